What follows belongs to an exercise in optimizing a design on an open flow for small area, a short achievable clock period and few clock cycles; a production flow would make more cautious choices.
The RTL was checked by simulation tests, not by an equivalence proof against the original design.
Order is by start time. A run may have started before the one above it ended, and the first run may already hold edits.
Some runs may be left out. An edit can pass the tests and still lose a function that they never use.
Power figures rest on the tool's default switching activity, not on a simulated workload.

===== flow/design.v =====
module score_matmul #(
  parameter int DATA_W = 32,
  parameter int ADDR_W = 16,
  parameter int DIM_W  = 16
) (
  input  logic              clk,
  input  logic              reset_n,
  input  logic              score_valid,
  output logic              score_ready,
  output logic              score_done,
  input  logic [DIM_W-1:0]  seq_len,
  input  logic [DIM_W-1:0]  head_dim,
  input  logic [ADDR_W-1:0] q_base,
  input  logic [ADDR_W-1:0] k_base,
  input  logic [ADDR_W-1:0] s_base,
  output logic [ADDR_W-1:0] sram_result_read_address,
  input  logic [DATA_W-1:0] sram_result_read_data,
  output logic [ADDR_W-1:0] sram_scratchpad_read_address,
  input  logic [DATA_W-1:0] sram_scratchpad_read_data,
  output logic              sram_result_write_enable,
  output logic [ADDR_W-1:0] sram_result_write_address,
  output logic [DATA_W-1:0] sram_result_write_data
);
  localparam logic [DIM_W-1:0]  ONE_D = {{(DIM_W-1){1'b0}}, 1'b1};
  localparam logic [ADDR_W-1:0] ONE_A = {{(ADDR_W-1){1'b0}}, 1'b1};
  logic              ready_r;    
  logic              busy_r;     
  logic              l2_r, l3_r, l4_r;   
  logic              e2_r, e3_r, e4_r;   
  logic              we_r;
  logic              done_r;
  logic [DIM_W-1:0]  d_r;        
  logic [DIM_W-1:0]  n_r;        
  logic [ADDR_W-1:0] kb_r;       
  logic [DIM_W-1:0]  k_cnt_r;    
  logic [DIM_W-1:0]  j_cnt_r;    
  logic [DIM_W-1:0]  i_cnt_r;    
  logic [ADDR_W-1:0] q_row_r;    
  logic [ADDR_W-1:0] q_addr_r;
  logic [ADDR_W-1:0] k_addr_r;
  logic              f1_r;       
  logic              f2_r, f3_r;
  logic [DATA_W-1:0] qd_r, kd_r;
  logic [DATA_W-1:0] acc_s_r, acc_c_r;
  logic [DATA_W-1:0] wdata_r;
  logic [ADDR_W-1:0] s_addr_r;
  logic k_last, j_last, i_last, l1, e1, empty;
  assign k_last = (k_cnt_r == ONE_D);
  assign j_last = (j_cnt_r == ONE_D);
  assign i_last = (i_cnt_r == ONE_D);
  assign l1     = busy_r && k_last;
  assign e1     = l1 && j_last && i_last;
  assign empty  = (seq_len == '0) || (head_dim == '0);
  logic [DATA_W-1:0] a, b, xs, xc, ts, tc;
  logic [15:0] bo, bt, bn;
  assign a  = qd_r;
  assign b  = kd_r;
  assign xs = f3_r ? '0 : acc_s_r;
  assign xc = f3_r ? '0 : acc_c_r;
  logic p1, p2, p3, p4, p5, p6, p7, p8, p9, p10, p11, p12;
  logic p13, p14, p15, p16, p17, p18, p19, p20, p21, p22, p23, p24;
  logic p25, p26, p27, p28, p29, p30, p31, p32, p33, p34, p35, p36;
  logic p37, p38, p39, p40, p41, p42, p43, p44, p45, p46, p47, p48;
  logic p49, p50, p51, p52, p53, p54, p55, p56, p57, p58, p59, p60;
  logic p61, p62, p63, p64, p65, p66, p67, p68, p69, p70, p71, p72;
  logic p73, p74, p75, p76, p77, p78, p79, p80, p81, p82, p83, p84;
  logic p85, p86, p87, p88, p89, p90, p91, p92, p93, p94, p95, p96;
  logic p97, p98, p99, p100, p101, p102, p103, p104, p105, p106, p107, p108;
  logic p109, p110, p111, p112, p113, p114, p115, p116, p117, p118, p119, p120;
  logic p121, p122, p123, p124, p125, p126, p127, p128, p129, p130, p131, p132;
  logic p133, p134, p135, p136, p137, p138, p139, p140, p141, p142, p143, p144;
  logic p145, p146, p147, p148, p149, p150, p151, p152, p153, p154, p155, p156;
  logic p157, p158, p159, p160, p161, p162, p163, p164, p165, p166, p167, p168;
  logic p169, p170, p171, p172, p173, p174, p175, p176, p177, p178, p179, p180;
  logic p181, p182, p183, p184, p185, p186, p187, p188, p189, p190, p191, p192;
  logic p193, p194, p195, p196, p197, p198, p199, p200, p201, p202, p203, p204;
  logic p205, p206, p207, p208, p209, p210, p211, p212, p213, p214, p215, p216;
  logic p217, p218, p219, p220, p221, p222, p223, p224, p225, p226, p227, p228;
  logic p229, p230, p231, p232, p233, p234, p235, p236, p237, p238, p239, p240;
  logic p241, p242, p243, p244, p245, p246, p247, p248, p249, p250, p251, p252;
  logic p253, p254, p255, p256, p257, p258, p259, p260, p261, p262, p263, p264;
  logic p265, p266, p267, p268, p269, p270, p271, p272, s273, c274, s275, c276;
  logic s277, c278, s279, c280, s281, c282, s283, c284, s285, c286, s287, c288;
  logic s289, c290, s291, c292, s293, c294, s295, c296, s297, c298, s299, c300;
  logic s301, c302, s303, c304, s305, c306, s307, c308, s309, c310, s311, c312;
  logic s313, c314, s315, c316, s317, c318, s319, c320, s321, c322, s323, c324;
  logic s325, c326, s327, c328, s329, c330, s331, c332, s333, c334, s335, c336;
  logic s337, c338, s339, c340, s341, c342, s343, c344, s345, c346, s347, c348;
  logic s349, c350, s351, c352, s353, c354, s355, c356, s357, c358, s359, c360;
  logic s361, c362, s363, c364, s365, c366, s367, c368, s369, c370, s371, c372;
  logic s373, c374, s375, c376, s377, c378, s379, c380, s381, c382, s383, c384;
  logic s385, c386, s387, c388, s389, c390, s391, c392, s393, c394, s395, c396;
  logic s397, c398, s399, c400, s401, c402, s403, c404, s405, c406, s407, c408;
  logic s409, c410, s411, c412, s413, c414, s415, c416, s417, c418, s419, c420;
  logic s421, c422, s423, c424, s425, c426, s427, c428, s429, c430, s431, c432;
  logic s433, c434, s435, c436, s437, c438, s439, c440, s441, c442, s443, c444;
  logic s445, c446, s447, c448, s449, c450, s451, c452, s453, c454, s455, c456;
  logic s457, c458, s459, c460, s461, c462, s463, c464, s465, c466, s467, c468;
  logic s469, c470, s471, c472, s473, c474, s475, c476, s477, c478, s479, c480;
  logic s481, c482, s483, c484, s485, c486, s487, c488, s489, c490, s491, c492;
  logic s493, c494, s495, c496, s497, c498, s499, c500, s501, c502, s503, c504;
  logic s505, c506, s507, c508, s509, c510, s511, c512, s513, c514, s515, c516;
  logic s517, c518, s519, c520, s521, c522, s523, c524, s525, c526, s527, c528;
  logic s529, c530, s531, c532, s533, c534, s535, c536, s537, c538, s539, c540;
  logic s541, c542, s543, c544, s545, c546, s547, c548, s549, c550, s551, c552;
  logic s553, c554, s555, c556, s557, c558, s559, c560, s561, c562, s563, c564;
  logic s565, c566, s567, c568, s569, c570, s571, c572, s573, c574, s575, c576;
  logic s577, c578, s579, c580, s581, c582, s583, c584, s585, c586, s587, c588;
  logic s589, c590, s591, c592, s593, c594, s595, c596, s597, c598, s599, c600;
  logic s601, c602, s603, c604, s605, c606, s607, c608, s609, c610, s611, c612;
  logic s613, c614, s615, c616, s617, c618, s619, c620, s621, c622, s623, c624;
  logic s625, c626, s627, c628, s629, c630, s631, c632, s633, c634, s635, c636;
  logic s637, c638, s639, c640, s641, c642, s643, c644, s645, c646, s647, c648;
  logic s649, c650, s651, c652, s653, c654, s655, c656, s657, c658, s659, c660;
  logic s661, c662, s663, c664, s665, c666, s667, c668, s669, c670, s671, c672;
  logic s673, c674, s675, c676, s677, c678, s679, c680, s681, c682, s683, c684;
  logic s685, c686, s687, c688, s689, c690, s691, c692, s693, c694, s695, c696;
  logic s697, c698, s699, c700, s701, c702, s703, c704, s705, c706, s707, c708;
  logic s709, c710, s711, c712, s713, c714, s715, c716, s717, c718, s719, c720;
  logic s721, c722, s723, c724, s725, c726, s727, c728, s729, c730, s731, c732;
  logic s733, c734, s735, c736, s737, c738, s739, c740, s741, c742, s743, c744;
  logic s745, c746, s747, c748, s749, c750, s751, c752, s753, c754, s755, c756;
  logic s757, c758, s759, c760, s761, c762, s763, c764, s765, c766, s767, c768;
  logic s769, c770, s771, c772, s773, c774, s775, c776, s777, c778, s779, c780;
  logic s781, c782, s783, c784, s785, c786, s787, c788, s789, c790, s791, c792;
  logic s793, c794, s795, c796, s797, c798, s799, c800, s801, c802, s803, c804;
  logic s805, c806, s807, c808, s809, c810, s811, c812, s813, c814, s815, c816;
  logic s817, c818, s819, c820, s821, c822, s823, c824, s825, c826, s827, c828;
  logic s829, c830, s831, c832, s833, c834, s835, c836, s837, c838, s839, c840;
  logic s841, c842, s843, c844, s845, c846, s847, c848, s849, c850, s851, c852;
  logic s853, c854, s855, c856, s857, c858, s859, c860, s861, c862, s863, c864;
  logic s865, c866, s867, c868, s869, c870, s871, c872, s873, c874, s875, c876;
  logic s877, c878, s879, c880;
  assign bo[0] = b[0] ^ 1'b0;
  assign bt[0] = (b[1] & ~b[0] & ~1'b0) | (~b[1] & b[0] & 1'b0);
  assign bn[0] = b[1];
  assign p1 = (bo[0] & a[0]) ^ bn[0];
  assign p2 = ((bo[0] & a[1]) | (bt[0] & a[0])) ^ bn[0];
  assign p3 = ((bo[0] & a[2]) | (bt[0] & a[1])) ^ bn[0];
  assign p4 = ((bo[0] & a[3]) | (bt[0] & a[2])) ^ bn[0];
  assign p5 = ((bo[0] & a[4]) | (bt[0] & a[3])) ^ bn[0];
  assign p6 = ((bo[0] & a[5]) | (bt[0] & a[4])) ^ bn[0];
  assign p7 = ((bo[0] & a[6]) | (bt[0] & a[5])) ^ bn[0];
  assign p8 = ((bo[0] & a[7]) | (bt[0] & a[6])) ^ bn[0];
  assign p9 = ((bo[0] & a[8]) | (bt[0] & a[7])) ^ bn[0];
  assign p10 = ((bo[0] & a[9]) | (bt[0] & a[8])) ^ bn[0];
  assign p11 = ((bo[0] & a[10]) | (bt[0] & a[9])) ^ bn[0];
  assign p12 = ((bo[0] & a[11]) | (bt[0] & a[10])) ^ bn[0];
  assign p13 = ((bo[0] & a[12]) | (bt[0] & a[11])) ^ bn[0];
  assign p14 = ((bo[0] & a[13]) | (bt[0] & a[12])) ^ bn[0];
  assign p15 = ((bo[0] & a[14]) | (bt[0] & a[13])) ^ bn[0];
  assign p16 = ((bo[0] & a[15]) | (bt[0] & a[14])) ^ bn[0];
  assign p17 = ((bo[0] & a[16]) | (bt[0] & a[15])) ^ bn[0];
  assign p18 = ((bo[0] & a[17]) | (bt[0] & a[16])) ^ bn[0];
  assign p19 = ((bo[0] & a[18]) | (bt[0] & a[17])) ^ bn[0];
  assign p20 = ((bo[0] & a[19]) | (bt[0] & a[18])) ^ bn[0];
  assign p21 = ((bo[0] & a[20]) | (bt[0] & a[19])) ^ bn[0];
  assign p22 = ((bo[0] & a[21]) | (bt[0] & a[20])) ^ bn[0];
  assign p23 = ((bo[0] & a[22]) | (bt[0] & a[21])) ^ bn[0];
  assign p24 = ((bo[0] & a[23]) | (bt[0] & a[22])) ^ bn[0];
  assign p25 = ((bo[0] & a[24]) | (bt[0] & a[23])) ^ bn[0];
  assign p26 = ((bo[0] & a[25]) | (bt[0] & a[24])) ^ bn[0];
  assign p27 = ((bo[0] & a[26]) | (bt[0] & a[25])) ^ bn[0];
  assign p28 = ((bo[0] & a[27]) | (bt[0] & a[26])) ^ bn[0];
  assign p29 = ((bo[0] & a[28]) | (bt[0] & a[27])) ^ bn[0];
  assign p30 = ((bo[0] & a[29]) | (bt[0] & a[28])) ^ bn[0];
  assign p31 = ((bo[0] & a[30]) | (bt[0] & a[29])) ^ bn[0];
  assign p32 = ((bo[0] & a[31]) | (bt[0] & a[30])) ^ bn[0];
  assign bo[1] = b[2] ^ b[1];
  assign bt[1] = (b[3] & ~b[2] & ~b[1]) | (~b[3] & b[2] & b[1]);
  assign bn[1] = b[3];
  assign p33 = (bo[1] & a[0]) ^ bn[1];
  assign p34 = ((bo[1] & a[1]) | (bt[1] & a[0])) ^ bn[1];
  assign p35 = ((bo[1] & a[2]) | (bt[1] & a[1])) ^ bn[1];
  assign p36 = ((bo[1] & a[3]) | (bt[1] & a[2])) ^ bn[1];
  assign p37 = ((bo[1] & a[4]) | (bt[1] & a[3])) ^ bn[1];
  assign p38 = ((bo[1] & a[5]) | (bt[1] & a[4])) ^ bn[1];
  assign p39 = ((bo[1] & a[6]) | (bt[1] & a[5])) ^ bn[1];
  assign p40 = ((bo[1] & a[7]) | (bt[1] & a[6])) ^ bn[1];
  assign p41 = ((bo[1] & a[8]) | (bt[1] & a[7])) ^ bn[1];
  assign p42 = ((bo[1] & a[9]) | (bt[1] & a[8])) ^ bn[1];
  assign p43 = ((bo[1] & a[10]) | (bt[1] & a[9])) ^ bn[1];
  assign p44 = ((bo[1] & a[11]) | (bt[1] & a[10])) ^ bn[1];
  assign p45 = ((bo[1] & a[12]) | (bt[1] & a[11])) ^ bn[1];
  assign p46 = ((bo[1] & a[13]) | (bt[1] & a[12])) ^ bn[1];
  assign p47 = ((bo[1] & a[14]) | (bt[1] & a[13])) ^ bn[1];
  assign p48 = ((bo[1] & a[15]) | (bt[1] & a[14])) ^ bn[1];
  assign p49 = ((bo[1] & a[16]) | (bt[1] & a[15])) ^ bn[1];
  assign p50 = ((bo[1] & a[17]) | (bt[1] & a[16])) ^ bn[1];
  assign p51 = ((bo[1] & a[18]) | (bt[1] & a[17])) ^ bn[1];
  assign p52 = ((bo[1] & a[19]) | (bt[1] & a[18])) ^ bn[1];
  assign p53 = ((bo[1] & a[20]) | (bt[1] & a[19])) ^ bn[1];
  assign p54 = ((bo[1] & a[21]) | (bt[1] & a[20])) ^ bn[1];
  assign p55 = ((bo[1] & a[22]) | (bt[1] & a[21])) ^ bn[1];
  assign p56 = ((bo[1] & a[23]) | (bt[1] & a[22])) ^ bn[1];
  assign p57 = ((bo[1] & a[24]) | (bt[1] & a[23])) ^ bn[1];
  assign p58 = ((bo[1] & a[25]) | (bt[1] & a[24])) ^ bn[1];
  assign p59 = ((bo[1] & a[26]) | (bt[1] & a[25])) ^ bn[1];
  assign p60 = ((bo[1] & a[27]) | (bt[1] & a[26])) ^ bn[1];
  assign p61 = ((bo[1] & a[28]) | (bt[1] & a[27])) ^ bn[1];
  assign p62 = ((bo[1] & a[29]) | (bt[1] & a[28])) ^ bn[1];
  assign bo[2] = b[4] ^ b[3];
  assign bt[2] = (b[5] & ~b[4] & ~b[3]) | (~b[5] & b[4] & b[3]);
  assign bn[2] = b[5];
  assign p63 = (bo[2] & a[0]) ^ bn[2];
  assign p64 = ((bo[2] & a[1]) | (bt[2] & a[0])) ^ bn[2];
  assign p65 = ((bo[2] & a[2]) | (bt[2] & a[1])) ^ bn[2];
  assign p66 = ((bo[2] & a[3]) | (bt[2] & a[2])) ^ bn[2];
  assign p67 = ((bo[2] & a[4]) | (bt[2] & a[3])) ^ bn[2];
  assign p68 = ((bo[2] & a[5]) | (bt[2] & a[4])) ^ bn[2];
  assign p69 = ((bo[2] & a[6]) | (bt[2] & a[5])) ^ bn[2];
  assign p70 = ((bo[2] & a[7]) | (bt[2] & a[6])) ^ bn[2];
  assign p71 = ((bo[2] & a[8]) | (bt[2] & a[7])) ^ bn[2];
  assign p72 = ((bo[2] & a[9]) | (bt[2] & a[8])) ^ bn[2];
  assign p73 = ((bo[2] & a[10]) | (bt[2] & a[9])) ^ bn[2];
  assign p74 = ((bo[2] & a[11]) | (bt[2] & a[10])) ^ bn[2];
  assign p75 = ((bo[2] & a[12]) | (bt[2] & a[11])) ^ bn[2];
  assign p76 = ((bo[2] & a[13]) | (bt[2] & a[12])) ^ bn[2];
  assign p77 = ((bo[2] & a[14]) | (bt[2] & a[13])) ^ bn[2];
  assign p78 = ((bo[2] & a[15]) | (bt[2] & a[14])) ^ bn[2];
  assign p79 = ((bo[2] & a[16]) | (bt[2] & a[15])) ^ bn[2];
  assign p80 = ((bo[2] & a[17]) | (bt[2] & a[16])) ^ bn[2];
  assign p81 = ((bo[2] & a[18]) | (bt[2] & a[17])) ^ bn[2];
  assign p82 = ((bo[2] & a[19]) | (bt[2] & a[18])) ^ bn[2];
  assign p83 = ((bo[2] & a[20]) | (bt[2] & a[19])) ^ bn[2];
  assign p84 = ((bo[2] & a[21]) | (bt[2] & a[20])) ^ bn[2];
  assign p85 = ((bo[2] & a[22]) | (bt[2] & a[21])) ^ bn[2];
  assign p86 = ((bo[2] & a[23]) | (bt[2] & a[22])) ^ bn[2];
  assign p87 = ((bo[2] & a[24]) | (bt[2] & a[23])) ^ bn[2];
  assign p88 = ((bo[2] & a[25]) | (bt[2] & a[24])) ^ bn[2];
  assign p89 = ((bo[2] & a[26]) | (bt[2] & a[25])) ^ bn[2];
  assign p90 = ((bo[2] & a[27]) | (bt[2] & a[26])) ^ bn[2];
  assign bo[3] = b[6] ^ b[5];
  assign bt[3] = (b[7] & ~b[6] & ~b[5]) | (~b[7] & b[6] & b[5]);
  assign bn[3] = b[7];
  assign p91 = (bo[3] & a[0]) ^ bn[3];
  assign p92 = ((bo[3] & a[1]) | (bt[3] & a[0])) ^ bn[3];
  assign p93 = ((bo[3] & a[2]) | (bt[3] & a[1])) ^ bn[3];
  assign p94 = ((bo[3] & a[3]) | (bt[3] & a[2])) ^ bn[3];
  assign p95 = ((bo[3] & a[4]) | (bt[3] & a[3])) ^ bn[3];
  assign p96 = ((bo[3] & a[5]) | (bt[3] & a[4])) ^ bn[3];
  assign p97 = ((bo[3] & a[6]) | (bt[3] & a[5])) ^ bn[3];
  assign p98 = ((bo[3] & a[7]) | (bt[3] & a[6])) ^ bn[3];
  assign p99 = ((bo[3] & a[8]) | (bt[3] & a[7])) ^ bn[3];
  assign p100 = ((bo[3] & a[9]) | (bt[3] & a[8])) ^ bn[3];
  assign p101 = ((bo[3] & a[10]) | (bt[3] & a[9])) ^ bn[3];
  assign p102 = ((bo[3] & a[11]) | (bt[3] & a[10])) ^ bn[3];
  assign p103 = ((bo[3] & a[12]) | (bt[3] & a[11])) ^ bn[3];
  assign p104 = ((bo[3] & a[13]) | (bt[3] & a[12])) ^ bn[3];
  assign p105 = ((bo[3] & a[14]) | (bt[3] & a[13])) ^ bn[3];
  assign p106 = ((bo[3] & a[15]) | (bt[3] & a[14])) ^ bn[3];
  assign p107 = ((bo[3] & a[16]) | (bt[3] & a[15])) ^ bn[3];
  assign p108 = ((bo[3] & a[17]) | (bt[3] & a[16])) ^ bn[3];
  assign p109 = ((bo[3] & a[18]) | (bt[3] & a[17])) ^ bn[3];
  assign p110 = ((bo[3] & a[19]) | (bt[3] & a[18])) ^ bn[3];
  assign p111 = ((bo[3] & a[20]) | (bt[3] & a[19])) ^ bn[3];
  assign p112 = ((bo[3] & a[21]) | (bt[3] & a[20])) ^ bn[3];
  assign p113 = ((bo[3] & a[22]) | (bt[3] & a[21])) ^ bn[3];
  assign p114 = ((bo[3] & a[23]) | (bt[3] & a[22])) ^ bn[3];
  assign p115 = ((bo[3] & a[24]) | (bt[3] & a[23])) ^ bn[3];
  assign p116 = ((bo[3] & a[25]) | (bt[3] & a[24])) ^ bn[3];
  assign bo[4] = b[8] ^ b[7];
  assign bt[4] = (b[9] & ~b[8] & ~b[7]) | (~b[9] & b[8] & b[7]);
  assign bn[4] = b[9];
  assign p117 = (bo[4] & a[0]) ^ bn[4];
  assign p118 = ((bo[4] & a[1]) | (bt[4] & a[0])) ^ bn[4];
  assign p119 = ((bo[4] & a[2]) | (bt[4] & a[1])) ^ bn[4];
  assign p120 = ((bo[4] & a[3]) | (bt[4] & a[2])) ^ bn[4];
  assign p121 = ((bo[4] & a[4]) | (bt[4] & a[3])) ^ bn[4];
  assign p122 = ((bo[4] & a[5]) | (bt[4] & a[4])) ^ bn[4];
  assign p123 = ((bo[4] & a[6]) | (bt[4] & a[5])) ^ bn[4];
  assign p124 = ((bo[4] & a[7]) | (bt[4] & a[6])) ^ bn[4];
  assign p125 = ((bo[4] & a[8]) | (bt[4] & a[7])) ^ bn[4];
  assign p126 = ((bo[4] & a[9]) | (bt[4] & a[8])) ^ bn[4];
  assign p127 = ((bo[4] & a[10]) | (bt[4] & a[9])) ^ bn[4];
  assign p128 = ((bo[4] & a[11]) | (bt[4] & a[10])) ^ bn[4];
  assign p129 = ((bo[4] & a[12]) | (bt[4] & a[11])) ^ bn[4];
  assign p130 = ((bo[4] & a[13]) | (bt[4] & a[12])) ^ bn[4];
  assign p131 = ((bo[4] & a[14]) | (bt[4] & a[13])) ^ bn[4];
  assign p132 = ((bo[4] & a[15]) | (bt[4] & a[14])) ^ bn[4];
  assign p133 = ((bo[4] & a[16]) | (bt[4] & a[15])) ^ bn[4];
  assign p134 = ((bo[4] & a[17]) | (bt[4] & a[16])) ^ bn[4];
  assign p135 = ((bo[4] & a[18]) | (bt[4] & a[17])) ^ bn[4];
  assign p136 = ((bo[4] & a[19]) | (bt[4] & a[18])) ^ bn[4];
  assign p137 = ((bo[4] & a[20]) | (bt[4] & a[19])) ^ bn[4];
  assign p138 = ((bo[4] & a[21]) | (bt[4] & a[20])) ^ bn[4];
  assign p139 = ((bo[4] & a[22]) | (bt[4] & a[21])) ^ bn[4];
  assign p140 = ((bo[4] & a[23]) | (bt[4] & a[22])) ^ bn[4];
  assign bo[5] = b[10] ^ b[9];
  assign bt[5] = (b[11] & ~b[10] & ~b[9]) | (~b[11] & b[10] & b[9]);
  assign bn[5] = b[11];
  assign p141 = (bo[5] & a[0]) ^ bn[5];
  assign p142 = ((bo[5] & a[1]) | (bt[5] & a[0])) ^ bn[5];
  assign p143 = ((bo[5] & a[2]) | (bt[5] & a[1])) ^ bn[5];
  assign p144 = ((bo[5] & a[3]) | (bt[5] & a[2])) ^ bn[5];
  assign p145 = ((bo[5] & a[4]) | (bt[5] & a[3])) ^ bn[5];
  assign p146 = ((bo[5] & a[5]) | (bt[5] & a[4])) ^ bn[5];
  assign p147 = ((bo[5] & a[6]) | (bt[5] & a[5])) ^ bn[5];
  assign p148 = ((bo[5] & a[7]) | (bt[5] & a[6])) ^ bn[5];
  assign p149 = ((bo[5] & a[8]) | (bt[5] & a[7])) ^ bn[5];
  assign p150 = ((bo[5] & a[9]) | (bt[5] & a[8])) ^ bn[5];
  assign p151 = ((bo[5] & a[10]) | (bt[5] & a[9])) ^ bn[5];
  assign p152 = ((bo[5] & a[11]) | (bt[5] & a[10])) ^ bn[5];
  assign p153 = ((bo[5] & a[12]) | (bt[5] & a[11])) ^ bn[5];
  assign p154 = ((bo[5] & a[13]) | (bt[5] & a[12])) ^ bn[5];
  assign p155 = ((bo[5] & a[14]) | (bt[5] & a[13])) ^ bn[5];
  assign p156 = ((bo[5] & a[15]) | (bt[5] & a[14])) ^ bn[5];
  assign p157 = ((bo[5] & a[16]) | (bt[5] & a[15])) ^ bn[5];
  assign p158 = ((bo[5] & a[17]) | (bt[5] & a[16])) ^ bn[5];
  assign p159 = ((bo[5] & a[18]) | (bt[5] & a[17])) ^ bn[5];
  assign p160 = ((bo[5] & a[19]) | (bt[5] & a[18])) ^ bn[5];
  assign p161 = ((bo[5] & a[20]) | (bt[5] & a[19])) ^ bn[5];
  assign p162 = ((bo[5] & a[21]) | (bt[5] & a[20])) ^ bn[5];
  assign bo[6] = b[12] ^ b[11];
  assign bt[6] = (b[13] & ~b[12] & ~b[11]) | (~b[13] & b[12] & b[11]);
  assign bn[6] = b[13];
  assign p163 = (bo[6] & a[0]) ^ bn[6];
  assign p164 = ((bo[6] & a[1]) | (bt[6] & a[0])) ^ bn[6];
  assign p165 = ((bo[6] & a[2]) | (bt[6] & a[1])) ^ bn[6];
  assign p166 = ((bo[6] & a[3]) | (bt[6] & a[2])) ^ bn[6];
  assign p167 = ((bo[6] & a[4]) | (bt[6] & a[3])) ^ bn[6];
  assign p168 = ((bo[6] & a[5]) | (bt[6] & a[4])) ^ bn[6];
  assign p169 = ((bo[6] & a[6]) | (bt[6] & a[5])) ^ bn[6];
  assign p170 = ((bo[6] & a[7]) | (bt[6] & a[6])) ^ bn[6];
  assign p171 = ((bo[6] & a[8]) | (bt[6] & a[7])) ^ bn[6];
  assign p172 = ((bo[6] & a[9]) | (bt[6] & a[8])) ^ bn[6];
  assign p173 = ((bo[6] & a[10]) | (bt[6] & a[9])) ^ bn[6];
  assign p174 = ((bo[6] & a[11]) | (bt[6] & a[10])) ^ bn[6];
  assign p175 = ((bo[6] & a[12]) | (bt[6] & a[11])) ^ bn[6];
  assign p176 = ((bo[6] & a[13]) | (bt[6] & a[12])) ^ bn[6];
  assign p177 = ((bo[6] & a[14]) | (bt[6] & a[13])) ^ bn[6];
  assign p178 = ((bo[6] & a[15]) | (bt[6] & a[14])) ^ bn[6];
  assign p179 = ((bo[6] & a[16]) | (bt[6] & a[15])) ^ bn[6];
  assign p180 = ((bo[6] & a[17]) | (bt[6] & a[16])) ^ bn[6];
  assign p181 = ((bo[6] & a[18]) | (bt[6] & a[17])) ^ bn[6];
  assign p182 = ((bo[6] & a[19]) | (bt[6] & a[18])) ^ bn[6];
  assign bo[7] = b[14] ^ b[13];
  assign bt[7] = (b[15] & ~b[14] & ~b[13]) | (~b[15] & b[14] & b[13]);
  assign bn[7] = b[15];
  assign p183 = (bo[7] & a[0]) ^ bn[7];
  assign p184 = ((bo[7] & a[1]) | (bt[7] & a[0])) ^ bn[7];
  assign p185 = ((bo[7] & a[2]) | (bt[7] & a[1])) ^ bn[7];
  assign p186 = ((bo[7] & a[3]) | (bt[7] & a[2])) ^ bn[7];
  assign p187 = ((bo[7] & a[4]) | (bt[7] & a[3])) ^ bn[7];
  assign p188 = ((bo[7] & a[5]) | (bt[7] & a[4])) ^ bn[7];
  assign p189 = ((bo[7] & a[6]) | (bt[7] & a[5])) ^ bn[7];
  assign p190 = ((bo[7] & a[7]) | (bt[7] & a[6])) ^ bn[7];
  assign p191 = ((bo[7] & a[8]) | (bt[7] & a[7])) ^ bn[7];
  assign p192 = ((bo[7] & a[9]) | (bt[7] & a[8])) ^ bn[7];
  assign p193 = ((bo[7] & a[10]) | (bt[7] & a[9])) ^ bn[7];
  assign p194 = ((bo[7] & a[11]) | (bt[7] & a[10])) ^ bn[7];
  assign p195 = ((bo[7] & a[12]) | (bt[7] & a[11])) ^ bn[7];
  assign p196 = ((bo[7] & a[13]) | (bt[7] & a[12])) ^ bn[7];
  assign p197 = ((bo[7] & a[14]) | (bt[7] & a[13])) ^ bn[7];
  assign p198 = ((bo[7] & a[15]) | (bt[7] & a[14])) ^ bn[7];
  assign p199 = ((bo[7] & a[16]) | (bt[7] & a[15])) ^ bn[7];
  assign p200 = ((bo[7] & a[17]) | (bt[7] & a[16])) ^ bn[7];
  assign bo[8] = b[16] ^ b[15];
  assign bt[8] = (b[17] & ~b[16] & ~b[15]) | (~b[17] & b[16] & b[15]);
  assign bn[8] = b[17];
  assign p201 = (bo[8] & a[0]) ^ bn[8];
  assign p202 = ((bo[8] & a[1]) | (bt[8] & a[0])) ^ bn[8];
  assign p203 = ((bo[8] & a[2]) | (bt[8] & a[1])) ^ bn[8];
  assign p204 = ((bo[8] & a[3]) | (bt[8] & a[2])) ^ bn[8];
  assign p205 = ((bo[8] & a[4]) | (bt[8] & a[3])) ^ bn[8];
  assign p206 = ((bo[8] & a[5]) | (bt[8] & a[4])) ^ bn[8];
  assign p207 = ((bo[8] & a[6]) | (bt[8] & a[5])) ^ bn[8];
  assign p208 = ((bo[8] & a[7]) | (bt[8] & a[6])) ^ bn[8];
  assign p209 = ((bo[8] & a[8]) | (bt[8] & a[7])) ^ bn[8];
  assign p210 = ((bo[8] & a[9]) | (bt[8] & a[8])) ^ bn[8];
  assign p211 = ((bo[8] & a[10]) | (bt[8] & a[9])) ^ bn[8];
  assign p212 = ((bo[8] & a[11]) | (bt[8] & a[10])) ^ bn[8];
  assign p213 = ((bo[8] & a[12]) | (bt[8] & a[11])) ^ bn[8];
  assign p214 = ((bo[8] & a[13]) | (bt[8] & a[12])) ^ bn[8];
  assign p215 = ((bo[8] & a[14]) | (bt[8] & a[13])) ^ bn[8];
  assign p216 = ((bo[8] & a[15]) | (bt[8] & a[14])) ^ bn[8];
  assign bo[9] = b[18] ^ b[17];
  assign bt[9] = (b[19] & ~b[18] & ~b[17]) | (~b[19] & b[18] & b[17]);
  assign bn[9] = b[19];
  assign p217 = (bo[9] & a[0]) ^ bn[9];
  assign p218 = ((bo[9] & a[1]) | (bt[9] & a[0])) ^ bn[9];
  assign p219 = ((bo[9] & a[2]) | (bt[9] & a[1])) ^ bn[9];
  assign p220 = ((bo[9] & a[3]) | (bt[9] & a[2])) ^ bn[9];
  assign p221 = ((bo[9] & a[4]) | (bt[9] & a[3])) ^ bn[9];
  assign p222 = ((bo[9] & a[5]) | (bt[9] & a[4])) ^ bn[9];
  assign p223 = ((bo[9] & a[6]) | (bt[9] & a[5])) ^ bn[9];
  assign p224 = ((bo[9] & a[7]) | (bt[9] & a[6])) ^ bn[9];
  assign p225 = ((bo[9] & a[8]) | (bt[9] & a[7])) ^ bn[9];
  assign p226 = ((bo[9] & a[9]) | (bt[9] & a[8])) ^ bn[9];
  assign p227 = ((bo[9] & a[10]) | (bt[9] & a[9])) ^ bn[9];
  assign p228 = ((bo[9] & a[11]) | (bt[9] & a[10])) ^ bn[9];
  assign p229 = ((bo[9] & a[12]) | (bt[9] & a[11])) ^ bn[9];
  assign p230 = ((bo[9] & a[13]) | (bt[9] & a[12])) ^ bn[9];
  assign bo[10] = b[20] ^ b[19];
  assign bt[10] = (b[21] & ~b[20] & ~b[19]) | (~b[21] & b[20] & b[19]);
  assign bn[10] = b[21];
  assign p231 = (bo[10] & a[0]) ^ bn[10];
  assign p232 = ((bo[10] & a[1]) | (bt[10] & a[0])) ^ bn[10];
  assign p233 = ((bo[10] & a[2]) | (bt[10] & a[1])) ^ bn[10];
  assign p234 = ((bo[10] & a[3]) | (bt[10] & a[2])) ^ bn[10];
  assign p235 = ((bo[10] & a[4]) | (bt[10] & a[3])) ^ bn[10];
  assign p236 = ((bo[10] & a[5]) | (bt[10] & a[4])) ^ bn[10];
  assign p237 = ((bo[10] & a[6]) | (bt[10] & a[5])) ^ bn[10];
  assign p238 = ((bo[10] & a[7]) | (bt[10] & a[6])) ^ bn[10];
  assign p239 = ((bo[10] & a[8]) | (bt[10] & a[7])) ^ bn[10];
  assign p240 = ((bo[10] & a[9]) | (bt[10] & a[8])) ^ bn[10];
  assign p241 = ((bo[10] & a[10]) | (bt[10] & a[9])) ^ bn[10];
  assign p242 = ((bo[10] & a[11]) | (bt[10] & a[10])) ^ bn[10];
  assign bo[11] = b[22] ^ b[21];
  assign bt[11] = (b[23] & ~b[22] & ~b[21]) | (~b[23] & b[22] & b[21]);
  assign bn[11] = b[23];
  assign p243 = (bo[11] & a[0]) ^ bn[11];
  assign p244 = ((bo[11] & a[1]) | (bt[11] & a[0])) ^ bn[11];
  assign p245 = ((bo[11] & a[2]) | (bt[11] & a[1])) ^ bn[11];
  assign p246 = ((bo[11] & a[3]) | (bt[11] & a[2])) ^ bn[11];
  assign p247 = ((bo[11] & a[4]) | (bt[11] & a[3])) ^ bn[11];
  assign p248 = ((bo[11] & a[5]) | (bt[11] & a[4])) ^ bn[11];
  assign p249 = ((bo[11] & a[6]) | (bt[11] & a[5])) ^ bn[11];
  assign p250 = ((bo[11] & a[7]) | (bt[11] & a[6])) ^ bn[11];
  assign p251 = ((bo[11] & a[8]) | (bt[11] & a[7])) ^ bn[11];
  assign p252 = ((bo[11] & a[9]) | (bt[11] & a[8])) ^ bn[11];
  assign bo[12] = b[24] ^ b[23];
  assign bt[12] = (b[25] & ~b[24] & ~b[23]) | (~b[25] & b[24] & b[23]);
  assign bn[12] = b[25];
  assign p253 = (bo[12] & a[0]) ^ bn[12];
  assign p254 = ((bo[12] & a[1]) | (bt[12] & a[0])) ^ bn[12];
  assign p255 = ((bo[12] & a[2]) | (bt[12] & a[1])) ^ bn[12];
  assign p256 = ((bo[12] & a[3]) | (bt[12] & a[2])) ^ bn[12];
  assign p257 = ((bo[12] & a[4]) | (bt[12] & a[3])) ^ bn[12];
  assign p258 = ((bo[12] & a[5]) | (bt[12] & a[4])) ^ bn[12];
  assign p259 = ((bo[12] & a[6]) | (bt[12] & a[5])) ^ bn[12];
  assign p260 = ((bo[12] & a[7]) | (bt[12] & a[6])) ^ bn[12];
  assign bo[13] = b[26] ^ b[25];
  assign bt[13] = (b[27] & ~b[26] & ~b[25]) | (~b[27] & b[26] & b[25]);
  assign bn[13] = b[27];
  assign p261 = (bo[13] & a[0]) ^ bn[13];
  assign p262 = ((bo[13] & a[1]) | (bt[13] & a[0])) ^ bn[13];
  assign p263 = ((bo[13] & a[2]) | (bt[13] & a[1])) ^ bn[13];
  assign p264 = ((bo[13] & a[3]) | (bt[13] & a[2])) ^ bn[13];
  assign p265 = ((bo[13] & a[4]) | (bt[13] & a[3])) ^ bn[13];
  assign p266 = ((bo[13] & a[5]) | (bt[13] & a[4])) ^ bn[13];
  assign bo[14] = b[28] ^ b[27];
  assign bt[14] = (b[29] & ~b[28] & ~b[27]) | (~b[29] & b[28] & b[27]);
  assign bn[14] = b[29];
  assign p267 = (bo[14] & a[0]) ^ bn[14];
  assign p268 = ((bo[14] & a[1]) | (bt[14] & a[0])) ^ bn[14];
  assign p269 = ((bo[14] & a[2]) | (bt[14] & a[1])) ^ bn[14];
  assign p270 = ((bo[14] & a[3]) | (bt[14] & a[2])) ^ bn[14];
  assign bo[15] = b[30] ^ b[29];
  assign bt[15] = (b[31] & ~b[30] & ~b[29]) | (~b[31] & b[30] & b[29]);
  assign bn[15] = b[31];
  assign p271 = (bo[15] & a[0]) ^ bn[15];
  assign p272 = ((bo[15] & a[1]) | (bt[15] & a[0])) ^ bn[15];
  assign s273 = p21 ^ p51;
  assign c274 = p21 & p51;
  assign s275 = p22 ^ p52;
  assign c276 = p22 & p52;
  assign s277 = p23 ^ p53 ^ p81;
  assign c278 = (p23 & p53) | (p23 & p81) | (p53 & p81);
  assign s279 = p107 ^ p131;
  assign c280 = p107 & p131;
  assign s281 = p24 ^ p54 ^ p82;
  assign c282 = (p24 & p54) | (p24 & p82) | (p54 & p82);
  assign s283 = p108 ^ p132;
  assign c284 = p108 & p132;
  assign s285 = p25 ^ p55 ^ p83;
  assign c286 = (p25 & p55) | (p25 & p83) | (p55 & p83);
  assign s287 = p109 ^ p133 ^ p155;
  assign c288 = (p109 & p133) | (p109 & p155) | (p133 & p155);
  assign s289 = p175 ^ p193;
  assign c290 = p175 & p193;
  assign s291 = p26 ^ p56 ^ p84;
  assign c292 = (p26 & p56) | (p26 & p84) | (p56 & p84);
  assign s293 = p110 ^ p134 ^ p156;
  assign c294 = (p110 & p134) | (p110 & p156) | (p134 & p156);
  assign s295 = p176 ^ p194;
  assign c296 = p176 & p194;
  assign s297 = p27 ^ p57 ^ p85;
  assign c298 = (p27 & p57) | (p27 & p85) | (p57 & p85);
  assign s299 = p111 ^ p135 ^ p157;
  assign c300 = (p111 & p135) | (p111 & p157) | (p135 & p157);
  assign s301 = p177 ^ p195 ^ p211;
  assign c302 = (p177 & p195) | (p177 & p211) | (p195 & p211);
  assign s303 = p225 ^ p237;
  assign c304 = p225 & p237;
  assign s305 = p28 ^ p58 ^ p86;
  assign c306 = (p28 & p58) | (p28 & p86) | (p58 & p86);
  assign s307 = p112 ^ p136 ^ p158;
  assign c308 = (p112 & p136) | (p112 & p158) | (p136 & p158);
  assign s309 = p178 ^ p196 ^ p212;
  assign c310 = (p178 & p196) | (p178 & p212) | (p196 & p212);
  assign s311 = p226 ^ p238;
  assign c312 = p226 & p238;
  assign s313 = p29 ^ p59 ^ p87;
  assign c314 = (p29 & p59) | (p29 & p87) | (p59 & p87);
  assign s315 = p113 ^ p137 ^ p159;
  assign c316 = (p113 & p137) | (p113 & p159) | (p137 & p159);
  assign s317 = p179 ^ p197 ^ p213;
  assign c318 = (p179 & p197) | (p179 & p213) | (p197 & p213);
  assign s319 = p227 ^ p239 ^ p249;
  assign c320 = (p227 & p239) | (p227 & p249) | (p239 & p249);
  assign s321 = p257 ^ p263;
  assign c322 = p257 & p263;
  assign s323 = p30 ^ p60 ^ p88;
  assign c324 = (p30 & p60) | (p30 & p88) | (p60 & p88);
  assign s325 = p114 ^ p138 ^ p160;
  assign c326 = (p114 & p138) | (p114 & p160) | (p138 & p160);
  assign s327 = p180 ^ p198 ^ p214;
  assign c328 = (p180 & p198) | (p180 & p214) | (p198 & p214);
  assign s329 = p228 ^ p240 ^ p250;
  assign c330 = (p228 & p240) | (p228 & p250) | (p240 & p250);
  assign s331 = p258 ^ p264;
  assign c332 = p258 & p264;
  assign s333 = p31 ^ p61 ^ p89;
  assign c334 = (p31 & p61) | (p31 & p89) | (p61 & p89);
  assign s335 = p115 ^ p139 ^ p161;
  assign c336 = (p115 & p139) | (p115 & p161) | (p139 & p161);
  assign s337 = p181 ^ p199 ^ p215;
  assign c338 = (p181 & p199) | (p181 & p215) | (p199 & p215);
  assign s339 = p229 ^ p241 ^ p251;
  assign c340 = (p229 & p241) | (p229 & p251) | (p241 & p251);
  assign s341 = p259 ^ p265 ^ p269;
  assign c342 = (p259 & p265) | (p259 & p269) | (p265 & p269);
  assign s343 = p271 ^ bn[15];
  assign c344 = p271 & bn[15];
  assign s345 = p32 ^ p62 ^ p90;
  assign c346 = (p32 & p62) | (p32 & p90) | (p62 & p90);
  assign s347 = p116 ^ p140 ^ p162;
  assign c348 = (p116 & p140) | (p116 & p162) | (p140 & p162);
  assign s349 = p182 ^ p200 ^ p216;
  assign c350 = (p182 & p200) | (p182 & p216) | (p200 & p216);
  assign s351 = p230 ^ p242 ^ p252;
  assign c352 = (p230 & p242) | (p230 & p252) | (p242 & p252);
  assign s353 = p260 ^ p266 ^ p270;
  assign c354 = (p260 & p266) | (p260 & p270) | (p266 & p270);
  assign s355 = p272 ^ xs[31];
  assign c356 = p272 & xs[31];
  assign s357 = p13 ^ p43;
  assign c358 = p13 & p43;
  assign s359 = p14 ^ p44;
  assign c360 = p14 & p44;
  assign s361 = p15 ^ p45 ^ p73;
  assign c362 = (p15 & p45) | (p15 & p73) | (p45 & p73);
  assign s363 = p99 ^ p123;
  assign c364 = p99 & p123;
  assign s365 = p16 ^ p46 ^ p74;
  assign c366 = (p16 & p46) | (p16 & p74) | (p46 & p74);
  assign s367 = p100 ^ p124;
  assign c368 = p100 & p124;
  assign s369 = p17 ^ p47 ^ p75;
  assign c370 = (p17 & p47) | (p17 & p75) | (p47 & p75);
  assign s371 = p101 ^ p125 ^ p147;
  assign c372 = (p101 & p125) | (p101 & p147) | (p125 & p147);
  assign s373 = p167 ^ p185;
  assign c374 = p167 & p185;
  assign s375 = p18 ^ p48 ^ p76;
  assign c376 = (p18 & p48) | (p18 & p76) | (p48 & p76);
  assign s377 = p102 ^ p126 ^ p148;
  assign c378 = (p102 & p126) | (p102 & p148) | (p126 & p148);
  assign s379 = p168 ^ p186;
  assign c380 = p168 & p186;
  assign s381 = p19 ^ p49 ^ p77;
  assign c382 = (p19 & p49) | (p19 & p77) | (p49 & p77);
  assign s383 = p103 ^ p127 ^ p149;
  assign c384 = (p103 & p127) | (p103 & p149) | (p127 & p149);
  assign s385 = p169 ^ p187 ^ p203;
  assign c386 = (p169 & p187) | (p169 & p203) | (p187 & p203);
  assign s387 = p217 ^ bn[9];
  assign c388 = p217 & bn[9];
  assign s389 = p20 ^ p50 ^ p78;
  assign c390 = (p20 & p50) | (p20 & p78) | (p50 & p78);
  assign s391 = p104 ^ p128 ^ p150;
  assign c392 = (p104 & p128) | (p104 & p150) | (p128 & p150);
  assign s393 = p170 ^ p188 ^ p204;
  assign c394 = (p170 & p188) | (p170 & p204) | (p188 & p204);
  assign s395 = p218 ^ xs[19];
  assign c396 = p218 & xs[19];
  assign s397 = s273 ^ p79 ^ p105;
  assign c398 = (s273 & p79) | (s273 & p105) | (p79 & p105);
  assign s399 = p129 ^ p151 ^ p171;
  assign c400 = (p129 & p151) | (p129 & p171) | (p151 & p171);
  assign s401 = p189 ^ p205 ^ p219;
  assign c402 = (p189 & p205) | (p189 & p219) | (p205 & p219);
  assign s403 = p231 ^ bn[10] ^ xs[20];
  assign c404 = (p231 & bn[10]) | (p231 & xs[20]) | (bn[10] & xs[20]);
  assign s405 = s275 ^ p80 ^ p106;
  assign c406 = (s275 & p80) | (s275 & p106) | (p80 & p106);
  assign s407 = p130 ^ p152 ^ p172;
  assign c408 = (p130 & p152) | (p130 & p172) | (p152 & p172);
  assign s409 = p190 ^ p206 ^ p220;
  assign c410 = (p190 & p206) | (p190 & p220) | (p206 & p220);
  assign s411 = p232 ^ xs[21] ^ xc[21];
  assign c412 = (p232 & xs[21]) | (p232 & xc[21]) | (xs[21] & xc[21]);
  assign s413 = s277 ^ s279 ^ p153;
  assign c414 = (s277 & s279) | (s277 & p153) | (s279 & p153);
  assign s415 = p173 ^ p191 ^ p207;
  assign c416 = (p173 & p191) | (p173 & p207) | (p191 & p207);
  assign s417 = p221 ^ p233 ^ p243;
  assign c418 = (p221 & p233) | (p221 & p243) | (p233 & p243);
  assign s419 = bn[11] ^ xs[22] ^ xc[22];
  assign c420 = (bn[11] & xs[22]) | (bn[11] & xc[22]) | (xs[22] & xc[22]);
  assign s421 = s281 ^ s283 ^ p154;
  assign c422 = (s281 & s283) | (s281 & p154) | (s283 & p154);
  assign s423 = p174 ^ p192 ^ p208;
  assign c424 = (p174 & p192) | (p174 & p208) | (p192 & p208);
  assign s425 = p222 ^ p234 ^ p244;
  assign c426 = (p222 & p234) | (p222 & p244) | (p234 & p244);
  assign s427 = xs[23] ^ xc[23] ^ c278;
  assign c428 = (xs[23] & xc[23]) | (xs[23] & c278) | (xc[23] & c278);
  assign s429 = s285 ^ s287 ^ s289;
  assign c430 = (s285 & s287) | (s285 & s289) | (s287 & s289);
  assign s431 = p209 ^ p223 ^ p235;
  assign c432 = (p209 & p223) | (p209 & p235) | (p223 & p235);
  assign s433 = p245 ^ p253 ^ bn[12];
  assign c434 = (p245 & p253) | (p245 & bn[12]) | (p253 & bn[12]);
  assign s435 = xs[24] ^ xc[24] ^ c282;
  assign c436 = (xs[24] & xc[24]) | (xs[24] & c282) | (xc[24] & c282);
  assign s437 = s291 ^ s293 ^ s295;
  assign c438 = (s291 & s293) | (s291 & s295) | (s293 & s295);
  assign s439 = p210 ^ p224 ^ p236;
  assign c440 = (p210 & p224) | (p210 & p236) | (p224 & p236);
  assign s441 = p246 ^ p254 ^ xs[25];
  assign c442 = (p246 & p254) | (p246 & xs[25]) | (p254 & xs[25]);
  assign s443 = xc[25] ^ c286 ^ c288;
  assign c444 = (xc[25] & c286) | (xc[25] & c288) | (c286 & c288);
  assign s445 = s297 ^ s299 ^ s301;
  assign c446 = (s297 & s299) | (s297 & s301) | (s299 & s301);
  assign s447 = s303 ^ p247 ^ p255;
  assign c448 = (s303 & p247) | (s303 & p255) | (p247 & p255);
  assign s449 = p261 ^ bn[13] ^ xs[26];
  assign c450 = (p261 & bn[13]) | (p261 & xs[26]) | (bn[13] & xs[26]);
  assign s451 = xc[26] ^ c292 ^ c294;
  assign c452 = (xc[26] & c292) | (xc[26] & c294) | (c292 & c294);
  assign s453 = s305 ^ s307 ^ s309;
  assign c454 = (s305 & s307) | (s305 & s309) | (s307 & s309);
  assign s455 = s311 ^ p248 ^ p256;
  assign c456 = (s311 & p248) | (s311 & p256) | (p248 & p256);
  assign s457 = p262 ^ xs[27] ^ xc[27];
  assign c458 = (p262 & xs[27]) | (p262 & xc[27]) | (xs[27] & xc[27]);
  assign s459 = c298 ^ c300 ^ c302;
  assign c460 = (c298 & c300) | (c298 & c302) | (c300 & c302);
  assign s461 = s313 ^ s315 ^ s317;
  assign c462 = (s313 & s315) | (s313 & s317) | (s315 & s317);
  assign s463 = s319 ^ s321 ^ p267;
  assign c464 = (s319 & s321) | (s319 & p267) | (s321 & p267);
  assign s465 = bn[14] ^ xs[28] ^ xc[28];
  assign c466 = (bn[14] & xs[28]) | (bn[14] & xc[28]) | (xs[28] & xc[28]);
  assign s467 = c306 ^ c308 ^ c310;
  assign c468 = (c306 & c308) | (c306 & c310) | (c308 & c310);
  assign s469 = s323 ^ s325 ^ s327;
  assign c470 = (s323 & s325) | (s323 & s327) | (s325 & s327);
  assign s471 = s329 ^ s331 ^ p268;
  assign c472 = (s329 & s331) | (s329 & p268) | (s331 & p268);
  assign s473 = xs[29] ^ xc[29] ^ c314;
  assign c474 = (xs[29] & xc[29]) | (xs[29] & c314) | (xc[29] & c314);
  assign s475 = c316 ^ c318 ^ c320;
  assign c476 = (c316 & c318) | (c316 & c320) | (c318 & c320);
  assign s477 = s333 ^ s335 ^ s337;
  assign c478 = (s333 & s335) | (s333 & s337) | (s335 & s337);
  assign s479 = s339 ^ s341 ^ s343;
  assign c480 = (s339 & s341) | (s339 & s343) | (s341 & s343);
  assign s481 = xs[30] ^ xc[30] ^ c324;
  assign c482 = (xs[30] & xc[30]) | (xs[30] & c324) | (xc[30] & c324);
  assign s483 = c326 ^ c328 ^ c330;
  assign c484 = (c326 & c328) | (c326 & c330) | (c328 & c330);
  assign s485 = s345 ^ s347 ^ s349;
  assign c486 = (s345 & s347) | (s345 & s349) | (s347 & s349);
  assign s487 = s351 ^ s353 ^ s355;
  assign c488 = (s351 & s353) | (s351 & s355) | (s353 & s355);
  assign s489 = xc[31] ^ c334 ^ c336;
  assign c490 = (xc[31] & c334) | (xc[31] & c336) | (c334 & c336);
  assign s491 = c338 ^ c340 ^ c342;
  assign c492 = (c338 & c340) | (c338 & c342) | (c340 & c342);
  assign s493 = p7 ^ p37;
  assign c494 = p7 & p37;
  assign s495 = p8 ^ p38;
  assign c496 = p8 & p38;
  assign s497 = p9 ^ p39 ^ p67;
  assign c498 = (p9 & p39) | (p9 & p67) | (p39 & p67);
  assign s499 = p93 ^ p117;
  assign c500 = p93 & p117;
  assign s501 = p10 ^ p40 ^ p68;
  assign c502 = (p10 & p40) | (p10 & p68) | (p40 & p68);
  assign s503 = p94 ^ p118;
  assign c504 = p94 & p118;
  assign s505 = p11 ^ p41 ^ p69;
  assign c506 = (p11 & p41) | (p11 & p69) | (p41 & p69);
  assign s507 = p95 ^ p119 ^ p141;
  assign c508 = (p95 & p119) | (p95 & p141) | (p119 & p141);
  assign s509 = bn[5] ^ xs[10];
  assign c510 = bn[5] & xs[10];
  assign s511 = p12 ^ p42 ^ p70;
  assign c512 = (p12 & p42) | (p12 & p70) | (p42 & p70);
  assign s513 = p96 ^ p120 ^ p142;
  assign c514 = (p96 & p120) | (p96 & p142) | (p120 & p142);
  assign s515 = xs[11] ^ xc[11];
  assign c516 = xs[11] & xc[11];
  assign s517 = s357 ^ p71 ^ p97;
  assign c518 = (s357 & p71) | (s357 & p97) | (p71 & p97);
  assign s519 = p121 ^ p143 ^ p163;
  assign c520 = (p121 & p143) | (p121 & p163) | (p143 & p163);
  assign s521 = bn[6] ^ xs[12] ^ xc[12];
  assign c522 = (bn[6] & xs[12]) | (bn[6] & xc[12]) | (xs[12] & xc[12]);
  assign s523 = s359 ^ p72 ^ p98;
  assign c524 = (s359 & p72) | (s359 & p98) | (p72 & p98);
  assign s525 = p122 ^ p144 ^ p164;
  assign c526 = (p122 & p144) | (p122 & p164) | (p144 & p164);
  assign s527 = xs[13] ^ xc[13] ^ c358;
  assign c528 = (xs[13] & xc[13]) | (xs[13] & c358) | (xc[13] & c358);
  assign s529 = s361 ^ s363 ^ p145;
  assign c530 = (s361 & s363) | (s361 & p145) | (s363 & p145);
  assign s531 = p165 ^ p183 ^ bn[7];
  assign c532 = (p165 & p183) | (p165 & bn[7]) | (p183 & bn[7]);
  assign s533 = xs[14] ^ xc[14] ^ c360;
  assign c534 = (xs[14] & xc[14]) | (xs[14] & c360) | (xc[14] & c360);
  assign s535 = s365 ^ s367 ^ p146;
  assign c536 = (s365 & s367) | (s365 & p146) | (s367 & p146);
  assign s537 = p166 ^ p184 ^ xs[15];
  assign c538 = (p166 & p184) | (p166 & xs[15]) | (p184 & xs[15]);
  assign s539 = xc[15] ^ c362 ^ c364;
  assign c540 = (xc[15] & c362) | (xc[15] & c364) | (c362 & c364);
  assign s541 = s369 ^ s371 ^ s373;
  assign c542 = (s369 & s371) | (s369 & s373) | (s371 & s373);
  assign s543 = p201 ^ bn[8] ^ xs[16];
  assign c544 = (p201 & bn[8]) | (p201 & xs[16]) | (bn[8] & xs[16]);
  assign s545 = xc[16] ^ c366 ^ c368;
  assign c546 = (xc[16] & c366) | (xc[16] & c368) | (c366 & c368);
  assign s547 = s375 ^ s377 ^ s379;
  assign c548 = (s375 & s377) | (s375 & s379) | (s377 & s379);
  assign s549 = p202 ^ xs[17] ^ xc[17];
  assign c550 = (p202 & xs[17]) | (p202 & xc[17]) | (xs[17] & xc[17]);
  assign s551 = c370 ^ c372 ^ c374;
  assign c552 = (c370 & c372) | (c370 & c374) | (c372 & c374);
  assign s553 = s381 ^ s383 ^ s385;
  assign c554 = (s381 & s383) | (s381 & s385) | (s383 & s385);
  assign s555 = s387 ^ xs[18] ^ xc[18];
  assign c556 = (s387 & xs[18]) | (s387 & xc[18]) | (xs[18] & xc[18]);
  assign s557 = c376 ^ c378 ^ c380;
  assign c558 = (c376 & c378) | (c376 & c380) | (c378 & c380);
  assign s559 = s389 ^ s391 ^ s393;
  assign c560 = (s389 & s391) | (s389 & s393) | (s391 & s393);
  assign s561 = s395 ^ xc[19] ^ c382;
  assign c562 = (s395 & xc[19]) | (s395 & c382) | (xc[19] & c382);
  assign s563 = c384 ^ c386 ^ c388;
  assign c564 = (c384 & c386) | (c384 & c388) | (c386 & c388);
  assign s565 = s397 ^ s399 ^ s401;
  assign c566 = (s397 & s399) | (s397 & s401) | (s399 & s401);
  assign s567 = s403 ^ xc[20] ^ c390;
  assign c568 = (s403 & xc[20]) | (s403 & c390) | (xc[20] & c390);
  assign s569 = c392 ^ c394 ^ c396;
  assign c570 = (c392 & c394) | (c392 & c396) | (c394 & c396);
  assign s571 = s405 ^ s407 ^ s409;
  assign c572 = (s405 & s407) | (s405 & s409) | (s407 & s409);
  assign s573 = s411 ^ c274 ^ c398;
  assign c574 = (s411 & c274) | (s411 & c398) | (c274 & c398);
  assign s575 = c400 ^ c402 ^ c404;
  assign c576 = (c400 & c402) | (c400 & c404) | (c402 & c404);
  assign s577 = s413 ^ s415 ^ s417;
  assign c578 = (s413 & s415) | (s413 & s417) | (s415 & s417);
  assign s579 = s419 ^ c276 ^ c406;
  assign c580 = (s419 & c276) | (s419 & c406) | (c276 & c406);
  assign s581 = c408 ^ c410 ^ c412;
  assign c582 = (c408 & c410) | (c408 & c412) | (c410 & c412);
  assign s583 = s421 ^ s423 ^ s425;
  assign c584 = (s421 & s423) | (s421 & s425) | (s423 & s425);
  assign s585 = s427 ^ c280 ^ c414;
  assign c586 = (s427 & c280) | (s427 & c414) | (c280 & c414);
  assign s587 = c416 ^ c418 ^ c420;
  assign c588 = (c416 & c418) | (c416 & c420) | (c418 & c420);
  assign s589 = s429 ^ s431 ^ s433;
  assign c590 = (s429 & s431) | (s429 & s433) | (s431 & s433);
  assign s591 = s435 ^ c284 ^ c422;
  assign c592 = (s435 & c284) | (s435 & c422) | (c284 & c422);
  assign s593 = c424 ^ c426 ^ c428;
  assign c594 = (c424 & c426) | (c424 & c428) | (c426 & c428);
  assign s595 = s437 ^ s439 ^ s441;
  assign c596 = (s437 & s439) | (s437 & s441) | (s439 & s441);
  assign s597 = s443 ^ c290 ^ c430;
  assign c598 = (s443 & c290) | (s443 & c430) | (c290 & c430);
  assign s599 = c432 ^ c434 ^ c436;
  assign c600 = (c432 & c434) | (c432 & c436) | (c434 & c436);
  assign s601 = s445 ^ s447 ^ s449;
  assign c602 = (s445 & s447) | (s445 & s449) | (s447 & s449);
  assign s603 = s451 ^ c296 ^ c438;
  assign c604 = (s451 & c296) | (s451 & c438) | (c296 & c438);
  assign s605 = c440 ^ c442 ^ c444;
  assign c606 = (c440 & c442) | (c440 & c444) | (c442 & c444);
  assign s607 = s453 ^ s455 ^ s457;
  assign c608 = (s453 & s455) | (s453 & s457) | (s455 & s457);
  assign s609 = s459 ^ c304 ^ c446;
  assign c610 = (s459 & c304) | (s459 & c446) | (c304 & c446);
  assign s611 = c448 ^ c450 ^ c452;
  assign c612 = (c448 & c450) | (c448 & c452) | (c450 & c452);
  assign s613 = s461 ^ s463 ^ s465;
  assign c614 = (s461 & s463) | (s461 & s465) | (s463 & s465);
  assign s615 = s467 ^ c312 ^ c454;
  assign c616 = (s467 & c312) | (s467 & c454) | (c312 & c454);
  assign s617 = c456 ^ c458 ^ c460;
  assign c618 = (c456 & c458) | (c456 & c460) | (c458 & c460);
  assign s619 = s469 ^ s471 ^ s473;
  assign c620 = (s469 & s471) | (s469 & s473) | (s471 & s473);
  assign s621 = s475 ^ c322 ^ c462;
  assign c622 = (s475 & c322) | (s475 & c462) | (c322 & c462);
  assign s623 = c464 ^ c466 ^ c468;
  assign c624 = (c464 & c466) | (c464 & c468) | (c466 & c468);
  assign s625 = s477 ^ s479 ^ s481;
  assign c626 = (s477 & s479) | (s477 & s481) | (s479 & s481);
  assign s627 = s483 ^ c332 ^ c470;
  assign c628 = (s483 & c332) | (s483 & c470) | (c332 & c470);
  assign s629 = c472 ^ c474 ^ c476;
  assign c630 = (c472 & c474) | (c472 & c476) | (c474 & c476);
  assign s631 = s485 ^ s487 ^ s489;
  assign c632 = (s485 & s487) | (s485 & s489) | (s487 & s489);
  assign s633 = s491 ^ c344 ^ c478;
  assign c634 = (s491 & c344) | (s491 & c478) | (c344 & c478);
  assign s635 = c480 ^ c482 ^ c484;
  assign c636 = (c480 & c482) | (c480 & c484) | (c482 & c484);
  assign s637 = p3 ^ p33;
  assign c638 = p3 & p33;
  assign s639 = p4 ^ p34;
  assign c640 = p4 & p34;
  assign s641 = p5 ^ p35 ^ p63;
  assign c642 = (p5 & p35) | (p5 & p63) | (p35 & p63);
  assign s643 = bn[2] ^ xs[4];
  assign c644 = bn[2] & xs[4];
  assign s645 = p6 ^ p36 ^ p64;
  assign c646 = (p6 & p36) | (p6 & p64) | (p36 & p64);
  assign s647 = xs[5] ^ xc[5];
  assign c648 = xs[5] & xc[5];
  assign s649 = s493 ^ p65 ^ p91;
  assign c650 = (s493 & p65) | (s493 & p91) | (p65 & p91);
  assign s651 = bn[3] ^ xs[6] ^ xc[6];
  assign c652 = (bn[3] & xs[6]) | (bn[3] & xc[6]) | (xs[6] & xc[6]);
  assign s653 = s495 ^ p66 ^ p92;
  assign c654 = (s495 & p66) | (s495 & p92) | (p66 & p92);
  assign s655 = xs[7] ^ xc[7] ^ c494;
  assign c656 = (xs[7] & xc[7]) | (xs[7] & c494) | (xc[7] & c494);
  assign s657 = s497 ^ s499 ^ bn[4];
  assign c658 = (s497 & s499) | (s497 & bn[4]) | (s499 & bn[4]);
  assign s659 = xs[8] ^ xc[8] ^ c496;
  assign c660 = (xs[8] & xc[8]) | (xs[8] & c496) | (xc[8] & c496);
  assign s661 = s501 ^ s503 ^ xs[9];
  assign c662 = (s501 & s503) | (s501 & xs[9]) | (s503 & xs[9]);
  assign s663 = xc[9] ^ c498 ^ c500;
  assign c664 = (xc[9] & c498) | (xc[9] & c500) | (c498 & c500);
  assign s665 = s505 ^ s507 ^ s509;
  assign c666 = (s505 & s507) | (s505 & s509) | (s507 & s509);
  assign s667 = xc[10] ^ c502 ^ c504;
  assign c668 = (xc[10] & c502) | (xc[10] & c504) | (c502 & c504);
  assign s669 = s511 ^ s513 ^ s515;
  assign c670 = (s511 & s513) | (s511 & s515) | (s513 & s515);
  assign s671 = c506 ^ c508 ^ c510;
  assign c672 = (c506 & c508) | (c506 & c510) | (c508 & c510);
  assign s673 = s517 ^ s519 ^ s521;
  assign c674 = (s517 & s519) | (s517 & s521) | (s519 & s521);
  assign s675 = c512 ^ c514 ^ c516;
  assign c676 = (c512 & c514) | (c512 & c516) | (c514 & c516);
  assign s677 = s523 ^ s525 ^ s527;
  assign c678 = (s523 & s525) | (s523 & s527) | (s525 & s527);
  assign s679 = c518 ^ c520 ^ c522;
  assign c680 = (c518 & c520) | (c518 & c522) | (c520 & c522);
  assign s681 = s529 ^ s531 ^ s533;
  assign c682 = (s529 & s531) | (s529 & s533) | (s531 & s533);
  assign s683 = c524 ^ c526 ^ c528;
  assign c684 = (c524 & c526) | (c524 & c528) | (c526 & c528);
  assign s685 = s535 ^ s537 ^ s539;
  assign c686 = (s535 & s537) | (s535 & s539) | (s537 & s539);
  assign s687 = c530 ^ c532 ^ c534;
  assign c688 = (c530 & c532) | (c530 & c534) | (c532 & c534);
  assign s689 = s541 ^ s543 ^ s545;
  assign c690 = (s541 & s543) | (s541 & s545) | (s543 & s545);
  assign s691 = c536 ^ c538 ^ c540;
  assign c692 = (c536 & c538) | (c536 & c540) | (c538 & c540);
  assign s693 = s547 ^ s549 ^ s551;
  assign c694 = (s547 & s549) | (s547 & s551) | (s549 & s551);
  assign s695 = c542 ^ c544 ^ c546;
  assign c696 = (c542 & c544) | (c542 & c546) | (c544 & c546);
  assign s697 = s553 ^ s555 ^ s557;
  assign c698 = (s553 & s555) | (s553 & s557) | (s555 & s557);
  assign s699 = c548 ^ c550 ^ c552;
  assign c700 = (c548 & c550) | (c548 & c552) | (c550 & c552);
  assign s701 = s559 ^ s561 ^ s563;
  assign c702 = (s559 & s561) | (s559 & s563) | (s561 & s563);
  assign s703 = c554 ^ c556 ^ c558;
  assign c704 = (c554 & c556) | (c554 & c558) | (c556 & c558);
  assign s705 = s565 ^ s567 ^ s569;
  assign c706 = (s565 & s567) | (s565 & s569) | (s567 & s569);
  assign s707 = c560 ^ c562 ^ c564;
  assign c708 = (c560 & c562) | (c560 & c564) | (c562 & c564);
  assign s709 = s571 ^ s573 ^ s575;
  assign c710 = (s571 & s573) | (s571 & s575) | (s573 & s575);
  assign s711 = c566 ^ c568 ^ c570;
  assign c712 = (c566 & c568) | (c566 & c570) | (c568 & c570);
  assign s713 = s577 ^ s579 ^ s581;
  assign c714 = (s577 & s579) | (s577 & s581) | (s579 & s581);
  assign s715 = c572 ^ c574 ^ c576;
  assign c716 = (c572 & c574) | (c572 & c576) | (c574 & c576);
  assign s717 = s583 ^ s585 ^ s587;
  assign c718 = (s583 & s585) | (s583 & s587) | (s585 & s587);
  assign s719 = c578 ^ c580 ^ c582;
  assign c720 = (c578 & c580) | (c578 & c582) | (c580 & c582);
  assign s721 = s589 ^ s591 ^ s593;
  assign c722 = (s589 & s591) | (s589 & s593) | (s591 & s593);
  assign s723 = c584 ^ c586 ^ c588;
  assign c724 = (c584 & c586) | (c584 & c588) | (c586 & c588);
  assign s725 = s595 ^ s597 ^ s599;
  assign c726 = (s595 & s597) | (s595 & s599) | (s597 & s599);
  assign s727 = c590 ^ c592 ^ c594;
  assign c728 = (c590 & c592) | (c590 & c594) | (c592 & c594);
  assign s729 = s601 ^ s603 ^ s605;
  assign c730 = (s601 & s603) | (s601 & s605) | (s603 & s605);
  assign s731 = c596 ^ c598 ^ c600;
  assign c732 = (c596 & c598) | (c596 & c600) | (c598 & c600);
  assign s733 = s607 ^ s609 ^ s611;
  assign c734 = (s607 & s609) | (s607 & s611) | (s609 & s611);
  assign s735 = c602 ^ c604 ^ c606;
  assign c736 = (c602 & c604) | (c602 & c606) | (c604 & c606);
  assign s737 = s613 ^ s615 ^ s617;
  assign c738 = (s613 & s615) | (s613 & s617) | (s615 & s617);
  assign s739 = c608 ^ c610 ^ c612;
  assign c740 = (c608 & c610) | (c608 & c612) | (c610 & c612);
  assign s741 = s619 ^ s621 ^ s623;
  assign c742 = (s619 & s621) | (s619 & s623) | (s621 & s623);
  assign s743 = c614 ^ c616 ^ c618;
  assign c744 = (c614 & c616) | (c614 & c618) | (c616 & c618);
  assign s745 = s625 ^ s627 ^ s629;
  assign c746 = (s625 & s627) | (s625 & s629) | (s627 & s629);
  assign s747 = c620 ^ c622 ^ c624;
  assign c748 = (c620 & c622) | (c620 & c624) | (c622 & c624);
  assign s749 = s631 ^ s633 ^ s635;
  assign c750 = (s631 & s633) | (s631 & s635) | (s633 & s635);
  assign s751 = c626 ^ c628 ^ c630;
  assign c752 = (c626 & c628) | (c626 & c630) | (c628 & c630);
  assign s753 = p1 ^ bn[0];
  assign c754 = p1 & bn[0];
  assign s755 = p2 ^ xs[1];
  assign c756 = p2 & xs[1];
  assign s757 = s637 ^ bn[1] ^ xs[2];
  assign c758 = (s637 & bn[1]) | (s637 & xs[2]) | (bn[1] & xs[2]);
  assign s759 = s639 ^ xs[3] ^ xc[3];
  assign c760 = (s639 & xs[3]) | (s639 & xc[3]) | (xs[3] & xc[3]);
  assign s761 = s641 ^ s643 ^ xc[4];
  assign c762 = (s641 & s643) | (s641 & xc[4]) | (s643 & xc[4]);
  assign s763 = s645 ^ s647 ^ c642;
  assign c764 = (s645 & s647) | (s645 & c642) | (s647 & c642);
  assign s765 = s649 ^ s651 ^ c646;
  assign c766 = (s649 & s651) | (s649 & c646) | (s651 & c646);
  assign s767 = s653 ^ s655 ^ c650;
  assign c768 = (s653 & s655) | (s653 & c650) | (s655 & c650);
  assign s769 = s657 ^ s659 ^ c654;
  assign c770 = (s657 & s659) | (s657 & c654) | (s659 & c654);
  assign s771 = s661 ^ s663 ^ c658;
  assign c772 = (s661 & s663) | (s661 & c658) | (s663 & c658);
  assign s773 = s665 ^ s667 ^ c662;
  assign c774 = (s665 & s667) | (s665 & c662) | (s667 & c662);
  assign s775 = s669 ^ s671 ^ c666;
  assign c776 = (s669 & s671) | (s669 & c666) | (s671 & c666);
  assign s777 = s673 ^ s675 ^ c670;
  assign c778 = (s673 & s675) | (s673 & c670) | (s675 & c670);
  assign s779 = s677 ^ s679 ^ c674;
  assign c780 = (s677 & s679) | (s677 & c674) | (s679 & c674);
  assign s781 = s681 ^ s683 ^ c678;
  assign c782 = (s681 & s683) | (s681 & c678) | (s683 & c678);
  assign s783 = s685 ^ s687 ^ c682;
  assign c784 = (s685 & s687) | (s685 & c682) | (s687 & c682);
  assign s785 = s689 ^ s691 ^ c686;
  assign c786 = (s689 & s691) | (s689 & c686) | (s691 & c686);
  assign s787 = s693 ^ s695 ^ c690;
  assign c788 = (s693 & s695) | (s693 & c690) | (s695 & c690);
  assign s789 = s697 ^ s699 ^ c694;
  assign c790 = (s697 & s699) | (s697 & c694) | (s699 & c694);
  assign s791 = s701 ^ s703 ^ c698;
  assign c792 = (s701 & s703) | (s701 & c698) | (s703 & c698);
  assign s793 = s705 ^ s707 ^ c702;
  assign c794 = (s705 & s707) | (s705 & c702) | (s707 & c702);
  assign s795 = s709 ^ s711 ^ c706;
  assign c796 = (s709 & s711) | (s709 & c706) | (s711 & c706);
  assign s797 = s713 ^ s715 ^ c710;
  assign c798 = (s713 & s715) | (s713 & c710) | (s715 & c710);
  assign s799 = s717 ^ s719 ^ c714;
  assign c800 = (s717 & s719) | (s717 & c714) | (s719 & c714);
  assign s801 = s721 ^ s723 ^ c718;
  assign c802 = (s721 & s723) | (s721 & c718) | (s723 & c718);
  assign s803 = s725 ^ s727 ^ c722;
  assign c804 = (s725 & s727) | (s725 & c722) | (s727 & c722);
  assign s805 = s729 ^ s731 ^ c726;
  assign c806 = (s729 & s731) | (s729 & c726) | (s731 & c726);
  assign s807 = s733 ^ s735 ^ c730;
  assign c808 = (s733 & s735) | (s733 & c730) | (s735 & c730);
  assign s809 = s737 ^ s739 ^ c734;
  assign c810 = (s737 & s739) | (s737 & c734) | (s739 & c734);
  assign s811 = s741 ^ s743 ^ c738;
  assign c812 = (s741 & s743) | (s741 & c738) | (s743 & c738);
  assign s813 = s745 ^ s747 ^ c742;
  assign c814 = (s745 & s747) | (s745 & c742) | (s747 & c742);
  assign s815 = s749 ^ s751 ^ c746;
  assign c816 = (s749 & s751) | (s749 & c746) | (s751 & c746);
  assign s817 = s753 ^ xs[0];
  assign c818 = s753 & xs[0];
  assign s819 = s755 ^ xc[1] ^ c754;
  assign c820 = (s755 & xc[1]) | (s755 & c754) | (xc[1] & c754);
  assign s821 = s757 ^ xc[2] ^ c756;
  assign c822 = (s757 & xc[2]) | (s757 & c756) | (xc[2] & c756);
  assign s823 = s759 ^ c638 ^ c758;
  assign c824 = (s759 & c638) | (s759 & c758) | (c638 & c758);
  assign s825 = s761 ^ c640 ^ c760;
  assign c826 = (s761 & c640) | (s761 & c760) | (c640 & c760);
  assign s827 = s763 ^ c644 ^ c762;
  assign c828 = (s763 & c644) | (s763 & c762) | (c644 & c762);
  assign s829 = s765 ^ c648 ^ c764;
  assign c830 = (s765 & c648) | (s765 & c764) | (c648 & c764);
  assign s831 = s767 ^ c652 ^ c766;
  assign c832 = (s767 & c652) | (s767 & c766) | (c652 & c766);
  assign s833 = s769 ^ c656 ^ c768;
  assign c834 = (s769 & c656) | (s769 & c768) | (c656 & c768);
  assign s835 = s771 ^ c660 ^ c770;
  assign c836 = (s771 & c660) | (s771 & c770) | (c660 & c770);
  assign s837 = s773 ^ c664 ^ c772;
  assign c838 = (s773 & c664) | (s773 & c772) | (c664 & c772);
  assign s839 = s775 ^ c668 ^ c774;
  assign c840 = (s775 & c668) | (s775 & c774) | (c668 & c774);
  assign s841 = s777 ^ c672 ^ c776;
  assign c842 = (s777 & c672) | (s777 & c776) | (c672 & c776);
  assign s843 = s779 ^ c676 ^ c778;
  assign c844 = (s779 & c676) | (s779 & c778) | (c676 & c778);
  assign s845 = s781 ^ c680 ^ c780;
  assign c846 = (s781 & c680) | (s781 & c780) | (c680 & c780);
  assign s847 = s783 ^ c684 ^ c782;
  assign c848 = (s783 & c684) | (s783 & c782) | (c684 & c782);
  assign s849 = s785 ^ c688 ^ c784;
  assign c850 = (s785 & c688) | (s785 & c784) | (c688 & c784);
  assign s851 = s787 ^ c692 ^ c786;
  assign c852 = (s787 & c692) | (s787 & c786) | (c692 & c786);
  assign s853 = s789 ^ c696 ^ c788;
  assign c854 = (s789 & c696) | (s789 & c788) | (c696 & c788);
  assign s855 = s791 ^ c700 ^ c790;
  assign c856 = (s791 & c700) | (s791 & c790) | (c700 & c790);
  assign s857 = s793 ^ c704 ^ c792;
  assign c858 = (s793 & c704) | (s793 & c792) | (c704 & c792);
  assign s859 = s795 ^ c708 ^ c794;
  assign c860 = (s795 & c708) | (s795 & c794) | (c708 & c794);
  assign s861 = s797 ^ c712 ^ c796;
  assign c862 = (s797 & c712) | (s797 & c796) | (c712 & c796);
  assign s863 = s799 ^ c716 ^ c798;
  assign c864 = (s799 & c716) | (s799 & c798) | (c716 & c798);
  assign s865 = s801 ^ c720 ^ c800;
  assign c866 = (s801 & c720) | (s801 & c800) | (c720 & c800);
  assign s867 = s803 ^ c724 ^ c802;
  assign c868 = (s803 & c724) | (s803 & c802) | (c724 & c802);
  assign s869 = s805 ^ c728 ^ c804;
  assign c870 = (s805 & c728) | (s805 & c804) | (c728 & c804);
  assign s871 = s807 ^ c732 ^ c806;
  assign c872 = (s807 & c732) | (s807 & c806) | (c732 & c806);
  assign s873 = s809 ^ c736 ^ c808;
  assign c874 = (s809 & c736) | (s809 & c808) | (c736 & c808);
  assign s875 = s811 ^ c740 ^ c810;
  assign c876 = (s811 & c740) | (s811 & c810) | (c740 & c810);
  assign s877 = s813 ^ c744 ^ c812;
  assign c878 = (s813 & c744) | (s813 & c812) | (c744 & c812);
  assign s879 = s815 ^ c748 ^ c814;
  assign c880 = (s815 & c748) | (s815 & c814) | (c748 & c814);
  assign ts[0] = s817;
  assign tc[0] = xc[0];
  assign ts[1] = s819;
  assign tc[1] = c818;
  assign ts[2] = s821;
  assign tc[2] = c820;
  assign ts[3] = s823;
  assign tc[3] = c822;
  assign ts[4] = s825;
  assign tc[4] = c824;
  assign ts[5] = s827;
  assign tc[5] = c826;
  assign ts[6] = s829;
  assign tc[6] = c828;
  assign ts[7] = s831;
  assign tc[7] = c830;
  assign ts[8] = s833;
  assign tc[8] = c832;
  assign ts[9] = s835;
  assign tc[9] = c834;
  assign ts[10] = s837;
  assign tc[10] = c836;
  assign ts[11] = s839;
  assign tc[11] = c838;
  assign ts[12] = s841;
  assign tc[12] = c840;
  assign ts[13] = s843;
  assign tc[13] = c842;
  assign ts[14] = s845;
  assign tc[14] = c844;
  assign ts[15] = s847;
  assign tc[15] = c846;
  assign ts[16] = s849;
  assign tc[16] = c848;
  assign ts[17] = s851;
  assign tc[17] = c850;
  assign ts[18] = s853;
  assign tc[18] = c852;
  assign ts[19] = s855;
  assign tc[19] = c854;
  assign ts[20] = s857;
  assign tc[20] = c856;
  assign ts[21] = s859;
  assign tc[21] = c858;
  assign ts[22] = s861;
  assign tc[22] = c860;
  assign ts[23] = s863;
  assign tc[23] = c862;
  assign ts[24] = s865;
  assign tc[24] = c864;
  assign ts[25] = s867;
  assign tc[25] = c866;
  assign ts[26] = s869;
  assign tc[26] = c868;
  assign ts[27] = s871;
  assign tc[27] = c870;
  assign ts[28] = s873;
  assign tc[28] = c872;
  assign ts[29] = s875;
  assign tc[29] = c874;
  assign ts[30] = s877;
  assign tc[30] = c876;
  assign ts[31] = s879;
  assign tc[31] = c878;
  always_ff @(posedge clk or posedge reset_n) begin
    if (reset_n) begin
      ready_r <= 1'b1;
      busy_r  <= 1'b0;
      l2_r    <= 1'b0;
      l3_r    <= 1'b0;
      l4_r    <= 1'b0;
      e2_r    <= 1'b0;
      e3_r    <= 1'b0;
      e4_r    <= 1'b0;
      we_r    <= 1'b0;
      done_r  <= 1'b0;
    end else begin
      l2_r   <= l1;
      l3_r   <= l2_r;
      l4_r   <= l3_r;
      e2_r   <= e1;
      e3_r   <= e2_r;
      e4_r   <= e3_r;
      we_r   <= l4_r;
      done_r <= e4_r;
      if (ready_r) begin
        if (score_valid && !empty) begin
          ready_r <= 1'b0;
          busy_r  <= 1'b1;
        end
      end else begin
        if (e4_r) ready_r <= 1'b1;
        if (e1) busy_r <= 1'b0;
      end
    end
  end
  always_ff @(posedge clk) begin
    f2_r    <= f1_r;
    f3_r    <= f2_r;
    qd_r    <= sram_result_read_data;
    kd_r    <= sram_scratchpad_read_data;
    acc_s_r <= ts;
    acc_c_r <= tc;
    wdata_r <= acc_s_r + acc_c_r;
    if (ready_r) begin
      s_addr_r <= s_base;
    end else if (we_r) begin
      s_addr_r <= s_addr_r + ONE_A;
    end
    if (ready_r) begin
      d_r      <= head_dim;
      n_r      <= seq_len;
      kb_r     <= k_base;
      k_cnt_r  <= head_dim;
      j_cnt_r  <= seq_len;
      i_cnt_r  <= seq_len;
      q_row_r  <= q_base;
      q_addr_r <= q_base;
      k_addr_r <= k_base;
      f1_r     <= 1'b1;
    end else if (busy_r) begin
      if (k_last) begin
        k_cnt_r <= d_r;
        f1_r    <= 1'b1;
        if (j_last) begin
          j_cnt_r  <= n_r;
          i_cnt_r  <= i_cnt_r - ONE_D;
          k_addr_r <= kb_r;
          q_addr_r <= q_addr_r + ONE_A;
          q_row_r  <= q_addr_r + ONE_A;
        end else begin
          j_cnt_r  <= j_cnt_r - ONE_D;
          k_addr_r <= k_addr_r + ONE_A;
          q_addr_r <= q_row_r;
        end
      end else begin
        k_cnt_r  <= k_cnt_r - ONE_D;
        f1_r     <= 1'b0;
        k_addr_r <= k_addr_r + ONE_A;
        q_addr_r <= q_addr_r + ONE_A;
      end
    end
  end
  assign score_ready                  = ready_r;
  assign score_done                   = done_r;
  assign sram_result_read_address     = q_addr_r;
  assign sram_scratchpad_read_address = k_addr_r;
  assign sram_result_write_enable     = we_r;
  assign sram_result_write_address    = s_addr_r;
  assign sram_result_write_data       = wdata_r;
endmodule

===== flow/run.sh =====
#!/bin/bash
# synth_recipe.tcl (not shown) runs the flow's synth.tcl, then flattens the netlist and writes it again
# the make line also repeats each setting of config.mk as NAME=value (left out here)
make -C /OpenROAD-flow-scripts/flow DESIGN_CONFIG=/design/flow/config.mk WORK_HOME=/design/flow/orfs CLKGATE_MAP_FILE= SYNTH_SCRIPT=/design/flow/synth_recipe.tcl finish

===== flow/config.mk =====
export PLATFORM = sky130hd
export DESIGN_NAME = score_matmul
export DESIGN_NICKNAME = score_matmul
export VERILOG_FILES = /design/flow/design.v
export SDC_FILE = /design/flow/constraint.sdc
export NUM_CORES = 4
export LEC_CHECK = 0
export CAP_MARGIN = 20
export CORE_MARGIN = 2
export CORE_UTILIZATION = 40
export SLEW_MARGIN = 20

===== flow/constraint.sdc =====
create_clock -name core_clock -period 10.5 [get_ports {clk}]
set_input_delay 2.1000 -clock core_clock [delete_from_list [all_inputs] [get_ports {clk}]]
set_output_delay 2.1000 -clock core_clock [all_outputs]
set_load 0.01 [all_outputs]

==> implementation parameters, run 1 <==
Parameter                              Value

Global routing
  Number of global-route vias before repair    roughly 24,000
  First-pass GRT wire length    142,900 um
  Number of antenna violations at the first check in global routing    5
  Largest net degree at the start of global routing    111
  Global route overflow    0
  GR Util All Layers    0.2316

STA
  Aggregate negative setup slack    0 ns
  Highest attainable clock frequency    ~170 MHz
  Portion of the clock cycle consumed by the worst path in the final layout    0.5637
  Tmin final    between 5 and 6 ns
  Final Slew Violations    0
  Final critical-path setup slack    around 4.6 ns
  Clock Skew    about 0.036 ns
  Worst hold slack after final layout    about 0.32 ns
  Worst Max-Slew Pin Slew    between 1 and 1.5 ns
  Tightest slew margin relative to the limit    0.2950
  Final Hold Fails    0
  Unrepaired setup endpoints after global routing    false
  Final setup violation count    0

Yosys
  Synthesized netlist cell count    ~3,700
  Warnings from Yosys    1
  Post-synth EDFFs    between 150 and 200
  Dominant synthesized flop cell    sky130_fd_sc_hd__dfxtp_1
  Share of flip-flops with an asynchronous set or reset    0.03012
  Synthesized flop and latch total    332
  Post-synthesis net count    about 4,200
  Post-synthesis adder-cell area fraction    0.2059
  Average footprint of a synthesized cell    8.249 sq um
  Number of library cell types mapped by synthesis    80
  Register area share after synthesis    0.2710
  Synthesized area    roughly 30,000 sq um
  Compound-Gate Fraction of Synth Area    0.2274
  Mux contribution to synthesized area    0.003391
  Share of synthesized cell area in and, or, nand and nor gates    0.1466
  Xor/xnor share of the synthesized area    0.06146
  Largest family of logic cells by synthesized area    compound AO/OA/AOI/OAI gates

Placed design
  Placement-stage worst setup slack    3.910 ns
  Gp weighted congestion    about 0.87
  Count of buffers inserted at the top-level ports    between 200 and 250
  Half-perimeter wire length after placement    approximately 67,000 um

Drt
  Number of iterations in the first detailed-routing pass    7
  Detailed router's first-iteration violation count    around 2,600
  Number of routed nets with antenna violations    0
  Drt drc    0
  Vias after detailed routing    26,391
  Routed length per placed instance    roughly 20 um
  Total wire length    92,100 um
  Via density per instance    5.613

Clock tree
  H-tree lvl count    2
  Largest buffer count on any clock path    3
  Post CTS Setup Buffer Count    0
  Total CTS buffers    43
  Count of hold-fix buffers inserted at cts    0
  Clock root buffer master    sky130_fd_sc_hd__clkbuf_16
  TritonCTS sink count    between 300 and 400
  # resized after CTS    0
  Clock tree from TritonCTS    built
  Clock transition at the registers of the reported paths    0.06 ns
  Clock insertion delay at the later pin of the skew report    about 0.62 ns

Power and ir drop
  Static leakage power    around 13 nW
  PwrDens    251.7 nW/um^2
  Max rail drop VDD    0.0002863 V

Run status
  Result of the run    complete, no violations

Setup path
  Largest driver fanout on the critical path    48
  Crit Path Class    reg -> reg
  CP Capture Type    register
  Worst endpoint data arrival time    around 6.4 ns
  Endpoint required time on the critical path    about 11 ns
  Critical path launch point type    register

Min path
  Classification of the worst-slack hold path    reg -> reg

Floorplanning
  Starting Density    0.4038
  Count of boundary I/O pins    230
  Core region area    75,820 sq um
  Total Die Area    between 70,000 and 80,000 sq um
  Number of standard-cell rows in the floorplan    around 100
  Floorplan die height    ~280 um
  Die extent in x    280.7 um

Cells and area
  Highest-count cells in the layout ignoring fill and taps    395 x sky130_fd_sc_hd__a21oi_1, 380 x sky130_fd_sc_hd__nand2_1, 305 x sky130_fd_sc_hd__nor2_1, 302 x sky130_fd_sc_hd__inv_1, 259 x sky130_fd_sc_hd__o21ai_0
  Area growth from synthesis to layout    13.03%
  Utilization after layout    0.4565
  Most common cell after layout, fill and taps aside    sky130_fd_sc_hd__a21oi_1
  Count of filler cells inserted in the layout    7,431
  Net count, final    between 4,000 and 5,000
  Fraction of layout instances using a drive strength above 1    0.04594

Job
  Max Cap Viol    0
-- synth_stat cells (15+ instances only) --
master,instances,share of area
sky130_fd_sc_hd__clkbuf_1,255,0.031
sky130_fd_sc_hd__o22ai_1,86,0.018
sky130_fd_sc_hd__buf_1,63,0.0077
sky130_fd_sc_hd__o211ai_1,18,0.0044
sky130_fd_sc_hd__edfxtp_1,160,0.16
sky130_fd_sc_hd__nand3_1,56,0.0092
sky130_fd_sc_hd__buf_2,23,0.0038
sky130_fd_sc_hd__a22oi_1,76,0.019
sky130_fd_sc_hd__nand4_1,15,0.0031
sky130_fd_sc_hd__o21ai_0,259,0.042
sky130_fd_sc_hd__o31ai_1,25,0.0061
sky130_fd_sc_hd__nor3b_1,17,0.0042
sky130_fd_sc_hd__a211oi_1,102,0.025
sky130_fd_sc_hd__nor2b_1,69,0.014
sky130_fd_sc_hd__o21ai_1,35,0.0057
sky130_fd_sc_hd__a21oi_1,395,0.065
sky130_fd_sc_hd__xor2_1,93,0.027
sky130_fd_sc_hd__nand2_1,380,0.047
sky130_fd_sc_hd__ha_1,71,0.029
sky130_fd_sc_hd__xnor2_1,120,0.034
sky130_fd_sc_hd__fa_1,251,0.16
sky130_fd_sc_hd__a221oi_1,50,0.014
sky130_fd_sc_hd__nor3_1,17,0.0028
sky130_fd_sc_hd__o311a_1,36,0.012
sky130_fd_sc_hd__dfxtp_1,162,0.11
sky130_fd_sc_hd__nand2b_1,40,0.0082
sky130_fd_sc_hd__and2_1,28,0.0057
sky130_fd_sc_hd__inv_1,302,0.037
sky130_fd_sc_hd__maj3_1,39,0.013
sky130_fd_sc_hd__nor2_1,307,0.038
-- per-layer routing --
layer	routed length [um]	global-route usage	vias to the layer above
met4	3252	0.07912	6
met2	40080	0.3444	931
met5	36	0	-
li1	-	-	12727
met1	41650	0.3347	12579
met3	7077	0.04531	148
-- layout make-up --
type                       instances  area [sq um]  share of cell area
antenna                            2         5.005           0.0001446
clock buffer                      60          1201             0.03470
clock inverter                    20         202.7            0.005856
inverter                         306          1149             0.03319
multi-input combinational       2719         19760              0.5710
sequential                       332          8335              0.2408
tap                              978          1224             0.03536
timing repair buffer             285          2733             0.07895
-- report_power, final --
group          internal (mW)  switching (mW)
Sequential              1.72           0.167
Clock                  0.838           0.633
Combinational           2.42            2.94
Total                   4.97            3.74
-- registers in the layout, summed over array words and instances (netlist names), 31 cells and up --
| name | count |
|---|---|
| acc_c_r | 31 |
| acc_s_r | 32 |
| kd_r | 32 |
| qd_r | 32 |
| wdata_r | 32 |
-- cells by family (layout without fill, tap and decap cells) --
logic type      after synthesis  after routing
fa+ha+maj                   361            361
buf+inv                     661            671
flops                       332            332
simple gates                989            989
xor+xnor                    214            214
other cells                   0              2
compound gates             1145           1145
mux                          10             10
-- worst max-delay path, cell delays in order, from the launching register on --
cell                       delay (ns)
sky130_fd_sc_hd__dfxtp_2         0.94
sky130_fd_sc_hd__clkinv_1        0.60
sky130_fd_sc_hd__o311a_1         0.48
sky130_fd_sc_hd__o22ai_1         0.26
sky130_fd_sc_hd__fa_1            0.23
sky130_fd_sc_hd__inv_1           0.05
sky130_fd_sc_hd__fa_1            0.53
sky130_fd_sc_hd__inv_1           0.06
sky130_fd_sc_hd__fa_1            0.53
sky130_fd_sc_hd__inv_1           0.05
sky130_fd_sc_hd__fa_1            0.49
sky130_fd_sc_hd__inv_1           0.06
sky130_fd_sc_hd__fa_1            0.44
sky130_fd_sc_hd__xor2_1          0.16
sky130_fd_sc_hd__xnor2_1         0.18
sky130_fd_sc_hd__xnor2_1         0.15
sky130_fd_sc_hd__xnor2_1         0.15
sky130_fd_sc_hd__xnor2_1         0.16
sky130_fd_sc_hd__xnor2_1         0.16
sky130_fd_sc_hd__xnor2_1         0.09
-- per-stage QoR --
step                      instance area, sq um  total power, mW  instances
after floorplan                          30620            5.919       3712
after global placement                   33170            7.146       4619
after detailed placement                 33170            7.341       4619
after CTS                                34570            8.855       4699
after global routing                     34610            9.717       4702
final                                    34610            8.711       4702
-- worst paths after layout --
check                        start          end  slack, ns  cells after the start
setup / recovery           kd_r[6]  acc_s_r[31]       4.58                     19
max in group asynchronous  reset_n      ready_r       8.39                      2
min in group asynchronous  reset_n         e3_r       1.79                      2
hold / removal                f2_r         f3_r       0.32                      0
setup reg to reg           kd_r[6]  acc_s_r[31]       4.58                     19
hold reg to reg               f2_r         f3_r       0.32                      0
Testbench counts, summed over its fixed seeds: cycles 113,934.
==> inputs of run 2 (changes only) <==
==> flow/design.v (replaced) <==
module score_matmul #(
  parameter int DATA_W = 32,
  parameter int ADDR_W = 16,
  parameter int DIM_W  = 16
) (
  input  logic              clk,
  input  logic              reset_n,
  input  logic              score_valid,
  output logic              score_ready,
  output logic              score_done,
  input  logic [DIM_W-1:0]  seq_len,
  input  logic [DIM_W-1:0]  head_dim,
  input  logic [ADDR_W-1:0] q_base,
  input  logic [ADDR_W-1:0] k_base,
  input  logic [ADDR_W-1:0] s_base,
  output logic [ADDR_W-1:0] sram_result_read_address,
  input  logic [DATA_W-1:0] sram_result_read_data,
  output logic [ADDR_W-1:0] sram_scratchpad_read_address,
  input  logic [DATA_W-1:0] sram_scratchpad_read_data,
  output logic              sram_result_write_enable,
  output logic [ADDR_W-1:0] sram_result_write_address,
  output logic [DATA_W-1:0] sram_result_write_data
);
  localparam logic [DIM_W-1:0]  ONE_D = {{(DIM_W-1){1'b0}}, 1'b1};
  localparam logic [ADDR_W-1:0] ONE_A = {{(ADDR_W-1){1'b0}}, 1'b1};
  logic              ready_r;    
  logic              init_r;     
  logic              busy_r;     
  logic              l2_r, l3_r, l4_r, l5_r;   
  logic              e2_r, e3_r, e4_r, e5_r;   
  logic              we_r;
  logic              done_r;
  logic [DIM_W-1:0]  d_r;        
  logic [DIM_W-1:0]  n_r;        
  logic [ADDR_W-1:0] kb_r;       
  logic [ADDR_W-1:0] q_row_r;    
  logic [DIM_W-1:0]  k_cnt_r;    
  logic [DIM_W-1:0]  j_cnt_r;    
  logic [DIM_W-1:0]  i_cnt_r;    
  logic [ADDR_W-1:0] q_addr_r;
  logic [ADDR_W-1:0] k_addr_r;
  logic              f1_r;       
  logic              f2_r, f3_r, f4_r;
  logic [DATA_W-1:0] qd_r, kd_r;
  logic [DATA_W-1:0] mal_r, mbl_r;
  logic [15:0]       mah_r, mbh_r;
  logic [DATA_W-1:0] acc_s_r, acc_c_r;
  logic [DATA_W-1:0] wdata_r;
  logic [ADDR_W-1:0] s_addr_r;
  logic k_last, j_last, i_last, l1, e1, empty, q_inc_sel;
  logic [ADDR_W-1:0] q_inc;
  assign k_last = (k_cnt_r == ONE_D);
  assign j_last = (j_cnt_r == ONE_D);
  assign i_last = (i_cnt_r == ONE_D);
  assign l1     = busy_r && k_last;
  assign e1     = l1 && j_last && i_last;
  assign empty  = (seq_len == '0) || (head_dim == '0);
  assign q_inc  = q_addr_r + ONE_A;
  logic [DATA_W-1:0] a, b, xs, xc, ts, tc, mal, mbl;
  logic [15:0] mah, mbh;
  logic [15:0] bo, bt, bn;
  assign a  = qd_r;
  assign b  = kd_r;
  assign xs = f4_r ? '0 : acc_s_r;
  assign xc = f4_r ? '0 : acc_c_r;
  logic p1, p2, p3, p4, p5, p6, p7, p8, p9, p10, p11, p12;
  logic p13, p14, p15, p16, p17, p18, p19, p20, p21, p22, p23, p24;
  logic p25, p26, p27, p28, p29, p30, p31, p32, p33, p34, p35, p36;
  logic p37, p38, p39, p40, p41, p42, p43, p44, p45, p46, p47, p48;
  logic p49, p50, p51, p52, p53, p54, p55, p56, p57, p58, p59, p60;
  logic p61, p62, p63, p64, p65, p66, p67, p68, p69, p70, p71, p72;
  logic p73, p74, p75, p76, p77, p78, p79, p80, p81, p82, p83, p84;
  logic p85, p86, p87, p88, p89, p90, p91, p92, p93, p94, p95, p96;
  logic p97, p98, p99, p100, p101, p102, p103, p104, p105, p106, p107, p108;
  logic p109, p110, p111, p112, p113, p114, p115, p116, p117, p118, p119, p120;
  logic p121, p122, p123, p124, p125, p126, p127, p128, p129, p130, p131, p132;
  logic p133, p134, p135, p136, p137, p138, p139, p140, p141, p142, p143, p144;
  logic p145, p146, p147, p148, p149, p150, p151, p152, p153, p154, p155, p156;
  logic p157, p158, p159, p160, p161, p162, p163, p164, p165, p166, p167, p168;
  logic p169, p170, p171, p172, p173, p174, p175, p176, p177, p178, p179, p180;
  logic p181, p182, p183, p184, p185, p186, p187, p188, p189, p190, p191, p192;
  logic p193, p194, p195, p196, p197, p198, p199, p200, p201, p202, p203, p204;
  logic p205, p206, p207, p208, p209, p210, p211, p212, p213, p214, p215, p216;
  logic p217, p218, p219, p220, p221, p222, p223, p224, p225, p226, p227, p228;
  logic p229, p230, p231, p232, p233, p234, p235, p236, p237, p238, p239, p240;
  logic p241, p242, p243, p244, p245, p246, p247, p248, p249, p250, p251, p252;
  logic p253, p254, p255, p256, p257, p258, p259, p260, p261, p262, p263, p264;
  logic p265, p266, p267, p268, p269, p270, p271, p272, s273, c274, s275, c276;
  logic s277, c278, s279, c280, s281, c282, s283, c284, s285, c286, s287, c288;
  logic s289, c290, s291, c292, s293, c294, s295, c296, s297, c298, s299, c300;
  logic s301, c302, s303, c304, s305, c306, s307, c308, s309, c310, s311, c312;
  logic s313, c314, s315, c316, s317, c318, s319, c320, s321, c322, s323, c324;
  logic s325, c326, s327, c328, s329, c330, s331, c332, s333, c334, s335, c336;
  logic s337, c338, s339, c340, s341, c342, s343, c344, s345, c346, s347, c348;
  logic s349, c350, s351, c352, s353, c354, s355, c356, s357, c358, s359, c360;
  logic s361, c362, s363, c364, s365, c366, s367, c368, s369, c370, s371, c372;
  logic s373, c374, s375, c376, s377, c378, s379, c380, s381, c382, s383, c384;
  logic s385, c386, s387, c388, s389, c390, s391, c392, s393, c394, s395, c396;
  logic s397, c398, s399, c400, s401, c402, s403, c404, s405, c406, s407, c408;
  logic s409, c410, s411, c412, s413, c414, s415, c416, s417, c418, s419, c420;
  logic s421, c422, s423, c424, s425, c426, s427, c428, s429, c430, s431, c432;
  logic s433, c434, s435, c436, s437, c438, s439, c440, s441, c442, s443, c444;
  logic s445, c446, s447, c448, s449, c450, s451, c452, s453, c454, s455, c456;
  logic s457, c458, s459, c460, s461, c462, s463, c464, s465, c466, s467, c468;
  logic s469, c470, s471, c472, s473, c474, s475, c476, s477, c478, s479, c480;
  logic s481, c482, s483, c484, s485, c486, s487, c488, s489, c490, s491, c492;
  logic s493, c494, s495, c496, s497, c498, s499, c500, s501, c502, s503, c504;
  logic s505, c506, s507, c508, s509, c510, s511, c512, s513, c514, s515, c516;
  logic s517, c518, s519, c520, s521, c522, s523, c524, s525, c526, s527, c528;
  logic s529, c530, s531, c532, s533, c534, s535, c536, s537, c538, s539, c540;
  logic s541, c542, s543, c544, s545, c546, s547, c548, s549, c550, s551, c552;
  logic s553, c554, s555, c556, s557, c558, s559, c560, s561, c562, s563, c564;
  logic s565, c566, s567, c568, s569, c570, s571, c572, s573, c574, s575, c576;
  logic s577, c578, s579, c580, s581, c582, s583, c584, s585, c586, s587, c588;
  logic s589, c590, s591, c592, s593, c594, s595, c596, s597, c598, s599, c600;
  logic s601, c602, s603, c604, s605, c606, s607, c608, s609, c610, s611, c612;
  logic s613, c614, s615, c616, s617, c618, s619, c620, s621, c622, s623, c624;
  logic s625, c626, s627, c628, s629, c630, s631, c632, s633, c634, s635, c636;
  logic s637, c638, s639, c640, s641, c642, s643, c644, s645, c646, s647, c648;
  logic s649, c650, s651, c652, s653, c654, s655, c656, s657, c658, s659, c660;
  logic s661, c662, s663, c664, s665, c666, s667, c668, s669, c670, s671, c672;
  logic s673, c674, s675, c676, s677, c678, s679, c680, s681, c682, s683, c684;
  logic s685, c686, s687, c688, s689, c690, s691, c692, s693, c694, s695, c696;
  logic s697, c698, s699, c700, s701, c702, s703, c704, s705, c706, s707, c708;
  logic s709, c710, s711, c712, s713, c714, s715, c716, s717, c718, s719, c720;
  logic s721, c722, s723, c724, s725, c726, s727, c728, s729, c730, s731, c732;
  logic s733, c734, s735, c736, s737, c738, s739, c740, s741, c742, s743, c744;
  logic s745, c746, s747, c748, s749, c750, s751, c752, s753, c754, s755, c756;
  logic s757, c758, s759, c760, s761, c762, s763, c764, s765, c766, s767, c768;
  logic s769, c770, s771, c772, s773, c774, s775, c776, s777, c778, s779, c780;
  logic s781, c782, s783, c784, s785, c786, s787, c788, s789, c790, s791, c792;
  logic s793, c794, s795, c796, s797, c798, s799, c800, s801, c802, s803, c804;
  logic s805, c806, s807, c808, s809, c810, s811, c812, s813, c814, s815, c816;
  logic s817, c818, s819, c820, s821, c822, s823, c824, s825, c826, s827, c828;
  logic s829, c830, s831, c832, s833, c834, s835, c836, s837, c838, s839, c840;
  logic s841, c842, s843, c844, s845, c846, s847, c848, s849, c850, s851, c852;
  logic s853, c854, s855, c856, s857, c858, s859, c860, s861, c862, s863, c864;
  logic s865, c866, s867, c868, s869, c870, s871, c872, s873, c874, s875, c876;
  logic s877, c878, s879, c880, s881, c882, s883, c884, s885, c886, s887, c888;
  logic s889, c890, s891, c892, s893, c894, s895, c896, s897, c898, s899, c900;
  logic s901, c902, s903, c904, s905, c906, s907, c908, s909, c910;
  assign bo[0] = b[0] ^ 1'b0;
  assign bt[0] = (b[1] & ~b[0] & ~1'b0) | (~b[1] & b[0] & 1'b0);
  assign bn[0] = b[1];
  assign p1 = (bo[0] & a[0]) ^ bn[0];
  assign p2 = ((bo[0] & a[1]) | (bt[0] & a[0])) ^ bn[0];
  assign p3 = ((bo[0] & a[2]) | (bt[0] & a[1])) ^ bn[0];
  assign p4 = ((bo[0] & a[3]) | (bt[0] & a[2])) ^ bn[0];
  assign p5 = ((bo[0] & a[4]) | (bt[0] & a[3])) ^ bn[0];
  assign p6 = ((bo[0] & a[5]) | (bt[0] & a[4])) ^ bn[0];
  assign p7 = ((bo[0] & a[6]) | (bt[0] & a[5])) ^ bn[0];
  assign p8 = ((bo[0] & a[7]) | (bt[0] & a[6])) ^ bn[0];
  assign p9 = ((bo[0] & a[8]) | (bt[0] & a[7])) ^ bn[0];
  assign p10 = ((bo[0] & a[9]) | (bt[0] & a[8])) ^ bn[0];
  assign p11 = ((bo[0] & a[10]) | (bt[0] & a[9])) ^ bn[0];
  assign p12 = ((bo[0] & a[11]) | (bt[0] & a[10])) ^ bn[0];
  assign p13 = ((bo[0] & a[12]) | (bt[0] & a[11])) ^ bn[0];
  assign p14 = ((bo[0] & a[13]) | (bt[0] & a[12])) ^ bn[0];
  assign p15 = ((bo[0] & a[14]) | (bt[0] & a[13])) ^ bn[0];
  assign p16 = ((bo[0] & a[15]) | (bt[0] & a[14])) ^ bn[0];
  assign p17 = ((bo[0] & a[16]) | (bt[0] & a[15])) ^ bn[0];
  assign p18 = ((bo[0] & a[17]) | (bt[0] & a[16])) ^ bn[0];
  assign p19 = ((bo[0] & a[18]) | (bt[0] & a[17])) ^ bn[0];
  assign p20 = ((bo[0] & a[19]) | (bt[0] & a[18])) ^ bn[0];
  assign p21 = ((bo[0] & a[20]) | (bt[0] & a[19])) ^ bn[0];
  assign p22 = ((bo[0] & a[21]) | (bt[0] & a[20])) ^ bn[0];
  assign p23 = ((bo[0] & a[22]) | (bt[0] & a[21])) ^ bn[0];
  assign p24 = ((bo[0] & a[23]) | (bt[0] & a[22])) ^ bn[0];
  assign p25 = ((bo[0] & a[24]) | (bt[0] & a[23])) ^ bn[0];
  assign p26 = ((bo[0] & a[25]) | (bt[0] & a[24])) ^ bn[0];
  assign p27 = ((bo[0] & a[26]) | (bt[0] & a[25])) ^ bn[0];
  assign p28 = ((bo[0] & a[27]) | (bt[0] & a[26])) ^ bn[0];
  assign p29 = ((bo[0] & a[28]) | (bt[0] & a[27])) ^ bn[0];
  assign p30 = ((bo[0] & a[29]) | (bt[0] & a[28])) ^ bn[0];
  assign p31 = ((bo[0] & a[30]) | (bt[0] & a[29])) ^ bn[0];
  assign p32 = ((bo[0] & a[31]) | (bt[0] & a[30])) ^ bn[0];
  assign bo[1] = b[2] ^ b[1];
  assign bt[1] = (b[3] & ~b[2] & ~b[1]) | (~b[3] & b[2] & b[1]);
  assign bn[1] = b[3];
  assign p33 = (bo[1] & a[0]) ^ bn[1];
  assign p34 = ((bo[1] & a[1]) | (bt[1] & a[0])) ^ bn[1];
  assign p35 = ((bo[1] & a[2]) | (bt[1] & a[1])) ^ bn[1];
  assign p36 = ((bo[1] & a[3]) | (bt[1] & a[2])) ^ bn[1];
  assign p37 = ((bo[1] & a[4]) | (bt[1] & a[3])) ^ bn[1];
  assign p38 = ((bo[1] & a[5]) | (bt[1] & a[4])) ^ bn[1];
  assign p39 = ((bo[1] & a[6]) | (bt[1] & a[5])) ^ bn[1];
  assign p40 = ((bo[1] & a[7]) | (bt[1] & a[6])) ^ bn[1];
  assign p41 = ((bo[1] & a[8]) | (bt[1] & a[7])) ^ bn[1];
  assign p42 = ((bo[1] & a[9]) | (bt[1] & a[8])) ^ bn[1];
  assign p43 = ((bo[1] & a[10]) | (bt[1] & a[9])) ^ bn[1];
  assign p44 = ((bo[1] & a[11]) | (bt[1] & a[10])) ^ bn[1];
  assign p45 = ((bo[1] & a[12]) | (bt[1] & a[11])) ^ bn[1];
  assign p46 = ((bo[1] & a[13]) | (bt[1] & a[12])) ^ bn[1];
  assign p47 = ((bo[1] & a[14]) | (bt[1] & a[13])) ^ bn[1];
  assign p48 = ((bo[1] & a[15]) | (bt[1] & a[14])) ^ bn[1];
  assign p49 = ((bo[1] & a[16]) | (bt[1] & a[15])) ^ bn[1];
  assign p50 = ((bo[1] & a[17]) | (bt[1] & a[16])) ^ bn[1];
  assign p51 = ((bo[1] & a[18]) | (bt[1] & a[17])) ^ bn[1];
  assign p52 = ((bo[1] & a[19]) | (bt[1] & a[18])) ^ bn[1];
  assign p53 = ((bo[1] & a[20]) | (bt[1] & a[19])) ^ bn[1];
  assign p54 = ((bo[1] & a[21]) | (bt[1] & a[20])) ^ bn[1];
  assign p55 = ((bo[1] & a[22]) | (bt[1] & a[21])) ^ bn[1];
  assign p56 = ((bo[1] & a[23]) | (bt[1] & a[22])) ^ bn[1];
  assign p57 = ((bo[1] & a[24]) | (bt[1] & a[23])) ^ bn[1];
  assign p58 = ((bo[1] & a[25]) | (bt[1] & a[24])) ^ bn[1];
  assign p59 = ((bo[1] & a[26]) | (bt[1] & a[25])) ^ bn[1];
  assign p60 = ((bo[1] & a[27]) | (bt[1] & a[26])) ^ bn[1];
  assign p61 = ((bo[1] & a[28]) | (bt[1] & a[27])) ^ bn[1];
  assign p62 = ((bo[1] & a[29]) | (bt[1] & a[28])) ^ bn[1];
  assign bo[2] = b[4] ^ b[3];
  assign bt[2] = (b[5] & ~b[4] & ~b[3]) | (~b[5] & b[4] & b[3]);
  assign bn[2] = b[5];
  assign p63 = (bo[2] & a[0]) ^ bn[2];
  assign p64 = ((bo[2] & a[1]) | (bt[2] & a[0])) ^ bn[2];
  assign p65 = ((bo[2] & a[2]) | (bt[2] & a[1])) ^ bn[2];
  assign p66 = ((bo[2] & a[3]) | (bt[2] & a[2])) ^ bn[2];
  assign p67 = ((bo[2] & a[4]) | (bt[2] & a[3])) ^ bn[2];
  assign p68 = ((bo[2] & a[5]) | (bt[2] & a[4])) ^ bn[2];
  assign p69 = ((bo[2] & a[6]) | (bt[2] & a[5])) ^ bn[2];
  assign p70 = ((bo[2] & a[7]) | (bt[2] & a[6])) ^ bn[2];
  assign p71 = ((bo[2] & a[8]) | (bt[2] & a[7])) ^ bn[2];
  assign p72 = ((bo[2] & a[9]) | (bt[2] & a[8])) ^ bn[2];
  assign p73 = ((bo[2] & a[10]) | (bt[2] & a[9])) ^ bn[2];
  assign p74 = ((bo[2] & a[11]) | (bt[2] & a[10])) ^ bn[2];
  assign p75 = ((bo[2] & a[12]) | (bt[2] & a[11])) ^ bn[2];
  assign p76 = ((bo[2] & a[13]) | (bt[2] & a[12])) ^ bn[2];
  assign p77 = ((bo[2] & a[14]) | (bt[2] & a[13])) ^ bn[2];
  assign p78 = ((bo[2] & a[15]) | (bt[2] & a[14])) ^ bn[2];
  assign p79 = ((bo[2] & a[16]) | (bt[2] & a[15])) ^ bn[2];
  assign p80 = ((bo[2] & a[17]) | (bt[2] & a[16])) ^ bn[2];
  assign p81 = ((bo[2] & a[18]) | (bt[2] & a[17])) ^ bn[2];
  assign p82 = ((bo[2] & a[19]) | (bt[2] & a[18])) ^ bn[2];
  assign p83 = ((bo[2] & a[20]) | (bt[2] & a[19])) ^ bn[2];
  assign p84 = ((bo[2] & a[21]) | (bt[2] & a[20])) ^ bn[2];
  assign p85 = ((bo[2] & a[22]) | (bt[2] & a[21])) ^ bn[2];
  assign p86 = ((bo[2] & a[23]) | (bt[2] & a[22])) ^ bn[2];
  assign p87 = ((bo[2] & a[24]) | (bt[2] & a[23])) ^ bn[2];
  assign p88 = ((bo[2] & a[25]) | (bt[2] & a[24])) ^ bn[2];
  assign p89 = ((bo[2] & a[26]) | (bt[2] & a[25])) ^ bn[2];
  assign p90 = ((bo[2] & a[27]) | (bt[2] & a[26])) ^ bn[2];
  assign bo[3] = b[6] ^ b[5];
  assign bt[3] = (b[7] & ~b[6] & ~b[5]) | (~b[7] & b[6] & b[5]);
  assign bn[3] = b[7];
  assign p91 = (bo[3] & a[0]) ^ bn[3];
  assign p92 = ((bo[3] & a[1]) | (bt[3] & a[0])) ^ bn[3];
  assign p93 = ((bo[3] & a[2]) | (bt[3] & a[1])) ^ bn[3];
  assign p94 = ((bo[3] & a[3]) | (bt[3] & a[2])) ^ bn[3];
  assign p95 = ((bo[3] & a[4]) | (bt[3] & a[3])) ^ bn[3];
  assign p96 = ((bo[3] & a[5]) | (bt[3] & a[4])) ^ bn[3];
  assign p97 = ((bo[3] & a[6]) | (bt[3] & a[5])) ^ bn[3];
  assign p98 = ((bo[3] & a[7]) | (bt[3] & a[6])) ^ bn[3];
  assign p99 = ((bo[3] & a[8]) | (bt[3] & a[7])) ^ bn[3];
  assign p100 = ((bo[3] & a[9]) | (bt[3] & a[8])) ^ bn[3];
  assign p101 = ((bo[3] & a[10]) | (bt[3] & a[9])) ^ bn[3];
  assign p102 = ((bo[3] & a[11]) | (bt[3] & a[10])) ^ bn[3];
  assign p103 = ((bo[3] & a[12]) | (bt[3] & a[11])) ^ bn[3];
  assign p104 = ((bo[3] & a[13]) | (bt[3] & a[12])) ^ bn[3];
  assign p105 = ((bo[3] & a[14]) | (bt[3] & a[13])) ^ bn[3];
  assign p106 = ((bo[3] & a[15]) | (bt[3] & a[14])) ^ bn[3];
  assign p107 = ((bo[3] & a[16]) | (bt[3] & a[15])) ^ bn[3];
  assign p108 = ((bo[3] & a[17]) | (bt[3] & a[16])) ^ bn[3];
  assign p109 = ((bo[3] & a[18]) | (bt[3] & a[17])) ^ bn[3];
  assign p110 = ((bo[3] & a[19]) | (bt[3] & a[18])) ^ bn[3];
  assign p111 = ((bo[3] & a[20]) | (bt[3] & a[19])) ^ bn[3];
  assign p112 = ((bo[3] & a[21]) | (bt[3] & a[20])) ^ bn[3];
  assign p113 = ((bo[3] & a[22]) | (bt[3] & a[21])) ^ bn[3];
  assign p114 = ((bo[3] & a[23]) | (bt[3] & a[22])) ^ bn[3];
  assign p115 = ((bo[3] & a[24]) | (bt[3] & a[23])) ^ bn[3];
  assign p116 = ((bo[3] & a[25]) | (bt[3] & a[24])) ^ bn[3];
  assign bo[4] = b[8] ^ b[7];
  assign bt[4] = (b[9] & ~b[8] & ~b[7]) | (~b[9] & b[8] & b[7]);
  assign bn[4] = b[9];
  assign p117 = (bo[4] & a[0]) ^ bn[4];
  assign p118 = ((bo[4] & a[1]) | (bt[4] & a[0])) ^ bn[4];
  assign p119 = ((bo[4] & a[2]) | (bt[4] & a[1])) ^ bn[4];
  assign p120 = ((bo[4] & a[3]) | (bt[4] & a[2])) ^ bn[4];
  assign p121 = ((bo[4] & a[4]) | (bt[4] & a[3])) ^ bn[4];
  assign p122 = ((bo[4] & a[5]) | (bt[4] & a[4])) ^ bn[4];
  assign p123 = ((bo[4] & a[6]) | (bt[4] & a[5])) ^ bn[4];
  assign p124 = ((bo[4] & a[7]) | (bt[4] & a[6])) ^ bn[4];
  assign p125 = ((bo[4] & a[8]) | (bt[4] & a[7])) ^ bn[4];
  assign p126 = ((bo[4] & a[9]) | (bt[4] & a[8])) ^ bn[4];
  assign p127 = ((bo[4] & a[10]) | (bt[4] & a[9])) ^ bn[4];
  assign p128 = ((bo[4] & a[11]) | (bt[4] & a[10])) ^ bn[4];
  assign p129 = ((bo[4] & a[12]) | (bt[4] & a[11])) ^ bn[4];
  assign p130 = ((bo[4] & a[13]) | (bt[4] & a[12])) ^ bn[4];
  assign p131 = ((bo[4] & a[14]) | (bt[4] & a[13])) ^ bn[4];
  assign p132 = ((bo[4] & a[15]) | (bt[4] & a[14])) ^ bn[4];
  assign p133 = ((bo[4] & a[16]) | (bt[4] & a[15])) ^ bn[4];
  assign p134 = ((bo[4] & a[17]) | (bt[4] & a[16])) ^ bn[4];
  assign p135 = ((bo[4] & a[18]) | (bt[4] & a[17])) ^ bn[4];
  assign p136 = ((bo[4] & a[19]) | (bt[4] & a[18])) ^ bn[4];
  assign p137 = ((bo[4] & a[20]) | (bt[4] & a[19])) ^ bn[4];
  assign p138 = ((bo[4] & a[21]) | (bt[4] & a[20])) ^ bn[4];
  assign p139 = ((bo[4] & a[22]) | (bt[4] & a[21])) ^ bn[4];
  assign p140 = ((bo[4] & a[23]) | (bt[4] & a[22])) ^ bn[4];
  assign bo[5] = b[10] ^ b[9];
  assign bt[5] = (b[11] & ~b[10] & ~b[9]) | (~b[11] & b[10] & b[9]);
  assign bn[5] = b[11];
  assign p141 = (bo[5] & a[0]) ^ bn[5];
  assign p142 = ((bo[5] & a[1]) | (bt[5] & a[0])) ^ bn[5];
  assign p143 = ((bo[5] & a[2]) | (bt[5] & a[1])) ^ bn[5];
  assign p144 = ((bo[5] & a[3]) | (bt[5] & a[2])) ^ bn[5];
  assign p145 = ((bo[5] & a[4]) | (bt[5] & a[3])) ^ bn[5];
  assign p146 = ((bo[5] & a[5]) | (bt[5] & a[4])) ^ bn[5];
  assign p147 = ((bo[5] & a[6]) | (bt[5] & a[5])) ^ bn[5];
  assign p148 = ((bo[5] & a[7]) | (bt[5] & a[6])) ^ bn[5];
  assign p149 = ((bo[5] & a[8]) | (bt[5] & a[7])) ^ bn[5];
  assign p150 = ((bo[5] & a[9]) | (bt[5] & a[8])) ^ bn[5];
  assign p151 = ((bo[5] & a[10]) | (bt[5] & a[9])) ^ bn[5];
  assign p152 = ((bo[5] & a[11]) | (bt[5] & a[10])) ^ bn[5];
  assign p153 = ((bo[5] & a[12]) | (bt[5] & a[11])) ^ bn[5];
  assign p154 = ((bo[5] & a[13]) | (bt[5] & a[12])) ^ bn[5];
  assign p155 = ((bo[5] & a[14]) | (bt[5] & a[13])) ^ bn[5];
  assign p156 = ((bo[5] & a[15]) | (bt[5] & a[14])) ^ bn[5];
  assign p157 = ((bo[5] & a[16]) | (bt[5] & a[15])) ^ bn[5];
  assign p158 = ((bo[5] & a[17]) | (bt[5] & a[16])) ^ bn[5];
  assign p159 = ((bo[5] & a[18]) | (bt[5] & a[17])) ^ bn[5];
  assign p160 = ((bo[5] & a[19]) | (bt[5] & a[18])) ^ bn[5];
  assign p161 = ((bo[5] & a[20]) | (bt[5] & a[19])) ^ bn[5];
  assign p162 = ((bo[5] & a[21]) | (bt[5] & a[20])) ^ bn[5];
  assign bo[6] = b[12] ^ b[11];
  assign bt[6] = (b[13] & ~b[12] & ~b[11]) | (~b[13] & b[12] & b[11]);
  assign bn[6] = b[13];
  assign p163 = (bo[6] & a[0]) ^ bn[6];
  assign p164 = ((bo[6] & a[1]) | (bt[6] & a[0])) ^ bn[6];
  assign p165 = ((bo[6] & a[2]) | (bt[6] & a[1])) ^ bn[6];
  assign p166 = ((bo[6] & a[3]) | (bt[6] & a[2])) ^ bn[6];
  assign p167 = ((bo[6] & a[4]) | (bt[6] & a[3])) ^ bn[6];
  assign p168 = ((bo[6] & a[5]) | (bt[6] & a[4])) ^ bn[6];
  assign p169 = ((bo[6] & a[6]) | (bt[6] & a[5])) ^ bn[6];
  assign p170 = ((bo[6] & a[7]) | (bt[6] & a[6])) ^ bn[6];
  assign p171 = ((bo[6] & a[8]) | (bt[6] & a[7])) ^ bn[6];
  assign p172 = ((bo[6] & a[9]) | (bt[6] & a[8])) ^ bn[6];
  assign p173 = ((bo[6] & a[10]) | (bt[6] & a[9])) ^ bn[6];
  assign p174 = ((bo[6] & a[11]) | (bt[6] & a[10])) ^ bn[6];
  assign p175 = ((bo[6] & a[12]) | (bt[6] & a[11])) ^ bn[6];
  assign p176 = ((bo[6] & a[13]) | (bt[6] & a[12])) ^ bn[6];
  assign p177 = ((bo[6] & a[14]) | (bt[6] & a[13])) ^ bn[6];
  assign p178 = ((bo[6] & a[15]) | (bt[6] & a[14])) ^ bn[6];
  assign p179 = ((bo[6] & a[16]) | (bt[6] & a[15])) ^ bn[6];
  assign p180 = ((bo[6] & a[17]) | (bt[6] & a[16])) ^ bn[6];
  assign p181 = ((bo[6] & a[18]) | (bt[6] & a[17])) ^ bn[6];
  assign p182 = ((bo[6] & a[19]) | (bt[6] & a[18])) ^ bn[6];
  assign bo[7] = b[14] ^ b[13];
  assign bt[7] = (b[15] & ~b[14] & ~b[13]) | (~b[15] & b[14] & b[13]);
  assign bn[7] = b[15];
  assign p183 = (bo[7] & a[0]) ^ bn[7];
  assign p184 = ((bo[7] & a[1]) | (bt[7] & a[0])) ^ bn[7];
  assign p185 = ((bo[7] & a[2]) | (bt[7] & a[1])) ^ bn[7];
  assign p186 = ((bo[7] & a[3]) | (bt[7] & a[2])) ^ bn[7];
  assign p187 = ((bo[7] & a[4]) | (bt[7] & a[3])) ^ bn[7];
  assign p188 = ((bo[7] & a[5]) | (bt[7] & a[4])) ^ bn[7];
  assign p189 = ((bo[7] & a[6]) | (bt[7] & a[5])) ^ bn[7];
  assign p190 = ((bo[7] & a[7]) | (bt[7] & a[6])) ^ bn[7];
  assign p191 = ((bo[7] & a[8]) | (bt[7] & a[7])) ^ bn[7];
  assign p192 = ((bo[7] & a[9]) | (bt[7] & a[8])) ^ bn[7];
  assign p193 = ((bo[7] & a[10]) | (bt[7] & a[9])) ^ bn[7];
  assign p194 = ((bo[7] & a[11]) | (bt[7] & a[10])) ^ bn[7];
  assign p195 = ((bo[7] & a[12]) | (bt[7] & a[11])) ^ bn[7];
  assign p196 = ((bo[7] & a[13]) | (bt[7] & a[12])) ^ bn[7];
  assign p197 = ((bo[7] & a[14]) | (bt[7] & a[13])) ^ bn[7];
  assign p198 = ((bo[7] & a[15]) | (bt[7] & a[14])) ^ bn[7];
  assign p199 = ((bo[7] & a[16]) | (bt[7] & a[15])) ^ bn[7];
  assign p200 = ((bo[7] & a[17]) | (bt[7] & a[16])) ^ bn[7];
  assign bo[8] = b[16] ^ b[15];
  assign bt[8] = (b[17] & ~b[16] & ~b[15]) | (~b[17] & b[16] & b[15]);
  assign bn[8] = b[17];
  assign p201 = (bo[8] & a[0]) ^ bn[8];
  assign p202 = ((bo[8] & a[1]) | (bt[8] & a[0])) ^ bn[8];
  assign p203 = ((bo[8] & a[2]) | (bt[8] & a[1])) ^ bn[8];
  assign p204 = ((bo[8] & a[3]) | (bt[8] & a[2])) ^ bn[8];
  assign p205 = ((bo[8] & a[4]) | (bt[8] & a[3])) ^ bn[8];
  assign p206 = ((bo[8] & a[5]) | (bt[8] & a[4])) ^ bn[8];
  assign p207 = ((bo[8] & a[6]) | (bt[8] & a[5])) ^ bn[8];
  assign p208 = ((bo[8] & a[7]) | (bt[8] & a[6])) ^ bn[8];
  assign p209 = ((bo[8] & a[8]) | (bt[8] & a[7])) ^ bn[8];
  assign p210 = ((bo[8] & a[9]) | (bt[8] & a[8])) ^ bn[8];
  assign p211 = ((bo[8] & a[10]) | (bt[8] & a[9])) ^ bn[8];
  assign p212 = ((bo[8] & a[11]) | (bt[8] & a[10])) ^ bn[8];
  assign p213 = ((bo[8] & a[12]) | (bt[8] & a[11])) ^ bn[8];
  assign p214 = ((bo[8] & a[13]) | (bt[8] & a[12])) ^ bn[8];
  assign p215 = ((bo[8] & a[14]) | (bt[8] & a[13])) ^ bn[8];
  assign p216 = ((bo[8] & a[15]) | (bt[8] & a[14])) ^ bn[8];
  assign bo[9] = b[18] ^ b[17];
  assign bt[9] = (b[19] & ~b[18] & ~b[17]) | (~b[19] & b[18] & b[17]);
  assign bn[9] = b[19];
  assign p217 = (bo[9] & a[0]) ^ bn[9];
  assign p218 = ((bo[9] & a[1]) | (bt[9] & a[0])) ^ bn[9];
  assign p219 = ((bo[9] & a[2]) | (bt[9] & a[1])) ^ bn[9];
  assign p220 = ((bo[9] & a[3]) | (bt[9] & a[2])) ^ bn[9];
  assign p221 = ((bo[9] & a[4]) | (bt[9] & a[3])) ^ bn[9];
  assign p222 = ((bo[9] & a[5]) | (bt[9] & a[4])) ^ bn[9];
  assign p223 = ((bo[9] & a[6]) | (bt[9] & a[5])) ^ bn[9];
  assign p224 = ((bo[9] & a[7]) | (bt[9] & a[6])) ^ bn[9];
  assign p225 = ((bo[9] & a[8]) | (bt[9] & a[7])) ^ bn[9];
  assign p226 = ((bo[9] & a[9]) | (bt[9] & a[8])) ^ bn[9];
  assign p227 = ((bo[9] & a[10]) | (bt[9] & a[9])) ^ bn[9];
  assign p228 = ((bo[9] & a[11]) | (bt[9] & a[10])) ^ bn[9];
  assign p229 = ((bo[9] & a[12]) | (bt[9] & a[11])) ^ bn[9];
  assign p230 = ((bo[9] & a[13]) | (bt[9] & a[12])) ^ bn[9];
  assign bo[10] = b[20] ^ b[19];
  assign bt[10] = (b[21] & ~b[20] & ~b[19]) | (~b[21] & b[20] & b[19]);
  assign bn[10] = b[21];
  assign p231 = (bo[10] & a[0]) ^ bn[10];
  assign p232 = ((bo[10] & a[1]) | (bt[10] & a[0])) ^ bn[10];
  assign p233 = ((bo[10] & a[2]) | (bt[10] & a[1])) ^ bn[10];
  assign p234 = ((bo[10] & a[3]) | (bt[10] & a[2])) ^ bn[10];
  assign p235 = ((bo[10] & a[4]) | (bt[10] & a[3])) ^ bn[10];
  assign p236 = ((bo[10] & a[5]) | (bt[10] & a[4])) ^ bn[10];
  assign p237 = ((bo[10] & a[6]) | (bt[10] & a[5])) ^ bn[10];
  assign p238 = ((bo[10] & a[7]) | (bt[10] & a[6])) ^ bn[10];
  assign p239 = ((bo[10] & a[8]) | (bt[10] & a[7])) ^ bn[10];
  assign p240 = ((bo[10] & a[9]) | (bt[10] & a[8])) ^ bn[10];
  assign p241 = ((bo[10] & a[10]) | (bt[10] & a[9])) ^ bn[10];
  assign p242 = ((bo[10] & a[11]) | (bt[10] & a[10])) ^ bn[10];
  assign bo[11] = b[22] ^ b[21];
  assign bt[11] = (b[23] & ~b[22] & ~b[21]) | (~b[23] & b[22] & b[21]);
  assign bn[11] = b[23];
  assign p243 = (bo[11] & a[0]) ^ bn[11];
  assign p244 = ((bo[11] & a[1]) | (bt[11] & a[0])) ^ bn[11];
  assign p245 = ((bo[11] & a[2]) | (bt[11] & a[1])) ^ bn[11];
  assign p246 = ((bo[11] & a[3]) | (bt[11] & a[2])) ^ bn[11];
  assign p247 = ((bo[11] & a[4]) | (bt[11] & a[3])) ^ bn[11];
  assign p248 = ((bo[11] & a[5]) | (bt[11] & a[4])) ^ bn[11];
  assign p249 = ((bo[11] & a[6]) | (bt[11] & a[5])) ^ bn[11];
  assign p250 = ((bo[11] & a[7]) | (bt[11] & a[6])) ^ bn[11];
  assign p251 = ((bo[11] & a[8]) | (bt[11] & a[7])) ^ bn[11];
  assign p252 = ((bo[11] & a[9]) | (bt[11] & a[8])) ^ bn[11];
  assign bo[12] = b[24] ^ b[23];
  assign bt[12] = (b[25] & ~b[24] & ~b[23]) | (~b[25] & b[24] & b[23]);
  assign bn[12] = b[25];
  assign p253 = (bo[12] & a[0]) ^ bn[12];
  assign p254 = ((bo[12] & a[1]) | (bt[12] & a[0])) ^ bn[12];
  assign p255 = ((bo[12] & a[2]) | (bt[12] & a[1])) ^ bn[12];
  assign p256 = ((bo[12] & a[3]) | (bt[12] & a[2])) ^ bn[12];
  assign p257 = ((bo[12] & a[4]) | (bt[12] & a[3])) ^ bn[12];
  assign p258 = ((bo[12] & a[5]) | (bt[12] & a[4])) ^ bn[12];
  assign p259 = ((bo[12] & a[6]) | (bt[12] & a[5])) ^ bn[12];
  assign p260 = ((bo[12] & a[7]) | (bt[12] & a[6])) ^ bn[12];
  assign bo[13] = b[26] ^ b[25];
  assign bt[13] = (b[27] & ~b[26] & ~b[25]) | (~b[27] & b[26] & b[25]);
  assign bn[13] = b[27];
  assign p261 = (bo[13] & a[0]) ^ bn[13];
  assign p262 = ((bo[13] & a[1]) | (bt[13] & a[0])) ^ bn[13];
  assign p263 = ((bo[13] & a[2]) | (bt[13] & a[1])) ^ bn[13];
  assign p264 = ((bo[13] & a[3]) | (bt[13] & a[2])) ^ bn[13];
  assign p265 = ((bo[13] & a[4]) | (bt[13] & a[3])) ^ bn[13];
  assign p266 = ((bo[13] & a[5]) | (bt[13] & a[4])) ^ bn[13];
  assign bo[14] = b[28] ^ b[27];
  assign bt[14] = (b[29] & ~b[28] & ~b[27]) | (~b[29] & b[28] & b[27]);
  assign bn[14] = b[29];
  assign p267 = (bo[14] & a[0]) ^ bn[14];
  assign p268 = ((bo[14] & a[1]) | (bt[14] & a[0])) ^ bn[14];
  assign p269 = ((bo[14] & a[2]) | (bt[14] & a[1])) ^ bn[14];
  assign p270 = ((bo[14] & a[3]) | (bt[14] & a[2])) ^ bn[14];
  assign bo[15] = b[30] ^ b[29];
  assign bt[15] = (b[31] & ~b[30] & ~b[29]) | (~b[31] & b[30] & b[29]);
  assign bn[15] = b[31];
  assign p271 = (bo[15] & a[0]) ^ bn[15];
  assign p272 = ((bo[15] & a[1]) | (bt[15] & a[0])) ^ bn[15];
  assign s273 = p11 ^ p41;
  assign c274 = p11 & p41;
  assign s275 = p12 ^ p42;
  assign c276 = p12 & p42;
  assign s277 = p13 ^ p43 ^ p71;
  assign c278 = (p13 & p43) | (p13 & p71) | (p43 & p71);
  assign s279 = p97 ^ p121;
  assign c280 = p97 & p121;
  assign s281 = p14 ^ p44 ^ p72;
  assign c282 = (p14 & p44) | (p14 & p72) | (p44 & p72);
  assign s283 = p98 ^ p122;
  assign c284 = p98 & p122;
  assign s285 = p15 ^ p45 ^ p73;
  assign c286 = (p15 & p45) | (p15 & p73) | (p45 & p73);
  assign s287 = p99 ^ p123 ^ p145;
  assign c288 = (p99 & p123) | (p99 & p145) | (p123 & p145);
  assign s289 = p165 ^ p183;
  assign c290 = p165 & p183;
  assign s291 = p16 ^ p46 ^ p74;
  assign c292 = (p16 & p46) | (p16 & p74) | (p46 & p74);
  assign s293 = p100 ^ p124 ^ p146;
  assign c294 = (p100 & p124) | (p100 & p146) | (p124 & p146);
  assign s295 = p166 ^ p184;
  assign c296 = p166 & p184;
  assign s297 = p17 ^ p47 ^ p75;
  assign c298 = (p17 & p47) | (p17 & p75) | (p47 & p75);
  assign s299 = p101 ^ p125 ^ p147;
  assign c300 = (p101 & p125) | (p101 & p147) | (p125 & p147);
  assign s301 = p167 ^ p185;
  assign c302 = p167 & p185;
  assign s303 = p18 ^ p48 ^ p76;
  assign c304 = (p18 & p48) | (p18 & p76) | (p48 & p76);
  assign s305 = p102 ^ p126 ^ p148;
  assign c306 = (p102 & p126) | (p102 & p148) | (p126 & p148);
  assign s307 = p168 ^ p186;
  assign c308 = p168 & p186;
  assign s309 = p19 ^ p49 ^ p77;
  assign c310 = (p19 & p49) | (p19 & p77) | (p49 & p77);
  assign s311 = p103 ^ p127 ^ p149;
  assign c312 = (p103 & p127) | (p103 & p149) | (p127 & p149);
  assign s313 = p169 ^ p187;
  assign c314 = p169 & p187;
  assign s315 = p20 ^ p50 ^ p78;
  assign c316 = (p20 & p50) | (p20 & p78) | (p50 & p78);
  assign s317 = p104 ^ p128 ^ p150;
  assign c318 = (p104 & p128) | (p104 & p150) | (p128 & p150);
  assign s319 = p170 ^ p188;
  assign c320 = p170 & p188;
  assign s321 = p21 ^ p51 ^ p79;
  assign c322 = (p21 & p51) | (p21 & p79) | (p51 & p79);
  assign s323 = p105 ^ p129 ^ p151;
  assign c324 = (p105 & p129) | (p105 & p151) | (p129 & p151);
  assign s325 = p171 ^ p189;
  assign c326 = p171 & p189;
  assign s327 = p22 ^ p52 ^ p80;
  assign c328 = (p22 & p52) | (p22 & p80) | (p52 & p80);
  assign s329 = p106 ^ p130 ^ p152;
  assign c330 = (p106 & p130) | (p106 & p152) | (p130 & p152);
  assign s331 = p172 ^ p190;
  assign c332 = p172 & p190;
  assign s333 = p23 ^ p53 ^ p81;
  assign c334 = (p23 & p53) | (p23 & p81) | (p53 & p81);
  assign s335 = p107 ^ p131 ^ p153;
  assign c336 = (p107 & p131) | (p107 & p153) | (p131 & p153);
  assign s337 = p173 ^ p191;
  assign c338 = p173 & p191;
  assign s339 = p24 ^ p54 ^ p82;
  assign c340 = (p24 & p54) | (p24 & p82) | (p54 & p82);
  assign s341 = p108 ^ p132 ^ p154;
  assign c342 = (p108 & p132) | (p108 & p154) | (p132 & p154);
  assign s343 = p174 ^ p192;
  assign c344 = p174 & p192;
  assign s345 = p25 ^ p55 ^ p83;
  assign c346 = (p25 & p55) | (p25 & p83) | (p55 & p83);
  assign s347 = p109 ^ p133 ^ p155;
  assign c348 = (p109 & p133) | (p109 & p155) | (p133 & p155);
  assign s349 = p175 ^ p193;
  assign c350 = p175 & p193;
  assign s351 = p26 ^ p56 ^ p84;
  assign c352 = (p26 & p56) | (p26 & p84) | (p56 & p84);
  assign s353 = p110 ^ p134 ^ p156;
  assign c354 = (p110 & p134) | (p110 & p156) | (p134 & p156);
  assign s355 = p176 ^ p194;
  assign c356 = p176 & p194;
  assign s357 = p27 ^ p57 ^ p85;
  assign c358 = (p27 & p57) | (p27 & p85) | (p57 & p85);
  assign s359 = p111 ^ p135 ^ p157;
  assign c360 = (p111 & p135) | (p111 & p157) | (p135 & p157);
  assign s361 = p177 ^ p195;
  assign c362 = p177 & p195;
  assign s363 = p28 ^ p58 ^ p86;
  assign c364 = (p28 & p58) | (p28 & p86) | (p58 & p86);
  assign s365 = p112 ^ p136 ^ p158;
  assign c366 = (p112 & p136) | (p112 & p158) | (p136 & p158);
  assign s367 = p178 ^ p196;
  assign c368 = p178 & p196;
  assign s369 = p29 ^ p59 ^ p87;
  assign c370 = (p29 & p59) | (p29 & p87) | (p59 & p87);
  assign s371 = p113 ^ p137 ^ p159;
  assign c372 = (p113 & p137) | (p113 & p159) | (p137 & p159);
  assign s373 = p179 ^ p197;
  assign c374 = p179 & p197;
  assign s375 = p30 ^ p60 ^ p88;
  assign c376 = (p30 & p60) | (p30 & p88) | (p60 & p88);
  assign s377 = p114 ^ p138 ^ p160;
  assign c378 = (p114 & p138) | (p114 & p160) | (p138 & p160);
  assign s379 = p180 ^ p198;
  assign c380 = p180 & p198;
  assign s381 = p31 ^ p61 ^ p89;
  assign c382 = (p31 & p61) | (p31 & p89) | (p61 & p89);
  assign s383 = p115 ^ p139 ^ p161;
  assign c384 = (p115 & p139) | (p115 & p161) | (p139 & p161);
  assign s385 = p181 ^ p199;
  assign c386 = p181 & p199;
  assign s387 = p32 ^ p62 ^ p90;
  assign c388 = (p32 & p62) | (p32 & p90) | (p62 & p90);
  assign s389 = p116 ^ p140 ^ p162;
  assign c390 = (p116 & p140) | (p116 & p162) | (p140 & p162);
  assign s391 = p182 ^ p200;
  assign c392 = p182 & p200;
  assign s393 = p7 ^ p37;
  assign c394 = p7 & p37;
  assign s395 = p8 ^ p38;
  assign c396 = p8 & p38;
  assign s397 = p9 ^ p39 ^ p67;
  assign c398 = (p9 & p39) | (p9 & p67) | (p39 & p67);
  assign s399 = p93 ^ p117;
  assign c400 = p93 & p117;
  assign s401 = p10 ^ p40 ^ p68;
  assign c402 = (p10 & p40) | (p10 & p68) | (p40 & p68);
  assign s403 = p94 ^ p118;
  assign c404 = p94 & p118;
  assign s405 = s273 ^ p69 ^ p95;
  assign c406 = (s273 & p69) | (s273 & p95) | (p69 & p95);
  assign s407 = p119 ^ p141 ^ bn[5];
  assign c408 = (p119 & p141) | (p119 & bn[5]) | (p141 & bn[5]);
  assign s409 = s275 ^ p70 ^ p96;
  assign c410 = (s275 & p70) | (s275 & p96) | (p70 & p96);
  assign s411 = p120 ^ p142 ^ c274;
  assign c412 = (p120 & p142) | (p120 & c274) | (p142 & c274);
  assign s413 = s277 ^ s279 ^ p143;
  assign c414 = (s277 & s279) | (s277 & p143) | (s279 & p143);
  assign s415 = p163 ^ bn[6] ^ c276;
  assign c416 = (p163 & bn[6]) | (p163 & c276) | (bn[6] & c276);
  assign s417 = s281 ^ s283 ^ p144;
  assign c418 = (s281 & s283) | (s281 & p144) | (s283 & p144);
  assign s419 = p164 ^ c278 ^ c280;
  assign c420 = (p164 & c278) | (p164 & c280) | (c278 & c280);
  assign s421 = s285 ^ s287 ^ s289;
  assign c422 = (s285 & s287) | (s285 & s289) | (s287 & s289);
  assign s423 = bn[7] ^ c282 ^ c284;
  assign c424 = (bn[7] & c282) | (bn[7] & c284) | (c282 & c284);
  assign s425 = s291 ^ s293 ^ s295;
  assign c426 = (s291 & s293) | (s291 & s295) | (s293 & s295);
  assign s427 = c286 ^ c288 ^ c290;
  assign c428 = (c286 & c288) | (c286 & c290) | (c288 & c290);
  assign s429 = s297 ^ s299 ^ s301;
  assign c430 = (s297 & s299) | (s297 & s301) | (s299 & s301);
  assign s431 = c292 ^ c294 ^ c296;
  assign c432 = (c292 & c294) | (c292 & c296) | (c294 & c296);
  assign s433 = s303 ^ s305 ^ s307;
  assign c434 = (s303 & s305) | (s303 & s307) | (s305 & s307);
  assign s435 = c298 ^ c300 ^ c302;
  assign c436 = (c298 & c300) | (c298 & c302) | (c300 & c302);
  assign s437 = s309 ^ s311 ^ s313;
  assign c438 = (s309 & s311) | (s309 & s313) | (s311 & s313);
  assign s439 = c304 ^ c306 ^ c308;
  assign c440 = (c304 & c306) | (c304 & c308) | (c306 & c308);
  assign s441 = s315 ^ s317 ^ s319;
  assign c442 = (s315 & s317) | (s315 & s319) | (s317 & s319);
  assign s443 = c310 ^ c312 ^ c314;
  assign c444 = (c310 & c312) | (c310 & c314) | (c312 & c314);
  assign s445 = s321 ^ s323 ^ s325;
  assign c446 = (s321 & s323) | (s321 & s325) | (s323 & s325);
  assign s447 = c316 ^ c318 ^ c320;
  assign c448 = (c316 & c318) | (c316 & c320) | (c318 & c320);
  assign s449 = s327 ^ s329 ^ s331;
  assign c450 = (s327 & s329) | (s327 & s331) | (s329 & s331);
  assign s451 = c322 ^ c324 ^ c326;
  assign c452 = (c322 & c324) | (c322 & c326) | (c324 & c326);
  assign s453 = s333 ^ s335 ^ s337;
  assign c454 = (s333 & s335) | (s333 & s337) | (s335 & s337);
  assign s455 = c328 ^ c330 ^ c332;
  assign c456 = (c328 & c330) | (c328 & c332) | (c330 & c332);
  assign s457 = s339 ^ s341 ^ s343;
  assign c458 = (s339 & s341) | (s339 & s343) | (s341 & s343);
  assign s459 = c334 ^ c336 ^ c338;
  assign c460 = (c334 & c336) | (c334 & c338) | (c336 & c338);
  assign s461 = s345 ^ s347 ^ s349;
  assign c462 = (s345 & s347) | (s345 & s349) | (s347 & s349);
  assign s463 = c340 ^ c342 ^ c344;
  assign c464 = (c340 & c342) | (c340 & c344) | (c342 & c344);
  assign s465 = s351 ^ s353 ^ s355;
  assign c466 = (s351 & s353) | (s351 & s355) | (s353 & s355);
  assign s467 = c346 ^ c348 ^ c350;
  assign c468 = (c346 & c348) | (c346 & c350) | (c348 & c350);
  assign s469 = s357 ^ s359 ^ s361;
  assign c470 = (s357 & s359) | (s357 & s361) | (s359 & s361);
  assign s471 = c352 ^ c354 ^ c356;
  assign c472 = (c352 & c354) | (c352 & c356) | (c354 & c356);
  assign s473 = s363 ^ s365 ^ s367;
  assign c474 = (s363 & s365) | (s363 & s367) | (s365 & s367);
  assign s475 = c358 ^ c360 ^ c362;
  assign c476 = (c358 & c360) | (c358 & c362) | (c360 & c362);
  assign s477 = s369 ^ s371 ^ s373;
  assign c478 = (s369 & s371) | (s369 & s373) | (s371 & s373);
  assign s479 = c364 ^ c366 ^ c368;
  assign c480 = (c364 & c366) | (c364 & c368) | (c366 & c368);
  assign s481 = s375 ^ s377 ^ s379;
  assign c482 = (s375 & s377) | (s375 & s379) | (s377 & s379);
  assign s483 = c370 ^ c372 ^ c374;
  assign c484 = (c370 & c372) | (c370 & c374) | (c372 & c374);
  assign s485 = s381 ^ s383 ^ s385;
  assign c486 = (s381 & s383) | (s381 & s385) | (s383 & s385);
  assign s487 = c376 ^ c378 ^ c380;
  assign c488 = (c376 & c378) | (c376 & c380) | (c378 & c380);
  assign s489 = s387 ^ s389 ^ s391;
  assign c490 = (s387 & s389) | (s387 & s391) | (s389 & s391);
  assign s491 = c382 ^ c384 ^ c386;
  assign c492 = (c382 & c384) | (c382 & c386) | (c384 & c386);
  assign s493 = p5 ^ p35;
  assign c494 = p5 & p35;
  assign s495 = p6 ^ p36;
  assign c496 = p6 & p36;
  assign s497 = s393 ^ p65 ^ p91;
  assign c498 = (s393 & p65) | (s393 & p91) | (p65 & p91);
  assign s499 = s395 ^ p66 ^ p92;
  assign c500 = (s395 & p66) | (s395 & p92) | (p66 & p92);
  assign s501 = s397 ^ s399 ^ bn[4];
  assign c502 = (s397 & s399) | (s397 & bn[4]) | (s399 & bn[4]);
  assign s503 = s401 ^ s403 ^ c398;
  assign c504 = (s401 & s403) | (s401 & c398) | (s403 & c398);
  assign s505 = s405 ^ s407 ^ c402;
  assign c506 = (s405 & s407) | (s405 & c402) | (s407 & c402);
  assign s507 = s409 ^ s411 ^ c406;
  assign c508 = (s409 & s411) | (s409 & c406) | (s411 & c406);
  assign s509 = s413 ^ s415 ^ c410;
  assign c510 = (s413 & s415) | (s413 & c410) | (s415 & c410);
  assign s511 = s417 ^ s419 ^ c414;
  assign c512 = (s417 & s419) | (s417 & c414) | (s419 & c414);
  assign s513 = s421 ^ s423 ^ c418;
  assign c514 = (s421 & s423) | (s421 & c418) | (s423 & c418);
  assign s515 = s425 ^ s427 ^ c422;
  assign c516 = (s425 & s427) | (s425 & c422) | (s427 & c422);
  assign s517 = s429 ^ s431 ^ c426;
  assign c518 = (s429 & s431) | (s429 & c426) | (s431 & c426);
  assign s519 = s433 ^ s435 ^ c430;
  assign c520 = (s433 & s435) | (s433 & c430) | (s435 & c430);
  assign s521 = s437 ^ s439 ^ c434;
  assign c522 = (s437 & s439) | (s437 & c434) | (s439 & c434);
  assign s523 = s441 ^ s443 ^ c438;
  assign c524 = (s441 & s443) | (s441 & c438) | (s443 & c438);
  assign s525 = s445 ^ s447 ^ c442;
  assign c526 = (s445 & s447) | (s445 & c442) | (s447 & c442);
  assign s527 = s449 ^ s451 ^ c446;
  assign c528 = (s449 & s451) | (s449 & c446) | (s451 & c446);
  assign s529 = s453 ^ s455 ^ c450;
  assign c530 = (s453 & s455) | (s453 & c450) | (s455 & c450);
  assign s531 = s457 ^ s459 ^ c454;
  assign c532 = (s457 & s459) | (s457 & c454) | (s459 & c454);
  assign s533 = s461 ^ s463 ^ c458;
  assign c534 = (s461 & s463) | (s461 & c458) | (s463 & c458);
  assign s535 = s465 ^ s467 ^ c462;
  assign c536 = (s465 & s467) | (s465 & c462) | (s467 & c462);
  assign s537 = s469 ^ s471 ^ c466;
  assign c538 = (s469 & s471) | (s469 & c466) | (s471 & c466);
  assign s539 = s473 ^ s475 ^ c470;
  assign c540 = (s473 & s475) | (s473 & c470) | (s475 & c470);
  assign s541 = s477 ^ s479 ^ c474;
  assign c542 = (s477 & s479) | (s477 & c474) | (s479 & c474);
  assign s543 = s481 ^ s483 ^ c478;
  assign c544 = (s481 & s483) | (s481 & c478) | (s483 & c478);
  assign s545 = s485 ^ s487 ^ c482;
  assign c546 = (s485 & s487) | (s485 & c482) | (s487 & c482);
  assign s547 = s489 ^ s491 ^ c486;
  assign c548 = (s489 & s491) | (s489 & c486) | (s491 & c486);
  assign s549 = p3 ^ p33;
  assign c550 = p3 & p33;
  assign s551 = p4 ^ p34;
  assign c552 = p4 & p34;
  assign s553 = s493 ^ p63 ^ bn[2];
  assign c554 = (s493 & p63) | (s493 & bn[2]) | (p63 & bn[2]);
  assign s555 = s495 ^ p64 ^ c494;
  assign c556 = (s495 & p64) | (s495 & c494) | (p64 & c494);
  assign s557 = s497 ^ bn[3] ^ c496;
  assign c558 = (s497 & bn[3]) | (s497 & c496) | (bn[3] & c496);
  assign s559 = s499 ^ c394 ^ c498;
  assign c560 = (s499 & c394) | (s499 & c498) | (c394 & c498);
  assign s561 = s501 ^ c396 ^ c500;
  assign c562 = (s501 & c396) | (s501 & c500) | (c396 & c500);
  assign s563 = s503 ^ c400 ^ c502;
  assign c564 = (s503 & c400) | (s503 & c502) | (c400 & c502);
  assign s565 = s505 ^ c404 ^ c504;
  assign c566 = (s505 & c404) | (s505 & c504) | (c404 & c504);
  assign s567 = s507 ^ c408 ^ c506;
  assign c568 = (s507 & c408) | (s507 & c506) | (c408 & c506);
  assign s569 = s509 ^ c412 ^ c508;
  assign c570 = (s509 & c412) | (s509 & c508) | (c412 & c508);
  assign s571 = s511 ^ c416 ^ c510;
  assign c572 = (s511 & c416) | (s511 & c510) | (c416 & c510);
  assign s573 = s513 ^ c420 ^ c512;
  assign c574 = (s513 & c420) | (s513 & c512) | (c420 & c512);
  assign s575 = s515 ^ c424 ^ c514;
  assign c576 = (s515 & c424) | (s515 & c514) | (c424 & c514);
  assign s577 = s517 ^ c428 ^ c516;
  assign c578 = (s517 & c428) | (s517 & c516) | (c428 & c516);
  assign s579 = s519 ^ c432 ^ c518;
  assign c580 = (s519 & c432) | (s519 & c518) | (c432 & c518);
  assign s581 = s521 ^ c436 ^ c520;
  assign c582 = (s521 & c436) | (s521 & c520) | (c436 & c520);
  assign s583 = s523 ^ c440 ^ c522;
  assign c584 = (s523 & c440) | (s523 & c522) | (c440 & c522);
  assign s585 = s525 ^ c444 ^ c524;
  assign c586 = (s525 & c444) | (s525 & c524) | (c444 & c524);
  assign s587 = s527 ^ c448 ^ c526;
  assign c588 = (s527 & c448) | (s527 & c526) | (c448 & c526);
  assign s589 = s529 ^ c452 ^ c528;
  assign c590 = (s529 & c452) | (s529 & c528) | (c452 & c528);
  assign s591 = s531 ^ c456 ^ c530;
  assign c592 = (s531 & c456) | (s531 & c530) | (c456 & c530);
  assign s593 = s533 ^ c460 ^ c532;
  assign c594 = (s533 & c460) | (s533 & c532) | (c460 & c532);
  assign s595 = s535 ^ c464 ^ c534;
  assign c596 = (s535 & c464) | (s535 & c534) | (c464 & c534);
  assign s597 = s537 ^ c468 ^ c536;
  assign c598 = (s537 & c468) | (s537 & c536) | (c468 & c536);
  assign s599 = s539 ^ c472 ^ c538;
  assign c600 = (s539 & c472) | (s539 & c538) | (c472 & c538);
  assign s601 = s541 ^ c476 ^ c540;
  assign c602 = (s541 & c476) | (s541 & c540) | (c476 & c540);
  assign s603 = s543 ^ c480 ^ c542;
  assign c604 = (s543 & c480) | (s543 & c542) | (c480 & c542);
  assign s605 = s545 ^ c484 ^ c544;
  assign c606 = (s545 & c484) | (s545 & c544) | (c484 & c544);
  assign s607 = s547 ^ c488 ^ c546;
  assign c608 = (s547 & c488) | (s547 & c546) | (c488 & c546);
  assign s609 = p211 ^ p225;
  assign c610 = p211 & p225;
  assign s611 = p212 ^ p226;
  assign c612 = p212 & p226;
  assign s613 = p213 ^ p227 ^ p239;
  assign c614 = (p213 & p227) | (p213 & p239) | (p227 & p239);
  assign s615 = p249 ^ p257;
  assign c616 = p249 & p257;
  assign s617 = p214 ^ p228 ^ p240;
  assign c618 = (p214 & p228) | (p214 & p240) | (p228 & p240);
  assign s619 = p250 ^ p258;
  assign c620 = p250 & p258;
  assign s621 = p215 ^ p229 ^ p241;
  assign c622 = (p215 & p229) | (p215 & p241) | (p229 & p241);
  assign s623 = p251 ^ p259 ^ p265;
  assign c624 = (p251 & p259) | (p251 & p265) | (p259 & p265);
  assign s625 = p269 ^ p271;
  assign c626 = p269 & p271;
  assign s627 = p216 ^ p230 ^ p242;
  assign c628 = (p216 & p230) | (p216 & p242) | (p230 & p242);
  assign s629 = p252 ^ p260 ^ p266;
  assign c630 = (p252 & p260) | (p252 & p266) | (p260 & p266);
  assign s631 = p270 ^ p272;
  assign c632 = p270 & p272;
  assign s633 = p207 ^ p221;
  assign c634 = p207 & p221;
  assign s635 = p208 ^ p222;
  assign c636 = p208 & p222;
  assign s637 = p209 ^ p223 ^ p235;
  assign c638 = (p209 & p223) | (p209 & p235) | (p223 & p235);
  assign s639 = p245 ^ p253;
  assign c640 = p245 & p253;
  assign s641 = p210 ^ p224 ^ p236;
  assign c642 = (p210 & p224) | (p210 & p236) | (p224 & p236);
  assign s643 = p246 ^ p254;
  assign c644 = p246 & p254;
  assign s645 = s609 ^ p237 ^ p247;
  assign c646 = (s609 & p237) | (s609 & p247) | (p237 & p247);
  assign s647 = p255 ^ p261 ^ bn[13];
  assign c648 = (p255 & p261) | (p255 & bn[13]) | (p261 & bn[13]);
  assign s649 = s611 ^ p238 ^ p248;
  assign c650 = (s611 & p238) | (s611 & p248) | (p238 & p248);
  assign s651 = p256 ^ p262 ^ c610;
  assign c652 = (p256 & p262) | (p256 & c610) | (p262 & c610);
  assign s653 = s613 ^ s615 ^ p263;
  assign c654 = (s613 & s615) | (s613 & p263) | (s615 & p263);
  assign s655 = p267 ^ bn[14] ^ c612;
  assign c656 = (p267 & bn[14]) | (p267 & c612) | (bn[14] & c612);
  assign s657 = s617 ^ s619 ^ p264;
  assign c658 = (s617 & s619) | (s617 & p264) | (s619 & p264);
  assign s659 = p268 ^ c614 ^ c616;
  assign c660 = (p268 & c614) | (p268 & c616) | (c614 & c616);
  assign s661 = s621 ^ s623 ^ s625;
  assign c662 = (s621 & s623) | (s621 & s625) | (s623 & s625);
  assign s663 = bn[15] ^ c618 ^ c620;
  assign c664 = (bn[15] & c618) | (bn[15] & c620) | (c618 & c620);
  assign s665 = s627 ^ s629 ^ s631;
  assign c666 = (s627 & s629) | (s627 & s631) | (s629 & s631);
  assign s667 = c622 ^ c624 ^ c626;
  assign c668 = (c622 & c624) | (c622 & c626) | (c624 & c626);
  assign s669 = p205 ^ p219;
  assign c670 = p205 & p219;
  assign s671 = p206 ^ p220;
  assign c672 = p206 & p220;
  assign s673 = s633 ^ p233 ^ p243;
  assign c674 = (s633 & p233) | (s633 & p243) | (p233 & p243);
  assign s675 = s635 ^ p234 ^ p244;
  assign c676 = (s635 & p234) | (s635 & p244) | (p234 & p244);
  assign s677 = s637 ^ s639 ^ bn[12];
  assign c678 = (s637 & s639) | (s637 & bn[12]) | (s639 & bn[12]);
  assign s679 = s641 ^ s643 ^ c638;
  assign c680 = (s641 & s643) | (s641 & c638) | (s643 & c638);
  assign s681 = s645 ^ s647 ^ c642;
  assign c682 = (s645 & s647) | (s645 & c642) | (s647 & c642);
  assign s683 = s649 ^ s651 ^ c646;
  assign c684 = (s649 & s651) | (s649 & c646) | (s651 & c646);
  assign s685 = s653 ^ s655 ^ c650;
  assign c686 = (s653 & s655) | (s653 & c650) | (s655 & c650);
  assign s687 = s657 ^ s659 ^ c654;
  assign c688 = (s657 & s659) | (s657 & c654) | (s659 & c654);
  assign s689 = s661 ^ s663 ^ c658;
  assign c690 = (s661 & s663) | (s661 & c658) | (s663 & c658);
  assign s691 = s665 ^ s667 ^ c662;
  assign c692 = (s665 & s667) | (s665 & c662) | (s667 & c662);
  assign s693 = p203 ^ p217;
  assign c694 = p203 & p217;
  assign s695 = p204 ^ p218;
  assign c696 = p204 & p218;
  assign s697 = s669 ^ p231 ^ bn[10];
  assign c698 = (s669 & p231) | (s669 & bn[10]) | (p231 & bn[10]);
  assign s699 = s671 ^ p232 ^ c670;
  assign c700 = (s671 & p232) | (s671 & c670) | (p232 & c670);
  assign s701 = s673 ^ bn[11] ^ c672;
  assign c702 = (s673 & bn[11]) | (s673 & c672) | (bn[11] & c672);
  assign s703 = s675 ^ c634 ^ c674;
  assign c704 = (s675 & c634) | (s675 & c674) | (c634 & c674);
  assign s705 = s677 ^ c636 ^ c676;
  assign c706 = (s677 & c636) | (s677 & c676) | (c636 & c676);
  assign s707 = s679 ^ c640 ^ c678;
  assign c708 = (s679 & c640) | (s679 & c678) | (c640 & c678);
  assign s709 = s681 ^ c644 ^ c680;
  assign c710 = (s681 & c644) | (s681 & c680) | (c644 & c680);
  assign s711 = s683 ^ c648 ^ c682;
  assign c712 = (s683 & c648) | (s683 & c682) | (c648 & c682);
  assign s713 = s685 ^ c652 ^ c684;
  assign c714 = (s685 & c652) | (s685 & c684) | (c652 & c684);
  assign s715 = s687 ^ c656 ^ c686;
  assign c716 = (s687 & c656) | (s687 & c686) | (c656 & c686);
  assign s717 = s689 ^ c660 ^ c688;
  assign c718 = (s689 & c660) | (s689 & c688) | (c660 & c688);
  assign s719 = s691 ^ c664 ^ c690;
  assign c720 = (s691 & c664) | (s691 & c690) | (c664 & c690);
  assign mal[0] = p1;
  assign mbl[0] = bn[0];
  assign mal[1] = p2;
  assign mbl[1] = 1'b0;
  assign mal[2] = s549;
  assign mbl[2] = bn[1];
  assign mal[3] = s551;
  assign mbl[3] = c550;
  assign mal[4] = s553;
  assign mbl[4] = c552;
  assign mal[5] = s555;
  assign mbl[5] = c554;
  assign mal[6] = s557;
  assign mbl[6] = c556;
  assign mal[7] = s559;
  assign mbl[7] = c558;
  assign mal[8] = s561;
  assign mbl[8] = c560;
  assign mal[9] = s563;
  assign mbl[9] = c562;
  assign mal[10] = s565;
  assign mbl[10] = c564;
  assign mal[11] = s567;
  assign mbl[11] = c566;
  assign mal[12] = s569;
  assign mbl[12] = c568;
  assign mal[13] = s571;
  assign mbl[13] = c570;
  assign mal[14] = s573;
  assign mbl[14] = c572;
  assign mal[15] = s575;
  assign mbl[15] = c574;
  assign mal[16] = s577;
  assign mbl[16] = c576;
  assign mal[17] = s579;
  assign mbl[17] = c578;
  assign mal[18] = s581;
  assign mbl[18] = c580;
  assign mal[19] = s583;
  assign mbl[19] = c582;
  assign mal[20] = s585;
  assign mbl[20] = c584;
  assign mal[21] = s587;
  assign mbl[21] = c586;
  assign mal[22] = s589;
  assign mbl[22] = c588;
  assign mal[23] = s591;
  assign mbl[23] = c590;
  assign mal[24] = s593;
  assign mbl[24] = c592;
  assign mal[25] = s595;
  assign mbl[25] = c594;
  assign mal[26] = s597;
  assign mbl[26] = c596;
  assign mal[27] = s599;
  assign mbl[27] = c598;
  assign mal[28] = s601;
  assign mbl[28] = c600;
  assign mal[29] = s603;
  assign mbl[29] = c602;
  assign mal[30] = s605;
  assign mbl[30] = c604;
  assign mal[31] = s607;
  assign mbl[31] = c606;
  assign mah[0] = p201;
  assign mbh[0] = bn[8];
  assign mah[1] = p202;
  assign mbh[1] = 1'b0;
  assign mah[2] = s693;
  assign mbh[2] = bn[9];
  assign mah[3] = s695;
  assign mbh[3] = c694;
  assign mah[4] = s697;
  assign mbh[4] = c696;
  assign mah[5] = s699;
  assign mbh[5] = c698;
  assign mah[6] = s701;
  assign mbh[6] = c700;
  assign mah[7] = s703;
  assign mbh[7] = c702;
  assign mah[8] = s705;
  assign mbh[8] = c704;
  assign mah[9] = s707;
  assign mbh[9] = c706;
  assign mah[10] = s709;
  assign mbh[10] = c708;
  assign mah[11] = s711;
  assign mbh[11] = c710;
  assign mah[12] = s713;
  assign mbh[12] = c712;
  assign mah[13] = s715;
  assign mbh[13] = c714;
  assign mah[14] = s717;
  assign mbh[14] = c716;
  assign mah[15] = s719;
  assign mbh[15] = c718;
  assign s721 = mal_r[16] ^ mbl_r[16] ^ xs[16];
  assign c722 = (mal_r[16] & mbl_r[16]) | (mal_r[16] & xs[16]) | (mbl_r[16] & xs[16]);
  assign s723 = mal_r[17] ^ mbl_r[17] ^ xs[17];
  assign c724 = (mal_r[17] & mbl_r[17]) | (mal_r[17] & xs[17]) | (mbl_r[17] & xs[17]);
  assign s725 = xc[17] ^ mah_r[1];
  assign c726 = xc[17] & mah_r[1];
  assign s727 = mal_r[18] ^ mbl_r[18] ^ xs[18];
  assign c728 = (mal_r[18] & mbl_r[18]) | (mal_r[18] & xs[18]) | (mbl_r[18] & xs[18]);
  assign s729 = xc[18] ^ mah_r[2] ^ mbh_r[2];
  assign c730 = (xc[18] & mah_r[2]) | (xc[18] & mbh_r[2]) | (mah_r[2] & mbh_r[2]);
  assign s731 = mal_r[19] ^ mbl_r[19] ^ xs[19];
  assign c732 = (mal_r[19] & mbl_r[19]) | (mal_r[19] & xs[19]) | (mbl_r[19] & xs[19]);
  assign s733 = xc[19] ^ mah_r[3] ^ mbh_r[3];
  assign c734 = (xc[19] & mah_r[3]) | (xc[19] & mbh_r[3]) | (mah_r[3] & mbh_r[3]);
  assign s735 = mal_r[20] ^ mbl_r[20] ^ xs[20];
  assign c736 = (mal_r[20] & mbl_r[20]) | (mal_r[20] & xs[20]) | (mbl_r[20] & xs[20]);
  assign s737 = xc[20] ^ mah_r[4] ^ mbh_r[4];
  assign c738 = (xc[20] & mah_r[4]) | (xc[20] & mbh_r[4]) | (mah_r[4] & mbh_r[4]);
  assign s739 = mal_r[21] ^ mbl_r[21] ^ xs[21];
  assign c740 = (mal_r[21] & mbl_r[21]) | (mal_r[21] & xs[21]) | (mbl_r[21] & xs[21]);
  assign s741 = xc[21] ^ mah_r[5] ^ mbh_r[5];
  assign c742 = (xc[21] & mah_r[5]) | (xc[21] & mbh_r[5]) | (mah_r[5] & mbh_r[5]);
  assign s743 = mal_r[22] ^ mbl_r[22] ^ xs[22];
  assign c744 = (mal_r[22] & mbl_r[22]) | (mal_r[22] & xs[22]) | (mbl_r[22] & xs[22]);
  assign s745 = xc[22] ^ mah_r[6] ^ mbh_r[6];
  assign c746 = (xc[22] & mah_r[6]) | (xc[22] & mbh_r[6]) | (mah_r[6] & mbh_r[6]);
  assign s747 = mal_r[23] ^ mbl_r[23] ^ xs[23];
  assign c748 = (mal_r[23] & mbl_r[23]) | (mal_r[23] & xs[23]) | (mbl_r[23] & xs[23]);
  assign s749 = xc[23] ^ mah_r[7] ^ mbh_r[7];
  assign c750 = (xc[23] & mah_r[7]) | (xc[23] & mbh_r[7]) | (mah_r[7] & mbh_r[7]);
  assign s751 = mal_r[24] ^ mbl_r[24] ^ xs[24];
  assign c752 = (mal_r[24] & mbl_r[24]) | (mal_r[24] & xs[24]) | (mbl_r[24] & xs[24]);
  assign s753 = xc[24] ^ mah_r[8] ^ mbh_r[8];
  assign c754 = (xc[24] & mah_r[8]) | (xc[24] & mbh_r[8]) | (mah_r[8] & mbh_r[8]);
  assign s755 = mal_r[25] ^ mbl_r[25] ^ xs[25];
  assign c756 = (mal_r[25] & mbl_r[25]) | (mal_r[25] & xs[25]) | (mbl_r[25] & xs[25]);
  assign s757 = xc[25] ^ mah_r[9] ^ mbh_r[9];
  assign c758 = (xc[25] & mah_r[9]) | (xc[25] & mbh_r[9]) | (mah_r[9] & mbh_r[9]);
  assign s759 = mal_r[26] ^ mbl_r[26] ^ xs[26];
  assign c760 = (mal_r[26] & mbl_r[26]) | (mal_r[26] & xs[26]) | (mbl_r[26] & xs[26]);
  assign s761 = xc[26] ^ mah_r[10] ^ mbh_r[10];
  assign c762 = (xc[26] & mah_r[10]) | (xc[26] & mbh_r[10]) | (mah_r[10] & mbh_r[10]);
  assign s763 = mal_r[27] ^ mbl_r[27] ^ xs[27];
  assign c764 = (mal_r[27] & mbl_r[27]) | (mal_r[27] & xs[27]) | (mbl_r[27] & xs[27]);
  assign s765 = xc[27] ^ mah_r[11] ^ mbh_r[11];
  assign c766 = (xc[27] & mah_r[11]) | (xc[27] & mbh_r[11]) | (mah_r[11] & mbh_r[11]);
  assign s767 = mal_r[28] ^ mbl_r[28] ^ xs[28];
  assign c768 = (mal_r[28] & mbl_r[28]) | (mal_r[28] & xs[28]) | (mbl_r[28] & xs[28]);
  assign s769 = xc[28] ^ mah_r[12] ^ mbh_r[12];
  assign c770 = (xc[28] & mah_r[12]) | (xc[28] & mbh_r[12]) | (mah_r[12] & mbh_r[12]);
  assign s771 = mal_r[29] ^ mbl_r[29] ^ xs[29];
  assign c772 = (mal_r[29] & mbl_r[29]) | (mal_r[29] & xs[29]) | (mbl_r[29] & xs[29]);
  assign s773 = xc[29] ^ mah_r[13] ^ mbh_r[13];
  assign c774 = (xc[29] & mah_r[13]) | (xc[29] & mbh_r[13]) | (mah_r[13] & mbh_r[13]);
  assign s775 = mal_r[30] ^ mbl_r[30] ^ xs[30];
  assign c776 = (mal_r[30] & mbl_r[30]) | (mal_r[30] & xs[30]) | (mbl_r[30] & xs[30]);
  assign s777 = xc[30] ^ mah_r[14] ^ mbh_r[14];
  assign c778 = (xc[30] & mah_r[14]) | (xc[30] & mbh_r[14]) | (mah_r[14] & mbh_r[14]);
  assign s779 = mal_r[31] ^ mbl_r[31] ^ xs[31];
  assign c780 = (mal_r[31] & mbl_r[31]) | (mal_r[31] & xs[31]) | (mbl_r[31] & xs[31]);
  assign s781 = xc[31] ^ mah_r[15] ^ mbh_r[15];
  assign c782 = (xc[31] & mah_r[15]) | (xc[31] & mbh_r[15]) | (mah_r[15] & mbh_r[15]);
  assign s783 = mal_r[0] ^ mbl_r[0];
  assign c784 = mal_r[0] & mbl_r[0];
  assign s785 = mal_r[1] ^ mbl_r[1] ^ xs[1];
  assign c786 = (mal_r[1] & mbl_r[1]) | (mal_r[1] & xs[1]) | (mbl_r[1] & xs[1]);
  assign s787 = mal_r[2] ^ mbl_r[2] ^ xs[2];
  assign c788 = (mal_r[2] & mbl_r[2]) | (mal_r[2] & xs[2]) | (mbl_r[2] & xs[2]);
  assign s789 = mal_r[3] ^ mbl_r[3] ^ xs[3];
  assign c790 = (mal_r[3] & mbl_r[3]) | (mal_r[3] & xs[3]) | (mbl_r[3] & xs[3]);
  assign s791 = mal_r[4] ^ mbl_r[4] ^ xs[4];
  assign c792 = (mal_r[4] & mbl_r[4]) | (mal_r[4] & xs[4]) | (mbl_r[4] & xs[4]);
  assign s793 = mal_r[5] ^ mbl_r[5] ^ xs[5];
  assign c794 = (mal_r[5] & mbl_r[5]) | (mal_r[5] & xs[5]) | (mbl_r[5] & xs[5]);
  assign s795 = mal_r[6] ^ mbl_r[6] ^ xs[6];
  assign c796 = (mal_r[6] & mbl_r[6]) | (mal_r[6] & xs[6]) | (mbl_r[6] & xs[6]);
  assign s797 = mal_r[7] ^ mbl_r[7] ^ xs[7];
  assign c798 = (mal_r[7] & mbl_r[7]) | (mal_r[7] & xs[7]) | (mbl_r[7] & xs[7]);
  assign s799 = mal_r[8] ^ mbl_r[8] ^ xs[8];
  assign c800 = (mal_r[8] & mbl_r[8]) | (mal_r[8] & xs[8]) | (mbl_r[8] & xs[8]);
  assign s801 = mal_r[9] ^ mbl_r[9] ^ xs[9];
  assign c802 = (mal_r[9] & mbl_r[9]) | (mal_r[9] & xs[9]) | (mbl_r[9] & xs[9]);
  assign s803 = mal_r[10] ^ mbl_r[10] ^ xs[10];
  assign c804 = (mal_r[10] & mbl_r[10]) | (mal_r[10] & xs[10]) | (mbl_r[10] & xs[10]);
  assign s805 = mal_r[11] ^ mbl_r[11] ^ xs[11];
  assign c806 = (mal_r[11] & mbl_r[11]) | (mal_r[11] & xs[11]) | (mbl_r[11] & xs[11]);
  assign s807 = mal_r[12] ^ mbl_r[12] ^ xs[12];
  assign c808 = (mal_r[12] & mbl_r[12]) | (mal_r[12] & xs[12]) | (mbl_r[12] & xs[12]);
  assign s809 = mal_r[13] ^ mbl_r[13] ^ xs[13];
  assign c810 = (mal_r[13] & mbl_r[13]) | (mal_r[13] & xs[13]) | (mbl_r[13] & xs[13]);
  assign s811 = mal_r[14] ^ mbl_r[14] ^ xs[14];
  assign c812 = (mal_r[14] & mbl_r[14]) | (mal_r[14] & xs[14]) | (mbl_r[14] & xs[14]);
  assign s813 = mal_r[15] ^ mbl_r[15] ^ xs[15];
  assign c814 = (mal_r[15] & mbl_r[15]) | (mal_r[15] & xs[15]) | (mbl_r[15] & xs[15]);
  assign s815 = s721 ^ xc[16] ^ mah_r[0];
  assign c816 = (s721 & xc[16]) | (s721 & mah_r[0]) | (xc[16] & mah_r[0]);
  assign s817 = s723 ^ s725 ^ mbh_r[1];
  assign c818 = (s723 & s725) | (s723 & mbh_r[1]) | (s725 & mbh_r[1]);
  assign s819 = s727 ^ s729 ^ c724;
  assign c820 = (s727 & s729) | (s727 & c724) | (s729 & c724);
  assign s821 = s731 ^ s733 ^ c728;
  assign c822 = (s731 & s733) | (s731 & c728) | (s733 & c728);
  assign s823 = s735 ^ s737 ^ c732;
  assign c824 = (s735 & s737) | (s735 & c732) | (s737 & c732);
  assign s825 = s739 ^ s741 ^ c736;
  assign c826 = (s739 & s741) | (s739 & c736) | (s741 & c736);
  assign s827 = s743 ^ s745 ^ c740;
  assign c828 = (s743 & s745) | (s743 & c740) | (s745 & c740);
  assign s829 = s747 ^ s749 ^ c744;
  assign c830 = (s747 & s749) | (s747 & c744) | (s749 & c744);
  assign s831 = s751 ^ s753 ^ c748;
  assign c832 = (s751 & s753) | (s751 & c748) | (s753 & c748);
  assign s833 = s755 ^ s757 ^ c752;
  assign c834 = (s755 & s757) | (s755 & c752) | (s757 & c752);
  assign s835 = s759 ^ s761 ^ c756;
  assign c836 = (s759 & s761) | (s759 & c756) | (s761 & c756);
  assign s837 = s763 ^ s765 ^ c760;
  assign c838 = (s763 & s765) | (s763 & c760) | (s765 & c760);
  assign s839 = s767 ^ s769 ^ c764;
  assign c840 = (s767 & s769) | (s767 & c764) | (s769 & c764);
  assign s841 = s771 ^ s773 ^ c768;
  assign c842 = (s771 & s773) | (s771 & c768) | (s773 & c768);
  assign s843 = s775 ^ s777 ^ c772;
  assign c844 = (s775 & s777) | (s775 & c772) | (s777 & c772);
  assign s845 = s779 ^ s781 ^ c776;
  assign c846 = (s779 & s781) | (s779 & c776) | (s781 & c776);
  assign s847 = s783 ^ xs[0];
  assign c848 = s783 & xs[0];
  assign s849 = s785 ^ xc[1] ^ c784;
  assign c850 = (s785 & xc[1]) | (s785 & c784) | (xc[1] & c784);
  assign s851 = s787 ^ xc[2] ^ c786;
  assign c852 = (s787 & xc[2]) | (s787 & c786) | (xc[2] & c786);
  assign s853 = s789 ^ xc[3] ^ c788;
  assign c854 = (s789 & xc[3]) | (s789 & c788) | (xc[3] & c788);
  assign s855 = s791 ^ xc[4] ^ c790;
  assign c856 = (s791 & xc[4]) | (s791 & c790) | (xc[4] & c790);
  assign s857 = s793 ^ xc[5] ^ c792;
  assign c858 = (s793 & xc[5]) | (s793 & c792) | (xc[5] & c792);
  assign s859 = s795 ^ xc[6] ^ c794;
  assign c860 = (s795 & xc[6]) | (s795 & c794) | (xc[6] & c794);
  assign s861 = s797 ^ xc[7] ^ c796;
  assign c862 = (s797 & xc[7]) | (s797 & c796) | (xc[7] & c796);
  assign s863 = s799 ^ xc[8] ^ c798;
  assign c864 = (s799 & xc[8]) | (s799 & c798) | (xc[8] & c798);
  assign s865 = s801 ^ xc[9] ^ c800;
  assign c866 = (s801 & xc[9]) | (s801 & c800) | (xc[9] & c800);
  assign s867 = s803 ^ xc[10] ^ c802;
  assign c868 = (s803 & xc[10]) | (s803 & c802) | (xc[10] & c802);
  assign s869 = s805 ^ xc[11] ^ c804;
  assign c870 = (s805 & xc[11]) | (s805 & c804) | (xc[11] & c804);
  assign s871 = s807 ^ xc[12] ^ c806;
  assign c872 = (s807 & xc[12]) | (s807 & c806) | (xc[12] & c806);
  assign s873 = s809 ^ xc[13] ^ c808;
  assign c874 = (s809 & xc[13]) | (s809 & c808) | (xc[13] & c808);
  assign s875 = s811 ^ xc[14] ^ c810;
  assign c876 = (s811 & xc[14]) | (s811 & c810) | (xc[14] & c810);
  assign s877 = s813 ^ xc[15] ^ c812;
  assign c878 = (s813 & xc[15]) | (s813 & c812) | (xc[15] & c812);
  assign s879 = s815 ^ mbh_r[0] ^ c814;
  assign c880 = (s815 & mbh_r[0]) | (s815 & c814) | (mbh_r[0] & c814);
  assign s881 = s817 ^ c722 ^ c816;
  assign c882 = (s817 & c722) | (s817 & c816) | (c722 & c816);
  assign s883 = s819 ^ c726 ^ c818;
  assign c884 = (s819 & c726) | (s819 & c818) | (c726 & c818);
  assign s885 = s821 ^ c730 ^ c820;
  assign c886 = (s821 & c730) | (s821 & c820) | (c730 & c820);
  assign s887 = s823 ^ c734 ^ c822;
  assign c888 = (s823 & c734) | (s823 & c822) | (c734 & c822);
  assign s889 = s825 ^ c738 ^ c824;
  assign c890 = (s825 & c738) | (s825 & c824) | (c738 & c824);
  assign s891 = s827 ^ c742 ^ c826;
  assign c892 = (s827 & c742) | (s827 & c826) | (c742 & c826);
  assign s893 = s829 ^ c746 ^ c828;
  assign c894 = (s829 & c746) | (s829 & c828) | (c746 & c828);
  assign s895 = s831 ^ c750 ^ c830;
  assign c896 = (s831 & c750) | (s831 & c830) | (c750 & c830);
  assign s897 = s833 ^ c754 ^ c832;
  assign c898 = (s833 & c754) | (s833 & c832) | (c754 & c832);
  assign s899 = s835 ^ c758 ^ c834;
  assign c900 = (s835 & c758) | (s835 & c834) | (c758 & c834);
  assign s901 = s837 ^ c762 ^ c836;
  assign c902 = (s837 & c762) | (s837 & c836) | (c762 & c836);
  assign s903 = s839 ^ c766 ^ c838;
  assign c904 = (s839 & c766) | (s839 & c838) | (c766 & c838);
  assign s905 = s841 ^ c770 ^ c840;
  assign c906 = (s841 & c770) | (s841 & c840) | (c770 & c840);
  assign s907 = s843 ^ c774 ^ c842;
  assign c908 = (s843 & c774) | (s843 & c842) | (c774 & c842);
  assign s909 = s845 ^ c778 ^ c844;
  assign c910 = (s845 & c778) | (s845 & c844) | (c778 & c844);
  assign ts[0] = s847;
  assign tc[0] = xc[0];
  assign ts[1] = s849;
  assign tc[1] = c848;
  assign ts[2] = s851;
  assign tc[2] = c850;
  assign ts[3] = s853;
  assign tc[3] = c852;
  assign ts[4] = s855;
  assign tc[4] = c854;
  assign ts[5] = s857;
  assign tc[5] = c856;
  assign ts[6] = s859;
  assign tc[6] = c858;
  assign ts[7] = s861;
  assign tc[7] = c860;
  assign ts[8] = s863;
  assign tc[8] = c862;
  assign ts[9] = s865;
  assign tc[9] = c864;
  assign ts[10] = s867;
  assign tc[10] = c866;
  assign ts[11] = s869;
  assign tc[11] = c868;
  assign ts[12] = s871;
  assign tc[12] = c870;
  assign ts[13] = s873;
  assign tc[13] = c872;
  assign ts[14] = s875;
  assign tc[14] = c874;
  assign ts[15] = s877;
  assign tc[15] = c876;
  assign ts[16] = s879;
  assign tc[16] = c878;
  assign ts[17] = s881;
  assign tc[17] = c880;
  assign ts[18] = s883;
  assign tc[18] = c882;
  assign ts[19] = s885;
  assign tc[19] = c884;
  assign ts[20] = s887;
  assign tc[20] = c886;
  assign ts[21] = s889;
  assign tc[21] = c888;
  assign ts[22] = s891;
  assign tc[22] = c890;
  assign ts[23] = s893;
  assign tc[23] = c892;
  assign ts[24] = s895;
  assign tc[24] = c894;
  assign ts[25] = s897;
  assign tc[25] = c896;
  assign ts[26] = s899;
  assign tc[26] = c898;
  assign ts[27] = s901;
  assign tc[27] = c900;
  assign ts[28] = s903;
  assign tc[28] = c902;
  assign ts[29] = s905;
  assign tc[29] = c904;
  assign ts[30] = s907;
  assign tc[30] = c906;
  assign ts[31] = s909;
  assign tc[31] = c908;
  always_ff @(posedge clk or posedge reset_n) begin
    if (reset_n) begin
      ready_r <= 1'b1;
      init_r  <= 1'b0;
      busy_r  <= 1'b0;
      l2_r    <= 1'b0;
      l3_r    <= 1'b0;
      l4_r    <= 1'b0;
      l5_r    <= 1'b0;
      e2_r    <= 1'b0;
      e3_r    <= 1'b0;
      e4_r    <= 1'b0;
      e5_r    <= 1'b0;
      we_r    <= 1'b0;
      done_r  <= 1'b0;
    end else begin
      l2_r   <= l1;
      l3_r   <= l2_r;
      l4_r   <= l3_r;
      l5_r   <= l4_r;
      e2_r   <= e1;
      e3_r   <= e2_r;
      e4_r   <= e3_r;
      e5_r   <= e4_r;
      we_r   <= l5_r;
      done_r <= e5_r;
      init_r <= ready_r && score_valid && !empty;
      if (ready_r) begin
        if (score_valid && !empty) ready_r <= 1'b0;
      end else if (e5_r) begin
        ready_r <= 1'b1;
      end
      if (init_r) begin
        busy_r <= 1'b1;
      end else if (e1) begin
        busy_r <= 1'b0;
      end
    end
  end
  always_ff @(posedge clk) begin
    f2_r    <= f1_r;
    f3_r    <= f2_r;
    f4_r    <= f3_r;
    qd_r    <= sram_result_read_data;
    kd_r    <= sram_scratchpad_read_data;
    mal_r   <= mal;
    mbl_r   <= mbl;
    mah_r   <= mah;
    mbh_r   <= mbh;
    acc_s_r <= ts;
    acc_c_r <= tc;
    wdata_r <= acc_s_r + acc_c_r;
    if (ready_r) begin
      s_addr_r <= s_base;
      d_r      <= head_dim;
      n_r      <= seq_len;
      kb_r     <= k_base;
    end else if (we_r) begin
      s_addr_r <= s_addr_r + ONE_A;
    end
    if (ready_r) begin
      q_row_r <= q_base;
    end else if (l1 && j_last) begin
      q_row_r <= q_inc;
    end
    if (!busy_r || k_last) begin
      k_cnt_r <= d_r;
      f1_r    <= 1'b1;
    end else begin
      k_cnt_r <= k_cnt_r - ONE_D;
      f1_r    <= 1'b0;
    end
    if (!busy_r || (k_last && j_last)) begin
      j_cnt_r <= n_r;
    end else if (k_last) begin
      j_cnt_r <= j_cnt_r - ONE_D;
    end
    if (!busy_r) begin
      i_cnt_r <= n_r;
    end else if (k_last && j_last) begin
      i_cnt_r <= i_cnt_r - ONE_D;
    end
    if (!busy_r || (k_last && !j_last)) begin
      q_addr_r <= q_row_r;
    end else begin
      q_addr_r <= q_inc;
    end
    if (!busy_r || (k_last && j_last)) begin
      k_addr_r <= kb_r;
    end else begin
      k_addr_r <= k_addr_r + ONE_A;
    end
  end
  assign score_ready                  = ready_r;
  assign score_done                   = done_r;
  assign sram_result_read_address     = q_addr_r;
  assign sram_scratchpad_read_address = k_addr_r;
  assign sram_result_write_enable     = we_r;
  assign sram_result_write_address    = s_addr_r;
  assign sram_result_write_data       = wdata_r;
endmodule
==> run 2 against run 1 <==
Against the previous run: largest cell class unchanged; still clean; area after synthesis is 1.1% higher; largest power group unchanged; combinational power shrank 23%; via count is 4.8% lower; clock skew about the same; wire length down 6.4%; count of clock-buffer cells in the layout grew 12.
==> implementation parameters, run 2 <==
Parameter                              Value

Global routing
  Largest net degree at the start of global routing    99 (was 111)
  Number of global-route vias before repair    23,450 (was 23,964)
  Global route overflow    0 (unchanged)
  First-pass GRT wire length    135,500 um (was 142,900 um)
  GR Util All Layers    0.2150 (was 0.2316)
  Number of antenna violations at the first check in global routing    0 (was 5)

Placed design
  Number of cells after detailed placement    4,557 (was 4,619)
  Count of buffers inserted at the top-level ports    229 (unchanged)
  Half-perimeter wire length after placement    59,260 um (was 66,670 um)
  Gp weighted congestion    0.8368 (was 0.8687)
  Placement-stage worst setup slack    5.439 ns (was 3.910 ns)
  Placement-stage cell area    33,620 sq um (was 33,170 sq um)

Yosys
  Synthesized netlist cell count    3,585 (was 3,712)
  Area share of the largest cell type after synthesis    0.1973 (was 0.1641)
  Average footprint of a synthesized cell    8.634 sq um (was 8.249 sq um)
  Share of flip-flops with an asynchronous set or reset    0.03023 (was 0.03012)
  Most repeated cell in the gate-level netlist after synthesis    sky130_fd_sc_hd__nand2_1 (was sky130_fd_sc_hd__a21oi_1)
  Most frequent cells after synthesis    474 x sky130_fd_sc_hd__nand2_1, 317 x sky130_fd_sc_hd__nor2_1, 305 x sky130_fd_sc_hd__dfxtp_1 (was 395 x sky130_fd_sc_hd__a21oi_1, 380 x sky130_fd_sc_hd__nand2_1, 307 x sky130_fd_sc_hd__nor2_1)
  Warnings from Yosys    1 (unchanged)
  Post-synthesis net count    4,067 (was 4,181)
  Dominant synthesized flop cell    sky130_fd_sc_hd__dfxtp_1 (unchanged)
  Post-synth EDFFs    112 (was 160)
  Number of library cell types mapped by synthesis    64 (was 80)
  Register area share after synthesis    0.3165 (was 0.2710)
  Synthesized flop and latch total    430 (was 332)
  Synthesized area    30,950 sq um (was 30,620 sq um)
  Top cell type by total area after synthesis    sky130_fd_sc_hd__dfxtp_1 (was sky130_fd_sc_hd__fa_1)
  Area contributors post-synth    sky130_fd_sc_hd__dfxtp_1 20%, sky130_fd_sc_hd__fa_1 16%, sky130_fd_sc_hd__edfxtp_1 11% (was sky130_fd_sc_hd__fa_1 16%, sky130_fd_sc_hd__edfxtp_1 16%, sky130_fd_sc_hd__dfxtp_1 11%)

Drt
  Drt drc    0 (unchanged)
  Total wire length    86,180 um (was 92,100 um)
  Vias after detailed routing    25,112 (was 26,391)
  Number of iterations in the first detailed-routing pass    7 (unchanged)
  Via density per instance    5.397 (was 5.613)
  Number of routed nets with antenna violations    0 (unchanged)
  Routed length per placed instance    18.52 um (was 19.59 um)
  Detailed router's first-iteration violation count    2,007 (was 2,644)

STA
  Portion of the clock cycle consumed by the worst path in the final layout    0.4803 (was 0.5637)
  Unrepaired setup endpoints after global routing    false (unchanged)
  Highest attainable clock frequency    198.3 MHz (was 169.0 MHz)
  Tightest slew margin relative to the limit    0.2669 (was 0.2950)
  Worst hold slack after final layout    0.3212 ns (was 0.3215 ns)
  Final setup violation count    0 (unchanged)
  Final critical-path setup slack    5.457 ns (was 4.581 ns)
  Aggregate negative setup slack    0 ns (unchanged)
  Tmin final    5.043 ns (was 5.919 ns)
  Final Hold Fails    0 (unchanged)
  Worst Max-Slew Pin Slew    1.100 ns (was 1.057 ns)
  Final Slew Violations    0 (unchanged)
  Clock Skew    0.03660 ns (was 0.03649 ns)

Floorplanning
  Count of boundary I/O pins    230 (unchanged)
  Core region area    77,080 sq um (was 75,820 sq um)
  Floorplan die height    282.2 um (was 280.7 um)
  Number of standard-cell rows in the floorplan    102 (was 101)
  Total Die Area    79,630 sq um (was 78,780 sq um)
  Starting Density    0.4016 (was 0.4038)
  Die extent in x    282.2 um (was 280.7 um)

Setup path
  CP Capture Type    register (unchanged)
  Endpoint required time on the critical path    11.05 ns (was 10.99 ns)
  Largest driver fanout on the critical path    96 (was 48)
  Crit Path Class    reg -> reg (unchanged)
  Worst endpoint data arrival time    5.60 ns (was 6.41 ns)
  Critical path launch point type    register (unchanged)

Cells and area
  Net count, final    4,052 (was 4,156)
  Footprint of the multi-input gates    19,290 sq um (was 19,760 sq um)
  Antenna diode count    0 (was 2)
  Cell area after layout    35,400 sq um (was 34,610 sq um)
  Highest-count cells in the layout ignoring fill and taps    474 x sky130_fd_sc_hd__nand2_1, 314 x sky130_fd_sc_hd__nor2_1, 280 x sky130_fd_sc_hd__dfxtp_1, 268 x sky130_fd_sc_hd__o21ai_0, 268 x sky130_fd_sc_hd__a21oi_1 (was 395 x sky130_fd_sc_hd__a21oi_1, 380 x sky130_fd_sc_hd__nand2_1, 305 x sky130_fd_sc_hd__nor2_1, 302 x sky130_fd_sc_hd__inv_1, 259 x sky130_fd_sc_hd__o21ai_0)
  Number of standard cells in the layout, taps in and fillers out    4,653 (was 4,702)
  Utilization after layout    0.4592 (was 0.4565)
  Fraction of layout instances using a drive strength above 1    0.04788 (was 0.04594)
  Most common cell after layout, fill and taps aside    sky130_fd_sc_hd__nand2_1 (was sky130_fd_sc_hd__a21oi_1)
  Register area    9841 sq um (was 8335 sq um)
  Count of filler cells inserted in the layout    7,498 (was 7,431)
  Area growth from synthesis to layout    14.35% (was 13.03%)

Clock tree
  Post CTS Setup Buffer Count    0 (unchanged)
  # resized after CTS    0 (unchanged)
  Clock tree from TritonCTS    built (unchanged)
  Largest buffer count on any clock path    3 (unchanged)
  Clock insertion delay at the later pin of the skew report    0.63 ns (was 0.62 ns)
  Clock transition at the registers of the reported paths    0.07 ns (was 0.06 ns)
  Total CTS buffers    51 (was 43)
  H-tree lvl count    2 (unchanged)
  Clock root buffer master    sky130_fd_sc_hd__clkbuf_16 (unchanged)
  Count of hold-fix buffers inserted at cts    0 (unchanged)
  TritonCTS sink count    430 (was 332)

Power and ir drop
  Post-layout power    8.705 mW (was 8.711 mW)
  PwrDens    245.9 nW/um^2 (was 251.7 nW/um^2)
  Static leakage power    13.44 nW (was 13.09 nW)
  Max rail drop VDD    0.0001723 V (was 0.0002863 V)

Min path
  Classification of the worst-slack hold path    reg -> reg (unchanged)

Run status
  Result of the run    complete, no violations (unchanged)

Job
  Max Cap Viol    0 (unchanged)
## run 2: cell types whose count changed after synthesis, moves of 23 or more
| cell | previous run | this run |
|---|---|---|
| sky130_fd_sc_hd__inv_1 | 302 | 156 |
| sky130_fd_sc_hd__dfxtp_1 | 162 | 305 |
| sky130_fd_sc_hd__a21oi_1 | 395 | 268 |
| sky130_fd_sc_hd__nand2_1 | 380 | 474 |
| sky130_fd_sc_hd__a211oi_1 | 102 | 18 |
| sky130_fd_sc_hd__a221oi_1 | 50 | 108 |
| sky130_fd_sc_hd__edfxtp_1 | 160 | 112 |
| sky130_fd_sc_hd__a22oi_1 | 76 | 29 |
| sky130_fd_sc_hd__nor2b_1 | 69 | 107 |
| sky130_fd_sc_hd__o21ai_1 | 35 | 4 |
| sky130_fd_sc_hd__o31ai_1 | 25 | 0 |
| sky130_fd_sc_hd__maj3_1 | 39 | 63 |
| sky130_fd_sc_hd__xor2_1 | 93 | 69 |
| sky130_fd_sc_hd__nand3_1 | 56 | 79 |
## run 2: critical path, stage by stage, from the launching register on
cell and delay [ns]:
sky130_fd_sc_hd__dfxtp_2 0.31, sky130_fd_sc_hd__buf_4 0.67, sky130_fd_sc_hd__nand2_1 0.86, sky130_fd_sc_hd__o22ai_1 0.32, sky130_fd_sc_hd__nor2_1 0.08, sky130_fd_sc_hd__nor2_1 0.09, sky130_fd_sc_hd__a221oi_1 0.07, sky130_fd_sc_hd__fa_1 0.56
sky130_fd_sc_hd__fa_1 0.55, sky130_fd_sc_hd__inv_1 0.05, sky130_fd_sc_hd__fa_1 0.42, sky130_fd_sc_hd__xor2_1 0.16, sky130_fd_sc_hd__xnor2_1 0.22, sky130_fd_sc_hd__xnor2_1 0.15, sky130_fd_sc_hd__xnor2_1 0.15, sky130_fd_sc_hd__xnor2_1 0.15
sky130_fd_sc_hd__xnor2_1 0.14
## run 2: per-layer routing
layer / global-route usage / vias up / wire (um)
met5: 0 / - / 0
met4: 0.04260 / 0 / 1259
met3: 0.03015 / 78 / 4889
met2: 0.3514 / 665 / 40290
met1: 0.3042 / 12108 / 39740
li1: - / 12261 / -
## run 2: cell families (layout without fill, tap and decap cells)
group | after synthesis | count (layout) | synth area share
XOR/XNOR | 191 | 191 | 0.05404
multiplexers | 30 | 30 | 0.009944
buffers and inverters | 497 | 525 | 0.06104
AND/OR/NAND/NOR | 1125 | 1125 | 0.1623
adder cells (fa/ha/maj) | 398 | 398 | 0.2162
flip-flops | 430 | 430 | 0.3165
AO/OA/AOI/OAI | 914 | 914 | 0.1801
## run 2: worst paths after layout
path	cells past startpoint	slack, ns	end	from
worst max register to register	16	5.46	mal_r[31]	kd_r[1]
max in group asynchronous	2	8.37	ready_r	reset_n
worst min register to register	0	0.32	f4_r	f3_r
worst min-delay path	0	0.32	f4_r	f3_r
worst max-delay path	16	5.46	mal_r[31]	kd_r[1]
min in group asynchronous	2	1.79	done_r	reset_n
## run 2: power by group
| part | internal [mW] | switching (mW) | total [mW] |
|---|---|---|---|
| Sequential | 2.32 | 0.435 | 2.75 |
| Clock | 1.07 | 0.763 | 1.83 |
| Combinational | 1.95 | 2.17 | 4.12 |
## run 2: layout make-up
type,count,area share
Inverter,156,0.01654
Clock buffer,72,0.04058
Clock inverter,24,0.009085
Sequential cell,430,0.2780
Timing Repair Buffer,273,0.07409
Multi-Input combinational cell,2658,0.5449
Tap cell,1040,0.03676
Testbench counts for the RTL of run 2, summed over its fixed seeds: cycles 114,318.
==> inputs of run 3 (changes only) <==
--- a/flow/config.mk
+++ b/flow/config.mk
@@ -7,5 +7,7 @@
 export LEC_CHECK = 0
+export ABC_AREA = 1
 export CAP_MARGIN = 20
 export CORE_MARGIN = 2
-export CORE_UTILIZATION = 40
+export CORE_UTILIZATION = 55
+export SETUP_SLACK_MARGIN = 5
 export SLEW_MARGIN = 20
==> run 3 against run 2 <==
Against the previous run: combinational power down 17%; largest cell class unchanged; global-route usage is 6.4 points higher; register-to-register slack got worse by 0.16 ns; sequential cell count unchanged; non-clock buffer count shrank 27; clock skew is 0.015 ns lower; worst setup slack got worse by 0.16 ns; still clean on timing, DRC and antenna.
==> implementation parameters, run 3 <==
Parameter                              Value

Min path
  Classification of the worst-slack hold path    reg -> reg (unchanged)
  Hold path startpoint    f3_r (unchanged)
  Hold path depth    0 (unchanged)
  Worst hold path endpoint    f4_r (unchanged)

Global routing
  Number of global-route vias before repair    20,571 (was 23,450)
  GR Util All Layers    0.2791 (was 0.2150)
  Largest net degree at the start of global routing    63 (was 99)
  First-pass GRT wire length    111,300 um (was 135,500 um)
  Global route overflow    0 (unchanged)
  Number of antenna violations at the first check in global routing    2 (was 0)

Yosys
  Register area share after synthesis    0.3608 (was 0.3165)
  Number of library cell types mapped by synthesis    57 (was 64)
  Synthesized flop and latch total    430 (unchanged)
  Most repeated cell in the gate-level netlist after synthesis    sky130_fd_sc_hd__nand2_1 (unchanged)
  Average footprint of a synthesized cell    9.363 sq um (was 8.634 sq um)
  Most frequent cells after synthesis    441 x sky130_fd_sc_hd__nand2_1, 375 x sky130_fd_sc_hd__inv_1, 319 x sky130_fd_sc_hd__xor2_1 (was 474 x sky130_fd_sc_hd__nand2_1, 317 x sky130_fd_sc_hd__nor2_1, 305 x sky130_fd_sc_hd__dfxtp_1)
  Dominant synthesized flop cell    sky130_fd_sc_hd__dfxtp_1 (unchanged)
  Top cell type by total area after synthesis    sky130_fd_sc_hd__dfxtp_1 (unchanged)
  Area share of the largest cell type after synthesis    0.2249 (was 0.1973)
  Synthesized netlist cell count    2,900 (was 3,585)
  Share of flip-flops with an asynchronous set or reset    0.03023 (unchanged)
  Area contributors post-synth    sky130_fd_sc_hd__dfxtp_1 22%, sky130_fd_sc_hd__fa_1 18%, sky130_fd_sc_hd__edfxtp_1 12% (was sky130_fd_sc_hd__dfxtp_1 20%, sky130_fd_sc_hd__fa_1 16%, sky130_fd_sc_hd__edfxtp_1 11%)
  Synthesized area    27,150 sq um (was 30,950 sq um)
  Post-synth EDFFs    112 (unchanged)
  Warnings from Yosys    1 (unchanged)
  Post-synthesis net count    3,382 (was 4,067)

STA
  Tmin final    5.201 ns (was 5.043 ns)
  Clock Skew    0.02185 ns (was 0.03660 ns)
  Final Hold Fails    0 (unchanged)
  Unrepaired setup endpoints after global routing    false (unchanged)
  Worst Max-Slew Pin Slew    1.148 ns (was 1.100 ns)
  Final Slew Violations    0 (unchanged)
  Portion of the clock cycle consumed by the worst path in the final layout    0.4953 (was 0.4803)
  Final critical-path setup slack    5.299 ns (was 5.457 ns)
  Final setup violation count    0 (unchanged)
  Tightest slew margin relative to the limit    0.2325 (was 0.2669)
  Highest attainable clock frequency    192.3 MHz (was 198.3 MHz)
  Aggregate negative setup slack    0 ns (unchanged)

Clock tree
  Total CTS buffers    48 (was 51)
  Clock transition at the registers of the reported paths    0.06 ns (was 0.07 ns)
  Clock insertion delay at the later pin of the skew report    0.59 ns (was 0.63 ns)
  Clock root buffer master    sky130_fd_sc_hd__clkbuf_16 (unchanged)
  # resized after CTS    0 (unchanged)
  Post CTS Setup Buffer Count    0 (unchanged)
  H-tree lvl count    2 (unchanged)
  Count of hold-fix buffers inserted at cts    0 (unchanged)
  Largest buffer count on any clock path    3 (unchanged)
  Clock tree from TritonCTS    built (unchanged)
  TritonCTS sink count    430 (unchanged)

Floorplanning
  Count of boundary I/O pins    230 (unchanged)
  Starting Density    0.5558 (was 0.4016)
  Number of standard-cell rows in the floorplan    81 (was 102)
  Die extent in x    226.2 um (was 282.2 um)
  Total Die Area    51,160 sq um (was 79,630 sq um)
  Core region area    48,850 sq um (was 77,080 sq um)
  Floorplan die height    226.2 um (was 282.2 um)

Setup path
  Capturing point of the worst reg2reg path    mal_r[31] (unchanged)
  CP Capture Type    register (unchanged)
  Largest driver fanout on the critical path    30 (was 96)
  Endpoint required time on the critical path    10.98 ns (was 11.05 ns)
  Worst endpoint data arrival time    5.69 ns (was 5.60 ns)
  Critical path launch point type    register (unchanged)
  Crit Path Class    reg -> reg (unchanged)
  Reg-to-reg critical path startpoint    kd_r[3] (was kd_r[1])
  Depth of the worst register-to-register path    17 (was 16)
  Worst R2R Setup Slack    5.30 ns (was 5.46 ns)

Placed design
  Placement-stage worst setup slack    5.359 ns (was 5.439 ns)
  Half-perimeter wire length after placement    53,210 um (was 59,260 um)
  Count of buffers inserted at the top-level ports    229 (unchanged)
  Number of cells after detailed placement    3,678 (was 4,557)
  Gp weighted congestion    0.9059 (was 0.8368)

Drt
  Detailed router's first-iteration violation count    1,812 (was 2,007)
  Vias after detailed routing    20,618 (was 25,112)
  Number of iterations in the first detailed-routing pass    6 (was 7)
  Number of routed nets with antenna violations    0 (unchanged)
  Drt drc    0 (unchanged)
  Total wire length    70,540 um (was 86,180 um)
  Routed length per placed instance    18.71 um (was 18.52 um)
  Via density per instance    5.470 (was 5.397)

Cells and area
  Number of standard cells in the layout, taps in and fillers out    3,769 (was 4,653)
  Highest-count cells in the layout ignoring fill and taps    439 x sky130_fd_sc_hd__nand2_1, 374 x sky130_fd_sc_hd__inv_1, 319 x sky130_fd_sc_hd__xor2_1, 302 x sky130_fd_sc_hd__dfxtp_1, 249 x sky130_fd_sc_hd__fa_1 (was 474 x sky130_fd_sc_hd__nand2_1, 314 x sky130_fd_sc_hd__nor2_1, 280 x sky130_fd_sc_hd__dfxtp_1, 268 x sky130_fd_sc_hd__o21ai_0, 268 x sky130_fd_sc_hd__a21oi_1)
  Most common cell after layout, fill and taps aside    sky130_fd_sc_hd__nand2_1 (unchanged)
  Fraction of layout instances using a drive strength above 1    0.05026 (was 0.04788)
  Area growth from synthesis to layout    16.23% (was 14.35%)
  Net count, final    3,547 (was 4,052)

Power and ir drop
  Max rail drop VDD    0.0001372 V (was 0.0001723 V)
  Static leakage power    14.08 nW (was 13.44 nW)
  PwrDens    239.1 nW/um^2 (was 245.9 nW/um^2)

Run status
  Result of the run    complete, no violations (unchanged)

Job
  Max Cap Viol    0 (unchanged)
-- run 3: changes by cell type after synthesis, sizes merged, moves of 63 or more --
cell    delta
xor2     +250
inv      +231
a21oi    -221
clkbuf   -186
o21ai    -165
o22ai    +135
nor2     -120
a221oi   -108
nor2b    -107
xnor2     -95
maj3      -63
-- run 3: worst max-delay path, cell delays in order, from the launching register on --
cell,delay [ns]
sky130_fd_sc_hd__dfxtp_2,0.97
sky130_fd_sc_hd__inv_2,0.24
sky130_fd_sc_hd__nand2_1,0.18
sky130_fd_sc_hd__nand2_1,0.08
sky130_fd_sc_hd__nand2_1,0.86
sky130_fd_sc_hd__o22ai_1,0.17
sky130_fd_sc_hd__xor2_1,0.23
sky130_fd_sc_hd__fa_1,0.47
sky130_fd_sc_hd__fa_1,0.55
sky130_fd_sc_hd__inv_1,0.06
sky130_fd_sc_hd__fa_1,0.42
sky130_fd_sc_hd__xor2_1,0.19
sky130_fd_sc_hd__o211ai_1,0.12
sky130_fd_sc_hd__nand2_1,0.13
sky130_fd_sc_hd__xor2_1,0.17
sky130_fd_sc_hd__nand2_1,0.10
sky130_fd_sc_hd__nand3_1,0.07
sky130_fd_sc_hd__nand2_1,0.05
-- run 3: layer usage --
metal | vias up | share of wire | GRT usage
met5 | - | 0 | 0
met4 | 0 | 0.022 | 0.07513
met3 | 108 | 0.080 | 0.04892
met2 | 853 | 0.44 | 0.4241
met1 | 9902 | 0.46 | 0.4117
li1 | 9755 | - | -
-- run 3: area by class of cell --
class                   count  area [sq um]
repair buffers            246          2440
multi-input cells        1943         15290
flip-flops and latches    430          9803
well taps                 664         830.8
fillers                  4093         17290
repair inverters            1         5.005
clock buffers              69          1424
diodes                      1         2.502
clock inverters            20         277.8
inverters                 395          1489
-- run 3: kinds of logic after synthesis --
logic type | count (synthesis) | share of synthesized area
compound gates | 440 | 0.09566
xor+xnor | 346 | 0.1116
fa+ha+maj | 335 | 0.2232
buf+inv | 527 | 0.07649
flops | 430 | 0.3608
mux | 11 | 0.004977
simple gates | 811 | 0.1273
-- run 3: metrics by stage --
stage                     hold slack, ns  total power [mW]  cell area (sq um)  utilization
after global routing              0.3383             8.176              31560       0.6460
after floorplan                   0.3096             4.688              27150            -
after detailed placement          0.3145             5.787              29840       0.6108
after global placement            0.3099             5.629              29810       0.6103
after CTS                         0.3285             7.589              31540       0.6457
final                             0.3276             7.546              31560       0.6460
-- run 3: report_power, final --
| part | switching (mW) | internal, mW |
|---|---|---|
| Sequential | 0.241 | 2.13 |
| Clock | 0.698 | 1.07 |
| Combinational | 1.91 | 1.49 |
-- run 3: worst max-delay path by stage --
| stage | startpoint | to | slack, ns | cells after the start |
|---|---|---|---|---|
| after floorplan | kd_r[15] | mah_r[13] | 6.75 | 15 |
| after global placement | kd_r[7] | mal_r[31] | 5.49 | 18 |
| after detailed placement | kd_r[7] | mal_r[31] | 5.36 | 18 |
| after CTS | kd_r[1] | mal_r[31] | 5.33 | 17 |
| after global routing | kd_r[3] | mal_r[31] | 5.04 | 17 |
| final | kd_r[3] | mal_r[31] | 5.30 | 17 |

[static timing again, ports no longer ideal]
No port has a modelled driver above. Below, the same layouts with a new extraction and two added sets of constraints. Step 1: set_driving_cell puts a clkbuf_16 on clk and a buf_2 on each other input, an assumption about the parent block. Step 2 times the ports against the registers' clock, not the clock port: input delays grow and output delays shrink by t, the midpoint of the rising clock arrivals with the driver on. Slacks: no drivers / after step 1 / after step 2; pairs: no drivers / after step 1.
run	t (ns)	setup WS [ns]	hold slack, ns	worst setup path after step 2	worst data-port slew with drivers (ns)
run 1	0.656	4.581 / 4.581 / 4.581	0.321 / 0.321 / 0.321	register to register	0.15
run 2	0.670	5.457 / 5.457 / 5.457	0.321 / 0.321 / 0.321	register to register	0.08
run 3	0.641	5.299 / 5.299 / 5.299	0.328 / 0.328 / 0.328	register to register	0.08
After both steps every run listed still meets setup and hold.
